What follows belongs to an exercise in optimizing a design on an open flow for small area and a short achievable clock period; a production flow would make more cautious choices. Function was checked by simulation only, so behaviour that the tests miss may differ from the original. The runs stand in the order in which they began. Some may have run side by side, so a run need not build on the results above it, and the first need not be the original design. Some runs may be left out. An edit can pass the tests and still lose a function that they never use.

==> flow/design.v <==
`default_nettype none
package text_video_pkg;
  localparam int H_VISIBLE = 64;
  localparam int H_FRONT   = 4;
  localparam int H_SYNC    = 8;
  localparam int H_BACK    = 4;
  localparam int H_TOTAL   = H_VISIBLE + H_FRONT + H_SYNC + H_BACK;
  localparam int V_VISIBLE = 32;
  localparam int V_FRONT   = 2;
  localparam int V_SYNC    = 3;
  localparam int V_BACK    = 3;
  localparam int V_TOTAL   = V_VISIBLE + V_FRONT + V_SYNC + V_BACK;
  localparam int HCOUNT_W = 7;
  localparam int VCOUNT_W = 7;
  localparam int GLYPH_W   = 8;
  localparam int GLYPH_H   = 16;
  localparam int TEXT_COLS = 8;
  localparam int TEXT_ROWS = 2;
  localparam int BYTE_W      = 8;
  localparam int CHAR_BYTES  = TEXT_COLS * TEXT_ROWS;
  localparam int CHAR_ADDR_W = 4;
  localparam int GLYPHS      = 16;
  localparam int FONT_BYTES  = GLYPHS * GLYPH_H;
  localparam int FONT_ADDR_W = 8;
  localparam int PIXEL_LATENCY = 4;
  localparam logic [3:0] FG_RED   = 4'hf;
  localparam logic [3:0] FG_GREEN = 4'hf;
  localparam logic [3:0] FG_BLUE  = 4'h0;
  localparam logic [3:0] BG_RED   = 4'h2;
  localparam logic [3:0] BG_GREEN = 4'h0;
  localparam logic [3:0] BG_BLUE  = 4'h8;
  typedef enum logic [7:0] {
    OP_NONE       = 8'h00,
    OP_LOAD_FONT  = 8'h80,
    OP_LOAD_CHARS = 8'h82
  } cmd_opcode_e;
  typedef enum logic [1:0] {
    CMD_IDLE      = 2'd0,
    CMD_FONT_DATA = 2'd1,
    CMD_CHAR_DATA = 2'd2
  } cmd_state_e;
endpackage
`default_nettype wire
`timescale 1ns/1ps
`default_nettype none
import text_video_pkg::*;
module sync_timer
(
  input  logic                                clk,
  input  logic                                rst_n,
  output logic [text_video_pkg::HCOUNT_W-1:0] hcount,
  output logic [text_video_pkg::VCOUNT_W-1:0] vcount,
  output logic                                line_visible,
  output logic                                frame_visible,
  output logic                                hsync,
  output logic                                vsync
);
  logic h_last;
  logic v_last;
  assign h_last = (hcount == HCOUNT_W'(H_TOTAL - 1));
  assign v_last = (vcount == VCOUNT_W'(V_TOTAL - 1));
  always_ff @(posedge clk or negedge rst_n)
  begin
    if (!rst_n)
    begin
      hcount <= '0;
      vcount <= '0;
    end
    else if (h_last)
    begin
      hcount <= '0;
      if (v_last)
        vcount <= '0;
      else
        vcount <= vcount + 1'b1;
    end
    else
      hcount <= hcount + 1'b1;
  end
  assign line_visible  = (hcount < HCOUNT_W'(H_VISIBLE));
  assign frame_visible = (vcount < VCOUNT_W'(V_VISIBLE));
  assign hsync = !((hcount >= HCOUNT_W'(H_VISIBLE + H_FRONT)) &&
                   (hcount <  HCOUNT_W'(H_VISIBLE + H_FRONT + H_SYNC)));
  assign vsync = !((vcount >= VCOUNT_W'(V_VISIBLE + V_FRONT)) &&
                   (vcount <  VCOUNT_W'(V_VISIBLE + V_FRONT + V_SYNC)));
endmodule
`default_nettype wire
`timescale 1ns/1ps
`default_nettype none
import text_video_pkg::*;
module cmd_decoder
(
  input  logic                                   clk,
  input  logic                                   rst_n,
  input  logic                                   cmd_valid,
  input  logic [text_video_pkg::BYTE_W-1:0]      cmd_data,
  output logic                                   font_we,
  output logic [text_video_pkg::FONT_ADDR_W-1:0] font_waddr,
  output logic [text_video_pkg::BYTE_W-1:0]      font_wdata,
  output logic                                   font_acc,
  output logic [text_video_pkg::FONT_ADDR_W-1:0] font_acc_addr,
  output logic                                   char_we,
  output logic [text_video_pkg::CHAR_ADDR_W-1:0] char_waddr,
  output logic [text_video_pkg::BYTE_W-1:0]      char_wdata,
  output logic                                   bad_cmd
);
  text_video_pkg::cmd_state_e state;
  logic [FONT_ADDR_W-1:0] byte_cnt;
  logic                   last_font;
  logic                   last_char;
  logic [FONT_ADDR_W-1:0] wr_addr;
  logic [BYTE_W-1:0]      wr_data;
  assign last_font = (byte_cnt == FONT_ADDR_W'(FONT_BYTES - 1));
  assign last_char = (byte_cnt == FONT_ADDR_W'(CHAR_BYTES - 1));
  always_ff @(posedge clk or negedge rst_n)
  begin
    if (!rst_n)
    begin
      state    <= CMD_IDLE;
      byte_cnt <= '0;
      font_we  <= 1'b0;
      char_we  <= 1'b0;
      bad_cmd  <= 1'b0;
    end
    else
    begin
      font_we <= 1'b0;
      char_we <= 1'b0;
      if (cmd_valid)
      begin
        case (state)
          CMD_IDLE:
          begin
            byte_cnt <= '0;
            case (cmd_data)
              OP_LOAD_FONT:  state <= CMD_FONT_DATA;
              OP_LOAD_CHARS: state <= CMD_CHAR_DATA;
              default:       bad_cmd <= 1'b1;
            endcase
          end
          CMD_FONT_DATA:
          begin
            font_we  <= 1'b1;
            byte_cnt <= byte_cnt + 1'b1;
            if (last_font)
              state <= CMD_IDLE;
          end
          CMD_CHAR_DATA:
          begin
            char_we  <= 1'b1;
            byte_cnt <= byte_cnt + 1'b1;
            if (last_char)
              state <= CMD_IDLE;
          end
          default: state <= CMD_IDLE;
        endcase
      end
    end
  end
  always_ff @(posedge clk)
  begin
    if (cmd_valid)
    begin
      wr_addr <= byte_cnt;
      wr_data <= cmd_data;
    end
  end
  assign font_acc      = cmd_valid && (state == CMD_FONT_DATA);
  assign font_acc_addr = byte_cnt;
  assign font_waddr = wr_addr;
  assign font_wdata = wr_data;
  assign char_waddr = wr_addr[CHAR_ADDR_W-1:0];
  assign char_wdata = wr_data;
endmodule
`default_nettype wire
`timescale 1ns/1ps
`default_nettype none
import text_video_pkg::*;
module text_mem
#(
  parameter int DEPTH  = text_video_pkg::CHAR_BYTES,
  parameter int ADDR_W = text_video_pkg::CHAR_ADDR_W
)
(
  input  logic                              clk,
  input  logic                              we,
  input  logic [ADDR_W-1:0]                 waddr,
  input  logic [text_video_pkg::BYTE_W-1:0] wdata,
  input  logic [ADDR_W-1:0]                 raddr,
  output logic [text_video_pkg::BYTE_W-1:0] rdata
);
  logic [BYTE_W-1:0] mem [DEPTH];
  always_ff @(posedge clk)
  begin
    if (we)
      mem[waddr] <= wdata;
  end
  assign rdata = mem[raddr];
endmodule
module font_mem
(
  input  logic       clk,
  input  logic       rst_n,
  input  logic       acc,
  input  logic [7:0] acc_addr,
  input  logic [7:0] acc_data,
  input  logic       we,
  input  logic [7:0] waddr,
  input  logic [7:0] wdata,
  input  logic [3:0] row,
  output logic [31:0] taps,
  output logic [1:0]  tap_bit,
  input  logic [7:0] chk_addr,
  output logic       chk_hit,
  output logic [7:0] chk_data
);
  logic [1:0] phi;
  logic [2047:0] ring;
  assign tap_bit = 2'd3 - phi;
  always_ff @(posedge clk)
    phi <= phi + 2'd1;
  logic       r_pend [4];
  logic [1:0] r_cnt  [4];
  logic [5:0] r_addr [4];
  logic [7:0] r_data [4];
  logic       r_act  [4];
  logic       r_xlo  [4];
  logic       r_xhi  [4];
  logic [7:0] r_hi   [4];
  logic [7:0] r_lo   [4];
  for (genvar s = 0; s < 4; s++) begin : g_rslot
    logic       load;
    logic [7:0] nd;
    assign load = acc && (acc_addr[1:0] == 2'(s)) && (acc_addr != 8'd0);
    assign nd   = load ? acc_data : r_data[s];
    always_ff @(posedge clk or negedge rst_n) begin
      if (!rst_n)
        r_pend[s] <= 1'b0;
      else
        r_pend[s] <= load;
    end
    always_ff @(posedge clk) begin
      if (load) begin
        r_addr[s] <= acc_addr[7:2];
        r_data[s] <= acc_data;
      end
      if (r_pend[s])
        r_cnt[s] <= 2'd3;
      else if (r_cnt[s] != 2'd0)
        r_cnt[s] <= r_cnt[s] - 2'd1;
      r_xlo[s] <= nd[2'd2 - phi];
      r_xhi[s] <= nd[{1'b1, 2'd2 - phi}];
    end
    assign r_act[s] = r_pend[s] || (r_cnt[s] != 2'd0);
    assign r_hi[s]  = 8'(1) << r_addr[s][5:3];
    assign r_lo[s]  = 8'(1) << r_addr[s][2:0];
  end
  logic       z_now;
  logic [1:0] z_cnt;
  logic [7:0] z_data;
  logic [7:0] z_ed;
  logic       z_act;
  assign z_now = we && (waddr == 8'd0);
  assign z_act = z_now || (z_cnt != 2'd0);
  assign z_ed  = z_now ? wdata : z_data;
  always_ff @(posedge clk) begin
    if (z_now) begin
      z_data <= wdata;
      z_cnt  <= 2'd3;
    end
    else if (z_cnt != 2'd0)
      z_cnt <= z_cnt - 2'd1;
  end
  for (genvar a = 0; a < 256; a++) begin : g_byte
    localparam int S = a % 4;
    logic ins;
    logic xlo;
    logic xhi;
    if (a == 0) begin : g_zero
      assign ins = z_act;
      assign xlo = z_ed[tap_bit];
      assign xhi = z_ed[{1'b1, tap_bit}];
    end
    else begin : g_other
      assign ins = r_act[S] && r_hi[S][a / 32] && r_lo[S][(a / 4) % 8];
      assign xlo = r_xlo[S];
      assign xhi = r_xhi[S];
    end
    always_ff @(posedge clk) begin
      ring[8*a+1 +: 3] <= ring[8*a +: 3];
      ring[8*a+5 +: 3] <= ring[8*a+4 +: 3];
      ring[8*a]        <= ins ? xlo : ring[8*a+3];
      ring[8*a+4]      <= ins ? xhi : ring[8*a+7];
    end
  end
  for (genvar g = 0; g < 16; g++) begin : g_tap
    logic [1:0] rowbits [16];
    for (genvar r = 0; r < 16; r++) begin : g_r
      assign rowbits[r] = {ring[8*(16*g+r)+7], ring[8*(16*g+r)+3]};
    end
    assign taps[2*g +: 2] = rowbits[row];
  end
  always_comb begin
    if (chk_addr == 8'd0) begin
      chk_hit  = z_act;
      chk_data = z_ed;
    end
    else begin
      chk_hit  = r_act[chk_addr[1:0]] && (r_addr[chk_addr[1:0]] == chk_addr[7:2]);
      chk_data = r_data[chk_addr[1:0]];
    end
  end
endmodule
`default_nettype wire
`timescale 1ns/1ps
`default_nettype none
import text_video_pkg::*;
module glyph_pixel_gen
(
  input  logic                                   clk,
  input  logic                                   rst_n,
  input  logic [text_video_pkg::HCOUNT_W-1:0]    hcount,
  input  logic [text_video_pkg::VCOUNT_W-1:0]    vcount,
  input  logic                                   line_visible,
  input  logic                                   frame_visible,
  input  logic                                   hsync_in,
  input  logic                                   vsync_in,
  output logic [text_video_pkg::CHAR_ADDR_W-1:0] char_raddr,
  input  logic [text_video_pkg::BYTE_W-1:0]      char_rdata,
  input  logic                                   char_we,
  input  logic [text_video_pkg::CHAR_ADDR_W-1:0] char_waddr,
  input  logic [text_video_pkg::BYTE_W-1:0]      char_wdata,
  output logic [3:0]                             font_row,
  input  logic [31:0]                            font_taps,
  input  logic [1:0]                             font_tap_bit,
  output logic [text_video_pkg::FONT_ADDR_W-1:0] font_chk_addr,
  input  logic                                   font_chk_hit,
  input  logic [text_video_pkg::BYTE_W-1:0]      font_chk_data,
  output logic [3:0]                             red,
  output logic [3:0]                             green,
  output logic [3:0]                             blue,
  output logic                                   hsync,
  output logic                                   vsync,
  output logic                                   de
);
  logic [2:0]             phase;
  logic [CHAR_ADDR_W-1:0] fetch_col;
  logic [VCOUNT_W-1:0]    fetch_line;
  logic [VCOUNT_W-1:0]    next_line;
  logic [CHAR_ADDR_W-1:0] fetch_q;
  logic [3:0]             row_q;
  logic [3:0]             code_pre;
  logic [3:0]             code;
  logic [3:0]             code_q;
  logic [CHAR_ADDR_W-1:0] fetch_addr;
  logic [31:0]            taps_q;
  logic [1:0]             tap_bit_q;
  logic [1:0]             gbits;
  logic [GLYPH_W-1:0]     snap;
  logic [GLYPH_W-1:0]     merged;
  logic                   ov_valid;
  logic [GLYPH_W-1:0]     ov_data;
  logic [GLYPH_W-1:0]     pix_shift;
  logic [PIXEL_LATENCY-2:0] vis_pipe;
  logic [PIXEL_LATENCY-2:0] hs_pipe;
  logic [PIXEL_LATENCY-2:0] vs_pipe;
  assign phase = hcount[2:0];
  assign next_line = (vcount == VCOUNT_W'(V_TOTAL - 1)) ? '0 : vcount + 1'b1;
  always_comb
  begin
    if (hcount == HCOUNT_W'(H_TOTAL - 3))
    begin
      fetch_col  = '0;
      fetch_line = next_line;
    end
    else
    begin
      fetch_col  = CHAR_ADDR_W'(hcount / GLYPH_W + 1);
      fetch_line = vcount;
    end
  end
  assign fetch_addr    = CHAR_ADDR_W'((fetch_line / GLYPH_H) * TEXT_COLS + fetch_col);
  assign char_raddr    = fetch_addr;
  assign code          = (char_we && (char_waddr == fetch_q)) ? char_wdata[3:0] : code_pre;
  assign font_row      = row_q;
  assign font_chk_addr = {(phase == 3'd6) ? code : code_q, row_q};
  assign gbits         = taps_q[2*code_q +: 2];
  always_comb
  begin
    merged = snap;
    merged[{1'b1, tap_bit_q}] = gbits[1];
    merged[{1'b0, tap_bit_q}] = gbits[0];
  end
  always_ff @(posedge clk)
  begin
    if (phase == 3'd5)
    begin
      fetch_q    <= fetch_addr;
      code_pre   <= (char_we && (char_waddr == fetch_addr)) ? char_wdata[3:0] : char_rdata[3:0];
      row_q      <= fetch_line[3:0];
    end
    if (phase == 3'd6)
      code_q <= code;
    taps_q    <= font_taps;
    tap_bit_q <= font_tap_bit;
    if (phase == 3'd6)
    begin
      ov_valid <= font_chk_hit;
      ov_data  <= font_chk_data;
    end
    else if (phase == 3'd0 && font_chk_hit)
    begin
      ov_valid <= 1'b1;
      ov_data  <= font_chk_data;
    end
    snap <= merged;
    if (phase == 3'd2)
      pix_shift <= ov_valid ? ov_data : merged;
    else
      pix_shift <= pix_shift << 1;
  end
  always_ff @(posedge clk or negedge rst_n)
  begin
    if (!rst_n)
    begin
      vis_pipe <= '0;
      hs_pipe  <= '1;
      vs_pipe  <= '1;
      de       <= 1'b0;
      hsync    <= 1'b1;
      vsync    <= 1'b1;
      red      <= 4'h0;
      green    <= 4'h0;
      blue     <= 4'h0;
    end
    else
    begin
      vis_pipe <= {vis_pipe[PIXEL_LATENCY-3:0], line_visible & frame_visible};
      hs_pipe  <= {hs_pipe[PIXEL_LATENCY-3:0], hsync_in};
      vs_pipe  <= {vs_pipe[PIXEL_LATENCY-3:0], vsync_in};
      de       <= vis_pipe[PIXEL_LATENCY-2];
      hsync    <= hs_pipe[PIXEL_LATENCY-2];
      vsync    <= vs_pipe[PIXEL_LATENCY-2];
      if (!vis_pipe[PIXEL_LATENCY-2])
        {red, green, blue} <= 12'h000;
      else if (pix_shift[GLYPH_W-1])
        {red, green, blue} <= {FG_RED, FG_GREEN, FG_BLUE};
      else
        {red, green, blue} <= {BG_RED, BG_GREEN, BG_BLUE};
    end
  end
endmodule
`default_nettype wire
`timescale 1ns/1ps
`default_nettype none
import text_video_pkg::*;
module text_video_top
(
  input  logic                              clk,
  input  logic                              rst_n,
  input  logic                              cmd_valid,
  input  logic [text_video_pkg::BYTE_W-1:0] cmd_data,
  output logic                              hsync,
  output logic                              vsync,
  output logic                              de,
  output logic [3:0]                        red,
  output logic [3:0]                        green,
  output logic [3:0]                        blue,
  output logic                              bad_cmd
);
  logic [HCOUNT_W-1:0]    hcount;
  logic [VCOUNT_W-1:0]    vcount;
  logic                   line_visible;
  logic                   frame_visible;
  logic                   raw_hsync;
  logic                   raw_vsync;
  logic                   font_we;
  logic [FONT_ADDR_W-1:0] font_waddr;
  logic [BYTE_W-1:0]      font_wdata;
  logic                   font_acc;
  logic [FONT_ADDR_W-1:0] font_acc_addr;
  logic [3:0]             font_row;
  logic [31:0]            font_taps;
  logic [1:0]             font_tap_bit;
  logic [FONT_ADDR_W-1:0] font_chk_addr;
  logic                   font_chk_hit;
  logic [BYTE_W-1:0]      font_chk_data;
  logic                   char_we;
  logic [CHAR_ADDR_W-1:0] char_waddr;
  logic [BYTE_W-1:0]      char_wdata;
  logic [CHAR_ADDR_W-1:0] char_raddr;
  logic [BYTE_W-1:0]      char_rdata;
  sync_timer timer_i (.clk, .rst_n, .hcount, .vcount, .line_visible, .frame_visible,
                      .hsync(raw_hsync), .vsync(raw_vsync));
  cmd_decoder decoder_i (.clk, .rst_n, .cmd_valid, .cmd_data, .font_we, .font_waddr,
                         .font_wdata, .font_acc, .font_acc_addr, .char_we, .char_waddr,
                         .char_wdata, .bad_cmd);
  font_mem glyph_mem_i (
    .clk, .rst_n, .acc(font_acc), .acc_addr(font_acc_addr), .acc_data(cmd_data),
    .we(font_we), .waddr(font_waddr), .wdata(font_wdata), .row(font_row),
    .taps(font_taps), .tap_bit(font_tap_bit), .chk_addr(font_chk_addr),
    .chk_hit(font_chk_hit), .chk_data(font_chk_data));
  text_mem #(.DEPTH(CHAR_BYTES), .ADDR_W(CHAR_ADDR_W)) char_mem_i (
    .clk, .we(char_we), .waddr(char_waddr), .wdata(char_wdata),
    .raddr(char_raddr), .rdata(char_rdata));
  glyph_pixel_gen pixel_gen_i (.clk, .rst_n, .hcount, .vcount, .line_visible,
                               .frame_visible, .hsync_in(raw_hsync), .vsync_in(raw_vsync),
                               .char_raddr, .char_rdata, .char_we, .char_waddr, .char_wdata,
                               .font_row, .font_taps, .font_tap_bit, .font_chk_addr,
                               .font_chk_hit, .font_chk_data,
                               .red, .green, .blue, .hsync, .vsync, .de);
endmodule
`default_nettype wire
==> flow/run.sh <==
#!/bin/bash
# synth_recipe.tcl (not shown) runs the flow's synth.tcl, then flattens the netlist and writes it again
# the make line also repeats each setting of config.mk as NAME=value (left out here)
make -C /OpenROAD-flow-scripts/flow DESIGN_CONFIG=/design/flow/config.mk WORK_HOME=/design/flow/orfs CLKGATE_MAP_FILE= SYNTH_SCRIPT=/design/flow/synth_recipe.tcl finish
==> flow/config.mk <==
export PLATFORM = sky130hd
export DESIGN_NAME = text_video_top
export DESIGN_NICKNAME = text_video_top
export VERILOG_FILES = /design/flow/design.v
export SDC_FILE = /design/flow/constraint.sdc
export NUM_CORES = 4
export LEC_CHECK = 0
export CAP_MARGIN = 20
export CORE_MARGIN = 2
export CORE_UTILIZATION = 60
export SETUP_SLACK_MARGIN = 2.5
export SLEW_MARGIN = 20
==> flow/constraint.sdc <==
create_clock -name core_clock -period 4.5 [get_ports {clk}]
set_input_delay 0.9000 -clock core_clock [delete_from_list [all_inputs] [get_ports {clk}]]
set_output_delay 0.9000 -clock core_clock [all_outputs]
set_load 0.01 [all_outputs]
==> metrics.cfg, run 1 <==
[routing]
drt_iter0_markers = 3271
vias = 35839
drt-pass1-iter-count = 6
via_per_inst = 5.63
routed_wl_microns = 178000
routedWlPerCell_microns = 28.0
ant_nets = 0
drc = 0

[worst_setup_path]
crit-reg2reg-launch = pixel_gen_i.row_q[0]
arrival_ps = 3310
r2r_cells = 11
reg2reg_slack_ps = 1680
timing.rr.end = pixel_gen_i.ov_data[2]
critPathCapture = pixel_gen_i.ov_data[2]
worstSetupPathType = reg -> reg
startpoint_type = register
cp_max_fo = 9
worstPathRequired_ps = 4990
cp-end-kind = register
crit_path_start = pixel_gen_i.row_q[0]

[sta]
final_hold_viol_count = 0
finalSetupViolations = 0
holdWs_ps = 193
tightest_slew_ps = 936
period_needed_ps = 2820
rsz0062_at_grt = true
final_max_slew_viol_count = 0
fmax_mhz = 355
slew_headroom_pct = 37.5
skew_ps = 49.6
setup-tns-final_ps = 0
finalCritPeriodShare_pct = 62.6

[clocking]
numCtsBuffers = 209
insertion_delay_ps = 830
cts_tree = built
root_buffer = clkbuf_16
clk_pin_slew_ps = 70
htree_levels = 4
clock-sinks = 2331
clk_path_buf_depth = 3

[place]
hpwl_microns = 108000
gp_congestion = 0.871
port_buffers = 23

[synth]
ys_warn_count = 30
synth.avg_cell_area_sq_um = 14.6
ys_seq_area_share_pct = 75.3
yosysTopAreaCell = dfxtp_1
synth_cells = 4392
yosys.area.top_type_share_pct = 67.7
synth_edf_count = 125
ys_seq_elements = 2331
ys.flop_type = dfxtp_1
netlist_area_sq_um = 63900
synthTopCellsByArea = dfxtp_1, mux2_2, edfxtp_1
ys_async_sr_fraction_pct = 1.93
synth.distinct_cells = 80

[floorplanning]
dieHeight_microns = 330
die_w_microns = 330
num_rows = 119
die-area_sq_um = 109000
coreArea_sq_um = 105000
start_util_pct = 60.6
pin_count = 27

[global_route]
grt_start_max_net_pins = 53
grt_pass1_wl_microns = 249000
gr-usage-all-layers_pct = 32.3
first_global_vias = 35236
grt_overflow_total = 0
grt_antenna_before_repair = 11

[layout]
syn_to_final_growth_pct = 22.5
layout_commonest_cell = dfxtp_1
num-nets-final = 4827
final_cell_mix = dfxtp_1, mux2_2, clkbuf_16
final_layout_size_suffix_gt1_share_pct = 34.4

[min_path]
holdCritPathClass = in -> async

[job]
cap_violations = 0

[outcome]
status = no timing/DRC/antenna violations

-- cells by family after synthesis --
logic type      count (synthesis)  share of synthesized area (%)
flops                        2331                           75.3
simple gates                  729                           5.31
mux                           667                           12.4
compound gates                390                           4.53
buf+inv                       218                           1.42
fa+ha+maj                      29                          0.568
xor+xnor                       27                          0.399
other cells                     1                        0.00587
-- worst max-delay path: stages (launching register included) --
cell and delay, ps:
edfxtp_1 590, buf_6 160, buf_4 100, buf_6 90, nand2b_4 70, o22ai_2 220, a221oi_1 120, a311o_1 370
a21oi_1 130, nand4_1 190, o41ai_4 260, buf_6 190
-- state kept, by name, summed over array words and instances, names as in the netlist, 7 cells and up --
| signal | flops |
|---|---|
| timer_i.hcount | 7 |
| pixel_gen_i.taps_q | 32 |
| pixel_gen_i.ov_data | 8 |
| decoder_i.wr_addr | 8 |
| decoder_i.wr_data | 8 |
| glyph_mem_i.ring | 2048 |
| decoder_i.byte_cnt | 8 |
| glyph_mem_i.r_addr | 24 |
| timer_i.vcount | 7 |
| pixel_gen_i.pix_shift | 8 |
| glyph_mem_i.r_cnt | 8 |
| glyph_mem_i.z_data | 8 |
| char_mem_i.mem | 64 |
| pixel_gen_i.snap | 8 |
| glyph_mem_i.r_data | 32 |
-- Yosys cell counts (11+ instances only) --
library cell and instances:
a221oi_1 35, inv_1 35, dfrtp_1 37, and2_1 18, a222oi_1 21, mux2_4 24, a32oi_1 13, clkbuf_1 135
buf_1 20, dfxtp_1 2161, and3_1 13, a31oi_1 19, edfxtp_1 125, buf_4 12, mux4_2 37, or2_2 11
o21ai_1 13, ha_1 29, nand3b_1 20, a21oi_1 56, o21ai_0 31, a22oi_1 87, nor3_1 28, mux2_2 546
nor2b_1 23, nand3_1 45, xor2_1 14, nor3b_1 18, a22o_1 42, nor2_1 254, xnor2_1 12, mux2_1 13
nand2b_1 26, mux2i_1 47, nand2_1 228, nand4_1 12
-- through the flow --
step	worst slack, ps	cells	utilization [%]	cell area [sq um]
3_5_place_dp	1080	5710	62.7	66100
5_1_grt	1580	6355	74.3	78300
2_1_floorplan	1790	4394	-	64200
6_report	1680	6361	74.3	78300
3_3_place_gp	1160	5710	62.7	66100
4_1_cts	1800	6297	72.9	76800
-- area by class of cell --
type	instances	area, sq um
repair buffers	360	4050
diodes	6	15.0
inverters	38	149
clock buffers	304	6120
clock inverters	84	1070
well taps	1391	1740
fillers	6762	27100
multi-input cells	1847	17000
flip-flops and latches	2331	48200
-- per-layer routing --
layer  global-route usage, %  share of wire (%)  wire length, microns  up-vias
met3                    6.86                7.7                 13800      416
met2                    49.0                 44                 78400     1459
met4                    13.7                4.3                  7690        6
met1                    45.2                 44                 78300    17963
li1                        -                  -                     -    15995
met5                       0              0.020                    35        -
-- how the worst min path moves through the flow --
stage | slack [ps] | to
detailed placement | 310 | glyph_mem_i.ring[3]
finish | 190 | decoder_i.bad_cmd
floorplan | 310 | glyph_mem_i.ring[1001]
global route | 230 | decoder_i.bad_cmd
global placement | 310 | glyph_mem_i.ring[258]
CTS | 180 | decoder_i.byte_cnt[1]
-- what timing repair did --
item	in CTS	in global routing
gates cloned	10	2
resized for setup	459	245
hold buffers	0	0
setup endpoints to repair	670	490
pin swaps	97	78
setup buffers	189	56
Power of run 1 is not shown: the default activity estimate is doubtful for this run.
==> run 2, diff against run 1 <==
--- a/flow/design.v
+++ b/flow/design.v
@@ -257,9 +257,16 @@
   end
   logic       z_now;
+  logic       z_pend;
   logic [1:0] z_cnt;
   logic [7:0] z_data;
   logic [7:0] z_ed;
   logic       z_act;
-  assign z_now = we && (waddr == 8'd0);
+  assign z_now = z_pend;
+  always_ff @(posedge clk or negedge rst_n) begin
+    if (!rst_n)
+      z_pend <= 1'b0;
+    else
+      z_pend <= acc && (acc_addr == 8'd0);
+  end
   assign z_act = z_now || (z_cnt != 2'd0);
   assign z_ed  = z_now ? wdata : z_data;
--- a/flow/config.mk
+++ b/flow/config.mk
@@ -9,4 +9,6 @@
 export CORE_MARGIN = 2
 export CORE_UTILIZATION = 60
-export SETUP_SLACK_MARGIN = 2.5
+export CTS_CLUSTER_DIAMETER = 100
+export CTS_CLUSTER_SIZE = 30
+export SETUP_SLACK_MARGIN = 1.9
 export SLEW_MARGIN = 20
==> run 2 against run 1 <==
Against the previous run:
- area after synthesis down 1.2%
- critical path type unchanged
- first-iteration DRC count down 17%
- synthesized cell count down 2.3%
- core utilization down 9.1 points
- sequential cell count down 4
- die area down 1.2%
==> metrics.cfg, run 2 <==
[sta]
slew_headroom_pct = 24.9  ; was 37.5%
setup-tns-final_ps = 0  ; unchanged
final_max_slew_viol_count = 0  ; unchanged
period_needed_ps = 2610  ; was 2820 ps
finalSetupViolations = 0  ; unchanged
final_hold_viol_count = 0  ; unchanged
skew_ps = 41.8  ; was 49.6 ps
rsz0062_at_grt = true  ; unchanged
finalCritPeriodShare_pct = 58.0  ; was 62.6%
fmax_mhz = 383  ; was 355 MHz
tightest_slew_ps = 1130  ; was 936 ps

[global_route]
gr-usage-all-layers_pct = 27.3  ; was 32.3%
grt_antenna_before_repair = 3  ; was 11
grt_start_max_net_pins = 49  ; was 53
grt_pass1_wl_microns = 212000  ; was 249000 microns
grt_overflow_total = 0  ; unchanged
first_global_vias = 30696  ; was 35236

[synth]
ys.flop_type = dfxtp_1  ; unchanged
synth_fa_ha_area_share_pct = 0.575  ; was 0.568%
yosysTopAreaCell = dfxtp_1  ; unchanged
yosys-top-cells-count = dfxtp_1, mux2_2, nand2_1, nor2_1, a22oi_1  ; was dfxtp_1, mux2_2, nor2_1, nand2_1, clkbuf_1
yosysMostFrequentCell = dfxtp_1  ; unchanged
synth.avg_cell_area_sq_um = 14.7  ; was 14.6 sq um
ys_warn_count = 30  ; unchanged
synth_cells = 4290  ; was 4392
synth_compound_gate_area_share_pct = 4.40  ; was 4.53%
synthSimpleGateAreaFrac_pct = 4.95  ; was 5.31%
synth_edf_count = 121  ; was 125
synthMuxAreaShare_pct = 12.2  ; was 12.4%
synth_comb_area_leader = multiplexers  ; unchanged
netlist_area_sq_um = 63100  ; was 63900 sq um
ys_async_sr_fraction_pct = 1.93  ; about the same
synth_xor_xnor_area_share_pct = 0.444  ; was 0.399%
ys_seq_area_share_pct = 76.1  ; was 75.3%
ys_seq_elements = 2327  ; was 2331
yosys.area.top_type_share_pct = 68.5  ; was 67.7%
synthTopCellsByArea = dfxtp_1, mux2_2, edfxtp_1  ; unchanged
synth.distinct_cells = 74  ; was 80

[routing]
drt-pass1-iter-count = 5  ; was 6
routedWlPerCell_microns = 25.7  ; was 28.0 microns
via_per_inst = 5.49  ; was 5.63
drt_iter0_markers = 2701  ; was 3271
drc = 0  ; unchanged
ant_nets = 0  ; unchanged
routed_wl_microns = 148000  ; was 178000 microns
vias = 31711  ; was 35839

[clocking]
root_buffer = clkbuf_16  ; unchanged
hold_buffers = 0  ; unchanged
htree_levels = 3  ; was 4
clk_pin_slew_ps = 110  ; was 70 ps
insertion_delay_ps = 730  ; was 830 ps
cts_tree = built  ; unchanged
clock-sinks = 2327  ; was 2331
clk_path_buf_depth = 3  ; unchanged
numCtsBuffers = 87  ; was 209

[layout]
syn_to_final_growth_pct = 8.24  ; was 22.5%
top_register = glyph_mem_i.ring  ; unchanged
fin_util_pct = 65.2  ; was 74.3%
num_antenna_cells = 0  ; was 6
final_layout_size_suffix_gt1_share_pct = 21.6  ; was 34.4%
final_area_sq_um = 68400  ; was 78300 sq um
largest_register_ff_count = 2048  ; unchanged
num-nets-final = 4409  ; was 4827
layout_commonest_cell = dfxtp_1  ; unchanged
final_cell_mix = dfxtp_1, mux2_2, nand2_1  ; was dfxtp_1, mux2_2, clkbuf_16
top_regs = glyph_mem_i.ring (2048), char_mem_i.mem (64)  ; unchanged
final.fill_count = 7848  ; was 6762

[worst_setup_path]
arrival_ps = 3210  ; was 3310 ps
worstPathRequired_ps = 5100  ; was 4990 ps
cp-end-kind = register  ; unchanged
reg2reg_slack_ps = 1890  ; was 1680 ps
crit_slowest_cell = edfxtp_1  ; unchanged
cp_max_fo = 15  ; was 9
crit_top_cell = nor2_1  ; was buf_6
cpPeakStageDelay_ps = 720  ; was 590 ps
path_cells = nor2_1 > nand2_1 > nor2_1 > mux2_2  ; was buf_6 > buf_4 > buf_6 > nand2b_4 > o22ai_2 > a221oi_1 > a311o_1 > a21oi_1 > nand4_1 > o41ai_4 > buf_6
worstSetupPathType = reg -> reg  ; unchanged
startpoint_type = register  ; unchanged

[floorplanning]
die_w_microns = 328  ; was 330 microns
num_rows = 119  ; unchanged
pin_count = 27  ; unchanged
start_util_pct = 60.2  ; was 60.6%
coreArea_sq_um = 105000  ; about the same
die-area_sq_um = 108000  ; was 109000 sq um
dieHeight_microns = 328  ; was 330 microns

[place]
hpwl_microns = 97600  ; was 108000 microns
dpl_cell_area_sq_um = 65100  ; was 66100 sq um
gp_congestion = 0.850  ; was 0.871
port_buffers = 23  ; unchanged

[outcome]
status = no timing/DRC/antenna violations  ; unchanged

[job]
cap_violations = 0  ; unchanged

[min_path]
holdCritPathClass = in -> async  ; unchanged

run 2: cell types whose count changed after synthesis, moves of 10 or more:
cell / before / now
nor2b_1: 23 / 11
nand3_1: 45 / 55
a222oi_1: 21 / 0
a22o_1: 42 / 27
o22a_1: 5 / 32
mux2_4: 24 / 8
a32oi_1: 13 / 1
a221oi_1: 35 / 25
nor2_1: 254 / 194
a31oi_1: 19 / 7
nand4_1: 12 / 46
a22oi_1: 87 / 174
run 2: cell families (layout without fill, tap and decap cells):
kind of cell               Yosys count  after routing
AOI/OAI and AO/OA                  382            382
xor gates and xnor gates            29             29
adders and majority gates           29             29
buffers and inverters              214            309
DFF                               2327           2327
muxes                              649            649
other                                1              3
and+or+nand+nor                    659            659
run 2: layer usage:
metal	up-vias	part of all wire [%]	wire length, microns	global-route usage (%)
met5	-	0.0088	13	0
met4	2	2.7	3970	7.56
met2	875	44	65800	42.2
met1	15840	47	69800	40.1
met3	200	5.9	8770	4.14
li1	14794	-	-	-
run 2: path summary, 6_finish.rpt:
path	startpoint	to	cells past startpoint
hold reg to reg	glyph_mem_i.ring[1372]	glyph_mem_i.ring[1373]	0
setup / recovery	glyph_mem_i.r_addr[1][2]	glyph_mem_i.ring[76]	4
min in group core_clock	glyph_mem_i.ring[1372]	glyph_mem_i.ring[1373]	0
hold / removal	rst_n	timer_i.hcount[2]	1
setup reg to reg	glyph_mem_i.r_addr[1][2]	glyph_mem_i.ring[76]	4
max in group asynchronous	rst_n	glyph_mem_i.r_pend[0]	2
run 2: area by class of cell:
class                           instances  area, sq um  share of cell area, %
Multi-Input combinational cell       1751        14700                   21.5
Timing Repair Buffer                  159         1340                   1.96
Sequential cell                      2327        48100                   70.3
Clock inverter                          3         48.8                 0.0714
Clock buffer                          104         2330                   3.40
Inverter                               43          161                  0.236
Tap cell                             1391         1740                   2.55
run 2: timing repair:
item | 4_1_cts | 5_1_grt
pin swaps | 14 | 10
resized for setup | 37 | 43
endpoints found under the hold margin | 0 | 0
setup buffers | 49 | 24
endpoints found under the setup margin | 144 | 150
run 2: metrics by stage:
stage | worst slack, ps | std cells | hold slack [ps]
floorplan | 1930 | 4292 | 310
global placement | 1120 | 5597 | 310
detailed placement | 1040 | 5598 | 312
CTS | 1890 | 5754 | 81.0
global route | 1820 | 5778 | 115
finish | 1890 | 5778 | 109
run 2: worst max-delay path: cells and delay by family, from the launching register on:
kind / cells / cell delay, ps
DFF: 1 / 720
muxes: 1 / 400
and+or+nand+nor: 3 / 1350
Power of run 2 is not shown: the default activity estimate is doubtful for this run.
==> run 3, diff against run 2 <==
--- a/flow/design.v
+++ b/flow/design.v
@@ -101,4 +101,6 @@
   output logic [text_video_pkg::FONT_ADDR_W-1:0] font_acc_addr,
   output logic                                   char_we,
+  output logic                                   char_acc,
+  output logic [text_video_pkg::CHAR_ADDR_W-1:0] char_acc_addr,
   output logic [text_video_pkg::CHAR_ADDR_W-1:0] char_waddr,
   output logic [text_video_pkg::BYTE_W-1:0]      char_wdata,
@@ -168,4 +170,6 @@
   assign font_acc      = cmd_valid && (state == CMD_FONT_DATA);
   assign font_acc_addr = byte_cnt;
+  assign char_acc      = cmd_valid && (state == CMD_CHAR_DATA);
+  assign char_acc_addr = byte_cnt[CHAR_ADDR_W-1:0];
   assign font_waddr = wr_addr;
   assign font_wdata = wr_data;
@@ -338,4 +342,7 @@
   input  logic [text_video_pkg::CHAR_ADDR_W-1:0] char_waddr,
   input  logic [text_video_pkg::BYTE_W-1:0]      char_wdata,
+  input  logic                                   char_acc,
+  input  logic [text_video_pkg::CHAR_ADDR_W-1:0] char_acc_addr,
+  input  logic [text_video_pkg::BYTE_W-1:0]      cmd_data,
   output logic [3:0]                             font_row,
   input  logic [31:0]                            font_taps,
@@ -355,9 +362,12 @@
   logic [VCOUNT_W-1:0]    fetch_line;
   logic [VCOUNT_W-1:0]    next_line;
-  logic [CHAR_ADDR_W-1:0] fetch_q;
   logic [3:0]             row_q;
   logic [3:0]             code_pre;
+  logic                   code_hit;
+  logic [3:0]             code_new;
   logic [3:0]             code;
-  logic [3:0]             code_q;
+  logic                   ph6;
+  logic                   ph0;
+  logic                   ph2;
   logic [CHAR_ADDR_W-1:0] fetch_addr;
   logic [31:0]            taps_q;
@@ -389,8 +399,8 @@
   assign fetch_addr    = CHAR_ADDR_W'((fetch_line / GLYPH_H) * TEXT_COLS + fetch_col);
   assign char_raddr    = fetch_addr;
-  assign code          = (char_we && (char_waddr == fetch_q)) ? char_wdata[3:0] : code_pre;
+  assign code          = code_hit ? code_new : code_pre;
   assign font_row      = row_q;
-  assign font_chk_addr = {(phase == 3'd6) ? code : code_q, row_q};
-  assign gbits         = taps_q[2*code_q +: 2];
+  assign font_chk_addr = {code, row_q};
+  assign gbits         = taps_q[2*code +: 2];
   always_comb
   begin
@@ -399,22 +409,39 @@
     merged[{1'b0, tap_bit_q}] = gbits[0];
   end
+  always_ff @(posedge clk or negedge rst_n)
+  begin
+    if (!rst_n)
+    begin
+      code_hit <= 1'b0;
+      ph6      <= 1'b0;
+      ph0      <= 1'b1;
+      ph2      <= 1'b0;
+    end
+    else
+    begin
+      if (phase == 3'd5)
+        code_hit <= char_acc && (char_acc_addr == fetch_addr);
+      ph6 <= (phase == 3'd5);
+      ph0 <= (phase == 3'd7);
+      ph2 <= (phase == 3'd1);
+    end
+  end
   always_ff @(posedge clk)
   begin
     if (phase == 3'd5)
+      code_new <= cmd_data[3:0];
+    if (phase == 3'd5)
     begin
-      fetch_q    <= fetch_addr;
       code_pre   <= (char_we && (char_waddr == fetch_addr)) ? char_wdata[3:0] : char_rdata[3:0];
       row_q      <= fetch_line[3:0];
     end
-    if (phase == 3'd6)
-      code_q <= code;
     taps_q    <= font_taps;
     tap_bit_q <= font_tap_bit;
-    if (phase == 3'd6)
+    if (ph6)
     begin
       ov_valid <= font_chk_hit;
       ov_data  <= font_chk_data;
     end
-    else if (phase == 3'd0 && font_chk_hit)
+    else if (ph0 && font_chk_hit)
     begin
       ov_valid <= 1'b1;
@@ -422,5 +449,5 @@
     end
     snap <= merged;
-    if (phase == 3'd2)
+    if (ph2)
       pix_shift <= ov_valid ? ov_data : merged;
     else
@@ -494,4 +521,6 @@
   logic [BYTE_W-1:0]      font_chk_data;
   logic                   char_we;
+  logic                   char_acc;
+  logic [CHAR_ADDR_W-1:0] char_acc_addr;
   logic [CHAR_ADDR_W-1:0] char_waddr;
   logic [BYTE_W-1:0]      char_wdata;
@@ -501,5 +530,5 @@
                       .hsync(raw_hsync), .vsync(raw_vsync));
   cmd_decoder decoder_i (.clk, .rst_n, .cmd_valid, .cmd_data, .font_we, .font_waddr,
-                         .font_wdata, .font_acc, .font_acc_addr, .char_we, .char_waddr,
+                         .font_wdata, .font_acc, .font_acc_addr, .char_we, .char_acc, .char_acc_addr, .char_waddr,
                          .char_wdata, .bad_cmd);
   font_mem glyph_mem_i (
@@ -514,4 +543,5 @@
                                .frame_visible, .hsync_in(raw_hsync), .vsync_in(raw_vsync),
                                .char_raddr, .char_rdata, .char_we, .char_waddr, .char_wdata,
+                               .char_acc, .char_acc_addr, .cmd_data,
                                .font_row, .font_taps, .font_tap_bit, .font_chk_addr,
                                .font_chk_hit, .font_chk_data,
==> run 3 against run 2 <==
Against the previous run:
- still clean
- fmax down 0.39%
- wire length up 14%
- via count increased by 6.1%
- hold slack better by 170 ps
- global-route usage up 3.4 points
- critical endpoint is now glyph_mem_i.ring[1416]
==> metrics.cfg, run 3 <==
[outcome]
status = no timing/DRC/antenna violations  ; unchanged

[clocking]
htree_levels = 3  ; unchanged
numCtsBuffers = 87  ; unchanged
insertion_delay_ps = 730  ; about the same
root_buffer = clkbuf_16  ; unchanged
hold_buffers = 0  ; unchanged
clk_path_buf_depth = 3  ; unchanged
clk_pin_slew_ps = 110  ; about the same
clock-sinks = 2327  ; unchanged
cts_tree = built  ; unchanged

[synth]
ys.flop_type = dfxtp_1  ; unchanged
yosysTopAreaCell = dfxtp_1  ; unchanged
synth.distinct_cells = 82  ; was 74
netlist_area_sq_um = 63800  ; was 63100 sq um
ys_seq_elements = 2327  ; unchanged
ys_seq_area_share_pct = 75.3  ; was 76.1%
synth.avg_cell_area_sq_um = 14.5  ; was 14.7 sq um
synthTopCellsByArea = dfxtp_1, mux2_2, edfxtp_1  ; unchanged
yosysMostFrequentCell = dfxtp_1  ; unchanged
synth_cells = 4401  ; was 4290
synth_edf_count = 121  ; unchanged
yosys-top-cells-count = dfxtp_1, mux2_2, nor2_1, nand2_1, clkbuf_1  ; was dfxtp_1, mux2_2, nand2_1, nor2_1, a22oi_1
ys_async_sr_fraction_pct = 2.11  ; was 1.93%
yosys.area.top_type_share_pct = 67.7  ; was 68.5%
ys_warn_count = 30  ; unchanged

[routing]
routedWlPerCell_microns = 28.8  ; was 25.7 microns
drt-pass1-iter-count = 8  ; was 5
ant_nets = 0  ; unchanged
via_per_inst = 5.73  ; was 5.49
drc = 0  ; unchanged
vias = 33636  ; was 31711
routed_wl_microns = 169000  ; was 148000 microns
drt_iter0_markers = 3188  ; was 2701

[layout]
top_register = glyph_mem_i.ring  ; unchanged
fin_util_pct = 65.5  ; was 65.2%
final_layout_size_suffix_gt1_share_pct = 21.7  ; was 21.6%
final_cell_mix = dfxtp_1, mux2_2, nor2_1  ; was dfxtp_1, mux2_2, nand2_1
top_regs = glyph_mem_i.ring (2048), char_mem_i.mem (64)  ; unchanged
num-nets-final = 4503  ; was 4409
layout_commonest_cell = dfxtp_1  ; unchanged
syn_to_final_growth_pct = 8.18  ; was 8.24%
largest_register_ff_count = 2048  ; unchanged
final_cells = 5873  ; was 5778

[job]
cap_violations = 0  ; unchanged

[floorplanning]
die_w_microns = 330  ; was 328 microns
num_rows = 119  ; unchanged
die-area_sq_um = 109000  ; was 108000 sq um
pin_count = 27  ; unchanged
coreArea_sq_um = 105000  ; about the same
start_util_pct = 60.5  ; was 60.2%
dieHeight_microns = 330  ; was 328 microns

[place]
port_buffers = 23  ; unchanged
gp_congestion = 0.888  ; was 0.850
hpwl_microns = 110000  ; was 97600 microns
dp.cells = 5701  ; was 5598

[sta]
final_max_slew_viol_count = 0  ; unchanged
holdWs_ps = 283  ; was 109 ps
slew_headroom_pct = 22.6  ; was 24.9%
setup-tns-final_ps = 0  ; unchanged
skew_ps = 26.4  ; was 41.8 ps
fmax_mhz = 381  ; was 383 MHz
rsz0062_at_grt = true  ; unchanged
tightest_slew_ps = 1160  ; was 1130 ps
final_hold_viol_count = 0  ; unchanged
finalSetupViolations = 0  ; unchanged
finalCritPeriodShare_pct = 58.3  ; was 58.0%
period_needed_ps = 2620  ; was 2610 ps

[global_route]
grt_overflow_total = 0  ; unchanged
gr-usage-all-layers_pct = 30.7  ; was 27.3%
first_global_vias = 32093  ; was 30696
grt_antenna_before_repair = 13  ; was 3
grt_pass1_wl_microns = 236000  ; was 212000 microns
grt_start_max_net_pins = 65  ; was 49

[worst_setup_path]
startpoint_type = register  ; unchanged
cp_max_fo = 11  ; was 15
crit_slowest_cell = nor3b_1  ; was edfxtp_1
path_cells = buf_4 > nor3b_1 > nand2_1 > mux2_2  ; was nor2_1 > nand2_1 > nor2_1 > mux2_2
cpPeakStageDelay_ps = 830  ; was 720 ps
worstPathRequired_ps = 5120  ; was 5100 ps
arrival_ps = 3240  ; was 3210 ps
worstSetupPathType = reg -> reg  ; unchanged
cp-end-kind = register  ; unchanged

[min_path]
holdCritPathClass = in -> async  ; unchanged

[run 3: timing repair]
action | in CTS | in global routing
pin swaps | 9 | 8
gates resized for setup | 57 | 29
setup buffers | 44 | 15
cloned | 3 | 3
endpoints found under the setup margin | 176 | 123
hold endpoints to repair | 0 | 0
[run 3: metrics by stage]
| step | setup WS, ps | area [sq um] |
|---|---|---|
| after floorplan | 1920 | 63800 |
| after global placement | 1070 | 65700 |
| after detailed placement | 1040 | 65700 |
| after CTS | 1880 | 68700 |
| after global routing | 1810 | 69000 |
| final | 1880 | 69000 |
[run 3: area by class of cell]
type / instances / area (sq um)
diodes: 3 / 7.51
well taps: 1391 / 1740
flip-flops and latches: 2327 / 48100
clock inverters: 5 / 63.8
fillers: 7802 / 36400
clock buffers: 99 / 2290
inverters: 51 / 193
repair buffers: 154 / 1460
multi-input cells: 1843 / 15200
[run 3: critical path, delay by kind of cell, from the launching register on]
kind	cells	cell delay, ps
flip-flops	1	750
AND/OR/NAND/NOR	2	1110
multiplexers	1	350
buffers and inverters	1	310
[run 3: logic make-up after synthesis]
group,after synthesis,synth area share [%]
DFF,2327,75.3
xor gates and xnor gates,27,0.406
buffers and inverters,236,1.50
other,1,0.00588
and+or+nand+nor,707,5.16
adders and majority gates,28,0.549
muxes,649,12.1
AOI/OAI and AO/OA,426,4.99
[run 3: path summary, 6_finish.rpt]
kind / slack [ps] / to / from / cells after the start
worst max-delay path: 1880 / glyph_mem_i.ring[1416] / glyph_mem_i.r_addr[1][1] / 4
worst min-delay path: 280 / decoder_i.state[1] / rst_n / 2
worst max register to register: 1880 / glyph_mem_i.ring[1416] / glyph_mem_i.r_addr[1][1] / 4
worst min register to register: 310 / glyph_mem_i.ring[1335] / glyph_mem_i.ring[1334] / 0
max in group asynchronous: 3700 / timer_i.hcount[5] / rst_n / 2
min in group core_clock: 310 / glyph_mem_i.ring[1335] / glyph_mem_i.ring[1334] / 0
[run 3: layer usage]
layer  GRT usage (%)  share of wire (%)  up-vias
met2            48.1                 45     1188
met5               0              0.011        -
met4            11.7                4.4        2
met3            4.13                6.9      323
li1                -                  -    15211
met1            43.7                 44    16912
Power of run 3 is not shown: the default activity estimate is doubtful for this run.
==> run 4, diff against run 3 <==
--- a/flow/config.mk
+++ b/flow/config.mk
@@ -11,4 +11,4 @@
 export CTS_CLUSTER_DIAMETER = 100
 export CTS_CLUSTER_SIZE = 30
-export SETUP_SLACK_MARGIN = 1.9
+export SETUP_SLACK_MARGIN = 2.1
 export SLEW_MARGIN = 20
==> run 4 against run 3 <==
Against the previous run:
- register-to-register slack better by 80 ps
- sequential cell count stayed put
- cell count up 1.5%
- first-iteration DRC count decreased by 2.4%
- core utilization up 1.1 points
- wire length shrank 1.8%
- critical path depth grew 3
- count of clock-buffer cells in the layout is the same
- via count grew 1.0%
==> metrics.cfg, run 4 <==
[sta]
tightest_slew_ps = 1240  ; was 1160 ps
finalSetupViolations = 0  ; unchanged
skew_ps = 38.6  ; was 26.4 ps
final_max_slew_viol_count = 0  ; unchanged
slew_headroom_pct = 16.8  ; was 22.6%
period_needed_ps = 2540  ; was 2620 ps
fmax_mhz = 394  ; was 381 MHz
setup-tns-final_ps = 0  ; unchanged
rsz0062_at_grt = true  ; unchanged
final_hold_viol_count = 0  ; unchanged
finalCritPeriodShare_pct = 56.4  ; was 58.3%

[routing]
routed_wl_microns = 166000  ; was 169000 microns
via_per_inst = 5.70  ; was 5.73
ant_nets = 0  ; unchanged
drt_iter0_markers = 3112  ; was 3188
drt-pass1-iter-count = 6  ; was 8
vias = 33985  ; was 33636
routedWlPerCell_microns = 27.8  ; was 28.8 microns
drc = 0  ; unchanged

[layout]
syn_to_final_growth_pct = 9.92  ; was 8.18%
multi_input_area_sq_um = 15500  ; was 15200 sq um
num-nets-final = 4596  ; was 4503
seqCellArea_sq_um = 48100  ; about the same
top_regs = glyph_mem_i.ring (2048), char_mem_i.mem (64)  ; unchanged
largest_register_ff_count = 2048  ; unchanged
final_cell_mix = dfxtp_1, mux2_2, nor2_1  ; unchanged
final.fill_count = 7767  ; was 7802
final_layout_size_suffix_gt1_share_pct = 24.3  ; was 21.7%
layout_commonest_cell = dfxtp_1  ; unchanged
top_register = glyph_mem_i.ring  ; unchanged
num_antenna_cells = 0  ; was 3

[worst_setup_path]
cp-end-kind = register  ; unchanged
worstSetupPathType = reg -> reg  ; unchanged
worstPathRequired_ps = 5120  ; about the same
arrival_ps = 3160  ; was 3240 ps
crit-reg2reg-launch = pixel_gen_i.code_pre[0]  ; was glyph_mem_i.r_addr[1][1]
timing.rr.end = pixel_gen_i.snap[2]  ; was glyph_mem_i.ring[1416]
r2r_cells = 7  ; was 4
cp_max_fo = 8  ; was 11
startpoint_type = register  ; unchanged
reg2reg_slack_ps = 1960  ; was 1880 ps

[clocking]
clk_pin_slew_ps = 120  ; was 110 ps
hold_buffers = 0  ; unchanged
insertion_delay_ps = 730  ; about the same
clock-sinks = 2327  ; unchanged
root_buffer = clkbuf_16  ; unchanged
htree_levels = 3  ; unchanged
numCtsBuffers = 87  ; unchanged
clk_path_buf_depth = 3  ; unchanged
cts_tree = built  ; unchanged

[synth]
yosys-top-cells-count = dfxtp_1, mux2_2, nor2_1, nand2_1, clkbuf_1  ; unchanged
synth_cells = 4401  ; unchanged
synthTopCellsByArea = dfxtp_1, mux2_2, edfxtp_1  ; unchanged
synth_edf_count = 121  ; unchanged
synth.distinct_cells = 82  ; unchanged
yosysTopAreaCell = dfxtp_1  ; unchanged
ys.flop_type = dfxtp_1  ; unchanged
ys_async_sr_fraction_pct = 2.11  ; unchanged
ys_seq_elements = 2327  ; unchanged
yosys.area.top_type_share_pct = 67.7  ; unchanged
netlist_area_sq_um = 63800  ; unchanged
ys_warn_count = 30  ; unchanged
ys_seq_area_share_pct = 75.3  ; unchanged
synth.avg_cell_area_sq_um = 14.5  ; unchanged
yosysMostFrequentCell = dfxtp_1  ; unchanged

[outcome]
status = no timing/DRC/antenna violations  ; unchanged

[floorplanning]
dieHeight_microns = 330  ; unchanged
num_rows = 119  ; unchanged
pin_count = 27  ; unchanged
start_util_pct = 60.5  ; unchanged
die_w_microns = 330  ; unchanged
coreArea_sq_um = 105000  ; unchanged
die-area_sq_um = 109000  ; unchanged

[min_path]
holdCritPathClass = in -> async  ; unchanged

[place]
port_buffers = 23  ; unchanged
gp_congestion = 0.860  ; was 0.888
hpwl_microns = 109000  ; was 110000 microns

[global_route]
grt_start_max_net_pins = 54  ; was 65
grt_pass1_wl_microns = 234000  ; was 236000 microns
grt_antenna_before_repair = 2  ; was 13
grt_overflow_total = 0  ; unchanged
gr-usage-all-layers_pct = 30.3  ; was 30.7%
first_global_vias = 32117  ; was 32093

[job]
cap_violations = 0  ; unchanged

-- run 4: cell counts after synthesis --
Identical to the previous run, type by type.
-- run 4: how the worst max path moves through the flow --
stage                            startpoint  cells past startpoint                      end  slack, ps
floorplan                 timer_i.hcount[4]                      8  pixel_gen_i.code_pre[2]       2080
CTS                 glyph_mem_i.r_cnt[0][0]                      8   glyph_mem_i.ring[1728]       1990
global route        pixel_gen_i.code_pre[0]                      7      pixel_gen_i.snap[2]       1940
global placement                  cmd_valid                      6     glyph_mem_i.r_xlo[0]       1110
detailed placement                cmd_valid                      6     glyph_mem_i.r_xlo[0]       1060
finish              pixel_gen_i.code_pre[0]                      7      pixel_gen_i.snap[2]       1960
-- run 4: area by class of cell --
type / count / area share [%]
Tap cell: 1391 / 2.48
Multi-Input combinational cell: 1842 / 22.1
Clock buffer: 99 / 3.26
Clock inverter: 5 / 0.0696
Inverter: 51 / 0.280
Timing Repair Buffer: 248 / 3.25
Sequential cell: 2327 / 68.6
-- run 4: worst max-delay path: stages, from the launching register on --
cell and delay (ps):
edfxtp_1 470, mux2_4 400, buf_12 160, mux4_2 490, mux2i_4 250, a221oi_4 130
a32oi_1 270, a21bo_2 240
-- run 4: routing by layer --
layer  track usage, %  part of all wire (%)
met5                0                0.0078
met4             11.0                   4.3
met3             4.35                   6.1
met2             47.6                    45
met1             43.1                    45
-- run 4: cells by family (layout without fill, tap and decap cells) --
group                      count (synthesis)  in the layout  synth area share, %
DFF                                     2327           2327                 75.3
and+or+nand+nor                          707            708                 5.16
muxes                                    649            649                 12.1
AOI/OAI and AO/OA                        426            427                 4.99
buffers and inverters                    236            403                 1.50
adders and majority gates                 28             28                0.549
xor gates and xnor gates                  27             27                0.406
other                                      1              3              0.00588
-- run 4: timing repair --
action                                  in CTS  in global routing
gates cloned                                 2                  3
endpoints found under the setup margin     389                181
resized for setup                          112                 97
setup buffers                              101                 39
pin swaps                                   25                 41
-- run 4: per-stage QoR --
step	worst slack [ps]	utilization, %	instance area [sq um]	hold WS [ps]	cells
floorplan	2080	-	63900	310	4403
global placement	1110	62.4	65800	309	5714
detailed placement	1060	62.4	65800	312	5714
CTS	1990	65.9	69500	128	5921
global route	1940	66.5	70100	140	5963
finish	1960	66.5	70100	136	5963
Power of run 4 is not shown: the default activity estimate is doubtful for this run.
==> run 5, diff against run 4 <==
--- a/flow/design.v
+++ b/flow/design.v
@@ -100,4 +100,5 @@
   output logic                                   font_acc,
   output logic [text_video_pkg::FONT_ADDR_W-1:0] font_acc_addr,
+  output logic [4:0]                             font_acc_slot,
   output logic                                   char_we,
   output logic                                   char_acc,
@@ -109,4 +110,6 @@
   text_video_pkg::cmd_state_e state;
   logic [FONT_ADDR_W-1:0] byte_cnt;
+  logic [FONT_ADDR_W-1:0] byte_cnt_inc;
+  logic [4:0]             cnt_slot;
   logic                   last_font;
   logic                   last_char;
@@ -160,4 +163,17 @@
     end
   end
+  assign byte_cnt_inc = byte_cnt + 1'b1;
+  always_ff @(posedge clk or negedge rst_n)
+  begin
+    if (!rst_n)
+      cnt_slot <= 5'b10000;
+    else if (cmd_valid)
+    begin
+      if (state == CMD_IDLE)
+        cnt_slot <= 5'b10000;
+      else if (state == CMD_FONT_DATA || state == CMD_CHAR_DATA)
+        cnt_slot <= (byte_cnt_inc == '0) ? 5'b10000 : {1'b0, 4'(1) << byte_cnt_inc[1:0]};
+    end
+  end
   always_ff @(posedge clk)
   begin
@@ -170,4 +186,5 @@
   assign font_acc      = cmd_valid && (state == CMD_FONT_DATA);
   assign font_acc_addr = byte_cnt;
+  assign font_acc_slot = cnt_slot;
   assign char_acc      = cmd_valid && (state == CMD_CHAR_DATA);
   assign char_acc_addr = byte_cnt[CHAR_ADDR_W-1:0];
@@ -209,11 +226,13 @@
   input  logic [7:0] acc_addr,
   input  logic [7:0] acc_data,
+  input  logic [4:0] acc_slot,
   input  logic       we,
   input  logic [7:0] waddr,
   input  logic [7:0] wdata,
-  input  logic [3:0] row,
+  input  logic [15:0] row_sel,
   output logic [31:0] taps,
   output logic [1:0]  tap_bit,
   input  logic [7:0] chk_addr,
+  input  logic       chk_zero,
   output logic       chk_hit,
   output logic [7:0] chk_data
@@ -226,5 +245,6 @@
   logic       r_pend [4];
   logic [1:0] r_cnt  [4];
-  logic [5:0] r_addr [4];
+  logic [2:0] r_hi3  [4];
+  logic [7:0] r_lo   [4];
   logic [7:0] r_data [4];
   logic       r_act  [4];
@@ -232,9 +252,8 @@
   logic       r_xhi  [4];
   logic [7:0] r_hi   [4];
-  logic [7:0] r_lo   [4];
   for (genvar s = 0; s < 4; s++) begin : g_rslot
     logic       load;
     logic [7:0] nd;
-    assign load = acc && (acc_addr[1:0] == 2'(s)) && (acc_addr != 8'd0);
+    assign load = acc && acc_slot[s];
     assign nd   = load ? acc_data : r_data[s];
     always_ff @(posedge clk or negedge rst_n) begin
@@ -246,5 +265,6 @@
     always_ff @(posedge clk) begin
       if (load) begin
-        r_addr[s] <= acc_addr[7:2];
+        r_hi3[s]  <= acc_addr[7:5];
+        r_lo[s]   <= 8'(1) << acc_addr[4:2];
         r_data[s] <= acc_data;
       end
@@ -257,6 +277,5 @@
     end
     assign r_act[s] = r_pend[s] || (r_cnt[s] != 2'd0);
-    assign r_hi[s]  = 8'(1) << r_addr[s][5:3];
-    assign r_lo[s]  = 8'(1) << r_addr[s][2:0];
+    assign r_hi[s]  = 8'(1) << r_hi3[s];
   end
   logic       z_now;
@@ -271,5 +290,5 @@
       z_pend <= 1'b0;
     else
-      z_pend <= acc && (acc_addr == 8'd0);
+      z_pend <= acc && acc_slot[4];
   end
   assign z_act = z_now || (z_cnt != 2'd0);
@@ -308,15 +327,19 @@
     logic [1:0] rowbits [16];
     for (genvar r = 0; r < 16; r++) begin : g_r
-      assign rowbits[r] = {ring[8*(16*g+r)+7], ring[8*(16*g+r)+3]};
+      assign rowbits[r] = {ring[8*(16*g+r)+7], ring[8*(16*g+r)+3]} & {2{row_sel[r]}};
     end
-    assign taps[2*g +: 2] = rowbits[row];
+    assign taps[2*g +: 2] = rowbits[0]  | rowbits[1]  | rowbits[2]  | rowbits[3]  |
+                            rowbits[4]  | rowbits[5]  | rowbits[6]  | rowbits[7]  |
+                            rowbits[8]  | rowbits[9]  | rowbits[10] | rowbits[11] |
+                            rowbits[12] | rowbits[13] | rowbits[14] | rowbits[15];
   end
   always_comb begin
-    if (chk_addr == 8'd0) begin
+    if (chk_zero) begin
       chk_hit  = z_act;
       chk_data = z_ed;
     end
     else begin
-      chk_hit  = r_act[chk_addr[1:0]] && (r_addr[chk_addr[1:0]] == chk_addr[7:2]);
+      chk_hit  = r_act[chk_addr[1:0]] && (r_hi3[chk_addr[1:0]] == chk_addr[7:5]) &&
+                 r_lo[chk_addr[1:0]][chk_addr[4:2]];
       chk_data = r_data[chk_addr[1:0]];
     end
@@ -346,7 +369,9 @@
   input  logic [text_video_pkg::BYTE_W-1:0]      cmd_data,
   output logic [3:0]                             font_row,
+  output logic [15:0]                            font_row_sel,
   input  logic [31:0]                            font_taps,
   input  logic [1:0]                             font_tap_bit,
   output logic [text_video_pkg::FONT_ADDR_W-1:0] font_chk_addr,
+  output logic                                   font_chk_zero,
   input  logic                                   font_chk_hit,
   input  logic [text_video_pkg::BYTE_W-1:0]      font_chk_data,
@@ -363,6 +388,9 @@
   logic [VCOUNT_W-1:0]    next_line;
   logic [3:0]             row_q;
+  logic [15:0]            row_oh;
   logic [3:0]             code_pre;
   logic                   code_hit;
+  logic                   zero_pre;
+  logic                   zero_new;
   logic [3:0]             code_new;
   logic [3:0]             code;
@@ -401,5 +429,7 @@
   assign code          = code_hit ? code_new : code_pre;
   assign font_row      = row_q;
+  assign font_row_sel  = row_oh;
   assign font_chk_addr = {code, row_q};
+  assign font_chk_zero = code_hit ? zero_new : zero_pre;
   assign gbits         = taps_q[2*code +: 2];
   always_comb
@@ -434,5 +464,9 @@
     begin
       code_pre   <= (char_we && (char_waddr == fetch_addr)) ? char_wdata[3:0] : char_rdata[3:0];
+      zero_pre   <= (((char_we && (char_waddr == fetch_addr)) ? char_wdata[3:0] : char_rdata[3:0]) == 4'd0) &&
+                    (fetch_line[3:0] == 4'd0);
+      zero_new   <= (cmd_data[3:0] == 4'd0) && (fetch_line[3:0] == 4'd0);
       row_q      <= fetch_line[3:0];
+      row_oh     <= 16'(1) << fetch_line[3:0];
     end
     taps_q    <= font_taps;
@@ -514,8 +548,11 @@
   logic                   font_acc;
   logic [FONT_ADDR_W-1:0] font_acc_addr;
+  logic [4:0]             font_acc_slot;
   logic [3:0]             font_row;
+  logic [15:0]            font_row_sel;
   logic [31:0]            font_taps;
   logic [1:0]             font_tap_bit;
   logic [FONT_ADDR_W-1:0] font_chk_addr;
+  logic                   font_chk_zero;
   logic                   font_chk_hit;
   logic [BYTE_W-1:0]      font_chk_data;
@@ -530,10 +567,10 @@
                       .hsync(raw_hsync), .vsync(raw_vsync));
   cmd_decoder decoder_i (.clk, .rst_n, .cmd_valid, .cmd_data, .font_we, .font_waddr,
-                         .font_wdata, .font_acc, .font_acc_addr, .char_we, .char_acc, .char_acc_addr, .char_waddr,
+                         .font_wdata, .font_acc, .font_acc_addr, .font_acc_slot, .char_we, .char_acc, .char_acc_addr, .char_waddr,
                          .char_wdata, .bad_cmd);
   font_mem glyph_mem_i (
-    .clk, .rst_n, .acc(font_acc), .acc_addr(font_acc_addr), .acc_data(cmd_data),
-    .we(font_we), .waddr(font_waddr), .wdata(font_wdata), .row(font_row),
-    .taps(font_taps), .tap_bit(font_tap_bit), .chk_addr(font_chk_addr),
+    .clk, .rst_n, .acc(font_acc), .acc_addr(font_acc_addr), .acc_data(cmd_data), .acc_slot(font_acc_slot),
+    .we(font_we), .waddr(font_waddr), .wdata(font_wdata), .row_sel(font_row_sel),
+    .taps(font_taps), .tap_bit(font_tap_bit), .chk_addr(font_chk_addr), .chk_zero(font_chk_zero),
     .chk_hit(font_chk_hit), .chk_data(font_chk_data));
   text_mem #(.DEPTH(CHAR_BYTES), .ADDR_W(CHAR_ADDR_W)) char_mem_i (
@@ -544,5 +581,5 @@
                                .char_raddr, .char_rdata, .char_we, .char_waddr, .char_wdata,
                                .char_acc, .char_acc_addr, .cmd_data,
-                               .font_row, .font_taps, .font_tap_bit, .font_chk_addr,
+                               .font_row, .font_row_sel, .font_taps, .font_tap_bit, .font_chk_addr, .font_chk_zero,
                                .font_chk_hit, .font_chk_data,
                                .red, .green, .blue, .hsync, .vsync, .de);
--- a/flow/config.mk
+++ b/flow/config.mk
@@ -11,4 +11,4 @@
 export CTS_CLUSTER_DIAMETER = 100
 export CTS_CLUSTER_SIZE = 30
-export SETUP_SLACK_MARGIN = 2.1
+export SETUP_SLACK_MARGIN = 2.2
 export SLEW_MARGIN = 20
==> run 5 against run 4 <==
Against the previous run:
- global-route usage is 1.4 points lower
- sequential cell count is 43 higher
- synthesized cell count is 0.89% lower
- cell count is 1.6% lower
- fmax is 7.5% lower
- still clean on timing, DRC and antenna
- highest routed layer unchanged
- hold slack better by 94 ps
- sequential share of layout area is 1.3 points higher
- setup slack worse by 210 ps
- wire length is 3.0% lower
==> metrics.cfg, run 5 <==
[min_path]
holdCritPathClass = in -> async  ; unchanged

[synth]
yosysMostFrequentCell = dfxtp_1  ; unchanged
ys.flop_type = dfxtp_1  ; unchanged
ys_seq_area_share_pct = 76.3  ; was 75.3%
yosysTopAreaCell = dfxtp_1  ; unchanged
ys_async_sr_fraction_pct = 2.28  ; was 2.11%
synth_cells = 4362  ; was 4401
netlist_area_sq_um = 64700  ; was 63800 sq um
ys_seq_elements = 2370  ; was 2327
synth.distinct_cells = 81  ; was 82
yosys-top-cells-count = dfxtp_1, mux2_2, nand2_1, edfxtp_1, clkbuf_1  ; was dfxtp_1, mux2_2, nor2_1, nand2_1, clkbuf_1
synth_edf_count = 159  ; was 121
synthTopCellsByArea = dfxtp_1, mux2_2, edfxtp_1  ; unchanged
synth.avg_cell_area_sq_um = 14.8  ; was 14.5 sq um
ys_warn_count = 30  ; unchanged
yosys.area.top_type_share_pct = 66.8  ; was 67.7%

[layout]
layout_commonest_cell = dfxtp_1  ; unchanged
largest_register_ff_count = 2048  ; unchanged
top_register = glyph_mem_i.ring  ; unchanged
syn_to_final_growth_pct = 9.26  ; was 9.92%
final.fill_count = 7861  ; was 7767
final_layout_size_suffix_gt1_share_pct = 23.3  ; was 24.3%
final_cell_mix = dfxtp_1, mux2_2, nand2_1  ; was dfxtp_1, mux2_2, nor2_1
final_cells = 5865  ; was 5963
top_regs = glyph_mem_i.ring (2048), char_mem_i.mem (64)  ; unchanged
num-nets-final = 4484  ; was 4596

[worst_setup_path]
cp-end-kind = register  ; unchanged
arrival_ps = 3220  ; was 3160 ps
worstPathRequired_ps = 4980  ; was 5120 ps
startpoint_type = register  ; unchanged
worstSetupPathType = reg -> reg  ; unchanged
cp_max_fo = 5  ; was 8

[clocking]
htree_levels = 3  ; unchanged
clk_path_buf_depth = 3  ; unchanged
clk_pin_slew_ps = 120  ; about the same
root_buffer = clkbuf_16  ; unchanged
clock-sinks = 2370  ; was 2327
insertion_delay_ps = 700  ; was 730 ps
numCtsBuffers = 89  ; was 87
cts_tree = built  ; unchanged

[routing]
via_per_inst = 5.66  ; was 5.70
drc = 0  ; unchanged
drt_iter0_markers = 2807  ; was 3112
drt-pass1-iter-count = 6  ; unchanged
routedWlPerCell_microns = 27.4  ; was 27.8 microns
routed_wl_microns = 161000  ; was 166000 microns
ant_nets = 0  ; unchanged
vias = 33179  ; was 33985

[floorplanning]
die_w_microns = 332  ; was 330 microns
die-area_sq_um = 110000  ; was 109000 sq um
dieHeight_microns = 332  ; was 330 microns
pin_count = 27  ; unchanged
start_util_pct = 60.5  ; about the same
num_rows = 120  ; was 119
coreArea_sq_um = 107000  ; was 105000 sq um

[global_route]
first_global_vias = 32041  ; was 32117
grt_pass1_wl_microns = 228000  ; was 234000 microns
grt_overflow_total = 0  ; unchanged
grt_antenna_before_repair = 13  ; was 2
gr-usage-all-layers_pct = 28.9  ; was 30.3%
grt_start_max_net_pins = 42  ; was 54

[place]
dp.cells = 5675  ; was 5714
gp_congestion = 0.878  ; was 0.860
port_buffers = 23  ; unchanged
hpwl_microns = 96800  ; was 109000 microns

[sta]
final_max_slew_viol_count = 0  ; unchanged
final_hold_viol_count = 0  ; unchanged
slew_headroom_pct = 20.6  ; was 16.8%
tightest_slew_ps = 1190  ; was 1240 ps
period_needed_ps = 2740  ; was 2540 ps
setup-tns-final_ps = 0  ; unchanged
rsz0062_at_grt = true  ; unchanged
skew_ps = 33.7  ; was 38.6 ps
finalCritPeriodShare_pct = 60.9  ; was 56.4%
fmax_mhz = 365  ; was 394 MHz
finalSetupViolations = 0  ; unchanged

[outcome]
status = no timing/DRC/antenna violations  ; unchanged

[job]
cap_violations = 0  ; unchanged

-- run 5: metal layers --
metal  routed length (microns)  up-vias  share of wire (%)  track usage [%]
met3                      7650      268                4.8             3.74
met4                      6510        2                4.0             10.5
met1                     74700    16808                 46             41.5
li1                          -    15249                  -                -
met5                        12        -             0.0075                0
met2                     72100      852                 45             45.2
-- run 5: final timing paths --
check | startpoint | endpoint | slack (ps) | cells after the start
max | timer_i.hcount[3] | pixel_gen_i.zero_pre | 1760 | 11
min | rst_n | pixel_gen_i.vis_pipe[1] | 230 | 1
max reg2reg | timer_i.hcount[3] | pixel_gen_i.zero_pre | 1760 | 11
min reg2reg | glyph_mem_i.ring[1406] | glyph_mem_i.ring[1407] | 290 | 0
max in group asynchronous | rst_n | pixel_gen_i.hsync | 3340 | 2
min in group core_clock | glyph_mem_i.ring[1406] | glyph_mem_i.ring[1407] | 290 | 0
-- run 5: what timing repair did --
item,CTS,global route
setup buffers,53,21
resized for setup,162,69
pin swaps,40,38
cloned,6,1
setup endpoints to repair,367,149
hold buffers,0,0
-- run 5: cells by family after synthesis --
family	after synthesis	share of synthesized area, %
xor gates and xnor gates	24	0.354
muxes	625	11.3
and+or+nand+nor	639	4.48
adders and majority gates	29	0.561
AOI/OAI and AO/OA	435	5.49
DFF	2370	76.3
other	1	0.00580
buffers and inverters	239	1.51
-- run 5: through the flow --
stage	setup WS (ps)	util (%)	area (sq um)	hold WS, ps
global route	1650	66.1	70600	274
global placement	1040	62.4	66700	310
detailed placement	976	62.4	66700	312
finish	1760	66.1	70600	230
floorplan	1890	-	64900	310
CTS	1780	65.6	70100	227
-- run 5: final cells by class --
cell class              count  area, sq um  area share, %
diodes                      1         2.50        0.00354
clock buffers             103         2300           3.26
clock inverters             5         67.6         0.0956
inverters                  43          190          0.269
multi-input cells        1758        15300           21.6
flip-flops and latches   2370        49400           69.9
well taps                1403         1760           2.49
repair buffers            182         1690           2.39
-- run 5: critical path, cell delays in order (launching register included) --
cell	delay (ps)
dfrtp_4	580
ha_4	220
xor2_4	220
buf_12	150
buf_6	100
nand2_2	40
a2bb2oi_1	130
a32o_2	250
a2111oi_4	410
a2111oi_4	60
nor3_2	270
nor4b_2	80
Power of run 5 is not shown: the default activity estimate is doubtful for this run.
==> run 6, diff against run 5 <==
--- a/flow/config.mk
+++ b/flow/config.mk
@@ -11,4 +11,4 @@
 export CTS_CLUSTER_DIAMETER = 100
 export CTS_CLUSTER_SIZE = 30
-export SETUP_SLACK_MARGIN = 2.2
+export SETUP_SLACK_MARGIN = 2.4
 export SLEW_MARGIN = 20
==> run 6 against run 5 <==
Against the previous run:
- still clean on timing, DRC and antenna
- cell count grew 1.2%
- synthesized cell count is the same
- register-to-register slack is essentially flat
- via count grew 1.6%
==> metrics.cfg, run 6 <==
[synth]
ys.flop_type = dfxtp_1  ; unchanged
yosysTopAreaCell = dfxtp_1  ; unchanged
synth_cells = 4362  ; unchanged
ys_seq_area_share_pct = 76.3  ; unchanged
ys_seq_elements = 2370  ; unchanged
synth.distinct_cells = 81  ; unchanged
netlist_area_sq_um = 64700  ; unchanged
yosys.area.top_type_share_pct = 66.8  ; unchanged
yosys-top-cells-count = dfxtp_1, mux2_2, nand2_1, edfxtp_1, clkbuf_1  ; unchanged
ys_warn_count = 30  ; unchanged
synth.avg_cell_area_sq_um = 14.8  ; unchanged
ys_async_sr_fraction_pct = 2.28  ; unchanged
synthTopCellsByArea = dfxtp_1, mux2_2, edfxtp_1  ; unchanged
synth_edf_count = 159  ; unchanged
yosysMostFrequentCell = dfxtp_1  ; unchanged

[routing]
drt-pass1-iter-count = 5  ; was 6
ant_nets = 0  ; unchanged
drt_iter0_markers = 2819  ; was 2807
drc = 0  ; unchanged
routedWlPerCell_microns = 27.7  ; was 27.4 microns
via_per_inst = 5.68  ; was 5.66
vias = 33704  ; was 33179
routed_wl_microns = 164000  ; was 161000 microns

[worst_setup_path]
r2r_cells = 11  ; unchanged
worstPathRequired_ps = 4970  ; was 4980 ps
cp-end-kind = register  ; unchanged
cp_max_fo = 12  ; was 5
reg2reg_slack_ps = 1770  ; was 1760 ps
worstSetupPathType = reg -> reg  ; unchanged
arrival_ps = 3210  ; was 3220 ps
crit-reg2reg-launch = timer_i.hcount[5]  ; was timer_i.hcount[3]
startpoint_type = register  ; unchanged
timing.rr.end = pixel_gen_i.zero_pre  ; unchanged

[layout]
top_register = glyph_mem_i.ring  ; unchanged
num-nets-final = 4550  ; was 4484
layout_commonest_cell = dfxtp_1  ; unchanged
final_layout_size_suffix_gt1_share_pct = 25.6  ; was 23.3%
final_cell_mix = dfxtp_1, mux2_2, nand2_1  ; unchanged
top_regs = glyph_mem_i.ring (2048), char_mem_i.mem (64)  ; unchanged
syn_to_final_growth_pct = 11.2  ; was 9.26%
largest_register_ff_count = 2048  ; unchanged

[floorplanning]
die-area_sq_um = 110000  ; unchanged
start_util_pct = 60.5  ; unchanged
coreArea_sq_um = 107000  ; unchanged
dieHeight_microns = 332  ; unchanged
pin_count = 27  ; unchanged
num_rows = 120  ; unchanged
die_w_microns = 332  ; unchanged

[sta]
fmax_mhz = 366  ; was 365 MHz
finalCritPeriodShare_pct = 60.7  ; was 60.9%
tightest_slew_ps = 1060  ; was 1190 ps
skew_ps = 22.5  ; was 33.7 ps
setup-tns-final_ps = 0  ; unchanged
period_needed_ps = 2730  ; was 2740 ps
slew_headroom_pct = 29.6  ; was 20.6%
finalSetupViolations = 0  ; unchanged
final_hold_viol_count = 0  ; unchanged
final_max_slew_viol_count = 0  ; unchanged
rsz0062_at_grt = true  ; unchanged

[global_route]
grt_antenna_before_repair = 6  ; was 13
grt_start_max_net_pins = 50  ; was 42
grt_pass1_wl_microns = 232000  ; was 228000 microns
gr-usage-all-layers_pct = 29.3  ; was 28.9%
grt_overflow_total = 0  ; unchanged
first_global_vias = 32845  ; was 32041

[place]
port_buffers = 23  ; unchanged
hpwl_microns = 98900  ; was 96800 microns
gp_congestion = 0.873  ; was 0.878

[clocking]
htree_levels = 3  ; unchanged
insertion_delay_ps = 720  ; was 700 ps
cts_tree = built  ; unchanged
numCtsBuffers = 88  ; was 89
root_buffer = clkbuf_16  ; unchanged
hold_buffers = 0  ; unchanged
clock-sinks = 2370  ; unchanged
clk_path_buf_depth = 3  ; unchanged
clk_pin_slew_ps = 110  ; was 120 ps

[outcome]
status = no timing/DRC/antenna violations  ; unchanged

[min_path]
holdCritPathClass = in -> async  ; unchanged

[job]
cap_violations = 0  ; unchanged

-- run 6: changes by cell type in the layout (fill, tap and decap cells not counted), moves of 13 or more --
cell | previous run | this run
buf_12 | 13 | 28
nor2_1 | 69 | 53
buf_6 | 13 | 48
buf_4 | 130 | 153
nor2_4 | 9 | 22
-- run 6: worst max path at each step --
stage                         startpoint                        to  slack [ps]
finish                 timer_i.hcount[5]      pixel_gen_i.zero_pre        1770
global route           timer_i.hcount[5]      pixel_gen_i.zero_pre        1620
floorplan              timer_i.hcount[3]      pixel_gen_i.zero_pre        1890
CTS                    timer_i.vcount[0]      pixel_gen_i.zero_pre        1810
detailed placement  pixel_gen_i.code_hit  pixel_gen_i.pix_shift[3]        1180
global placement    pixel_gen_i.code_hit  pixel_gen_i.pix_shift[3]        1220
-- run 6: critical path, stage by stage, from the launching register on --
cell,delay [ps]
dfrtp_2,450
buf_12,160
nor3b_2,160
buf_4,290
a21oi_4,150
buf_4,170
a311oi_1,240
o21ai_1,110
a221oi_2,310
a2111oi_2,100
nor3_2,270
nor4b_2,80
-- run 6: kinds of logic (layout without fill, tap and decap cells) --
| group | Yosys count | after routing | share of synthesized area [%] |
|---|---|---|---|
| muxes | 625 | 626 | 11.3 |
| buffers and inverters | 239 | 402 | 1.51 |
| and+or+nand+nor | 639 | 639 | 4.48 |
| AOI/OAI and AO/OA | 435 | 436 | 5.49 |
| adders and majority gates | 29 | 29 | 0.561 |
| other | 1 | 9 | 0.00580 |
| DFF | 2370 | 2370 | 76.3 |
| xor gates and xnor gates | 24 | 24 | 0.354 |
-- run 6: cell type report --
class	count	area (sq um)
Antenna cell	6	15.0
Clock buffer	106	2290
Clock inverter	3	37.5
Fill cell	7698	35000
Inverter	43	200
Multi-Input combinational cell	1757	15700
Sequential cell	2370	49400
Tap cell	1403	1760
Timing Repair Buffer	250	2530
-- run 6: layer usage --
layer,part of all wire (%),global-route usage (%)
met2,45,45.6
met1,46,42.5
met4,3.7,9.96
met3,5.1,4.01
met5,0,0
-- run 6: timing repair --
item,4_1_cts,5_1_grt
cloned,5,0
setup buffers,112,30
pin swaps,59,48
gates resized for setup,255,99
setup endpoints to repair,556,298
-- run 6: per-stage QoR --
stage               worst slack [ps]  instance area (sq um)  cells  hold slack (ps)  util, %
floorplan                       1890                  65000   4364              310        -
global placement                1220                  66800   5676              310     62.5
detailed placement              1180                  66800   5676              312     62.5
CTS                             1810                  71100   5902              169     66.5
global route                    1620                  71900   5932              202     67.2
finish                          1770                  71900   5938              181     67.3
Power of run 6 is not shown: the default activity estimate is doubtful for this run.
==> run 7, diff against run 6 <==
--- a/flow/design.v
+++ b/flow/design.v
@@ -233,4 +233,5 @@
   output logic [31:0] taps,
   output logic [1:0]  tap_bit,
+  output logic [2:0]  phase3,
   input  logic [7:0] chk_addr,
   input  logic       chk_zero,
@@ -238,9 +239,14 @@
   output logic [7:0] chk_data
 );
-  logic [1:0] phi;
+  logic [2:0] phi;
+  logic       pol1;
+  logic       pol2;
   logic [2047:0] ring;
-  assign tap_bit = 2'd3 - phi;
+  assign tap_bit = 2'd3 - phi[1:0];
+  assign phase3  = phi;
+  assign pol1    = 3'(phi + 3'd1) >> 2;
+  assign pol2    = 3'(phi + 3'd2) >> 2;
   always_ff @(posedge clk)
-    phi <= phi + 2'd1;
+    phi <= phi + 3'd1;
   logic       r_pend [4];
   logic [1:0] r_cnt  [4];
@@ -273,6 +279,6 @@
       else if (r_cnt[s] != 2'd0)
         r_cnt[s] <= r_cnt[s] - 2'd1;
-      r_xlo[s] <= nd[2'd2 - phi];
-      r_xhi[s] <= nd[{1'b1, 2'd2 - phi}];
+      r_xlo[s] <= nd[2'd2 - phi[1:0]] ^ pol2;
+      r_xhi[s] <= nd[{1'b1, 2'd2 - phi[1:0]}] ^ pol2;
     end
     assign r_act[s] = r_pend[s] || (r_cnt[s] != 2'd0);
@@ -309,6 +315,6 @@
     if (a == 0) begin : g_zero
       assign ins = z_act;
-      assign xlo = z_ed[tap_bit];
-      assign xhi = z_ed[{1'b1, tap_bit}];
+      assign xlo = z_ed[tap_bit] ^ pol1;
+      assign xhi = z_ed[{1'b1, tap_bit}] ^ pol1;
     end
     else begin : g_other
@@ -320,6 +326,6 @@
       ring[8*a+1 +: 3] <= ring[8*a +: 3];
       ring[8*a+5 +: 3] <= ring[8*a+4 +: 3];
-      ring[8*a]        <= ins ? xlo : ring[8*a+3];
-      ring[8*a+4]      <= ins ? xhi : ring[8*a+7];
+      ring[8*a]        <= ins ? xlo : !ring[8*a+3];
+      ring[8*a+4]      <= ins ? xhi : !ring[8*a+7];
     end
   end
@@ -372,4 +378,5 @@
   input  logic [31:0]                            font_taps,
   input  logic [1:0]                             font_tap_bit,
+  input  logic [2:0]                             font_phase3,
   output logic [text_video_pkg::FONT_ADDR_W-1:0] font_chk_addr,
   output logic                                   font_chk_zero,
@@ -391,5 +398,5 @@
   logic [3:0]             code_pre;
   logic                   code_hit;
-  logic                   zero_pre;
+  logic                   row_zero;
   logic                   zero_new;
   logic [3:0]             code_new;
@@ -407,4 +414,11 @@
   logic [GLYPH_W-1:0]     ov_data;
   logic [GLYPH_W-1:0]     pix_shift;
+  logic                   pix_ov;
+  logic [2:0]             shown;
+  logic [1:0]             shown_bit;
+  logic [2:0]             win_phase;
+  logic [1:0]             win_pos;
+  logic                   pix_inv;
+  logic                   pix_bit;
   logic [PIXEL_LATENCY-2:0] vis_pipe;
   logic [PIXEL_LATENCY-2:0] hs_pipe;
@@ -414,5 +428,5 @@
   always_comb
   begin
-    if (hcount == HCOUNT_W'(H_TOTAL - 3))
+    if (hcount == HCOUNT_W'(H_TOTAL - 4))
     begin
       fetch_col  = '0;
@@ -426,10 +440,9 @@
   end
   assign fetch_addr    = CHAR_ADDR_W'((fetch_line / GLYPH_H) * TEXT_COLS + fetch_col);
-  assign char_raddr    = fetch_addr;
   assign code          = code_hit ? code_new : code_pre;
   assign font_row      = row_q;
   assign font_row_sel  = row_oh;
   assign font_chk_addr = {code, row_q};
-  assign font_chk_zero = code_hit ? zero_new : zero_pre;
+  assign font_chk_zero = row_zero && (code_hit ? zero_new : (code_pre == 4'd0));
   assign gbits         = taps_q[2*code +: 2];
   always_comb
@@ -451,5 +464,5 @@
     begin
       if (phase == 3'd5)
-        code_hit <= char_acc && (char_acc_addr == fetch_addr);
+        code_hit <= char_acc && (char_acc_addr == char_raddr);
       ph6 <= (phase == 3'd5);
       ph0 <= (phase == 3'd7);
@@ -459,14 +472,16 @@
   always_ff @(posedge clk)
   begin
-    if (phase == 3'd5)
-      code_new <= cmd_data[3:0];
-    if (phase == 3'd5)
+    if (phase == 3'd4)
     begin
-      code_pre   <= (char_we && (char_waddr == fetch_addr)) ? char_wdata[3:0] : char_rdata[3:0];
-      zero_pre   <= (((char_we && (char_waddr == fetch_addr)) ? char_wdata[3:0] : char_rdata[3:0]) == 4'd0) &&
-                    (fetch_line[3:0] == 4'd0);
-      zero_new   <= (cmd_data[3:0] == 4'd0) && (fetch_line[3:0] == 4'd0);
+      char_raddr <= fetch_addr;
       row_q      <= fetch_line[3:0];
       row_oh     <= 16'(1) << fetch_line[3:0];
+      row_zero   <= (fetch_line[3:0] == 4'd0);
+    end
+    if (phase == 3'd5)
+    begin
+      code_pre   <= (char_we && (char_waddr == char_raddr)) ? char_wdata[3:0] : char_rdata[3:0];
+      code_new   <= cmd_data[3:0];
+      zero_new   <= (cmd_data[3:0] == 4'd0);
     end
     taps_q    <= font_taps;
@@ -484,8 +499,17 @@
     snap <= merged;
     if (ph2)
+    begin
       pix_shift <= ov_valid ? ov_data : merged;
+      pix_ov    <= ov_valid;
+    end
     else
       pix_shift <= pix_shift << 1;
   end
+  assign shown     = phase - 3'd3;
+  assign shown_bit = 2'd3 - shown[1:0];
+  assign win_phase = font_phase3 - shown - 3'd5;
+  assign win_pos   = 2'd3 - shown_bit - win_phase[1:0];
+  assign pix_inv   = !pix_ov && 3'(win_phase + 3'(win_pos) - 3'd3) >> 2;
+  assign pix_bit   = pix_shift[GLYPH_W-1] ^ pix_inv;
   always_ff @(posedge clk or negedge rst_n)
   begin
@@ -512,5 +536,5 @@
       if (!vis_pipe[PIXEL_LATENCY-2])
         {red, green, blue} <= 12'h000;
-      else if (pix_shift[GLYPH_W-1])
+      else if (pix_bit)
         {red, green, blue} <= {FG_RED, FG_GREEN, FG_BLUE};
       else
@@ -553,4 +577,5 @@
   logic [31:0]            font_taps;
   logic [1:0]             font_tap_bit;
+  logic [2:0]             font_phase3;
   logic [FONT_ADDR_W-1:0] font_chk_addr;
   logic                   font_chk_zero;
@@ -572,5 +597,5 @@
     .clk, .rst_n, .acc(font_acc), .acc_addr(font_acc_addr), .acc_data(cmd_data), .acc_slot(font_acc_slot),
     .we(font_we), .waddr(font_waddr), .wdata(font_wdata), .row_sel(font_row_sel),
-    .taps(font_taps), .tap_bit(font_tap_bit), .chk_addr(font_chk_addr), .chk_zero(font_chk_zero),
+    .taps(font_taps), .tap_bit(font_tap_bit), .phase3(font_phase3), .chk_addr(font_chk_addr), .chk_zero(font_chk_zero),
     .chk_hit(font_chk_hit), .chk_data(font_chk_data));
   text_mem #(.DEPTH(CHAR_BYTES), .ADDR_W(CHAR_ADDR_W)) char_mem_i (
@@ -581,5 +606,5 @@
                                .char_raddr, .char_rdata, .char_we, .char_waddr, .char_wdata,
                                .char_acc, .char_acc_addr, .cmd_data,
-                               .font_row, .font_row_sel, .font_taps, .font_tap_bit, .font_chk_addr, .font_chk_zero,
+                               .font_row, .font_row_sel, .font_taps, .font_tap_bit, .font_phase3, .font_chk_addr, .font_chk_zero,
                                .font_chk_hit, .font_chk_data,
                                .red, .green, .blue, .hsync, .vsync, .de);
--- a/flow/config.mk
+++ b/flow/config.mk
@@ -11,4 +11,4 @@
 export CTS_CLUSTER_DIAMETER = 100
 export CTS_CLUSTER_SIZE = 30
-export SETUP_SLACK_MARGIN = 2.4
+export SETUP_SLACK_MARGIN = 2.2
 export SLEW_MARGIN = 20
==> run 7 against run 6 <==
Against the previous run:
- still clean
- hold slack gained 54 ps
- via count rose by 3.6%
- design area decreased by 4.1%
- critical path depth is 2 higher
- sequential share of layout area is 3.3 points higher
- wire length shrank 3.2%
- non-clock buffer count fell by 87
- die area is 1.9% lower
- global-route usage shrank 0.16 points
- critical endpoint is now pixel_gen_i.blue[3]
==> metrics.cfg, run 7 <==
[sta]
tightest_slew_ps = 1010  ; was 1060 ps
finalSetupViolations = 0  ; unchanged
final_max_slew_viol_count = 0  ; unchanged
period_needed_ps = 2570  ; was 2730 ps
setup-tns-final_ps = 0  ; unchanged
slew_headroom_pct = 32.8  ; was 29.6%
fmax_mhz = 388  ; was 366 MHz
skew_ps = 29.9  ; was 22.5 ps
rsz0062_at_grt = true  ; unchanged
finalCritPeriodShare_pct = 57.2  ; was 60.7%
final_hold_viol_count = 0  ; unchanged

[synth]
ys_seq_area_share_pct = 78.2  ; was 76.3%
synthSimpleGateAreaFrac_pct = 7.13  ; was 4.48%
synth_compound_gate_area_share_pct = 8.85  ; was 5.49%
netlist_area_sq_um = 63400  ; was 64700 sq um
yosysTopAreaCell = dfxtp_1  ; unchanged
synth.avg_cell_area_sq_um = 13.2  ; was 14.8 sq um
ys_seq_elements = 2380  ; was 2370
synth_cells = 4799  ; was 4362
ys.flop_type = dfxtp_1  ; unchanged
ys_async_sr_fraction_pct = 2.27  ; was 2.28%
yosysMostFrequentCell = dfxtp_1  ; unchanged
synth_xor_xnor_area_share_pct = 0.622  ; was 0.354%
yosys.area.top_type_share_pct = 68.3  ; was 66.8%
synthMuxAreaShare_pct = 3.05  ; was 11.3%
ys_warn_count = 30  ; unchanged
synth_edf_count = 164  ; was 159
synth_fa_ha_area_share_pct = 0.671  ; was 0.561%
synth.distinct_cells = 71  ; was 81
yosys-top-cells-count = dfxtp_1, nor2_1, a21oi_1, nand2_1, edfxtp_1  ; was dfxtp_1, mux2_2, nand2_1, edfxtp_1, clkbuf_1
synth_comb_area_leader = compound AO/OA/AOI/OAI gates  ; was multiplexers
synthTopCellsByArea = dfxtp_1, edfxtp_1, a21oi_1  ; was dfxtp_1, mux2_2, edfxtp_1

[routing]
drt-pass1-iter-count = 5  ; unchanged
routed_wl_microns = 159000  ; was 164000 microns
routedWlPerCell_microns = 25.3  ; was 27.7 microns
drt_iter0_markers = 3130  ; was 2819
vias = 34926  ; was 33704
ant_nets = 0  ; unchanged
via_per_inst = 5.56  ; was 5.68
drc = 0  ; unchanged

[clocking]
cts_tree = built  ; unchanged
insertion_delay_ps = 730  ; was 720 ps
clk_pin_slew_ps = 120  ; was 110 ps
clock-sinks = 2380  ; was 2370
clk_path_buf_depth = 3  ; unchanged
root_buffer = clkbuf_16  ; unchanged
htree_levels = 3  ; unchanged
numCtsBuffers = 89  ; was 88

[job]
cap_violations = 0  ; unchanged

[worst_setup_path]
worstPathRequired_ps = 5160  ; was 4970 ps
crit_top_cell = ha_4  ; was buf_4
crit_path_start = timer_i.hcount[0]  ; was timer_i.hcount[5]
timing.rr.end = pixel_gen_i.blue[3]  ; was pixel_gen_i.zero_pre
cp_max_fo = 2  ; was 12
crit-reg2reg-launch = timer_i.hcount[0]  ; was timer_i.hcount[5]
cp-end-kind = register  ; unchanged
critPathBufInv = 2  ; was 3
startpoint_type = register  ; unchanged
reg2reg_slack_ps = 1930  ; was 1770 ps
worstSetupPathType = reg -> reg  ; unchanged
crit_slowest_cell = dfrtp_2  ; unchanged
cp_top_family = adder cells  ; was compound AO/OA/AOI/OAI gates
path_cells = inv_2 > ha_4 > inv_4 > ha_4 > ha_4 > xnor2_2 > xnor2_1 > ha_1 > a21oi_2 > xnor2_1 > nor2_1 > xnor2_2 > and2_1  ; was buf_12 > nor3b_2 > buf_4 > a21oi_4 > buf_4 > a311oi_1 > o21ai_1 > a221oi_2 > a2111oi_2 > nor3_2 > nor4b_2
r2r_cells = 13  ; was 11
arrival_ps = 3240  ; was 3210 ps
cpPeakStageDelay_ps = 390  ; was 450 ps

[floorplanning]
die_w_microns = 329  ; was 332 microns
num_rows = 119  ; was 120
start_util_pct = 60.4  ; was 60.5%
pin_count = 27  ; unchanged
dieHeight_microns = 329  ; was 332 microns
die-area_sq_um = 108000  ; was 110000 sq um
coreArea_sq_um = 105000  ; was 107000 sq um

[layout]
layout_commonest_cell = dfxtp_1  ; unchanged
syn_to_final_growth_pct = 8.81  ; was 11.2%
final_cell_mix = dfxtp_1, nor2_1, a21oi_1  ; was dfxtp_1, mux2_2, nand2_1
final.fill_count = 7843  ; was 7698
seqCellArea_sq_um = 49600  ; was 49400 sq um
num-nets-final = 4915  ; was 4550
final_cells = 6282  ; was 5938
multi_input_area_sq_um = 13500  ; was 15700 sq um
final_layout_size_suffix_gt1_share_pct = 9.70  ; was 25.6%
top_regs = glyph_mem_i.ring (2048), char_mem_i.mem (64)  ; unchanged
top_register = glyph_mem_i.ring  ; unchanged
largest_register_ff_count = 2048  ; unchanged

[place]
hpwl_microns = 97600  ; was 98900 microns
port_buffers = 23  ; unchanged
gp_congestion = 0.821  ; was 0.873
dp.cells = 6107  ; was 5676

[global_route]
grt_antenna_before_repair = 7  ; was 6
gr-usage-all-layers_pct = 29.2  ; was 29.3%
grt_pass1_wl_microns = 226000  ; was 232000 microns
grt_overflow_total = 0  ; unchanged
first_global_vias = 32544  ; was 32845
grt_start_max_net_pins = 49  ; was 50

[min_path]
holdCritPathClass = in -> async  ; unchanged

[outcome]
status = no timing/DRC/antenna violations  ; unchanged

-- run 7: changes by cell type after synthesis, moves of 16 or more --
cell,delta
mux4_2,+19
mux2_2,-510
o21ai_0,-16
nor2_1,+506
nand2_1,-22
xnor2_1,+16
a21oi_1,+514
-- run 7: cell type report --
type,count,share of cell area [%]
Sequential cell,2380,71.9
Multi-Input combinational cell,2188,19.6
Clock buffer,105,3.44
Tap cell,1391,2.52
Timing Repair Buffer,163,2.14
Inverter,47,0.272
Clock inverter,5,0.122
Timing Repair inverter,1,0.00726
Antenna cell,2,0.00726
-- run 7: worst register-to-register path, stage by stage (launching register included) --
cell     delay, ps
dfrtp_2        390
inv_2           50
ha_4           270
inv_4           40
ha_4           260
ha_4           200
xnor2_2        160
xnor2_1        130
ha_1           250
a21oi_2        140
xnor2_1        130
nor2_1          80
xnor2_2        250
and2_1         170
-- run 7: cell families after synthesis --
logic type      count (synthesis)
other cells                     1
xor+xnor                       45
mux                           126
buf+inv                       236
fa+ha+maj                      34
compound gates                885
simple gates                 1092
flops                        2380
-- run 7: how the worst max path moves through the flow --
stage / end / cells past startpoint
floorplan: pixel_gen_i.blue[3] / 13
global placement: decoder_i.state[0] / 7
finish: pixel_gen_i.blue[3] / 13
CTS: pixel_gen_i.blue[3] / 13
global route: pixel_gen_i.blue[3] / 13
detailed placement: decoder_i.state[0] / 7
-- run 7: stage by stage --
stage	utilization (%)	worst slack [ps]	hold slack (ps)	cell area, sq um
global placement	62.3	1350	309	65400
finish	65.7	1930	234	69000
floorplan	-	2020	310	63500
CTS	65.3	1920	228	68500
detailed placement	62.3	1280	312	65400
global route	65.7	1780	249	69000
-- run 7: timing repair --
item                       4_1_cts  5_1_grt
hold buffers                     0        0
setup endpoints to repair      298      206
pin swaps                       11       26
setup buffers                   34       24
resized for setup              127       49
cloned                           5        0
-- run 7: layer usage --
| metal | up-vias | global-route usage (%) | share of wire [%] |
|---|---|---|---|
| li1 | 16406 | - | - |
| met1 | 17228 | 43.1 | 46 |
| met2 | 1017 | 44.5 | 44 |
| met3 | 267 | 4.22 | 6.2 |
| met4 | 8 | 9.56 | 3.6 |
| met5 | - | 0 | 0.031 |
Power of run 7 is not shown: the default activity estimate is doubtful for this run.
==> run 8, diff against run 7 <==
--- a/flow/config.mk
+++ b/flow/config.mk
@@ -11,4 +11,4 @@
 export CTS_CLUSTER_DIAMETER = 100
 export CTS_CLUSTER_SIZE = 30
-export SETUP_SLACK_MARGIN = 2.2
+export SETUP_SLACK_MARGIN = 2.1
 export SLEW_MARGIN = 20
==> run 8 against run 7 <==
Against the previous run:
- sequential cell count stayed put
- sequential share of layout area increased by 0.53 points
- critical path depth unchanged
- cell count down 0.35%
- first-iteration DRC count down 2.4%
- critical endpoint unchanged
- highest routed layer unchanged
==> metrics.cfg, run 8 <==
[global_route]
first_global_vias = 32926  ; was 32544
gr-usage-all-layers_pct = 29.5  ; was 29.2%
grt_antenna_before_repair = 8  ; was 7
grt_util_met3_pct = 4.22  ; unchanged
grt_busiest_layer = met2  ; unchanged
grt_pass1_wl_microns = 229000  ; was 226000 microns
use_met2_pct = 44.8  ; was 44.5%
grt_util_met1_pct = 43.9  ; was 43.1%
grt_overflow_total = 0  ; unchanged
grt_start_max_net_pins = 49  ; unchanged

[sta]
tightest_slew_ps = 974  ; was 1010 ps
period_needed_ps = 2510  ; was 2570 ps
skew_ps = 35.6  ; was 29.9 ps
slew_headroom_pct = 35.1  ; was 32.8%
fmax_mhz = 398  ; was 388 MHz
final_hold_viol_count = 0  ; unchanged
finalCritPeriodShare_pct = 55.8  ; was 57.2%
layout_setup_ws_ps = 1990  ; was 1930 ps
setup-tns-final_ps = 0  ; unchanged
rsz0062_at_grt = true  ; unchanged
finalSetupViolations = 0  ; unchanged
final_max_slew_viol_count = 0  ; unchanged

[layout]
final_cell_mix = dfxtp_1, nor2_1, a21oi_1  ; unchanged
top_regs = glyph_mem_i.ring (2048), char_mem_i.mem (64)  ; unchanged
layout_commonest_cell = dfxtp_1  ; unchanged
syn_to_final_growth_pct = 8.00  ; was 8.81%
final.fill_count = 7918  ; was 7843
final_cells = 6260  ; was 6282
num-nets-final = 4891  ; was 4915
largest_register_ff_count = 2048  ; unchanged
final_layout_size_suffix_gt1_share_pct = 8.80  ; was 9.70%
top_register = glyph_mem_i.ring  ; unchanged

[worst_setup_path]
reg2reg_slack_ps = 1990  ; was 1930 ps
critPathBufInv = 2  ; unchanged
worstPathRequired_ps = 5150  ; was 5160 ps
cpPeakStageDelay_ps = 380  ; was 390 ps
arrival_ps = 3170  ; was 3240 ps
path_cells = inv_2 > ha_4 > inv_4 > ha_4 > ha_4 > xnor2_2 > xnor2_1 > ha_1 > a21oi_2 > xnor2_1 > nor2_1 > xnor2_1 > and2_1  ; was inv_2 > ha_4 > inv_4 > ha_4 > ha_4 > xnor2_2 > xnor2_1 > ha_1 > a21oi_2 > xnor2_1 > nor2_1 > xnor2_2 > and2_1
cp_top_family = adder cells  ; unchanged
cp_max_fo = 2  ; unchanged
worstSetupPathType = reg -> reg  ; unchanged
startpoint_type = register  ; unchanged
crit_slowest_cell = dfrtp_1  ; was dfrtp_2
cp-end-kind = register  ; unchanged

[routing]
drt_iter0_markers = 3054  ; was 3130
drc = 0  ; unchanged
routed_wl_microns = 160000  ; was 159000 microns
via_per_inst = 5.60  ; was 5.56
drt-pass1-iter-count = 5  ; unchanged
ant_nets = 0  ; unchanged
vias = 35046  ; was 34926
routedWlPerCell_microns = 25.6  ; was 25.3 microns

[floorplanning]
dieHeight_microns = 329  ; unchanged
die-area_sq_um = 108000  ; unchanged
die_w_microns = 329  ; unchanged
start_util_pct = 60.4  ; unchanged
coreArea_sq_um = 105000  ; unchanged
pin_count = 27  ; unchanged
num_rows = 119  ; unchanged

[outcome]
status = no timing/DRC/antenna violations  ; unchanged

[clocking]
hold_buffers = 0  ; unchanged
clock-sinks = 2380  ; unchanged
insertion_delay_ps = 720  ; was 730 ps
htree_levels = 3  ; unchanged
clk_pin_slew_ps = 120  ; about the same
cts_tree = built  ; unchanged
clk_path_buf_depth = 3  ; unchanged
root_buffer = clkbuf_16  ; unchanged
numCtsBuffers = 89  ; unchanged

[synth]
ys_seq_elements = 2380  ; unchanged
ys_async_sr_fraction_pct = 2.27  ; unchanged
yosysTopAreaCell = dfxtp_1  ; unchanged
yosysMostFrequentCell = dfxtp_1  ; unchanged
synth.distinct_cells = 71  ; unchanged
ys.flop_type = dfxtp_1  ; unchanged
synthTopCellsByArea = dfxtp_1, edfxtp_1, a21oi_1  ; unchanged
yosys.area.top_type_share_pct = 68.3  ; unchanged
synth_cells = 4799  ; unchanged
synth.avg_cell_area_sq_um = 13.2  ; unchanged
ys_seq_area_share_pct = 78.2  ; unchanged
netlist_area_sq_um = 63400  ; unchanged
ys_warn_count = 30  ; unchanged
yosys-top-cells-count = dfxtp_1, nor2_1, a21oi_1, nand2_1, edfxtp_1  ; unchanged
synth_edf_count = 164  ; unchanged

[job]
cap_violations = 0  ; unchanged

[place]
gp_congestion = 0.843  ; was 0.821
hpwl_microns = 97300  ; was 97600 microns
port_buffers = 23  ; unchanged
pre_cts_ws_ps = 1260  ; was 1280 ps
dp.cells = 6101  ; was 6107

[min_path]
holdCritPathClass = in -> async  ; unchanged

run 8: final timing paths:
check / end / startpoint / cells past startpoint
max: pixel_gen_i.blue[3] / timer_i.hcount[1] / 13
min: pixel_gen_i.vis_pipe[0] / rst_n / 1
max reg2reg: pixel_gen_i.blue[3] / timer_i.hcount[1] / 13
min reg2reg: glyph_mem_i.ring[942] / glyph_mem_i.ring[941] / 0
max in group asynchronous: pixel_gen_i.ph0 / rst_n / 2
min in group core_clock: glyph_mem_i.ring[942] / glyph_mem_i.ring[941] / 0
run 8: metrics by stage:
step	hold WS, ps	cell area [sq um]	utilization (%)
finish	135	68500	65.2
global placement	309	65400	62.3
floorplan	310	63500	-
global route	129	68500	65.2
detailed placement	312	65400	62.3
CTS	104	68200	65.0
run 8: kinds of logic after synthesis:
family	Yosys count	synth area share [%]
compound gates	885	8.85
mux	126	3.05
buf+inv	236	1.48
simple gates	1092	7.13
xor+xnor	45	0.622
flops	2380	78.2
fa+ha+maj	34	0.671
other cells	1	0.00592
run 8: layout make-up:
type	count	area (sq um)	area share, %
clock inverter	5	71.3	0.104
sequential	2380	49600	72.5
timing repair inverter	1	5.00	0.00731
multi-input combinational	2188	13400	19.5
timing repair buffer	139	1180	1.72
clock buffer	103	2300	3.36
inverter	47	188	0.274
tap	1391	1740	2.54
antenna	6	15.0	0.0219
run 8: timing repair:
action                     CTS  global route
cloned                       4             0
setup buffers               31            10
resized for setup           74            53
setup endpoints to repair  160           205
pin swaps                    7            10
run 8: routing by layer:
metal  vias to the layer above  part of all wire (%)
met4                         8                   3.5
li1                      16364                     -
met2                      1131                    44
met5                         -                 0.028
met1                     17285                    46
met3                       258                   7.0
Power of run 8 is not shown: the default activity estimate is doubtful for this run.
==> run 9, diff against run 8 <==
--- a/flow/design.v
+++ b/flow/design.v
@@ -420,4 +420,6 @@
   logic [1:0]             win_pos;
   logic                   pix_inv;
+  logic                   pix_inv_q;
+  logic [3:0]             code_q;
   logic                   pix_bit;
   logic [PIXEL_LATENCY-2:0] vis_pipe;
@@ -445,5 +447,5 @@
   assign font_chk_addr = {code, row_q};
   assign font_chk_zero = row_zero && (code_hit ? zero_new : (code_pre == 4'd0));
-  assign gbits         = taps_q[2*code +: 2];
+  assign gbits         = taps_q[2*code_q +: 2];
   always_comb
   begin
@@ -485,4 +487,6 @@
       zero_new   <= (cmd_data[3:0] == 4'd0);
     end
+    if (ph6)
+      code_q <= code;
     taps_q    <= font_taps;
     tap_bit_q <= font_tap_bit;
@@ -506,10 +510,12 @@
       pix_shift <= pix_shift << 1;
   end
-  assign shown     = phase - 3'd3;
+  assign shown     = phase - 3'd2;
   assign shown_bit = 2'd3 - shown[1:0];
-  assign win_phase = font_phase3 - shown - 3'd5;
+  assign win_phase = font_phase3 + 3'd1 - shown - 3'd5;
   assign win_pos   = 2'd3 - shown_bit - win_phase[1:0];
-  assign pix_inv   = !pix_ov && 3'(win_phase + 3'(win_pos) - 3'd3) >> 2;
-  assign pix_bit   = pix_shift[GLYPH_W-1] ^ pix_inv;
+  assign pix_inv   = 3'(win_phase + 3'(win_pos) - 3'd3) >> 2;
+  assign pix_bit   = pix_shift[GLYPH_W-1] ^ (pix_inv_q && !pix_ov);
+  always_ff @(posedge clk)
+    pix_inv_q <= pix_inv;
   always_ff @(posedge clk or negedge rst_n)
   begin
==> run 9 against run 8 <==
Against the previous run:
- design area up 0.38%
- area after synthesis up 0.56%
- first-iteration DRC count up 4.4%
- fmax up 3.0%
- setup slack better by 74 ps
- die area up 0.55%
- core utilization up 0.062 points
- wire length down 0.85%
- synthesized cell count about the same
- sequential cell count up 5
- highest routed layer is now met4
==> metrics.cfg, run 9 <==
[layout]
final_layout_size_suffix_gt1_share_pct = 9.00  ; was 8.80%
num_antenna_cells = 0  ; was 6
top_register = glyph_mem_i.ring  ; unchanged
num-nets-final = 4874  ; was 4891
largest_register_ff_count = 2048  ; unchanged
final.fill_count = 7836  ; was 7918
layout_commonest_cell = dfxtp_1  ; unchanged
syn_to_final_growth_pct = 7.81  ; was 8.00%
top_regs = glyph_mem_i.ring (2048), char_mem_i.mem (64)  ; unchanged
final_cells = 6236  ; was 6260
final_cell_mix = dfxtp_1, nor2_1, a21oi_1  ; unchanged

[clocking]
clk_pin_slew_ps = 110  ; was 120 ps
insertion_delay_ps = 730  ; was 720 ps
cts_tree = built  ; unchanged
root_buffer = clkbuf_16  ; unchanged
clock-sinks = 2385  ; was 2380
numCtsBuffers = 89  ; unchanged
htree_levels = 3  ; unchanged
clk_path_buf_depth = 3  ; unchanged
hold_buffers = 0  ; unchanged

[global_route]
first_global_vias = 32481  ; was 32926
grt_overflow_total = 0  ; unchanged
grt_start_max_net_pins = 48  ; was 49
gr-usage-all-layers_pct = 29.1  ; was 29.5%
grt_pass1_wl_microns = 227000  ; was 229000 microns
grt_antenna_before_repair = 6  ; was 8

[sta]
slew_headroom_pct = 22.5  ; was 35.1%
final_hold_viol_count = 0  ; unchanged
rsz0062_at_grt = true  ; unchanged
setup-tns-final_ps = 0  ; unchanged
skew_ps = 36.9  ; was 35.6 ps
period_needed_ps = 2440  ; was 2510 ps
tightest_slew_ps = 1160  ; was 974 ps
finalSetupViolations = 0  ; unchanged
fmax_mhz = 410  ; was 398 MHz
finalCritPeriodShare_pct = 54.2  ; was 55.8%
final_max_slew_viol_count = 0  ; unchanged

[synth]
synth.distinct_cells = 66  ; was 71
synth_edf_count = 168  ; was 164
yosysTopAreaCell = dfxtp_1  ; unchanged
yosysMostFrequentCell = dfxtp_1  ; unchanged
netlist_area_sq_um = 63800  ; was 63400 sq um
ys.flop_type = dfxtp_1  ; unchanged
synthTopCellsByArea = dfxtp_1, edfxtp_1, a21oi_1  ; unchanged
yosys.area.top_type_share_pct = 67.9  ; was 68.3%
ys_seq_area_share_pct = 78.0  ; was 78.2%
synth_cells = 4802  ; was 4799
ys_seq_elements = 2385  ; was 2380
synth.avg_cell_area_sq_um = 13.3  ; was 13.2 sq um
ys_async_sr_fraction_pct = 2.26  ; was 2.27%
ys_warn_count = 30  ; unchanged
yosys-top-cells-count = dfxtp_1, nor2_1, a21oi_1, nand2_1, clkbuf_1  ; was dfxtp_1, nor2_1, a21oi_1, nand2_1, edfxtp_1

[floorplanning]
dieHeight_microns = 330  ; was 329 microns
pin_count = 27  ; unchanged
start_util_pct = 60.6  ; was 60.4%
num_rows = 119  ; unchanged
die-area_sq_um = 109000  ; was 108000 sq um
coreArea_sq_um = 105000  ; about the same
die_w_microns = 330  ; was 329 microns

[worst_setup_path]
cp_max_fo = 14  ; was 2
crit_slowest_cell = edfxtp_1  ; was dfrtp_1
cpPeakStageDelay_ps = 870  ; was 380 ps
cp-end-kind = register  ; unchanged
startpoint_type = register  ; unchanged
crit_path_start = pixel_gen_i.row_oh[9]  ; was timer_i.hcount[1]
path_cells = buf_4 > a221oi_1 > nand4_1  ; was inv_2 > ha_4 > inv_4 > ha_4 > ha_4 > xnor2_2 > xnor2_1 > ha_1 > a21oi_2 > xnor2_1 > nor2_1 > xnor2_1 > and2_1
worstSetupPathType = reg -> reg  ; unchanged
worstPathRequired_ps = 4990  ; was 5150 ps
arrival_ps = 2920  ; was 3170 ps
crit-reg2reg-launch = pixel_gen_i.row_oh[9]  ; was timer_i.hcount[1]

[routing]
routedWlPerCell_microns = 25.5  ; was 25.6 microns
drt_iter0_markers = 3188  ; was 3054
drt-pass1-iter-count = 7  ; was 5
drc = 0  ; unchanged
vias = 34731  ; was 35046
ant_nets = 0  ; unchanged
via_per_inst = 5.57  ; was 5.60
routed_wl_microns = 159000  ; was 160000 microns

[place]
hpwl_microns = 97400  ; was 97300 microns
dp.cells = 6096  ; was 6101
port_buffers = 23  ; unchanged
gp_congestion = 0.824  ; was 0.843

[min_path]
holdCritPathClass = in -> async  ; unchanged

[job]
cap_violations = 0  ; unchanged

[outcome]
status = no timing/DRC/antenna violations  ; unchanged

[run 9: cell types whose count changed in the layout (fill, tap and decap cells not counted), sizes merged, moves of 9 or more]
cell	before	now
mux4	46	55
nand2b	31	12
nor4b	4	16
mux2	66	57
nor2	592	559
[run 9: final timing paths]
check | end | slack, ps | depth (start not counted)
setup / recovery | pixel_gen_i.taps_q[5] | 2060 | 3
hold / removal | decoder_i.char_we | 170 | 1
setup reg to reg | pixel_gen_i.taps_q[5] | 2060 | 3
hold reg to reg | glyph_mem_i.ring[1983] | 310 | 0
max in group asynchronous | pixel_gen_i.ph0 | 3600 | 2
min in group core_clock | glyph_mem_i.ring[1983] | 310 | 0
[run 9: cells by family after synthesis]
logic type	Yosys count	share of synthesized area (%)
mux	124	3.14
fa+ha+maj	35	0.687
compound gates	876	8.70
simple gates	1075	7.25
xor+xnor	45	0.618
other cells	1	0.00588
buf+inv	261	1.62
flops	2385	78.0
[run 9: area by class of cell]
cell class	count	area (sq um)	share of cell area (%)
sequential	2385	49800	72.4
clock inverter	6	104	0.151
tap	1391	1740	2.53
inverter	48	194	0.282
timing repair buffer	146	1200	1.74
multi-input combinational	2158	13400	19.4
clock buffer	102	2370	3.45
[run 9: worst max-delay path, delay by kind of cell (launching register included)]
kind	cells	cell delay [ps]
buf+inv	1	470
flops	1	870
simple gates	1	370
compound gates	1	440
[run 9: what timing repair did]
item | in CTS | in global routing
gates resized for setup | 40 | 38
setup endpoints to repair | 135 | 158
pin swaps | 2 | 4
setup buffers | 10 | 22
[run 9: per-layer routing]
layer / global-route usage (%) / part of all wire [%]
met1: 42.8 / 46
met2: 44.8 / 44
met3: 4.58 / 6.7
met4: 8.72 / 3.3
met5: 0 / 0
[run 9: through the flow]
stage / cell area, sq um / hold slack [ps] / setup slack (ps) / utilization [%]
CTS: 68500 / 304 / 1990 / 65.0
global route: 68700 / 183 / 1980 / 65.3
detailed placement: 65800 / 312 / 1120 / 62.5
finish: 68700 / 174 / 2060 / 65.3
global placement: 65800 / 309 / 1130 / 62.5
floorplan: 63800 / 310 / 2100 / -
Power of run 9 is not shown: the default activity estimate is doubtful for this run.
==> run 10, diff against run 9 <==
--- a/flow/config.mk
+++ b/flow/config.mk
@@ -10,5 +10,5 @@
 export CORE_UTILIZATION = 60
 export CTS_CLUSTER_DIAMETER = 100
-export CTS_CLUSTER_SIZE = 30
+export CTS_CLUSTER_SIZE = 24
 export SETUP_SLACK_MARGIN = 2.1
 export SLEW_MARGIN = 20
==> run 10 against run 9 <==
Against the previous run:
- design area is 0.93% higher
- via count is 0.50% higher
- wire length up 0.18%
- critical path depth increased by 1
- clock skew is 11 ps lower
- register-to-register slack improved by 40 ps
- setup slack worse by 30 ps
- hold slack worse by 21 ps
- core utilization rose by 0.61 points
- die area did not move
- first-iteration DRC count shrank 5.6%
- area after synthesis unchanged
==> metrics.cfg, run 10 <==
[sta]
tightest_slew_ps = 1110  ; was 1160 ps
final_max_slew_viol_count = 0  ; unchanged
period_needed_ps = 2470  ; was 2440 ps
final_hold_viol_count = 0  ; unchanged
finalSetupViolations = 0  ; unchanged
skew_ps = 25.9  ; was 36.9 ps
holdWs_ps = 152  ; was 174 ps
fmax_mhz = 405  ; was 410 MHz
slew_headroom_pct = 25.5  ; was 22.5%
finalCritPeriodShare_pct = 54.9  ; was 54.2%
setup-tns-final_ps = 0  ; unchanged
rsz0062_at_grt = true  ; unchanged

[routing]
routed_wl_microns = 159000  ; about the same
vias = 34906  ; was 34731
drc = 0  ; unchanged
routedWlPerCell_microns = 25.4  ; was 25.5 microns
ant_nets = 0  ; unchanged
drt-pass1-iter-count = 5  ; was 7
via_per_inst = 5.57  ; about the same
drt_iter0_markers = 3009  ; was 3188

[layout]
final_layout_size_suffix_gt1_share_pct = 9.59  ; was 9.00%
final.fill_count = 7760  ; was 7836
final_cell_mix = dfxtp_1, nor2_1, a21oi_1  ; unchanged
top_regs = glyph_mem_i.ring (2048), char_mem_i.mem (64)  ; unchanged
top_register = glyph_mem_i.ring  ; unchanged
final_area_sq_um = 69400  ; was 68700 sq um
seqCellArea_sq_um = 49800  ; about the same
num_antenna_cells = 0  ; unchanged
multi_input_area_sq_um = 13400  ; about the same
fin_util_pct = 65.9  ; was 65.3%
syn_to_final_growth_pct = 8.81  ; was 7.81%
num-nets-final = 4902  ; was 4874
largest_register_ff_count = 2048  ; unchanged
layout_commonest_cell = dfxtp_1  ; unchanged

[clocking]
numCtsBuffers = 109  ; was 89
hold_buffers = 0  ; unchanged
insertion_delay_ps = 740  ; was 730 ps
htree_levels = 3  ; unchanged
clk_pin_slew_ps = 100  ; was 110 ps
clock-sinks = 2385  ; unchanged
clk_path_buf_depth = 3  ; unchanged
root_buffer = clkbuf_16  ; unchanged
cts_tree = built  ; unchanged

[worst_setup_path]
startpoint_type = register  ; unchanged
reg2reg_slack_ps = 2100  ; was 2060 ps
cp_max_fo = 3  ; was 14
timing.rr.end = pixel_gen_i.ov_data[5]  ; was pixel_gen_i.taps_q[5]
worstPathRequired_ps = 3600  ; was 4990 ps
cp-end-kind = output port  ; was register
r2r_cells = 6  ; was 3
arrival_ps = 1570  ; was 2920 ps
crit-reg2reg-launch = glyph_mem_i.r_hi3[1][2]  ; was pixel_gen_i.row_oh[9]
worstSetupPathType = reg -> out  ; was reg -> reg

[floorplanning]
pin_count = 27  ; unchanged
coreArea_sq_um = 105000  ; unchanged
die_w_microns = 330  ; unchanged
num_rows = 119  ; unchanged
die-area_sq_um = 109000  ; unchanged
start_util_pct = 60.6  ; unchanged
dieHeight_microns = 330  ; unchanged

[synth]
yosysTopAreaCell = dfxtp_1  ; unchanged
synth.avg_cell_area_sq_um = 13.3  ; unchanged
yosysMostFrequentCell = dfxtp_1  ; unchanged
synth_edf_count = 168  ; unchanged
ys_async_sr_fraction_pct = 2.26  ; unchanged
netlist_area_sq_um = 63800  ; unchanged
yosys-top-cells-count = dfxtp_1, nor2_1, a21oi_1, nand2_1, clkbuf_1  ; unchanged
synthTopCellsByArea = dfxtp_1, edfxtp_1, a21oi_1  ; unchanged
ys_seq_elements = 2385  ; unchanged
ys_seq_area_share_pct = 78.0  ; unchanged
ys_warn_count = 30  ; unchanged
ys.flop_type = dfxtp_1  ; unchanged
synth.distinct_cells = 66  ; unchanged
yosys.area.top_type_share_pct = 67.9  ; unchanged
synth_cells = 4802  ; unchanged

[outcome]
status = no timing/DRC/antenna violations  ; unchanged

[global_route]
grt_util_met1_pct = 42.6  ; was 42.8%
first_global_vias = 32758  ; was 32481
grt_start_max_net_pins = 48  ; unchanged
grt_antenna_before_repair = 12  ; was 6
use_met2_pct = 44.8  ; about the same
grt_busiest_layer = met2  ; unchanged
grt_overflow_total = 0  ; unchanged
gr-usage-all-layers_pct = 29.2  ; was 29.1%
grt_pass1_wl_microns = 228000  ; was 227000 microns
grt_util_met3_pct = 4.99  ; was 4.58%

[place]
gp_congestion = 0.824  ; unchanged
port_buffers = 23  ; unchanged
dpl_cell_area_sq_um = 65800  ; unchanged
hpwl_microns = 97400  ; unchanged

[min_path]
holdCritPathClass = in -> async  ; unchanged

[job]
cap_violations = 0  ; unchanged

run 10: cell counts after synthesis:
Identical to the previous run, type by type.
run 10: cell families (layout without fill, tap and decap cells):
logic type | Yosys count | after routing | synth area share, %
and+or+nand+nor | 1075 | 1075 | 7.25
xor gates and xnor gates | 45 | 45 | 0.618
adders and majority gates | 35 | 35 | 0.687
AOI/OAI and AO/OA | 876 | 876 | 8.70
DFF | 2385 | 2385 | 78.0
buffers and inverters | 261 | 335 | 1.62
muxes | 124 | 124 | 3.14
other | 1 | 3 | 0.00588
run 10: layer usage:
metal | vias to the layer above | part of all wire (%)
li1 | 16388 | -
met1 | 17239 | 46
met2 | 1021 | 44
met3 | 254 | 6.5
met4 | 4 | 3.5
met5 | - | 0.015
run 10: worst max path at each step:
stage | from | endpoint | slack, ps | cells after the start
2_1_floorplan | glyph_mem_i.r_cnt[1][0] | pixel_gen_i.ov_data[0] | 2100 | 8
3_3_place_gp | cmd_valid | glyph_mem_i.r_xhi[1] | 1130 | 6
3_5_place_dp | cmd_valid | glyph_mem_i.r_xhi[1] | 1120 | 6
4_1_cts | pixel_gen_i.red[2] | red[3] | 1910 | 4
5_1_grt | pixel_gen_i.red[2] | red[3] | 1980 | 4
6_report | pixel_gen_i.red[2] | red[3] | 2030 | 4
run 10: stage by stage:
stage	worst slack, ps	std cells
3_3_place_gp	1130	6096
4_1_cts	1910	6245
3_5_place_dp	1120	6096
5_1_grt	1980	6269
6_report	2030	6269
2_1_floorplan	2100	4804
run 10: timing repair:
| action | CTS | global route |
|---|---|---|
| setup buffers | 16 | 24 |
| gates resized for setup | 48 | 45 |
| pin swaps | 2 | 12 |
| hold endpoints to repair | 0 | 0 |
| setup endpoints to repair | 149 | 168 |
run 10: worst max-delay path, cell delays in order (launching register included):
cell and delay [ps]:
dfrtp_1 400, buf_6 120, buf_6 100, buf_6 100
buf_6 110
run 10: final cells by class:
cell class	count	area share (%)
Sequential cell	2385	71.7
Timing Repair Buffer	154	1.87
Clock buffer	129	4.13
Clock inverter	4	0.0920
Inverter	48	0.280
Tap cell	1391	2.51
Multi-Input combinational cell	2158	19.4
Power of run 10 is not shown: the default activity estimate is doubtful for this run.
==> run 11, diff against run 10 <==
--- a/flow/config.mk
+++ b/flow/config.mk
@@ -11,4 +11,4 @@
 export CTS_CLUSTER_DIAMETER = 100
 export CTS_CLUSTER_SIZE = 24
-export SETUP_SLACK_MARGIN = 2.1
+export SETUP_SLACK_MARGIN = 2.3
 export SLEW_MARGIN = 20
==> run 11 against run 10 <==
Against the previous run:
- design area is 1.2% higher
- hold slack better by 160 ps
- sequential share of layout area is 0.86 points lower
- clock skew is 26 ps higher
- still clean on timing, DRC and antenna
- largest cell class unchanged
- register-to-register slack worse by 98 ps
- core utilization is 0.81 points higher
- setup slack worse by 29 ps
- critical path depth is 3 higher
- non-clock buffer count is 64 higher
- die area stayed put
- first-iteration DRC count is 9.2% higher
- count of clock-buffer cells in the layout is 4 lower
==> metrics.cfg, run 11 <==
[synth]
synth.distinct_cells = 66  ; unchanged
synth.avg_cell_area_sq_um = 13.3  ; unchanged
yosysTopAreaCell = dfxtp_1  ; unchanged
synth_cells = 4802  ; unchanged
synthTopCellsByArea = dfxtp_1, edfxtp_1, a21oi_1  ; unchanged
ys_seq_elements = 2385  ; unchanged
yosys.area.top_type_share_pct = 67.9  ; unchanged
yosys-top-cells-count = dfxtp_1, nor2_1, a21oi_1, nand2_1, clkbuf_1  ; unchanged
ys_seq_area_share_pct = 78.0  ; unchanged
ys_async_sr_fraction_pct = 2.26  ; unchanged
yosysMostFrequentCell = dfxtp_1  ; unchanged
synth_edf_count = 168  ; unchanged
netlist_area_sq_um = 63800  ; unchanged
ys.flop_type = dfxtp_1  ; unchanged
ys_warn_count = 30  ; unchanged

[layout]
layout_commonest_cell = dfxtp_1  ; unchanged
num-nets-final = 4966  ; was 4902
top_register = glyph_mem_i.ring  ; unchanged
largest_register_ff_count = 2048  ; unchanged
final.fill_count = 7690  ; was 7760
final_layout_size_suffix_gt1_share_pct = 11.6  ; was 9.59%
syn_to_final_growth_pct = 10.1  ; was 8.81%
final_cell_mix = dfxtp_1, nor2_1, a21oi_1  ; unchanged
top_regs = glyph_mem_i.ring (2048), char_mem_i.mem (64)  ; unchanged
num_antenna_cells = 0  ; unchanged

[sta]
fmax_mhz = 400  ; was 405 MHz
slew_headroom_pct = 24.3  ; was 25.5%
setup-tns-final_ps = 0  ; unchanged
finalCritPeriodShare_pct = 55.5  ; was 54.9%
final_max_slew_viol_count = 0  ; unchanged
rsz0062_at_grt = true  ; unchanged
skew_ps = 51.6  ; was 25.9 ps
finalSetupViolations = 0  ; unchanged
period_needed_ps = 2500  ; was 2470 ps
tightest_slew_ps = 1140  ; was 1110 ps
final_hold_viol_count = 0  ; unchanged

[floorplanning]
coreArea_sq_um = 105000  ; unchanged
die_w_microns = 330  ; unchanged
pin_count = 27  ; unchanged
die-area_sq_um = 109000  ; unchanged
dieHeight_microns = 330  ; unchanged
num_rows = 119  ; unchanged
start_util_pct = 60.6  ; unchanged

[clocking]
numCtsBuffers = 109  ; unchanged
htree_levels = 3  ; unchanged
insertion_delay_ps = 760  ; was 740 ps
cts_tree = built  ; unchanged
clock-sinks = 2385  ; unchanged
root_buffer = clkbuf_16  ; unchanged
clk_path_buf_depth = 3  ; unchanged
clk_pin_slew_ps = 100  ; about the same

[worst_setup_path]
arrival_ps = 2950  ; was 1570 ps
crit_slowest_cell = edfxtp_1  ; was dfrtp_1
cp_max_fo = 8  ; was 3
worstSetupPathType = reg -> reg  ; was reg -> out
path_cells = mux4_2 > xnor2_1 > nand3_1 > nand4b_1 > o31ai_4 > buf_4 > buf_12  ; was buf_6 > buf_6 > buf_6 > buf_6
cp-end-kind = register  ; was output port
cpPeakStageDelay_ps = 580  ; was 400 ps
startpoint_type = register  ; unchanged
worstPathRequired_ps = 4950  ; was 3600 ps

[routing]
drt-pass1-iter-count = 6  ; was 5
via_per_inst = 5.57  ; about the same
drt_iter0_markers = 3285  ; was 3009
vias = 35268  ; was 34906
ant_nets = 0  ; unchanged
routed_wl_microns = 160000  ; was 159000 microns
drc = 0  ; unchanged
routedWlPerCell_microns = 25.2  ; was 25.4 microns

[place]
port_buffers = 23  ; unchanged
hpwl_microns = 96400  ; was 97400 microns
gp_congestion = 0.840  ; was 0.824

[global_route]
grt_overflow_total = 0  ; unchanged
grt_antenna_before_repair = 10  ; was 12
grt_pass1_wl_microns = 228000  ; about the same
grt_start_max_net_pins = 50  ; was 48
first_global_vias = 33260  ; was 32758
gr-usage-all-layers_pct = 29.3  ; was 29.2%

[min_path]
holdCritPathClass = reg -> reg  ; was in -> async

[job]
cap_violations = 0  ; unchanged

[outcome]
status = no timing/DRC/antenna violations  ; unchanged

-- run 11: cell counts after synthesis --
No cell type changed its count.
-- run 11: through the flow --
stage                     worst slack [ps]  area (sq um)  hold WS (ps)  utilization, %  cells
final                                 2000         70200           316            66.7   6332
after global routing                  1950         70200           323            66.7   6332
after CTS                             2030         69500           325            66.1   6271
after detailed placement              1330         65900           312            62.6   6093
after global placement                1360         65900           309            62.6   6093
after floorplan                       2110         63900           310               -   4804
-- run 11: final timing paths --
| kind | from | to | slack [ps] | cells past startpoint |
|---|---|---|---|---|
| max | glyph_mem_i.r_hi3[0][1] | pixel_gen_i.ov_data[5] | 2000 | 7 |
| min | glyph_mem_i.ring[442] | glyph_mem_i.ring[443] | 320 | 0 |
| max reg2reg | glyph_mem_i.r_hi3[0][1] | pixel_gen_i.ov_data[5] | 2000 | 7 |
| min reg2reg | glyph_mem_i.ring[442] | glyph_mem_i.ring[443] | 320 | 0 |
| max in group asynchronous | rst_n | decoder_i.byte_cnt[3] | 2990 | 3 |
| min in group asynchronous | rst_n | timer_i.hcount[4] | 530 | 2 |
-- run 11: final cells by class --
| class | instances | area, sq um | area share, % |
|---|---|---|---|
| Clock inverter | 7 | 105 | 0.150 |
| Multi-Input combinational cell | 2158 | 13700 | 19.5 |
| Timing Repair Buffer | 218 | 1910 | 2.72 |
| Clock buffer | 125 | 2830 | 4.03 |
| Tap cell | 1391 | 1740 | 2.48 |
| Inverter | 48 | 203 | 0.289 |
| Sequential cell | 2385 | 49800 | 70.9 |
-- run 11: cell families (layout without fill, tap and decap cells) --
family                   after synthesis  after routing  synth area share [%]
flip-flops                          2385           2385                  78.0
AND/OR/NAND/NOR                     1075           1075                  7.25
AO/OA/AOI/OAI                        876            876                  8.70
buffers and inverters                261            398                  1.62
multiplexers                         124            124                  3.14
XOR/XNOR                              45             45                 0.618
adder cells (fa/ha/maj)               35             35                 0.687
other                                  1              3               0.00588
-- run 11: critical path: cells and delay by family, from the launching register on --
family	cells	cell delay, ps
flip-flops	1	580
XOR/XNOR	1	150
AND/OR/NAND/NOR	2	360
multiplexers	1	530
AO/OA/AOI/OAI	1	300
buffers and inverters	2	260
-- run 11: repair_timing --
action | in CTS | in global routing
setup buffers | 43 | 61
resized for setup | 116 | 36
hold buffers | 1 | 0
hold endpoints to repair | 2 | 0
pin swaps | 24 | 15
endpoints found under the setup margin | 493 | 208
gates cloned | 2 | 0
-- run 11: metal layers --
| metal | share of wire [%] | global-route usage [%] | wire (microns) |
|---|---|---|---|
| met1 | 45 | 42.1 | 71900 |
| met4 | 3.2 | 9.36 | 5090 |
| met5 | 0.0081 | 0 | 13 |
| met2 | 45 | 46.2 | 72500 |
| met3 | 6.4 | 4.17 | 10100 |
Power of run 11 is not shown: the default activity estimate is doubtful for this run.
==> run 12, diff against run 11 <==
--- a/flow/config.mk
+++ b/flow/config.mk
@@ -11,4 +11,5 @@
 export CTS_CLUSTER_DIAMETER = 100
 export CTS_CLUSTER_SIZE = 24
-export SETUP_SLACK_MARGIN = 2.3
+export PLACE_DENSITY = 0.7
+export SETUP_SLACK_MARGIN = 2.1
 export SLEW_MARGIN = 20
==> run 12 against run 11 <==
Against the previous run:
- still clean
- fmax grew 4.6%
- setup slack gained 110 ps
- register-to-register slack gained 110 ps
- synthesized cell count is the same
- sequential cell count is the same
- core utilization shrank 0.79 points
- via count grew 0.21%
- highest routed layer unchanged
==> metrics.cfg, run 12 <==
[floorplanning]
dieHeight_microns = 330  ; unchanged
coreArea_sq_um = 105000  ; unchanged
die_w_microns = 330  ; unchanged
num_rows = 119  ; unchanged
die-area_sq_um = 109000  ; unchanged
pin_count = 27  ; unchanged
start_util_pct = 60.6  ; unchanged

[synth]
yosys-top-cells-count = dfxtp_1, nor2_1, a21oi_1, nand2_1, clkbuf_1  ; unchanged
yosys.area.top_type_share_pct = 67.9  ; unchanged
ys.flop_type = dfxtp_1  ; unchanged
synth_cells = 4802  ; unchanged
ys_seq_area_share_pct = 78.0  ; unchanged
ys_warn_count = 30  ; unchanged
synth.avg_cell_area_sq_um = 13.3  ; unchanged
yosysTopAreaCell = dfxtp_1  ; unchanged
ys_async_sr_fraction_pct = 2.26  ; unchanged
netlist_area_sq_um = 63800  ; unchanged
synth_edf_count = 168  ; unchanged
synthTopCellsByArea = dfxtp_1, edfxtp_1, a21oi_1  ; unchanged
ys_seq_elements = 2385  ; unchanged
yosysMostFrequentCell = dfxtp_1  ; unchanged
synth.distinct_cells = 66  ; unchanged

[clocking]
root_buffer = clkbuf_16  ; unchanged
cts_tree = built  ; unchanged
htree_levels = 3  ; unchanged
clk_pin_slew_ps = 100  ; about the same
numCtsBuffers = 109  ; unchanged
clk_path_buf_depth = 3  ; unchanged
insertion_delay_ps = 740  ; was 760 ps
clock-sinks = 2385  ; unchanged

[sta]
tightest_slew_ps = 1090  ; was 1140 ps
final_hold_viol_count = 0  ; unchanged
final_max_slew_viol_count = 0  ; unchanged
period_needed_ps = 2390  ; was 2500 ps
rsz0062_at_grt = true  ; unchanged
finalCritPeriodShare_pct = 53.1  ; was 55.5%
skew_ps = 31.4  ; was 51.6 ps
slew_headroom_pct = 26.9  ; was 24.3%
setup-tns-final_ps = 0  ; unchanged
finalSetupViolations = 0  ; unchanged
fmax_mhz = 419  ; was 400 MHz

[routing]
vias = 35342  ; was 35268
routed_wl_microns = 154000  ; was 160000 microns
drt_iter0_markers = 3581  ; was 3285
ant_nets = 0  ; unchanged
drc = 0  ; unchanged
routedWlPerCell_microns = 24.5  ; was 25.2 microns
via_per_inst = 5.64  ; was 5.57
drt-pass1-iter-count = 6  ; unchanged

[global_route]
grt_antenna_before_repair = 8  ; was 10
grt_overflow_total = 0  ; unchanged
first_global_vias = 33736  ; was 33260
gr-usage-all-layers_pct = 28.3  ; was 29.3%
grt_pass1_wl_microns = 224000  ; was 228000 microns
grt_start_max_net_pins = 49  ; was 50

[worst_setup_path]
worstSetupPathType = reg -> reg  ; unchanged
arrival_ps = 2850  ; was 2950 ps
cp_max_fo = 9  ; was 8
cpPeakStageDelay_ps = 520  ; was 580 ps
crit_slowest_cell = mux4_2  ; was edfxtp_1
worstPathRequired_ps = 4960  ; was 4950 ps
path_cells = inv_2 > ha_4 > nor2b_4 > mux4_2 > nor3b_2 > nand4b_1 > o31ai_4 > buf_12  ; was mux4_2 > xnor2_1 > nand3_1 > nand4b_1 > o31ai_4 > buf_4 > buf_12
cp-end-kind = register  ; unchanged
startpoint_type = register  ; unchanged

[layout]
final_layout_size_suffix_gt1_share_pct = 9.43  ; was 11.6%
final_cell_mix = dfxtp_1, nor2_1, a21oi_1  ; unchanged
final_cells = 6270  ; was 6332
top_regs = glyph_mem_i.ring (2048), char_mem_i.mem (64)  ; unchanged
syn_to_final_growth_pct = 8.85  ; was 10.1%
fin_util_pct = 65.9  ; was 66.7%
largest_register_ff_count = 2048  ; unchanged
top_register = glyph_mem_i.ring  ; unchanged
layout_commonest_cell = dfxtp_1  ; unchanged
num_antenna_cells = 0  ; unchanged
num-nets-final = 4903  ; was 4966

[min_path]
holdCritPathClass = in -> async  ; was reg -> reg

[job]
cap_violations = 0  ; unchanged

[place]
port_buffers = 23  ; unchanged
hpwl_microns = 91600  ; was 96400 microns
dp.cells = 6086  ; was 6093
gp_congestion = 0.854  ; was 0.840

[outcome]
status = no timing/DRC/antenna violations  ; unchanged

-- run 12: changes by cell type in the layout (fill, tap and decap cells not counted), sizes merged, moves of 4 or more --
cell           change
clkdlybuf4s15      +7
buf               -73
clkbuf             +5
clkinv             -4
dlygate4sd2        +5
-- run 12: path summary, 6_finish.rpt --
path                                         start                endpoint  slack [ps]  depth (start not counted)
max                        glyph_mem_i.r_cnt[3][0]  pixel_gen_i.ov_data[2]        2110                          8
min                                          rst_n       timer_i.vcount[1]         240                          1
max reg2reg                glyph_mem_i.r_cnt[3][0]  pixel_gen_i.ov_data[2]        2110                          8
min reg2reg                  glyph_mem_i.ring[653]   glyph_mem_i.ring[654]         320                          0
max in group asynchronous                    rst_n   decoder_i.cnt_slot[4]        3370                          2
min in group core_clock      glyph_mem_i.ring[653]   glyph_mem_i.ring[654]         320                          0
-- run 12: through the flow --
step | instance area (sq um) | setup WS [ps] | hold WS, ps
finish | 69400 | 2110 | 244
global route | 69400 | 2030 | 263
CTS | 68900 | 2080 | 239
detailed placement | 65700 | 1140 | 312
global placement | 65700 | 1160 | 310
floorplan | 63800 | 2100 | 310
-- run 12: per-layer routing --
layer / vias to the layer above / part of all wire [%] / wire (microns) / GRT usage, %
met3: 308 / 7.8 / 12000 / 4.31
met1: 17344 / 44 / 67000 / 40.8
met5: - / 0.039 / 60 / 0.348
li1: 16396 / - / - / -
met4: 4 / 3.9 / 5960 / 9.65
met2: 1290 / 45 / 68600 / 44.0
-- run 12: area by class of cell --
cell class	count	area, sq um
clock buffers	130	2910
clock inverters	3	52.6
fillers	7614	35900
inverters	48	194
multi-input cells	2158	13400
flip-flops and latches	2385	49800
well taps	1391	1740
repair buffers	155	1340
-- run 12: cells by family (layout without fill, tap and decap cells) --
kind of cell,Yosys count,after routing,share of synthesized area [%]
xor+xnor,45,45,0.618
flops,2385,2385,78.0
compound gates,876,876,8.70
mux,124,124,3.14
fa+ha+maj,35,35,0.687
simple gates,1075,1075,7.25
buf+inv,261,336,1.62
other cells,1,3,0.00588
-- run 12: critical path: cells and delay by family (launching register included) --
family / cells / cell delay [ps]
compound gates: 1 / 330
buf+inv: 2 / 210
mux: 1 / 520
flops: 1 / 360
fa+ha+maj: 1 / 160
simple gates: 3 / 530
-- run 12: what timing repair did --
| item | 4_1_cts | 5_1_grt |
|---|---|---|
| hold buffers | 0 | 0 |
| pin swaps | 3 | 6 |
| setup buffers | 9 | 40 |
| endpoints found under the setup margin | 191 | 87 |
| cloned | 1 | 0 |
| resized for setup | 41 | 37 |
Power of run 12 is not shown: the default activity estimate is doubtful for this run.
==> run 13, diff against run 12 <==
--- a/flow/design.v
+++ b/flow/design.v
@@ -518,4 +518,6 @@
   always_ff @(posedge clk)
     pix_inv_q <= pix_inv;
+  logic [3:0]             green_n;
+  assign green = ~green_n;
   always_ff @(posedge clk or negedge rst_n)
   begin
@@ -529,5 +531,5 @@
       vsync    <= 1'b1;
       red      <= 4'h0;
-      green    <= 4'h0;
+      green_n  <= 4'hf;
       blue     <= 4'h0;
     end
@@ -541,9 +543,9 @@
       vsync    <= vs_pipe[PIXEL_LATENCY-2];
       if (!vis_pipe[PIXEL_LATENCY-2])
-        {red, green, blue} <= 12'h000;
+        {red, green_n, blue} <= {4'h0, 4'hf, 4'h0};
       else if (pix_bit)
-        {red, green, blue} <= {FG_RED, FG_GREEN, FG_BLUE};
+        {red, green_n, blue} <= {FG_RED, ~FG_GREEN, FG_BLUE};
       else
-        {red, green, blue} <= {BG_RED, BG_GREEN, BG_BLUE};
+        {red, green_n, blue} <= {BG_RED, ~BG_GREEN, BG_BLUE};
     end
   end
--- a/flow/config.mk
+++ b/flow/config.mk
@@ -11,5 +11,4 @@
 export CTS_CLUSTER_DIAMETER = 100
 export CTS_CLUSTER_SIZE = 24
-export PLACE_DENSITY = 0.7
 export SETUP_SLACK_MARGIN = 2.1
 export SLEW_MARGIN = 20
==> run 13 against run 12 <==
Against the previous run:
- largest cell class unchanged
- count of clock-buffer cells in the layout stayed put
- register-to-register slack worse by 120 ps
- via count is 0.15% lower
- cell count is 0.81% higher
- fmax is 4.8% lower
- global-route usage is 1.2 points higher
==> metrics.cfg, run 13 <==
[worst_setup_path]
worstPathRequired_ps = 4970  ; was 4960 ps
r2r_cells = 8  ; unchanged
cp_max_fo = 5  ; was 9
cp-end-kind = register  ; unchanged
timing.rr.end = pixel_gen_i.ov_data[4]  ; was pixel_gen_i.ov_data[2]
worstSetupPathType = reg -> reg  ; unchanged
reg2reg_slack_ps = 1990  ; was 2110 ps
arrival_ps = 2970  ; was 2850 ps
path_cells = buf_6 > mux4_2 > xnor2_1 > and3_1 > o211ai_1 > o31ai_4 > buf_4 > buf_12  ; was inv_2 > ha_4 > nor2b_4 > mux4_2 > nor3b_2 > nand4b_1 > o31ai_4 > buf_12
cpPeakStageDelay_ps = 510  ; was 520 ps
crit-reg2reg-launch = pixel_gen_i.row_q[0]  ; was glyph_mem_i.r_cnt[3][0]
crit_slowest_cell = mux4_2  ; unchanged
startpoint_type = register  ; unchanged

[synth]
synth.distinct_cells = 74  ; was 66
ys.flop_type = dfxtp_1  ; unchanged
yosys-top-cells-count = dfxtp_1, nor2_1, a21oi_1, nand2_1, edfxtp_1  ; was dfxtp_1, nor2_1, a21oi_1, nand2_1, clkbuf_1
ys_async_sr_fraction_pct = 2.31  ; was 2.26%
ys_seq_area_share_pct = 77.8  ; was 78.0%
netlist_area_sq_um = 63900  ; was 63800 sq um
synthTopCellsByArea = dfxtp_1, edfxtp_1, a21oi_1  ; unchanged
yosysTopAreaCell = dfxtp_1  ; unchanged
ys_seq_elements = 2386  ; was 2385
synth_edf_count = 168  ; unchanged
yosys.area.top_type_share_pct = 67.7  ; was 67.9%
synth_cells = 4804  ; was 4802
ys_warn_count = 30  ; unchanged
synth.avg_cell_area_sq_um = 13.3  ; about the same
yosysMostFrequentCell = dfxtp_1  ; unchanged

[sta]
final_max_slew_viol_count = 0  ; unchanged
final_hold_viol_count = 0  ; unchanged
skew_ps = 35.1  ; was 31.4 ps
period_needed_ps = 2510  ; was 2390 ps
setup-tns-final_ps = 0  ; unchanged
finalCritPeriodShare_pct = 55.7  ; was 53.1%
finalSetupViolations = 0  ; unchanged
slew_headroom_pct = 30.4  ; was 26.9%
fmax_mhz = 399  ; was 419 MHz
rsz0062_at_grt = true  ; unchanged
tightest_slew_ps = 1040  ; was 1090 ps

[clocking]
cts_tree = built  ; unchanged
clock-sinks = 2386  ; was 2385
insertion_delay_ps = 750  ; was 740 ps
hold_buffers = 0  ; unchanged
htree_levels = 3  ; unchanged
clk_path_buf_depth = 3  ; unchanged
clk_pin_slew_ps = 100  ; about the same
root_buffer = clkbuf_16  ; unchanged
numCtsBuffers = 109  ; unchanged

[routing]
drt-pass1-iter-count = 9  ; was 6
ant_nets = 0  ; unchanged
drc = 0  ; unchanged
via_per_inst = 5.58  ; was 5.64
routedWlPerCell_microns = 25.5  ; was 24.5 microns
vias = 35290  ; was 35342
drt_iter0_markers = 3342  ; was 3581
routed_wl_microns = 161000  ; was 154000 microns

[layout]
final.fill_count = 7762  ; was 7614
top_regs = glyph_mem_i.ring (2048), char_mem_i.mem (64)  ; unchanged
final_layout_size_suffix_gt1_share_pct = 10.7  ; was 9.43%
syn_to_final_growth_pct = 9.67  ; was 8.85%
top_register = glyph_mem_i.ring  ; unchanged
fin_util_pct = 66.5  ; was 65.9%
num-nets-final = 4949  ; was 4903
final_cell_mix = dfxtp_1, nor2_1, a21oi_1  ; unchanged
largest_register_ff_count = 2048  ; unchanged
layout_commonest_cell = dfxtp_1  ; unchanged

[outcome]
status = no timing/DRC/antenna violations  ; unchanged

[global_route]
first_global_vias = 33003  ; was 33736
grt_antenna_before_repair = 8  ; unchanged
grt_start_max_net_pins = 52  ; was 49
grt_overflow_total = 0  ; unchanged
gr-usage-all-layers_pct = 29.5  ; was 28.3%
grt_pass1_wl_microns = 229000  ; was 224000 microns

[floorplanning]
coreArea_sq_um = 105000  ; about the same
die-area_sq_um = 109000  ; about the same
pin_count = 27  ; unchanged
start_util_pct = 60.6  ; about the same
die_w_microns = 330  ; about the same
num_rows = 119  ; unchanged
dieHeight_microns = 330  ; about the same

[place]
port_buffers = 23  ; unchanged
gp_congestion = 0.830  ; was 0.854
hpwl_microns = 99100  ; was 91600 microns

[job]
cap_violations = 0  ; unchanged

[min_path]
holdCritPathClass = in -> async  ; unchanged

## run 13: cell types whose count changed in the layout (fill, tap and decap cells not counted), sizes merged, moves of 4 or more
cell and delta:
inv -6, or3 +5, nand2 -13, mux2 +10, buf +47, nor2 -7
mux2i +6, nand2b +13, clkdlybuf4s15 -7, mux4 -4, a22o -4
## run 13: metrics by stage
step | hold WS (ps) | instance area [sq um] | setup WS, ps | cells
floorplan | 310 | 64000 | 2100 | 4806
global placement | 309 | 65900 | 903 | 6085
detailed placement | 312 | 66000 | 889 | 6088
CTS | 186 | 69600 | 1860 | 6280
global route | 244 | 70100 | 1910 | 6318
finish | 201 | 70100 | 1990 | 6321
## run 13: final cells by class
cell class | count | area (sq um) | area share [%]
Tap cell | 1391 | 1740 | 2.48
Clock inverter | 4 | 61.3 | 0.0874
Multi-Input combinational cell | 2164 | 13700 | 19.5
Inverter | 46 | 186 | 0.266
Clock buffer | 130 | 2880 | 4.11
Sequential cell | 2386 | 49800 | 71.0
Antenna cell | 3 | 7.51 | 0.0107
Timing Repair Buffer | 197 | 1770 | 2.53
## run 13: worst max-delay path: cells and delay by family, from the launching register on
kind / cells / cell delay (ps)
muxes: 1 / 510
buffers and inverters: 3 / 440
DFF: 1 / 490
and+or+nand+nor: 1 / 190
AOI/OAI and AO/OA: 2 / 470
xor gates and xnor gates: 1 / 160
## run 13: kinds of logic (layout without fill, tap and decap cells)
logic type | after synthesis | count (layout) | share of synthesized area (%)
other | 1 | 6 | 0.00587
adders and majority gates | 34 | 34 | 0.665
xor gates and xnor gates | 44 | 44 | 0.603
DFF | 2386 | 2386 | 77.8
AOI/OAI and AO/OA | 877 | 877 | 8.68
buffers and inverters | 256 | 377 | 1.62
muxes | 136 | 136 | 3.32
and+or+nand+nor | 1070 | 1070 | 7.31
## run 13: worst max path at each step
stage,start,endpoint,slack (ps),depth (start not counted)
4_1_cts,glyph_mem_i.phi[1],pixel_gen_i.pix_inv_q,1860,10
6_report,pixel_gen_i.row_q[0],pixel_gen_i.ov_data[4],1990,8
3_3_place_gp,cmd_valid,glyph_mem_i.r_xhi[2],900,7
2_1_floorplan,glyph_mem_i.r_cnt[1][0],pixel_gen_i.ov_data[0],2100,8
3_5_place_dp,cmd_valid,glyph_mem_i.r_xlo[2],890,7
5_1_grt,pixel_gen_i.row_q[0],pixel_gen_i.ov_data[6],1910,8
## run 13: timing repair
item                       CTS  global route
pin swaps                   11            16
gates resized for setup     70            42
gates cloned                 1             0
setup buffers               57            38
setup endpoints to repair  314           168
## run 13: layer usage
layer  part of all wire (%)  GRT usage [%]
met3                    6.8           4.24
met2                     44           45.1
met5                  0.012              0
met1                     46           43.6
met4                    3.5           9.44
Power of run 13 is not shown: the default activity estimate is doubtful for this run.
==> run 14, diff against run 13 <==
--- a/flow/design.v
+++ b/flow/design.v
@@ -518,6 +518,4 @@
   always_ff @(posedge clk)
     pix_inv_q <= pix_inv;
-  logic [3:0]             green_n;
-  assign green = ~green_n;
   always_ff @(posedge clk or negedge rst_n)
   begin
@@ -531,5 +529,5 @@
       vsync    <= 1'b1;
       red      <= 4'h0;
-      green_n  <= 4'hf;
+      green    <= 4'h0;
       blue     <= 4'h0;
     end
@@ -543,9 +541,9 @@
       vsync    <= vs_pipe[PIXEL_LATENCY-2];
       if (!vis_pipe[PIXEL_LATENCY-2])
-        {red, green_n, blue} <= {4'h0, 4'hf, 4'h0};
+        {red, green, blue} <= 12'h000;
       else if (pix_bit)
-        {red, green_n, blue} <= {FG_RED, ~FG_GREEN, FG_BLUE};
+        {red, green, blue} <= {FG_RED, FG_GREEN, FG_BLUE};
       else
-        {red, green_n, blue} <= {BG_RED, ~BG_GREEN, BG_BLUE};
+        {red, green, blue} <= {BG_RED, BG_GREEN, BG_BLUE};
     end
   end
--- a/flow/config.mk
+++ b/flow/config.mk
@@ -8,5 +8,5 @@
 export CAP_MARGIN = 20
 export CORE_MARGIN = 2
-export CORE_UTILIZATION = 60
+export CORE_UTILIZATION = 70
 export CTS_CLUSTER_DIAMETER = 100
 export CTS_CLUSTER_SIZE = 24
==> run 14 against run 13 <==
Against the previous run:
- sequential cell count down 1
- hold slack better by 110 ps
- first-iteration DRC count up 10%
- count of clock-buffer cells in the layout down 3
- via count up 1.5%
- cell count down 3.7%
- fmax up 2.1%
- critical endpoint is now pixel_gen_i.ov_data[3]
- highest routed layer unchanged
==> metrics.cfg, run 14 <==
[outcome]
status = no timing/DRC/antenna violations  ; unchanged

[floorplanning]
coreArea_sq_um = 90100  ; was 105000 sq um
num_rows = 110  ; was 119
die-area_sq_um = 93500  ; was 109000 sq um
dieHeight_microns = 306  ; was 330 microns
start_util_pct = 70.7  ; was 60.6%
die_w_microns = 306  ; was 330 microns
pin_count = 27  ; unchanged

[global_route]
grt_busiest_layer = met2  ; unchanged
grt_start_max_net_pins = 55  ; was 52
gr-usage-all-layers_pct = 32.8  ; was 29.5%
grt_antenna_before_repair = 4  ; was 8
grt_pass1_wl_microns = 223000  ; was 229000 microns
grt_overflow_total = 0  ; unchanged
grt_util_met3_pct = 5.73  ; was 4.24%
grt_util_met1_pct = 47.2  ; was 43.6%
use_met2_pct = 50.5  ; was 45.1%
first_global_vias = 34310  ; was 33003

[sta]
rsz0062_at_grt = true  ; unchanged
skew_ps = 34.7  ; was 35.1 ps
final_max_slew_viol_count = 0  ; unchanged
finalSetupViolations = 0  ; unchanged
finalCritPeriodShare_pct = 54.6  ; was 55.7%
layout_setup_ws_ps = 2040  ; was 1990 ps
period_needed_ps = 2460  ; was 2510 ps
setup-tns-final_ps = 0  ; unchanged
tightest_slew_ps = 1180  ; was 1040 ps
final_hold_viol_count = 0  ; unchanged
fmax_mhz = 407  ; was 399 MHz
slew_headroom_pct = 20.9  ; was 30.4%

[place]
hpwl_microns = 93200  ; was 99100 microns
gp_congestion = 0.860  ; was 0.830
pre_cts_ws_ps = 1390  ; was 889 ps
port_buffers = 23  ; unchanged

[routing]
drt-pass1-iter-count = 5  ; was 9
routedWlPerCell_microns = 25.4  ; was 25.5 microns
ant_nets = 0  ; unchanged
routed_wl_microns = 155000  ; was 161000 microns
drt_iter0_markers = 3676  ; was 3342
drc = 0  ; unchanged
vias = 35809  ; was 35290
via_per_inst = 5.88  ; was 5.58

[synth]
synth_edf_count = 168  ; unchanged
yosys-top-cells-count = dfxtp_1, nor2_1, a21oi_1, nand2_1, clkbuf_1  ; was dfxtp_1, nor2_1, a21oi_1, nand2_1, edfxtp_1
synthTopCellsByArea = dfxtp_1, edfxtp_1, a21oi_1  ; unchanged
yosysTopAreaCell = dfxtp_1  ; unchanged
ys_seq_area_share_pct = 78.0  ; was 77.8%
ys_warn_count = 30  ; unchanged
synth.avg_cell_area_sq_um = 13.3  ; about the same
netlist_area_sq_um = 63800  ; was 63900 sq um
ys_seq_elements = 2385  ; was 2386
synth.distinct_cells = 66  ; was 74
yosysMostFrequentCell = dfxtp_1  ; unchanged
yosys.area.top_type_share_pct = 67.9  ; was 67.7%
ys.flop_type = dfxtp_1  ; unchanged
synth_cells = 4802  ; was 4804
ys_async_sr_fraction_pct = 2.26  ; was 2.31%

[worst_setup_path]
cpPeakStageDelay_ps = 510  ; about the same
critPathBufInv = 2  ; was 3
crit_slowest_cell = mux4_2  ; unchanged
startpoint_type = register  ; unchanged
cp_top_family = multiplexers  ; unchanged
worstPathRequired_ps = 4940  ; was 4970 ps
worstSetupPathType = reg -> reg  ; unchanged
arrival_ps = 2900  ; was 2970 ps
path_cells = buf_12 > mux4_2 > xnor2_1 > nand3_1 > nand4b_1 > o31ai_4 > clkbuf_16  ; was buf_6 > mux4_2 > xnor2_1 > and3_1 > o211ai_1 > o31ai_4 > buf_4 > buf_12
cp_max_fo = 7  ; was 5
cp-end-kind = register  ; unchanged

[layout]
top_register = glyph_mem_i.ring  ; unchanged
final_layout_size_suffix_gt1_share_pct = 10.2  ; was 10.7%
final.fill_count = 5579  ; was 7762
syn_to_final_growth_pct = 8.80  ; was 9.67%
layout_commonest_cell = dfxtp_1  ; unchanged
num-nets-final = 4933  ; was 4949
top_regs = glyph_mem_i.ring (2048), char_mem_i.mem (64)  ; unchanged
final_cell_mix = dfxtp_1, nor2_1, a21oi_1  ; unchanged
largest_register_ff_count = 2048  ; unchanged

[clocking]
hold_buffers = 0  ; unchanged
root_buffer = clkbuf_16  ; unchanged
insertion_delay_ps = 730  ; was 750 ps
cts_tree = built  ; unchanged
htree_levels = 3  ; unchanged
clk_pin_slew_ps = 100  ; about the same
clock-sinks = 2385  ; was 2386
numCtsBuffers = 109  ; unchanged
clk_path_buf_depth = 3  ; unchanged

[job]
cap_violations = 0  ; unchanged

[min_path]
holdCritPathClass = in -> async  ; unchanged

run 14: cell count changes in the layout (fill, tap and decap cells not counted), sizes merged, moves of 6 or more:
cell / before / now
nand2b: 25 / 12
buf: 181 / 164
inv: 43 / 49
nor2: 552 / 559
mux2: 67 / 57
mux2i: 18 / 12
nand2: 312 / 325
run 14: cells by family (layout without fill, tap and decap cells):
group / after synthesis / count (layout) / share of synthesized area, %
other: 1 / 10 / 0.00588
AND/OR/NAND/NOR: 1075 / 1075 / 7.25
buffers and inverters: 261 / 364 / 1.62
adder cells (fa/ha/maj): 35 / 35 / 0.687
AO/OA/AOI/OAI: 876 / 876 / 8.70
XOR/XNOR: 45 / 45 / 0.618
flip-flops: 2385 / 2385 / 78.0
multiplexers: 124 / 124 / 3.14
run 14: path summary, 6_finish.rpt:
| kind | start | end | slack, ps | depth (start not counted) |
|---|---|---|---|---|
| max in group asynchronous | rst_n | timer_i.hcount[1] | 3640 | 2 |
| min in group core_clock | glyph_mem_i.ring[1066] | glyph_mem_i.ring[1067] | 310 | 0 |
| min | rst_n | timer_i.vcount[3] | 310 | 2 |
| max reg2reg | pixel_gen_i.row_q[0] | pixel_gen_i.ov_data[3] | 2040 | 7 |
| min reg2reg | glyph_mem_i.ring[1066] | glyph_mem_i.ring[1067] | 310 | 0 |
| max | pixel_gen_i.row_q[0] | pixel_gen_i.ov_data[3] | 2040 | 7 |
run 14: layer usage:
layer | vias to the layer above | part of all wire [%]
met5 | - | 0.0071
met4 | 2 | 4.1
met3 | 332 | 8.6
met2 | 1411 | 44
met1 | 17592 | 43
li1 | 16472 | -
run 14: worst reg2reg max path, delay by kind of cell, from the launching register on:
family	cells	cell delay, ps
AOI/OAI and AO/OA	1	380
xor gates and xnor gates	1	180
buffers and inverters	2	360
DFF	1	420
muxes	1	510
and+or+nand+nor	2	350
run 14: area by class of cell:
cell class / count / area (sq um) / share of cell area (%)
clock buffers: 127 / 2840 / 4.09
well taps: 1176 / 1470 / 2.12
diodes: 7 / 17.5 / 0.0253
inverters: 48 / 200 / 0.289
clock inverters: 4 / 65.1 / 0.0938
repair buffers: 185 / 1580 / 2.28
multi-input cells: 2158 / 13400 / 19.4
flip-flops and latches: 2385 / 49800 / 71.7
run 14: repair_timing:
action / CTS / global route
setup buffers: 10 / 68
setup endpoints to repair: 156 / 137
pin swaps: 4 / 7
gates resized for setup: 48 / 52
gates cloned: 0 / 2
run 14: per-stage QoR:
stage                     util (%)  hold slack (ps)  std cells  cell area (sq um)
final                         76.9              306       6090              69400
after global routing          76.9              315       6083              69300
after CTS                     76.0              305       6013              68500
after detailed placement      72.6              312       5872              65400
after global placement        72.6              310       5872              65400
after floorplan                  -              310       4804              63800
Power of run 14 is not shown: the default activity estimate is doubtful for this run.
==> run 15, diff against run 14 <==
--- a/flow/design.v
+++ b/flow/design.v
@@ -399,4 +399,5 @@
   logic                   code_hit;
   logic                   row_zero;
+  logic [3:0]             row_next;
   logic                   zero_new;
   logic [3:0]             code_new;
@@ -441,4 +442,5 @@
     end
   end
+  assign row_next      = (hcount >= HCOUNT_W'(H_TOTAL - 3)) ? next_line[3:0] : vcount[3:0];
   assign fetch_addr    = CHAR_ADDR_W'((fetch_line / GLYPH_H) * TEXT_COLS + fetch_col);
   assign code          = code_hit ? code_new : code_pre;
@@ -477,7 +479,4 @@
     begin
       char_raddr <= fetch_addr;
-      row_q      <= fetch_line[3:0];
-      row_oh     <= 16'(1) << fetch_line[3:0];
-      row_zero   <= (fetch_line[3:0] == 4'd0);
     end
     if (phase == 3'd5)
@@ -487,4 +486,7 @@
       zero_new   <= (cmd_data[3:0] == 4'd0);
     end
+    row_q    <= row_next;
+    row_oh   <= 16'(1) << row_next;
+    row_zero <= (row_next == 4'd0);
     if (ph6)
       code_q <= code;
--- a/flow/config.mk
+++ b/flow/config.mk
@@ -8,5 +8,5 @@
 export CAP_MARGIN = 20
 export CORE_MARGIN = 2
-export CORE_UTILIZATION = 70
+export CORE_UTILIZATION = 60
 export CTS_CLUSTER_DIAMETER = 100
 export CTS_CLUSTER_SIZE = 24
==> run 15 against run 14 <==
Against the previous run:
- fmax rose by 0.49%
- design area fell by 1.1%
- register-to-register slack improved by 80 ps
==> metrics.cfg, run 15 <==
[synth]
yosys.area.top_type_share_pct = 69.0  ; was 67.9%
synth.avg_cell_area_sq_um = 13.1  ; was 13.3 sq um
synthTopCellsByArea = dfxtp_1, edfxtp_1, a21oi_1  ; unchanged
netlist_area_sq_um = 63400  ; was 63800 sq um
ys_warn_count = 30  ; unchanged
yosysMostFrequentCell = dfxtp_1  ; unchanged
synth_edf_count = 147  ; was 168
synth.distinct_cells = 63  ; was 66
ys_async_sr_fraction_pct = 2.26  ; unchanged
yosys-top-cells-count = dfxtp_1, nor2_1, a21oi_1, nand2_1, edfxtp_1  ; was dfxtp_1, nor2_1, a21oi_1, nand2_1, clkbuf_1
ys.flop_type = dfxtp_1  ; unchanged
yosysTopAreaCell = dfxtp_1  ; unchanged
synth_cells = 4837  ; was 4802
ys_seq_elements = 2385  ; unchanged
ys_seq_area_share_pct = 78.1  ; was 78.0%

[floorplanning]
num_rows = 119  ; was 110
start_util_pct = 60.3  ; was 70.7%
dieHeight_microns = 329  ; was 306 microns
pin_count = 27  ; unchanged
die_w_microns = 329  ; was 306 microns
die-area_sq_um = 108000  ; was 93500 sq um
coreArea_sq_um = 105000  ; was 90100 sq um

[routing]
ant_nets = 0  ; unchanged
routed-wl-met2_microns = 69200  ; was 68100 microns
via_per_inst = 5.58  ; was 5.88
dr_wl_met3_microns = 10200  ; was 13200 microns
wl_met1_microns = 73800  ; was 66900 microns
top_layer = met4  ; was met5
drt_iter0_markers = 3448  ; was 3676
routed_wl_microns = 158000  ; was 155000 microns
drc = 0  ; unchanged
drt-pass1-iter-count = 5  ; unchanged
routedWlPerCell_microns = 25.2  ; was 25.4 microns
vias = 35133  ; was 35809

[clocking]
htree_levels = 3  ; unchanged
cts_tree = built  ; unchanged
numCtsBuffers = 109  ; unchanged
clock-sinks = 2385  ; unchanged
clk_path_buf_depth = 3  ; unchanged
root_buffer = clkbuf_16  ; unchanged
insertion_delay_ps = 740  ; was 730 ps
hold_buffers = 0  ; unchanged
clk_pin_slew_ps = 100  ; about the same

[job]
cap_violations = 0  ; unchanged

[sta]
rsz0062_at_grt = true  ; unchanged
finalSetupViolations = 0  ; unchanged
final_hold_viol_count = 0  ; unchanged
period_needed_ps = 2450  ; was 2460 ps
fmax_mhz = 409  ; was 407 MHz
finalCritPeriodShare_pct = 54.3  ; was 54.6%
tightest_slew_ps = 1080  ; was 1180 ps
setup-tns-final_ps = 0  ; unchanged
slew_headroom_pct = 28.2  ; was 20.9%
final_max_slew_viol_count = 0  ; unchanged
skew_ps = 19.7  ; was 34.7 ps
layout_setup_ws_ps = 2050  ; was 2040 ps

[worst_setup_path]
crit_path_start = pixel_gen_i.red[2]  ; was pixel_gen_i.row_q[0]
cp-end-kind = output port  ; was register
reg2reg_slack_ps = 2120  ; was 2040 ps
startpoint_type = register  ; unchanged
worstSetupPathType = reg -> out  ; was reg -> reg
cp_max_fo = 2  ; was 7
crit-reg2reg-launch = pixel_gen_i.row_oh[2]  ; was pixel_gen_i.row_q[0]
arrival_ps = 1550  ; was 2900 ps
worstPathRequired_ps = 3600  ; was 4940 ps

[outcome]
status = no timing/DRC/antenna violations  ; unchanged

[min_path]
holdCritPathClass = in -> async  ; unchanged

[layout]
final_layout_size_suffix_gt1_share_pct = 8.59  ; was 10.2%
multi_input_area_sq_um = 13200  ; was 13400 sq um
seqCellArea_sq_um = 49600  ; was 49800 sq um
syn_to_final_growth_pct = 8.22  ; was 8.80%
final.fill_count = 7927  ; was 5579
top_register = glyph_mem_i.ring  ; unchanged
num-nets-final = 4924  ; was 4933
final_cell_mix = dfxtp_1, nor2_1, a21oi_1  ; unchanged
layout_commonest_cell = dfxtp_1  ; unchanged
largest_register_ff_count = 2048  ; unchanged
top_regs = glyph_mem_i.ring (2048), char_mem_i.mem (64)  ; unchanged

[global_route]
grt_antenna_before_repair = 15  ; was 4
grt_start_max_net_pins = 46  ; was 55
gr-usage-all-layers_pct = 29.3  ; was 32.8%
grt_pass1_wl_microns = 228000  ; was 223000 microns
grt_overflow_total = 0  ; unchanged
first_global_vias = 33204  ; was 34310

[place]
port_buffers = 23  ; unchanged
pre_cts_ws_ps = 1130  ; was 1390 ps
hpwl_microns = 98300  ; was 93200 microns
gp_congestion = 0.814  ; was 0.860

==> run 15: changes by cell type in the layout (fill, tap and decap cells not counted), moves of 10 or more <==
cell,previous run,this run
dfxtp_2,5,15
nand2b_1,12,31
inv_1,40,50
mux4_2,55,41
mux2i_1,11,27
buf_4,145,91
edfxtp_1,168,147
nor2_1,558,595
nor2_2,1,15
==> run 15: layout make-up <==
type	instances	share of cell area, %
Sequential cell	2385	72.3
Clock inverter	3	0.0821
Timing Repair Buffer	119	1.37
Multi-Input combinational cell	2211	19.3
Antenna cell	1	0.00365
Tap cell	1391	2.54
Inverter	51	0.279
Clock buffer	130	4.21
==> run 15: what timing repair did <==
action	4_1_cts	5_1_grt
gates cloned	1	0
resized for setup	52	45
pin swaps	3	3
setup buffers	10	15
hold endpoints to repair	0	0
endpoints found under the setup margin	146	203
==> run 15: critical path, cell delays in order (launching register included) <==
cell and delay (ps):
dfrtp_2 410, buf_4 130, dlygate4sd2_1 270
==> run 15: worst paths after layout <==
check,to,depth (start not counted)
worst min register to register,glyph_mem_i.ring[1639],0
worst min-delay path,glyph_mem_i.z_pend,1
worst max-delay path,green[2],2
min in group core_clock,glyph_mem_i.ring[1639],0
max in group asynchronous,pixel_gen_i.vsync,2
worst max register to register,pixel_gen_i.taps_q[8],4
==> run 15: through the flow <==
| step | cells | area [sq um] | hold slack, ps | util [%] |
|---|---|---|---|---|
| global route | 6290 | 68600 | 221 | 65.3 |
| CTS | 6275 | 68400 | 197 | 65.0 |
| detailed placement | 6131 | 65300 | 312 | 62.1 |
| floorplan | 4839 | 63400 | 310 | - |
| global placement | 6131 | 65200 | 309 | 62.1 |
| finish | 6291 | 68600 | 222 | 65.3 |
==> run 15: cells by family (layout without fill, tap and decap cells) <==
logic type	count (synthesis)	in the layout	share of synthesized area, %
xor gates and xnor gates	49	49	0.677
buffers and inverters	244	303	1.55
and+or+nand+nor	1118	1118	7.34
DFF	2385	2385	78.1
other	1	4	0.00591
AOI/OAI and AO/OA	885	886	8.86
adders and majority gates	36	36	0.710
muxes	119	119	2.79
==> run 15: per-layer routing <==
metal / up-vias / track usage (%)
met5: - / 0
met4: 0 / 8.88
met3: 249 / 4.02
met2: 1159 / 44.5
met1: 17291 / 43.9
li1: 16434 / -
Power of run 15 is not shown: the default activity estimate is doubtful for this run.
==> run 16, diff against run 15 <==
--- a/flow/config.mk
+++ b/flow/config.mk
@@ -11,4 +11,4 @@
 export CTS_CLUSTER_DIAMETER = 100
 export CTS_CLUSTER_SIZE = 24
-export SETUP_SLACK_MARGIN = 2.1
+export SETUP_SLACK_MARGIN = 2.0
 export SLEW_MARGIN = 20
==> run 16 against run 15 <==
Against the previous run:
- still clean
- wire length fell by 1.4%
- global-route usage fell by 0.49 points
- critical path depth rose by 6
- sequential share of layout area rose by 0.23 points
- synthesized cell count did not move
- setup slack got worse by 160 ps
- highest routed layer is now met5
==> metrics.cfg, run 16 <==
[place]
hpwl_microns = 96200  ; was 98300 microns
port_buffers = 23  ; unchanged
pre_cts_ws_ps = 1130  ; about the same
gp_congestion = 0.820  ; was 0.814

[synth]
netlist_area_sq_um = 63400  ; unchanged
ys_seq_elements = 2385  ; unchanged
yosysTopAreaCell = dfxtp_1  ; unchanged
synthTopCellsByArea = dfxtp_1, edfxtp_1, a21oi_1  ; unchanged
ys.flop_type = dfxtp_1  ; unchanged
synth.avg_cell_area_sq_um = 13.1  ; unchanged
yosys.area.top_type_share_pct = 69.0  ; unchanged
synth_cells = 4837  ; unchanged
yosys-top-cells-count = dfxtp_1, nor2_1, a21oi_1, nand2_1, edfxtp_1  ; unchanged
ys_async_sr_fraction_pct = 2.26  ; unchanged
synth.distinct_cells = 63  ; unchanged
ys_warn_count = 30  ; unchanged
yosysMostFrequentCell = dfxtp_1  ; unchanged
synth_edf_count = 147  ; unchanged
ys_seq_area_share_pct = 78.1  ; unchanged

[layout]
final_layout_size_suffix_gt1_share_pct = 7.72  ; was 8.59%
top_regs = glyph_mem_i.ring (2048), char_mem_i.mem (64)  ; unchanged
final_cell_mix = dfxtp_1, nor2_1, a21oi_1  ; unchanged
top_register = glyph_mem_i.ring  ; unchanged
syn_to_final_growth_pct = 7.84  ; was 8.22%
num-nets-final = 4910  ; was 4924
seqCellArea_sq_um = 49600  ; about the same
layout_commonest_cell = dfxtp_1  ; unchanged
multi_input_area_sq_um = 13100  ; was 13200 sq um
largest_register_ff_count = 2048  ; unchanged
final.fill_count = 7982  ; was 7927

[clocking]
root_buffer = clkbuf_16  ; unchanged
clk_path_buf_depth = 3  ; unchanged
hold_buffers = 0  ; unchanged
insertion_delay_ps = 740  ; about the same
numCtsBuffers = 109  ; unchanged
clock-sinks = 2385  ; unchanged
clk_pin_slew_ps = 100  ; about the same
cts_tree = built  ; unchanged
htree_levels = 3  ; unchanged

[job]
cap_violations = 0  ; unchanged

[worst_setup_path]
r2r_cells = 8  ; was 4
worstSetupPathType = reg -> reg  ; was reg -> out
cp-end-kind = register  ; was output port
worstPathRequired_ps = 5110  ; was 3600 ps
arrival_ps = 3210  ; was 1550 ps
cp_max_fo = 8  ; was 2
reg2reg_slack_ps = 1900  ; was 2120 ps
timing.rr.end = glyph_mem_i.ring[436]  ; was pixel_gen_i.taps_q[8]
crit-reg2reg-launch = glyph_mem_i.r_cnt[2][0]  ; was pixel_gen_i.row_oh[2]
startpoint_type = register  ; unchanged

[global_route]
grt_start_max_net_pins = 41  ; was 46
grt_antenna_before_repair = 6  ; was 15
grt_util_met1_pct = 42.4  ; was 43.9%
grt_util_met3_pct = 4.10  ; was 4.02%
first_global_vias = 33183  ; was 33204
grt_overflow_total = 0  ; unchanged
use_met2_pct = 44.2  ; was 44.5%
grt_busiest_layer = met2  ; unchanged
gr-usage-all-layers_pct = 28.8  ; was 29.3%
grt_pass1_wl_microns = 224000  ; was 228000 microns

[floorplanning]
coreArea_sq_um = 105000  ; unchanged
die_w_microns = 329  ; unchanged
die-area_sq_um = 108000  ; unchanged
dieHeight_microns = 329  ; unchanged
start_util_pct = 60.3  ; unchanged
num_rows = 119  ; unchanged
pin_count = 27  ; unchanged

[min_path]
holdCritPathClass = in -> async  ; unchanged

[sta]
final_max_slew_viol_count = 0  ; unchanged
period_needed_ps = 2600  ; was 2450 ps
skew_ps = 24.1  ; was 19.7 ps
layout_setup_ws_ps = 1900  ; was 2050 ps
final_hold_viol_count = 0  ; unchanged
setup-tns-final_ps = 0  ; unchanged
rsz0062_at_grt = true  ; unchanged
fmax_mhz = 384  ; was 409 MHz
finalCritPeriodShare_pct = 57.8  ; was 54.3%
finalSetupViolations = 0  ; unchanged
tightest_slew_ps = 1160  ; was 1080 ps
slew_headroom_pct = 22.5  ; was 28.2%

[outcome]
status = no timing/DRC/antenna violations  ; unchanged

[routing]
routed_wl_microns = 156000  ; was 158000 microns
via_per_inst = 5.54  ; was 5.58
vias = 34786  ; was 35133
routedWlPerCell_microns = 24.9  ; was 25.2 microns
ant_nets = 0  ; unchanged
drc = 0  ; unchanged
drt_iter0_markers = 3056  ; was 3448
drt-pass1-iter-count = 5  ; unchanged

[run 16: cell counts after synthesis]
No cell type changed its count.
[run 16: worst max-delay path by stage]
| stage | startpoint | slack [ps] | cells past startpoint | end |
|---|---|---|---|---|
| 5_1_grt | glyph_mem_i.r_cnt[3][0] | 1830 | 8 | glyph_mem_i.ring[1084] |
| 3_3_place_gp | cmd_valid | 1200 | 5 | glyph_mem_i.r_xhi[0] |
| 2_1_floorplan | pixel_gen_i.tap_bit_q[0] | 2010 | 10 | pixel_gen_i.pix_inv_q |
| 3_5_place_dp | cmd_valid | 1130 | 5 | glyph_mem_i.r_xlo[0] |
| 6_report | glyph_mem_i.r_cnt[2][0] | 1900 | 8 | glyph_mem_i.ring[436] |
| 4_1_cts | glyph_mem_i.r_cnt[2][0] | 1920 | 8 | glyph_mem_i.ring[628] |
[run 16: worst max-delay path: stages (launching register included)]
cell,delay (ps)
dfxtp_1,350
inv_1,50
ha_1,230
nand2b_1,190
nand2_1,200
nor3_2,900
nand2_1,290
nor2_1,190
a21oi_1,50
[run 16: cell families (layout without fill, tap and decap cells)]
logic type      count (synthesis)  in the layout  share of synthesized area [%]
mux                           119            119                           2.79
other cells                     1              5                        0.00591
buf+inv                       244            287                           1.55
flops                        2385           2385                           78.1
fa+ha+maj                      36             36                          0.710
xor+xnor                       49             49                          0.677
compound gates                885            885                           8.86
simple gates                 1118           1118                           7.34
[run 16: area by class of cell]
cell class,count,share of cell area [%]
Antenna cell,2,0.00732
Clock buffer,127,4.18
Clock inverter,3,0.0970
Inverter,51,0.285
Multi-Input combinational cell,2210,19.1
Sequential cell,2385,72.5
Tap cell,1391,2.55
Timing Repair Buffer,105,1.25
Timing Repair inverter,1,0.00732
[run 16: per-layer routing]
layer,routed length (microns),part of all wire [%],vias to the layer above
met5,13,0.0083,-
met3,9240,5.9,257
met2,69000,44,1019
met1,72600,46,17118
met4,5400,3.5,2
li1,-,-,16390
[run 16: timing repair]
action | 4_1_cts | 5_1_grt
resized for setup | 29 | 18
setup endpoints to repair | 77 | 172
cloned | 1 | 0
setup buffers | 4 | 3
pin swaps | 1 | 1
[run 16: through the flow]
step	area (sq um)	instances	hold WS, ps	utilization, %
after global routing	68400	6273	172	65.0
final	68400	6275	159	65.0
after global placement	65300	6133	309	62.1
after floorplan	63400	4839	310	-
after detailed placement	65300	6134	312	62.1
after CTS	68300	6269	150	64.9
Power of run 16 is not shown: the default activity estimate is doubtful for this run.
==> run 17, diff against run 16 <==
--- a/flow/config.mk
+++ b/flow/config.mk
@@ -11,4 +11,5 @@
 export CTS_CLUSTER_DIAMETER = 100
 export CTS_CLUSTER_SIZE = 24
-export SETUP_SLACK_MARGIN = 2.0
+export PLACE_DENSITY = 0.7
+export SETUP_SLACK_MARGIN = 2.1
 export SLEW_MARGIN = 20
==> run 17 against run 16 <==
Against the previous run:
- clock skew rose by 8.1 ps
- via count grew 1.6%
- wire length shrank 1.2%
- critical path depth down 1
- synthesized cell count unchanged
- critical endpoint is now pixel_gen_i.pix_shift[3]
- largest cell class unchanged
==> metrics.cfg, run 17 <==
[outcome]
status = no timing/DRC/antenna violations  ; unchanged

[floorplanning]
start_util_pct = 60.3  ; unchanged
coreArea_sq_um = 105000  ; unchanged
die-area_sq_um = 108000  ; unchanged
die_w_microns = 329  ; unchanged
dieHeight_microns = 329  ; unchanged
pin_count = 27  ; unchanged
num_rows = 119  ; unchanged

[worst_setup_path]
r2r_cells = 7  ; was 8
reg2reg_slack_ps = 2060  ; was 1900 ps
crit_path_start = pixel_gen_i.code_q[1]  ; was glyph_mem_i.r_cnt[2][0]
crit-reg2reg-launch = pixel_gen_i.code_q[1]  ; was glyph_mem_i.r_cnt[2][0]
crit_slowest_cell = mux4_2  ; was nor3_2
cp-end-kind = register  ; unchanged
cp_top_family = compound AO/OA/AOI/OAI gates  ; was simple AND/OR/NAND/NOR gates
arrival_ps = 3060  ; was 3210 ps
cpPeakStageDelay_ps = 550  ; was 900 ps
critPathCapture = pixel_gen_i.pix_shift[3]  ; was glyph_mem_i.ring[436]
timing.rr.end = pixel_gen_i.pix_shift[3]  ; was glyph_mem_i.ring[436]
cp_max_fo = 3  ; was 8
path_cells = mux4_2 > a2bb2oi_1 > a32oi_4 > buf_4 > o41ai_1 > a21o_1 > a221o_1  ; was inv_1 > ha_1 > nand2b_1 > nand2_1 > nor3_2 > nand2_1 > nor2_1 > a21oi_1
startpoint_type = register  ; unchanged
critPathBufInv = 1  ; unchanged
worstSetupPathType = reg -> reg  ; unchanged
worstPathRequired_ps = 5130  ; was 5110 ps
path_depth = 7  ; was 8

[synth]
yosys.area.top_type_share_pct = 69.0  ; unchanged
synth.avg_cell_area_sq_um = 13.1  ; unchanged
ys_warn_count = 30  ; unchanged
ys_seq_area_share_pct = 78.1  ; unchanged
yosysMostFrequentCell = dfxtp_1  ; unchanged
synth.distinct_cells = 63  ; unchanged
yosysTopAreaCell = dfxtp_1  ; unchanged
ys.flop_type = dfxtp_1  ; unchanged
synth_edf_count = 147  ; unchanged
ys_seq_elements = 2385  ; unchanged
netlist_area_sq_um = 63400  ; unchanged
ys_async_sr_fraction_pct = 2.26  ; unchanged
synth_cells = 4837  ; unchanged
yosys-top-cells-count = dfxtp_1, nor2_1, a21oi_1, nand2_1, edfxtp_1  ; unchanged
synthTopCellsByArea = dfxtp_1, edfxtp_1, a21oi_1  ; unchanged

[routing]
drt-pass1-iter-count = 5  ; unchanged
via_per_inst = 5.63  ; was 5.54
ant_nets = 0  ; unchanged
routedWlPerCell_microns = 24.6  ; was 24.9 microns
vias = 35353  ; was 34786
drt_iter0_markers = 3564  ; was 3056
drc = 0  ; unchanged
routed_wl_microns = 154000  ; was 156000 microns

[place]
port_buffers = 23  ; unchanged
hpwl_microns = 93500  ; was 96200 microns
dpl_cell_area_sq_um = 65200  ; was 65300 sq um
pre_cts_ws_ps = 1440  ; was 1130 ps
gp_congestion = 0.859  ; was 0.820

[layout]
top_register = glyph_mem_i.ring  ; unchanged
final_layout_size_suffix_gt1_share_pct = 8.38  ; was 7.72%
largest_register_ff_count = 2048  ; unchanged
top_regs = glyph_mem_i.ring (2048), char_mem_i.mem (64)  ; unchanged
syn_to_final_growth_pct = 8.02  ; was 7.84%
final_cell_mix = dfxtp_1, nor2_1, a21oi_1  ; unchanged
num_antenna_cells = 0  ; was 2
num-nets-final = 4918  ; was 4910
final.fill_count = 7798  ; was 7982
final_area_sq_um = 68500  ; was 68400 sq um
layout_commonest_cell = dfxtp_1  ; unchanged

[global_route]
grt_antenna_before_repair = 12  ; was 6
grt_pass1_wl_microns = 224000  ; about the same
grt_overflow_total = 0  ; unchanged
gr-usage-all-layers_pct = 28.5  ; was 28.8%
first_global_vias = 33891  ; was 33183
grt_start_max_net_pins = 55  ; was 41

[job]
cap_violations = 0  ; unchanged

[clocking]
clk_path_buf_depth = 3  ; unchanged
htree_levels = 3  ; unchanged
root_buffer = clkbuf_16  ; unchanged
cts_tree = built  ; unchanged
clock-sinks = 2385  ; unchanged
numCtsBuffers = 109  ; unchanged
clk_pin_slew_ps = 100  ; about the same
insertion_delay_ps = 740  ; about the same

[min_path]
holdCritPathClass = reg -> reg  ; was in -> async

[sta]
layout_setup_ws_ps = 2060  ; was 1900 ps
skew_ps = 32.2  ; was 24.1 ps
finalSetupViolations = 0  ; unchanged
slew_headroom_pct = 19.7  ; was 22.5%
holdWs_ps = 307  ; was 159 ps
setup-tns-final_ps = 0  ; unchanged
fmax_mhz = 410  ; was 384 MHz
final_hold_viol_count = 0  ; unchanged
final_max_slew_viol_count = 0  ; unchanged
tightest_slew_ps = 1200  ; was 1160 ps
period_needed_ps = 2440  ; was 2600 ps
rsz0062_at_grt = true  ; unchanged
finalCritPeriodShare_pct = 54.1  ; was 57.8%

## run 17: through the flow
stage	instances	util (%)
detailed placement	6129	62.1
floorplan	4839	-
CTS	6269	65.0
finish	6283	65.2
global route	6283	65.2
global placement	6128	62.0
## run 17: worst min-delay path by stage
stage	endpoint	start	cells past startpoint
after floorplan	glyph_mem_i.ring[1001]	glyph_mem_i.ring[1000]	0
after global placement	glyph_mem_i.ring[627]	glyph_mem_i.ring[626]	0
after detailed placement	glyph_mem_i.ring[1603]	glyph_mem_i.ring[1602]	0
after CTS	glyph_mem_i.ring[841]	glyph_mem_i.ring[840]	0
after global routing	glyph_mem_i.ring[1589]	glyph_mem_i.ring[1588]	0
final	glyph_mem_i.ring[841]	glyph_mem_i.ring[840]	0
## run 17: cell families (layout without fill, tap and decap cells)
kind of cell	after synthesis	after routing	synth area share, %
xor+xnor	49	49	0.677
flops	2385	2385	78.1
buf+inv	244	296	1.55
fa+ha+maj	36	36	0.710
other cells	1	3	0.00591
mux	119	119	2.79
simple gates	1118	1118	7.34
compound gates	885	886	8.86
## run 17: routing by layer
metal	part of all wire (%)	track usage, %	vias to the layer above
met1	44	41.4	17341
met5	0.0058	0	-
li1	-	-	16389
met4	4.2	11.3	2
met2	44	43.2	1323
met3	7.8	4.31	298
## run 17: worst reg2reg max path, cell delays in order (launching register included)
cell       delay, ps
edfxtp_1         510
mux4_2           550
a2bb2oi_1        170
a32oi_4          360
buf_4            200
o41ai_1           60
a21o_1           190
a221o_1          290
## run 17: layout make-up
class	count	area (sq um)	area share [%]
tap	1391	1740	2.54
sequential	2385	49600	72.4
clock buffer	125	2810	4.10
multi-input combinational	2211	13200	19.3
inverter	51	195	0.285
timing repair inverter	1	5.00	0.00731
timing repair buffer	112	875	1.28
clock inverter	7	109	0.159
## run 17: what timing repair did
item,CTS,global route
pin swaps,1,5
setup endpoints to repair,173,155
hold buffers,0,0
resized for setup,50,36
setup buffers,6,14
cloned,2,0
Power of run 17 is not shown: the default activity estimate is doubtful for this run.

-- afterwards: timing with drivers on the ports --
How much do the figures lean on ideal ports? The routed layouts below were timed once more, with nothing changed but the port constraints.
Step 1, drivers: a clkbuf_16 drives clk and a buf_2 each remaining input, both assumed.
Step 2 moves the port delays by t, midway between the first and last clock arrival at a register: inputs arrive t later, outputs are due t later. That takes back most of the time a late clock gives input paths.
Slacks: ideal / step 1 / step 2; pairs: ideal / step 1.
run	shift t [ns]	setup WS [ns]	clock arrival spread, ns	worst register clock-pin slew, ns	worst data-port slew with drivers (ns)
run 1	0.873	1.682 / 1.682 / 1.424	0.051 / 0.050	0.07 / 0.07	0.04
run 2	0.782	1.888 / 1.888 / 1.315	0.048 / 0.047	0.12 / 0.12	0.04
run 3	0.792	1.878 / 1.878 / 1.371	0.031 / 0.031	0.11 / 0.11	0.03
run 4	0.784	1.963 / 1.963 / 1.395	0.040 / 0.040	0.12 / 0.12	0.03
run 5	0.766	1.757 / 1.757 / 1.577	0.044 / 0.044	0.12 / 0.12	0.03
run 6	0.780	1.767 / 1.767 / 1.766	0.029 / 0.029	0.12 / 0.12	0.08
run 7	0.784	1.925 / 1.925 / 1.552	0.031 / 0.031	0.12 / 0.12	0.04
run 8	0.778	1.988 / 1.954 / 1.470	0.038 / 0.039	0.12 / 0.12	0.03
run 9	0.788	2.062 / 2.062 / 1.809	0.041 / 0.041	0.12 / 0.12	0.03
run 10	0.803	2.031 / 1.953 / 1.820	0.031 / 0.032	0.10 / 0.10	0.03
run 11	0.808	2.002 / 2.002 / 1.889	0.060 / 0.060	0.10 / 0.10	0.03
run 12	0.796	2.112 / 2.104 / 1.463	0.033 / 0.032	0.10 / 0.10	0.03
run 13	0.800	1.992 / 1.992 / 1.463	0.035 / 0.035	0.11 / 0.11	0.04
run 14	0.787	2.043 / 2.002 / 1.422	0.037 / 0.036	0.11 / 0.11	0.03
run 15	0.803	2.055 / 1.984 / 1.659	0.024 / 0.024	0.10 / 0.10	0.04
run 16	0.800	1.898 / 1.898 / 1.408	0.025 / 0.025	0.10 / 0.10	0.04
run 17	0.801	2.064 / 2.064 / 1.448	0.035 / 0.035	0.10 / 0.10	0.04
After both steps every run listed still meets setup and hold. For run 12, which loses most, drivers alone change the setup slack by -0.008 ns; drivers and shift together by -0.649 ns.
